This is an optimization exercise on Yosys and OpenROAD, whose aim is small area, a short achievable clock period and few clock cycles, not a production implementation.
At most, simulation tests tie the RTL to the original design; equivalence was not proved.
Order is by start time. A run may have started before the one above it ended, and the first run may already hold edits.
The series may have gaps, and a smaller design here may also do less where the tests do not look.
Function not checked in runs 3 and 4: the RTL went through the layout flow alone.
Power is estimated from default activity; no workload was simulated.

## flow/run.sh

```bash
#!/bin/bash
# synth_recipe.tcl (not shown) runs the flow's synth.tcl, then flattens the netlist and writes it again
# the make line also repeats each setting of config.mk as NAME=value (left out here)
make -C /OpenROAD-flow-scripts/flow DESIGN_CONFIG=/design/flow/config.mk WORK_HOME=/design/flow/orfs CLKGATE_MAP_FILE= SYNTH_SCRIPT=/design/flow/synth_recipe.tcl finish
```

## flow/config.mk

```make
export PLATFORM = sky130hd
export DESIGN_NAME = exec_unit
export DESIGN_NICKNAME = exec_unit
export VERILOG_FILES = /design/flow/design.v
export SDC_FILE = /design/flow/constraint.sdc
export NUM_CORES = 4
export LEC_CHECK = 0
export CAP_MARGIN = 20
export CORE_MARGIN = 2
export CORE_UTILIZATION = 30
export SLEW_MARGIN = 20
```

## flow/constraint.sdc

```tcl
create_clock -name core_clock -period 12.0 [get_ports {CLK}]
set_input_delay 2.4000 -clock core_clock [delete_from_list [all_inputs] [get_ports {CLK}]]
set_output_delay 2.4000 -clock core_clock [all_outputs]
set_load 0.01 [all_outputs]
```

## flow/design.v

```verilog
`default_nettype none
package exec_pkg;
   localparam int XLEN   = 32;    
   localparam int REG_AW = 5;
   localparam int INS_W  = 16;
   localparam int FLAG_W = 4;
   localparam int OPC_LSB = 10;
   localparam int OPC_W   = 6;
   localparam int RD_LSB  = 5;    
   localparam int RS_LSB  = 0;    
   localparam int IMM_W   = 5;
   localparam int COND_W  = 4;
   localparam int FLAG_Z  = 0;
   localparam int FLAG_S  = 1;
   localparam int FLAG_OV = 2;
   localparam int FLAG_CY = 3;
   typedef enum logic [OPC_W-1:0] {
      OP_MOV_R = 6'b000000,
      OP_ADD_R = 6'b000001,
      OP_SUB_R = 6'b000010,
      OP_CMP_R = 6'b000011,
      OP_SHL_R = 6'b000100,
      OP_SHR_R = 6'b000101,
      OP_SAR_R = 6'b000111,
      OP_OR_R  = 6'b001100,
      OP_AND_R = 6'b001101,
      OP_XOR_R = 6'b001110,
      OP_NOT_R = 6'b001111,
      OP_MOV_I = 6'b010000,
      OP_ADD_I = 6'b010001,
      OP_SETF  = 6'b010010,
      OP_CMP_I = 6'b010011,
      OP_SHL_I = 6'b010100,
      OP_SHR_I = 6'b010101,
      OP_SAR_I = 6'b010111,
      OP_HALT  = 6'b011010
   } opcode_t;
   typedef enum logic [3:0] {
      ALU_MOV = 4'b0000,
      ALU_ADD = 4'b0001,
      ALU_SUB = 4'b0010,
      ALU_SHL = 4'b0100,
      ALU_SHR = 4'b0101,
      ALU_SAR = 4'b0111,
      ALU_OR  = 4'b1100,
      ALU_AND = 4'b1101,
      ALU_XOR = 4'b1110,
      ALU_NOT = 4'b1111
   } alu_op_t;
   typedef enum logic [1:0] {
      UPD_NONE  = 2'd0,
      UPD_ARITH = 2'd1,    
      UPD_LOGIC = 2'd2     
   } flag_upd_t;
   typedef enum logic [1:0] {
      ST_IDLE    = 2'd0,
      ST_EXECUTE = 2'd1,
      ST_COMMIT  = 2'd2,
      ST_HALTED  = 2'd3
   } ctrl_state_t;
endpackage
`default_nettype wire
`default_nettype none
module exec_regfile (
   input  wire                           CLK,
   input  wire  [exec_pkg::REG_AW-1:0]   rs_addr,
   input  wire  [exec_pkg::REG_AW-1:0]   rd_addr,
   output logic [exec_pkg::XLEN-1:0]     rs_data,
   output logic [exec_pkg::XLEN-1:0]     rd_data,
   input  wire                           wr_en,
   input  wire  [exec_pkg::REG_AW-1:0]   wr_addr,
   input  wire  [exec_pkg::XLEN-1:0]     wr_data
);
   logic [exec_pkg::XLEN-1:0] regs [0:(1 << exec_pkg::REG_AW)-1];
   assign rs_data = (rs_addr == '0) ? '0 : regs[rs_addr];
   assign rd_data = (rd_addr == '0) ? '0 : regs[rd_addr];
   always_ff @(posedge CLK) begin
      if (wr_en) begin
         regs[wr_addr] <= wr_data;
      end
   end
endmodule
`default_nettype wire
`default_nettype none
module exec_decode (
   input  wire                            CLK,
   input  wire                            arst_n,
   input  wire                            load_ins,
   input  wire  [exec_pkg::INS_W-1:0]     ins,
   output logic [exec_pkg::REG_AW-1:0]    rs_addr,
   output logic [exec_pkg::REG_AW-1:0]    rd_addr,
   output logic [exec_pkg::IMM_W-1:0]     imm5,
   output exec_pkg::alu_op_t              alu_op,
   output logic                           use_imm,
   output logic                           is_setf,
   output logic [exec_pkg::COND_W-1:0]    cond,
   output exec_pkg::flag_upd_t            flag_upd,
   output logic                           reg_write,
   output logic                           is_halt
);
   logic [exec_pkg::INS_W-1:0] ir;
   exec_pkg::opcode_t          opc;
   logic                       imm_form;
   always_ff @(posedge CLK or negedge arst_n) begin
      if (!arst_n) begin
         ir <= '0;    
      end else if (load_ins) begin
         ir <= ins;
      end
   end
   assign opc      = exec_pkg::opcode_t'(ir[exec_pkg::OPC_LSB +: exec_pkg::OPC_W]);
   assign rs_addr  = ir[exec_pkg::RS_LSB +: exec_pkg::REG_AW];
   assign rd_addr  = ir[exec_pkg::RD_LSB +: exec_pkg::REG_AW];
   assign imm5     = ir[exec_pkg::RS_LSB +: exec_pkg::IMM_W];
   assign cond     = ir[exec_pkg::RS_LSB +: exec_pkg::COND_W];
   assign imm_form = ir[exec_pkg::OPC_LSB + 4];    
   always_comb begin
      alu_op    = exec_pkg::ALU_MOV;
      use_imm   = 1'b0;
      is_setf   = 1'b0;
      flag_upd  = exec_pkg::UPD_NONE;
      reg_write = 1'b0;
      is_halt   = 1'b0;
      case (opc)
         exec_pkg::OP_MOV_R, exec_pkg::OP_MOV_I: begin
            use_imm   = imm_form;
            reg_write = 1'b1;
         end
         exec_pkg::OP_ADD_R, exec_pkg::OP_ADD_I, exec_pkg::OP_SUB_R: begin
            alu_op    = exec_pkg::alu_op_t'(opc[3:0]);
            use_imm   = imm_form;
            flag_upd  = exec_pkg::UPD_ARITH;
            reg_write = 1'b1;
         end
         exec_pkg::OP_CMP_R, exec_pkg::OP_CMP_I: begin
            alu_op   = exec_pkg::ALU_SUB;    
            use_imm  = imm_form;
            flag_upd = exec_pkg::UPD_ARITH;
         end
         exec_pkg::OP_SHL_R, exec_pkg::OP_SHR_R, exec_pkg::OP_SAR_R,
         exec_pkg::OP_SHL_I, exec_pkg::OP_SHR_I, exec_pkg::OP_SAR_I,
         exec_pkg::OP_OR_R, exec_pkg::OP_AND_R, exec_pkg::OP_XOR_R,
         exec_pkg::OP_NOT_R: begin
            alu_op    = exec_pkg::alu_op_t'(opc[3:0]);
            use_imm   = imm_form;
            flag_upd  = exec_pkg::UPD_LOGIC;
            reg_write = 1'b1;
         end
         exec_pkg::OP_SETF: begin
            is_setf   = 1'b1;    
            reg_write = 1'b1;
         end
         exec_pkg::OP_HALT: is_halt = 1'b1;
         default: ;
      endcase
      if (rd_addr == '0) begin
         reg_write = 1'b0;
      end
   end
endmodule
`default_nettype wire
`default_nettype none
module exec_alu (
   input  wire                            CLK,
   input  wire                            exec_en,
   input  exec_pkg::alu_op_t              alu_op,
   input  wire                            use_imm,
   input  wire  [exec_pkg::IMM_W-1:0]     imm5,
   input  wire                            is_setf,
   input  wire                            cond_met,
   input  wire  [exec_pkg::XLEN-1:0]      rs_data,
   input  wire  [exec_pkg::XLEN-1:0]      rd_data,
   output logic [exec_pkg::XLEN-1:0]      result,
   output logic [exec_pkg::FLAG_W-1:0]    result_flags
);
   logic [exec_pkg::XLEN-1:0]   op1, op2, imm_ext, alu_out;
   logic [exec_pkg::FLAG_W-1:0] alu_fl;
   logic [4:0]                  shamt;
   logic                        sext;
   logic                        s1, s2, so;
   logic                        cy, ov;
   assign sext = (alu_op == exec_pkg::ALU_MOV) || (alu_op == exec_pkg::ALU_ADD) ||
                 (alu_op == exec_pkg::ALU_SUB);
   assign imm_ext = sext ? {{(exec_pkg::XLEN-exec_pkg::IMM_W){imm5[exec_pkg::IMM_W-1]}}, imm5}
                         : {{(exec_pkg::XLEN-exec_pkg::IMM_W){1'b0}}, imm5};
   always_comb begin
      if (is_setf) begin
         op1 = {{(exec_pkg::XLEN-1){1'b0}}, cond_met};
      end else if (use_imm) begin
         op1 = imm_ext;
      end else begin
         op1 = rs_data;
      end
   end
   assign op2   = rd_data;
   assign shamt = op1[4:0];
   assign s1    = op1[exec_pkg::XLEN-1];
   assign s2    = op2[exec_pkg::XLEN-1];
   assign so    = alu_out[exec_pkg::XLEN-1];
   always_comb begin
      cy      = 1'b0;
      ov      = 1'b0;
      alu_out = op1;
      case (alu_op)
         exec_pkg::ALU_MOV: alu_out = op1;
         exec_pkg::ALU_ADD: begin
            {cy, alu_out} = {1'b0, op2} + {1'b0, op1};
            ov = (s1 == s2) && (s2 != alu_out[exec_pkg::XLEN-1]);
         end
         exec_pkg::ALU_SUB: begin
            {cy, alu_out} = {1'b0, op2} - {1'b0, op1};    
            ov = (s1 != s2) && (s2 != alu_out[exec_pkg::XLEN-1]);
         end
         exec_pkg::ALU_SHL: {cy, alu_out} = {1'b0, op2} << shamt;
         exec_pkg::ALU_SHR: {alu_out, cy} = {op2, 1'b0} >> shamt;
         exec_pkg::ALU_SAR: {alu_out, cy} = $signed({op2, 1'b0}) >>> shamt;
         exec_pkg::ALU_OR:  alu_out = op2 | op1;
         exec_pkg::ALU_AND: alu_out = op2 & op1;
         exec_pkg::ALU_XOR: alu_out = op2 ^ op1;
         exec_pkg::ALU_NOT: alu_out = ~op1;
         default: ;
      endcase
   end
   always_comb begin
      alu_fl                    = '0;
      alu_fl[exec_pkg::FLAG_Z]  = (alu_out == '0);
      alu_fl[exec_pkg::FLAG_S]  = so;
      alu_fl[exec_pkg::FLAG_OV] = ov;
      alu_fl[exec_pkg::FLAG_CY] = cy;
   end
   always_ff @(posedge CLK) begin
      if (exec_en) begin
         result       <= alu_out;
         result_flags <= alu_fl;
      end
   end
endmodule
`default_nettype wire
`default_nettype none
module exec_flags (
   input  wire                            CLK,
   input  wire                            arst_n,
   input  wire                            commit,
   input  exec_pkg::flag_upd_t            flag_upd,
   input  wire  [exec_pkg::FLAG_W-1:0]    result_flags,
   input  wire  [exec_pkg::COND_W-1:0]    cond,
   output logic [exec_pkg::FLAG_W-1:0]    flags,
   output logic                           cond_met
);
   logic z, s, ov, cy;
   logic hit;
   always_ff @(posedge CLK or negedge arst_n) begin
      if (!arst_n) begin
         flags <= '0;
      end else if (commit) begin
         case (flag_upd)
            exec_pkg::UPD_ARITH: flags <= result_flags;
            exec_pkg::UPD_LOGIC: begin
               flags[exec_pkg::FLAG_Z]  <= result_flags[exec_pkg::FLAG_Z];
               flags[exec_pkg::FLAG_S]  <= result_flags[exec_pkg::FLAG_S];
               flags[exec_pkg::FLAG_OV] <= 1'b0;    
            end
            default: ;
         endcase
      end
   end
   assign z  = flags[exec_pkg::FLAG_Z];
   assign s  = flags[exec_pkg::FLAG_S];
   assign ov = flags[exec_pkg::FLAG_OV];
   assign cy = flags[exec_pkg::FLAG_CY];
   always_comb begin
      case (cond[2:0])
         3'd0:    hit = ov;               
         3'd1:    hit = cy;               
         3'd2:    hit = z;                
         3'd3:    hit = cy | z;           
         3'd4:    hit = s;                
         3'd5:    hit = 1'b1;             
         3'd6:    hit = s ^ ov;           
         default: hit = (s ^ ov) | z;     
      endcase
      cond_met = hit ^ cond[3];    
   end
endmodule
`default_nettype wire
`default_nettype none
module exec_ctrl (
   input  wire   CLK,
   input  wire   arst_n,
   input  wire   ins_valid,
   input  wire   is_halt,
   output logic  load_ins,
   output logic  exec_en,
   output logic  commit,
   output logic  busy,
   output logic  halted
);
   exec_pkg::ctrl_state_t state, state_nxt;
   always_ff @(posedge CLK or negedge arst_n) begin
      if (!arst_n) begin
         state <= exec_pkg::ST_IDLE;
      end else begin
         state <= state_nxt;
      end
   end
   always_comb begin
      state_nxt = state;
      case (state)
         exec_pkg::ST_IDLE: begin
            if (ins_valid) begin
               state_nxt = exec_pkg::ST_EXECUTE;
            end
         end
         exec_pkg::ST_EXECUTE: state_nxt = exec_pkg::ST_COMMIT;
         exec_pkg::ST_COMMIT:  state_nxt = is_halt ? exec_pkg::ST_HALTED : exec_pkg::ST_IDLE;
         exec_pkg::ST_HALTED:  state_nxt = exec_pkg::ST_HALTED;
      endcase
   end
   assign load_ins = ins_valid && (state == exec_pkg::ST_IDLE);
   assign exec_en  = (state == exec_pkg::ST_EXECUTE);
   assign commit   = (state == exec_pkg::ST_COMMIT);    
   assign busy     = (state != exec_pkg::ST_IDLE);
   assign halted   = (state == exec_pkg::ST_HALTED);
endmodule
`default_nettype wire
`default_nettype none
module exec_unit (
   input  wire                           CLK,
   input  wire                           arst_n,
   input  wire                           ins_valid,
   input  wire  [exec_pkg::INS_W-1:0]    ins,
   output wire                           busy,
   output wire                           done,
   output wire                           halted,
   output wire                           wr_en,
   output wire  [exec_pkg::REG_AW-1:0]   wr_addr,
   output wire  [exec_pkg::XLEN-1:0]     wr_data,
   output wire  [exec_pkg::FLAG_W-1:0]   flags
);
   wire                          load_ins, exec_en, commit;
   wire                          is_halt, use_imm, is_setf, reg_write, cond_met;
   wire [exec_pkg::REG_AW-1:0]   rs_addr, rd_addr;
   wire [exec_pkg::IMM_W-1:0]    imm5;
   wire [exec_pkg::COND_W-1:0]   cond;
   wire [exec_pkg::XLEN-1:0]     rs_data, rd_data, result;
   wire [exec_pkg::FLAG_W-1:0]   result_flags;
   exec_pkg::alu_op_t            alu_op;
   exec_pkg::flag_upd_t          flag_upd;
   assign done    = commit;
   assign wr_en   = commit & reg_write;
   assign wr_addr = rd_addr;
   assign wr_data = result;
   exec_ctrl u_ctrl (
      .CLK(CLK), .arst_n(arst_n), .ins_valid(ins_valid), .is_halt(is_halt),
      .load_ins(load_ins), .exec_en(exec_en), .commit(commit),
      .busy(busy), .halted(halted)
   );
   exec_decode u_decode (
      .CLK(CLK), .arst_n(arst_n), .load_ins(load_ins), .ins(ins),
      .rs_addr(rs_addr), .rd_addr(rd_addr), .imm5(imm5), .alu_op(alu_op),
      .use_imm(use_imm), .is_setf(is_setf), .cond(cond), .flag_upd(flag_upd),
      .reg_write(reg_write), .is_halt(is_halt)
   );
   exec_regfile u_regfile (
      .CLK(CLK), .rs_addr(rs_addr), .rd_addr(rd_addr),
      .rs_data(rs_data), .rd_data(rd_data),
      .wr_en(wr_en), .wr_addr(wr_addr), .wr_data(wr_data)
   );
   exec_alu u_alu (
      .CLK(CLK), .exec_en(exec_en), .alu_op(alu_op), .use_imm(use_imm),
      .imm5(imm5), .is_setf(is_setf), .cond_met(cond_met),
      .rs_data(rs_data), .rd_data(rd_data),
      .result(result), .result_flags(result_flags)
   );
   exec_flags u_flags (
      .CLK(CLK), .arst_n(arst_n), .commit(commit), .flag_upd(flag_upd),
      .result_flags(result_flags), .cond(cond),
      .flags(flags), .cond_met(cond_met)
   );
endmodule
`default_nettype wire
```

==> flow_summary_export.csv, run 1 <==
group,metric,value,unit
min_path,min_path_cells,1,
critical_path,cp.required,12610,ps
routing,vias_per_cell,6.16,
synth,synth_common_cells,"edfxtp_1, mux2i_1, mux4_2, nand2_1, o22ai_1",
synth,synth_flop_cell,"edfxtp_1",
sta,tns,0,ps
min_path,hold_path_class,"flip-flop to flip-flop",
clocking,clk_root_buffer_cell,"clkbuf_16",
critical_path,crit_buf_inv,3,
placement,place_inst,6975,
clocking,cts-resized-gates,0,
clocking,cts.path.max_buffers,3,
finish,nets,4555,
critical_path,path_depth,22,
synth,syn_area,59900,um^2
synth,ys_ff_latch,1081,
global_route,grt_use_total,23.4,%
clocking,cts_sinks,1081,
floorplanning,die_x,451,um
sta,worst_slew_pin_slew,1220,ps
global_route,grt_pass1_vias,43059,
clocking,cts_tree,"built",
synth,synth_area_leaders,"edfxtp_1, mux4_2, mux2i_1, o22ai_1, ha_1",
routing,wl_met2,110,mm
critical_path,path_cells,"buf_12 > buf_4 > mux2i_1 > o22ai_1 > nor4_1 > nand2_1 > nand2_1 > inv_1 > ha_1 > a21oi_1 > o21bai_1 > or4_1 > o21ai_0 > o31a_1 > o41a_1 > o21ai_0 > nor4_1 > o21ai_0 > a211o_2 > nor4_1 > nand4_1 > nor2_1",
floorplanning,fp-row-count,164,
critical_path,path_class,"flip-flop to flip-flop",
synth,synth_cell_types,110,
floorplanning,die_h,451,um
critical_path,endpoint_kind,"flip-flop",
finish,layout-drive-gt1-share,17.7,%
sta,holdWs,495,ps
global_route,grt_pass1_wl,341,mm
flow_run,maxCapViolCount,0,
critical_path,critical-path-top-delay-family,"simple AND/OR/NAND/NOR gates",
placement,dp_hpwl,154,mm
synth,syn_area_per_cell,13.6,um^2
routing,firstDrtPassIters,6,
global_route,grt_antenna_before_repair,11,
sta,worst_slack,2770,ps
finish,area_growth_syn_to_layout,12.7,%
critical_path,reg2reg_depth,22,
routing,drt_iter0_markers,6587,
floorplanning,start_util,30.1,%
clocking,insertion_delay,760,ps
routing,drc_errors,0,
synth,synth-seq-area-share,54.0,%
critical_path,crit_fanout,123,
synth,synth_edf_count,1059,
synth,synth_most_common_cell,"edfxtp_1",
synth,synthCells,4390,
routing,antenna_left,0,
synth,yosysWarnings,5,
routing,dr.max_layer_used,"met5",
floorplanning,coreArea,199000,um^2
routing,routed_wl,246,mm
synth,yosysTopAreaCell,"edfxtp_1",
sta,finalHoldViolations,0,
outcome,outcome,"complete, no violations",
routing,route.vias.total,44284,
critical_path,slowest_delay,1060,ps
clocking,path_clk_slew,70,ps
critical_path,arrival,9850,ps
sta,drv_slew,0,
clocking,cts_hold_buf,0,
routing,wl_met3,28.0,mm
synth,async_flop_share,2.04,%
global_route,grt_max_degree,135,
placement,io_buffers,63,
routing,wl_met1,94.8,mm
clocking,post_cts_buffers,0,
sta,fin_skew,60.3,ps
critical_path,slowest_stage,"dfrtp_4",
sta,setup_viol,0,
clocking,htree_num_levels,3,
placement,dp_slack,3300,ps
floorplanning,die_area,203000,um^2
finish,final_cells,7184,
sta,post-route-min-period,9230,ps
routing,drt-wirelength-per-cell,34.2,um
clocking,numCtsBuffers,114,
floorplanning,num_io_pins,64,
critical_path,cp-start-kind,"flip-flop",
global_route,grt.overflow.total,0,
placement,place_congestion,1.01,
sta,slew-limit-headroom,18.7,%
synth,yosysTopAreaCellShare,53.1,%
sta,min_period_over_period,77.0,%
sta,rsz0062_at_grt,"no",
sta,max_freq,108,MHz
-- cell type report --
cell class,instances,area (um^2)
Sequential cell,1081,32400
Antenna cell,1,2.50
Clock inverter,63,657
Multi-Input combinational cell,2889,25700
Tap cell,2656,3320
Fill cell,19309,132000
Timing Repair Buffer,241,2060
Inverter,108,410
Clock buffer,145,3000
-- layout by cell type (no fill, tap or decap), drive strengths merged, types with 15 or more instances in the layout --
cell type      Yosys  final
a31oi             33     33
nand3             65     65
a21oi            155    155
inv              106    114
buf              217    178
o21ai            178    178
o21bai            15     15
o221ai            25     25
and2              16     16
o22ai            238    238
a221oi            39     39
clkbuf           124    145
nand2b            17     17
clkinv             2     42
edfxtp          1059   1059
clkdlybuf4s50      0     63
nor4              53     53
nor2b             33     33
o211ai            62     62
conb               1     32
nor2             235    235
a22oi             30     30
a21o              17     17
o2111ai           15     15
dfrtp             22     22
a211oi            38     38
o31ai             16     16
mux4             330    330
nand2            310    310
mux2              32     32
nor3              45     45
a2111oi           15     15
ha                99     99
mux2i            524    524
-- layer usage --
layer  global-route usage [%]  up-vias
met5                        0        -
met4                     11.3       12
met2                     36.1     3027
met3                     5.70      642
li1                         -    17821
met1                     30.8    22782
-- cell families (layout without fill, tap and decap cells) --
group	after synthesis	count (layout)	synth area share [%]
adder cells (fa/ha/maj)	101	101	2.13
AO/OA/AOI/OAI	1004	1004	11.3
AND/OR/NAND/NOR	859	859	6.76
other	1	33	0.00626
multiplexers	886	886	21.8
XOR/XNOR	7	7	0.102
flip-flops	1081	1081	54.0
buffers and inverters	451	557	3.90
-- flip-flops by register name, summed over array words and instances, names as in the netlist --
| register | flops |
|---|---|
| u_ctrl.state | 2 |
| u_alu.result_flags | 4 |
| u_flags.flags | 4 |
| u_regfile.regs | 1024 |
| u_decode.ir | 16 |
| u_alu.result | 31 |
-- worst paths after layout --
kind / start / end / slack (ps)
min in group asynchronous: arst_n / u_ctrl.state[0] / 2070
min reg2reg: u_alu.result_flags[3] / u_flags.flags[3] / 490
max in group asynchronous: arst_n / u_decode.ir[5] / 9550
min: u_alu.result_flags[3] / u_flags.flags[3] / 490
max reg2reg: u_decode.ir[6] / u_alu.result_flags[0] / 2770
max: u_decode.ir[6] / u_alu.result_flags[0] / 2770
-- metrics by stage --
stage	cell area [um^2]	utilization, %
2_1_floorplan	60000	-
4_1_cts	67500	33.9
5_1_grt	67500	33.9
3_5_place_dp	63900	32.1
6_report	67500	33.9
3_3_place_gp	63800	32.1
Testbench counts, summed over its fixed seeds: cycles 72,000.
Power of run 1 is left out: the tool's default activity adds up to more than one toggle a clock period on the data nets, which glitch-free logic cannot reach.
==> run 2: changes to the inputs <==
==> flow/design.v (replaced) <==
`default_nettype none
package exec_pkg;
   localparam int XLEN   = 32;    
   localparam int REG_AW = 5;
   localparam int INS_W  = 16;
   localparam int FLAG_W = 4;
   localparam int OPC_LSB = 10;
   localparam int OPC_W   = 6;
   localparam int RD_LSB  = 5;    
   localparam int RS_LSB  = 0;    
   localparam int IMM_W   = 5;
   localparam int COND_W  = 4;
   localparam int FLAG_Z  = 0;
   localparam int FLAG_S  = 1;
   localparam int FLAG_OV = 2;
   localparam int FLAG_CY = 3;
   typedef enum logic [OPC_W-1:0] {
      OP_MOV_R = 6'b000000,
      OP_ADD_R = 6'b000001,
      OP_SUB_R = 6'b000010,
      OP_CMP_R = 6'b000011,
      OP_SHL_R = 6'b000100,
      OP_SHR_R = 6'b000101,
      OP_SAR_R = 6'b000111,
      OP_OR_R  = 6'b001100,
      OP_AND_R = 6'b001101,
      OP_XOR_R = 6'b001110,
      OP_NOT_R = 6'b001111,
      OP_MOV_I = 6'b010000,
      OP_ADD_I = 6'b010001,
      OP_SETF  = 6'b010010,
      OP_CMP_I = 6'b010011,
      OP_SHL_I = 6'b010100,
      OP_SHR_I = 6'b010101,
      OP_SAR_I = 6'b010111,
      OP_HALT  = 6'b011010
   } opcode_t;
   typedef enum logic [3:0] {
      ALU_MOV = 4'b0000,
      ALU_ADD = 4'b0001,
      ALU_SUB = 4'b0010,
      ALU_SHL = 4'b0100,
      ALU_SHR = 4'b0101,
      ALU_SAR = 4'b0111,
      ALU_OR  = 4'b1100,
      ALU_AND = 4'b1101,
      ALU_XOR = 4'b1110,
      ALU_NOT = 4'b1111
   } alu_op_t;
   typedef enum logic [1:0] {
      UPD_NONE  = 2'd0,
      UPD_ARITH = 2'd1,    
      UPD_LOGIC = 2'd2     
   } flag_upd_t;
   typedef enum logic [1:0] {
      ST_IDLE    = 2'd0,
      ST_EXECUTE = 2'd1,
      ST_COMMIT  = 2'd2,
      ST_HALTED  = 2'd3
   } ctrl_state_t;
endpackage
`default_nettype wire
`default_nettype none
module exec_regfile (
   input  wire                           CLK,
   input  wire  [exec_pkg::REG_AW-1:0]   rs_addr,
   input  wire  [exec_pkg::REG_AW-1:0]   rd_addr,
   output logic [exec_pkg::XLEN-1:0]     rs_data,
   output logic [exec_pkg::XLEN-1:0]     rd_data,
   input  wire                           wr_en,
   input  wire  [exec_pkg::REG_AW-1:0]   wr_addr,
   input  wire  [exec_pkg::XLEN-1:0]     wr_data
);
   logic [exec_pkg::XLEN-1:0] regs [1:(1 << exec_pkg::REG_AW)-1];
   assign rs_data = (rs_addr == '0) ? '0 : regs[rs_addr];
   assign rd_data = (rd_addr == '0) ? '0 : regs[rd_addr];
   always_ff @(posedge CLK) begin
      if (wr_en && wr_addr != '0) begin
         regs[wr_addr] <= wr_data;
      end
   end
endmodule
`default_nettype wire
`default_nettype none
module exec_decode (
   input  wire  [exec_pkg::INS_W-1:0]     ir,
   output logic [exec_pkg::REG_AW-1:0]    rs_addr,
   output logic [exec_pkg::REG_AW-1:0]    rd_addr,
   output logic [exec_pkg::IMM_W-1:0]     imm5,
   output logic                           use_imm,
   output logic                           imm_sext,
   output logic                           is_add,      
   output logic                           is_sub,
   output logic                           is_shift,
   output logic                           shl,
   output logic                           sar,
   output logic [3:0]                     tt,          
   output logic                           is_setf,
   output logic [exec_pkg::COND_W-1:0]    cond,
   output logic                           upd_arith,
   output logic                           upd_logic,
   output logic                           reg_write,
   output logic                           is_halt
);
   logic [exec_pkg::OPC_W-1:0] opc;
   assign opc     = ir[exec_pkg::OPC_LSB +: exec_pkg::OPC_W];
   assign rs_addr = ir[exec_pkg::RS_LSB +: exec_pkg::REG_AW];
   assign rd_addr = ir[exec_pkg::RD_LSB +: exec_pkg::REG_AW];
   assign imm5    = ir[exec_pkg::RS_LSB +: exec_pkg::IMM_W];
   assign cond    = ir[exec_pkg::RS_LSB +: exec_pkg::COND_W];
   always_comb begin
      use_imm   = 1'b0;
      imm_sext  = 1'b0;
      is_add    = 1'b0;
      is_sub    = 1'b0;
      is_shift  = 1'b0;
      shl       = 1'b0;
      sar       = 1'b0;
      tt        = 4'b0000;
      is_setf   = 1'b0;
      upd_arith = 1'b0;
      upd_logic = 1'b0;
      reg_write = 1'b0;
      is_halt   = 1'b0;
      case (opc)
         exec_pkg::OP_MOV_R: begin tt = 4'b1010; reg_write = 1'b1; end
         exec_pkg::OP_MOV_I: begin tt = 4'b1010; reg_write = 1'b1; use_imm = 1'b1; imm_sext = 1'b1; end
         exec_pkg::OP_ADD_R: begin is_add = 1'b1; upd_arith = 1'b1; reg_write = 1'b1; end
         exec_pkg::OP_ADD_I: begin is_add = 1'b1; upd_arith = 1'b1; reg_write = 1'b1;
                                   use_imm = 1'b1; imm_sext = 1'b1; end
         exec_pkg::OP_SUB_R: begin is_add = 1'b1; is_sub = 1'b1; upd_arith = 1'b1; reg_write = 1'b1; end
         exec_pkg::OP_CMP_R: begin is_add = 1'b1; is_sub = 1'b1; upd_arith = 1'b1; end
         exec_pkg::OP_CMP_I: begin is_add = 1'b1; is_sub = 1'b1; upd_arith = 1'b1;
                                   use_imm = 1'b1; imm_sext = 1'b1; end
         exec_pkg::OP_SHL_R, exec_pkg::OP_SHL_I: begin
            is_shift = 1'b1; shl = 1'b1; upd_logic = 1'b1; reg_write = 1'b1; use_imm = opc[4];
         end
         exec_pkg::OP_SHR_R, exec_pkg::OP_SHR_I: begin
            is_shift = 1'b1; upd_logic = 1'b1; reg_write = 1'b1; use_imm = opc[4];
         end
         exec_pkg::OP_SAR_R, exec_pkg::OP_SAR_I: begin
            is_shift = 1'b1; sar = 1'b1; upd_logic = 1'b1; reg_write = 1'b1; use_imm = opc[4];
         end
         exec_pkg::OP_OR_R:  begin tt = 4'b1110; upd_logic = 1'b1; reg_write = 1'b1; end
         exec_pkg::OP_AND_R: begin tt = 4'b1000; upd_logic = 1'b1; reg_write = 1'b1; end
         exec_pkg::OP_XOR_R: begin tt = 4'b0110; upd_logic = 1'b1; reg_write = 1'b1; end
         exec_pkg::OP_NOT_R: begin tt = 4'b0101; upd_logic = 1'b1; reg_write = 1'b1; end
         exec_pkg::OP_SETF:  begin is_setf = 1'b1; reg_write = 1'b1; end
         exec_pkg::OP_HALT:  is_halt = 1'b1;
         default: ;
      endcase
      if (rd_addr == '0) begin
         reg_write = 1'b0;
      end
   end
endmodule
`default_nettype wire
`default_nettype none
module exec_alu (
   input  wire  [exec_pkg::XLEN-1:0]      a,
   input  wire  [exec_pkg::XLEN-1:0]      b,
   input  wire                            is_add,
   input  wire                            is_sub,
   input  wire                            is_shift,
   input  wire                            shl,
   input  wire                            sar,
   input  wire  [3:0]                     tt,
   input  wire                            is_setf,
   input  wire                            cond_met,
   output logic [exec_pkg::XLEN-1:0]      result,
   output logic                           cy,
   output logic                           ov
);
   localparam int W = exec_pkg::XLEN;
   logic [W-1:0] bx, sum, sh_in, sh_out, sh_rev, bitw;
   logic         co, fill;
   logic [W:0]   sh_wide;
   assign bx        = b ^ {W{is_sub}};
   assign {co, sum} = {1'b0, a} + {1'b0, bx} + {{W{1'b0}}, is_sub};
   assign cy        = co ^ is_sub;
   assign ov        = (a[W-1] == bx[W-1]) && (sum[W-1] != a[W-1]);
   always_comb begin
      for (int i = 0; i < W; i++) sh_in[i] = shl ? a[W-1-i] : a[i];
   end
   assign fill   = sar & a[W-1];
   assign sh_wide = $signed({fill, sh_in}) >>> b[4:0];
   assign sh_out  = sh_wide[W-1:0];
   always_comb begin
      for (int i = 0; i < W; i++) sh_rev[i] = shl ? sh_out[W-1-i] : sh_out[i];
   end
   always_comb begin
      for (int i = 0; i < W; i++) bitw[i] = tt[{a[i], b[i]}];
   end
   always_comb begin
      result    = bitw | (is_add ? sum : '0) | (is_shift ? sh_rev : '0);
      result[0] = result[0] | (is_setf & cond_met);
   end
endmodule
`default_nettype wire
`default_nettype none
module exec_flags (
   input  wire                            CLK,
   input  wire                            arst_n,
   input  wire                            upd_arith,    
   input  wire                            upd_logic,    
   input  wire  [exec_pkg::XLEN-1:0]      result,
   input  wire                            cy,
   input  wire                            ov,
   input  wire  [exec_pkg::COND_W-1:0]    cond,
   output logic [exec_pkg::FLAG_W-1:0]    flags,
   output logic                           cond_met
);
   logic [exec_pkg::FLAG_W-1:0] flags_nxt;
   logic                        z, s, v, c, hit, rz;
   assign rz = (result == '0);
   always_comb begin
      flags_nxt = flags;
      if (upd_arith || upd_logic) begin
         flags_nxt[exec_pkg::FLAG_Z]  = rz;
         flags_nxt[exec_pkg::FLAG_S]  = result[exec_pkg::XLEN-1];
         flags_nxt[exec_pkg::FLAG_OV] = upd_arith & ov;
      end
      if (upd_arith) begin
         flags_nxt[exec_pkg::FLAG_CY] = cy;
      end
   end
   always_ff @(posedge CLK or negedge arst_n) begin
      if (!arst_n) begin
         flags <= '0;
      end else begin
         flags <= flags_nxt;
      end
   end
   assign z = flags_nxt[exec_pkg::FLAG_Z];
   assign s = flags_nxt[exec_pkg::FLAG_S];
   assign v = flags_nxt[exec_pkg::FLAG_OV];
   assign c = flags_nxt[exec_pkg::FLAG_CY];
   always_comb begin
      case (cond[2:0])
         3'd0:    hit = v;               
         3'd1:    hit = c;               
         3'd2:    hit = z;               
         3'd3:    hit = c | z;           
         3'd4:    hit = s;               
         3'd5:    hit = 1'b1;            
         3'd6:    hit = s ^ v;           
         default: hit = (s ^ v) | z;     
      endcase
      cond_met = hit ^ cond[3];    
   end
endmodule
`default_nettype wire
`default_nettype none
module exec_ctrl (
   input  wire   CLK,
   input  wire   arst_n,
   input  wire   ins_valid,
   input  wire   ins_halt,     
   input  wire   halt_done,    
   output logic  accept,
   output logic  busy,
   output logic  halted
);
   assign accept = ins_valid & ~busy;
   always_ff @(posedge CLK or negedge arst_n) begin
      if (!arst_n) begin
         busy   <= 1'b0;
         halted <= 1'b0;
      end else begin
         if (accept && ins_halt) busy <= 1'b1;
         if (halt_done) halted <= 1'b1;
      end
   end
endmodule
`default_nettype wire
`default_nettype none
module exec_unit (
   input  wire                           CLK,
   input  wire                           arst_n,
   input  wire                           ins_valid,
   input  wire  [exec_pkg::INS_W-1:0]    ins,
   output wire                           busy,
   output wire                           done,
   output wire                           halted,
   output wire                           wr_en,
   output wire  [exec_pkg::REG_AW-1:0]   wr_addr,
   output wire  [exec_pkg::XLEN-1:0]     wr_data,
   output wire  [exec_pkg::FLAG_W-1:0]   flags
);
   localparam int W  = exec_pkg::XLEN;
   localparam int AW = exec_pkg::REG_AW;
   wire                     accept;
   logic                    v_d;
   logic [exec_pkg::INS_W-1:0] ir_d;
   exec_ctrl u_ctrl (
      .CLK(CLK), .arst_n(arst_n), .ins_valid(ins_valid),
      .ins_halt(ins[exec_pkg::OPC_LSB +: exec_pkg::OPC_W] == exec_pkg::OP_HALT),
      .halt_done(halt_w), .accept(accept), .busy(busy), .halted(halted)
   );
   always_ff @(posedge CLK or negedge arst_n) begin
      if (!arst_n) v_d <= 1'b0;
      else         v_d <= accept;
   end
   always_ff @(posedge CLK) ir_d <= ins;
   wire [AW-1:0]               rs_d, rd_d;
   wire [exec_pkg::IMM_W-1:0]  imm5_d;
   wire [exec_pkg::COND_W-1:0] cond_d;
   wire [3:0]                  tt_d;
   wire                        use_imm_d, imm_sext_d, is_add_d, is_sub_d, is_shift_d, shl_d, sar_d;
   wire                        is_setf_d, upd_arith_d, upd_logic_d, reg_write_d, is_halt_d;
   wire [W-1:0]                rs_data, rd_data;
   logic [W-1:0]               a_r, b_r;
   exec_decode u_decode (
      .ir(ir_d), .rs_addr(rs_d), .rd_addr(rd_d), .imm5(imm5_d), .use_imm(use_imm_d),
      .imm_sext(imm_sext_d), .is_add(is_add_d), .is_sub(is_sub_d), .is_shift(is_shift_d),
      .shl(shl_d), .sar(sar_d), .tt(tt_d), .is_setf(is_setf_d), .cond(cond_d),
      .upd_arith(upd_arith_d), .upd_logic(upd_logic_d), .reg_write(reg_write_d),
      .is_halt(is_halt_d)
   );
   logic          done_w, wr_w, upd_arith_w, upd_logic_w, halt_w, cy_w, ov_w;
   logic [AW-1:0] rd_w;
   logic [W-1:0]  res_w;
   exec_regfile u_regfile (
      .CLK(CLK), .rs_addr(rs_d), .rd_addr(rd_d),
      .rs_data(rs_data), .rd_data(rd_data),
      .wr_en(wr_w), .wr_addr(rd_w), .wr_data(res_w)
   );
   assign a_r = (wr_w && rd_w == rd_d) ? res_w : rd_data;
   assign b_r = use_imm_d ? {{(W-exec_pkg::IMM_W){imm_sext_d & imm5_d[exec_pkg::IMM_W-1]}}, imm5_d}
              : (wr_w && rd_w == rs_d) ? res_w : rs_data;
   logic                        v_x, fwd_a_x, fwd_b_x;
   logic                        is_add_x, is_sub_x, is_shift_x, shl_x, sar_x, is_setf_x;
   logic                        upd_arith_x, upd_logic_x, reg_write_x, is_halt_x;
   logic [3:0]                  tt_x;
   logic [exec_pkg::COND_W-1:0] cond_x;
   logic [AW-1:0]               rd_x;
   logic [W-1:0]                a_x, b_x;
   always_ff @(posedge CLK or negedge arst_n) begin
      if (!arst_n) v_x <= 1'b0;
      else         v_x <= v_d;
   end
   always_ff @(posedge CLK) begin
      a_x         <= a_r;
      b_x         <= b_r;
      fwd_a_x     <= v_x && reg_write_x && rd_x == rd_d;
      fwd_b_x     <= v_x && reg_write_x && rd_x == rs_d && !use_imm_d;
      is_add_x    <= is_add_d;
      is_sub_x    <= is_sub_d;
      is_shift_x  <= is_shift_d;
      shl_x       <= shl_d;
      sar_x       <= sar_d;
      tt_x        <= tt_d;
      is_setf_x   <= is_setf_d;
      cond_x      <= cond_d;
      upd_arith_x <= upd_arith_d;
      upd_logic_x <= upd_logic_d;
      reg_write_x <= reg_write_d;
      is_halt_x   <= is_halt_d;
      rd_x        <= rd_d;
   end
   wire [W-1:0] op_a = fwd_a_x ? res_w : a_x;
   wire [W-1:0] op_b = fwd_b_x ? res_w : b_x;
   wire [W-1:0] result;
   wire         cy, ov, cond_met;
   exec_alu u_alu (
      .a(op_a), .b(op_b), .is_add(is_add_x), .is_sub(is_sub_x), .is_shift(is_shift_x),
      .shl(shl_x), .sar(sar_x), .tt(tt_x), .is_setf(is_setf_x), .cond_met(cond_met),
      .result(result), .cy(cy), .ov(ov)
   );
   always_ff @(posedge CLK or negedge arst_n) begin
      if (!arst_n) begin
         done_w      <= 1'b0;
         wr_w        <= 1'b0;
         upd_arith_w <= 1'b0;
         upd_logic_w <= 1'b0;
         halt_w      <= 1'b0;
      end else begin
         done_w      <= v_x;
         wr_w        <= v_x & reg_write_x;
         upd_arith_w <= v_x & upd_arith_x;
         upd_logic_w <= v_x & upd_logic_x;
         halt_w      <= v_x & is_halt_x;
      end
   end
   always_ff @(posedge CLK) begin
      res_w <= result;
      cy_w  <= cy;
      ov_w  <= ov;
      rd_w  <= rd_x;
   end
   exec_flags u_flags (
      .CLK(CLK), .arst_n(arst_n), .upd_arith(upd_arith_w), .upd_logic(upd_logic_w),
      .result(res_w), .cy(cy_w), .ov(ov_w), .cond(cond_x),
      .flags(flags), .cond_met(cond_met)
   );
   assign done    = done_w;
   assign wr_en   = wr_w;
   assign wr_addr = rd_w;
   assign wr_data = res_w;
endmodule
`default_nettype wire
==> run 2 against run 1 <==
Effect of this change: still clean; critical path depth is 20 lower; synthesized cell count is 13% lower; sequential share of layout area is 1.3 points higher; core utilization is 0.48 points higher; final cell count is 9.0% lower; hold slack worse by 140 ps; design area is 0.64% lower.
==> flow_summary_export.csv, run 2 <==
group,metric,value,unit
clocking,numCtsBuffers,130,
outcome,outcome,"complete, no violations",
synth,syn_area_per_cell,15.5,um^2
clocking,cts_hold_buf,0,
flow_run,maxCapViolCount,0,
routing,routed_wl,192,mm
finish,final_cell_mix,"edfxtp_1, mux4_2, mux2i_1",
placement,io_buffers,63,
synth,synth_area_leaders,"edfxtp_1, mux4_2, dfxtp_1, mux2i_1, a211oi_1",
routing,drc_errors,0,
critical_path,cp-start-kind,"flip-flop",
floorplanning,die_x,447,um
critical_path,slowest_stage,"clkdlybuf4s50_1",
finish,largest-register,"u_regfile.regs",
global_route,grt-busiest-layer,"met2",
power_and_ir_drop,p_leak,21.5,nW
synth,yosysTopAreaCellShare,50.6,%
floorplanning,fp-row-count,162,
clocking,cts_tree,"built",
clocking,cts-resized-gates,0,
critical_path,critical-path-top-delay-family,"buffers and inverters",
clocking,cts.path.max_buffers,3,
synth,synth-seq-area-share,56.0,%
sta,setup_viol,0,
synth,synth_most_common_cell,"edfxtp_1",
sta,rsz0062_at_grt,"no",
floorplanning,start_util,30.2,%
finish,largest_register_ffs,992,
placement,place_congestion,0.928,
global_route,grt_antenna_before_repair,3,
synth,ys_ff_latch,1148,
clocking,insertion_delay,800,ps
finish,area_growth_syn_to_layout,14.0,%
critical_path,r2r-start,"fwd_b_x",
sta,finalHoldViolations,0,
global_route,grt_pass1_wl,273,mm
power_and_ir_drop,ir_worst_vdd,0.000111,V
critical_path,path_class,"flip-flop to output pin",
synth,yosysTopAreaCell,"edfxtp_1",
critical_path,slowest_delay,770,ps
global_route,grt_use_met3,4.00,%
sta,holdWs,357,ps
global_route,grt.overflow.total,0,
critical_path,crit_buf_inv,2,
sta,worst_slew_pin_slew,1110,ps
clocking,cts_sinks,1148,
finish,layout_commonest_cell,"edfxtp_1",
routing,antenna_left,0,
global_route,grt_pass1_vias,36973,
routing,route.vias.total,37738,
global_route,met1_usage,25.9,%
floorplanning,die_area,200000,um^2
clocking,post_cts_buffers,0,
synth,synth_common_cells,"edfxtp_1, mux4_2, mux2i_1, clkbuf_1, nor2_1",
sta,post-route-min-period,4910,ps
critical_path,cp.required,9600,ps
floorplanning,num_io_pins,64,
routing,vias_per_cell,5.77,
sta,fin_skew,50.1,ps
floorplanning,coreArea,195000,um^2
sta,max_freq,204,MHz
sta,slew-limit-headroom,25.9,%
min_path,min_from,"v_d",
global_route,use_met2,29.8,%
clocking,path_clk_slew,60,ps
critical_path,crit_fanout,37,
routing,drt_iter0_markers,4966,
clocking,clk_root_buffer_cell,"clkbuf_16",
routing,drt-wirelength-per-cell,29.4,um
sta,tns,0,ps
clocking,htree_num_levels,4,
synth,synth_edf_count,992,
routing,firstDrtPassIters,6,
critical_path,path_cells,"buf_4 > clkdlybuf4s50_1",
global_route,grt_max_degree,108,
synth,async_flop_share,1.13,%
synth,synth_cell_types,87,
critical_path,endpoint_kind,"output pin",
min_path,hold_path_class,"flip-flop to flip-flop",
finish,layout-drive-gt1-share,25.6,%
synth,synthCells,3805,
power_and_ir_drop,total_power,10.5,mW
synth,yosysWarnings,6,
synth,syn_area,58900,um^2
critical_path,arrival,2510,ps
finish,nets,3854,
sta,drv_slew,0,
synth,synth_flop_cell,"edfxtp_1",
sta,min_period_over_period,40.9,%
floorplanning,die_h,447,um
global_route,grt_use_total,18.9,%
power_and_ir_drop,cellPowerDensity,156,nW/um^2
placement,dp_hpwl,111,mm
critical_path,cp-startpoint,"res_w[11]",
==> run 2: kinds of logic (layout without fill, tap and decap cells) <==
group	after synthesis	in the layout	synth area share, %
compound gates	679	679	7.88
mux	861	861	26.2
xor+xnor	94	94	1.40
buf+inv	354	461	2.56
other cells	0	2	0
simple gates	637	637	5.22
flops	1148	1148	56.0
fa+ha+maj	32	32	0.693
==> run 2: power by group <==
part	total [mW]	internal [mW]	leakage, nW	switching [mW]
registers	4.69	4.56	10.4	0.126
clock network	4.04	2.29	2.10	1.75
logic	1.73	0.655	8.98	1.07
total	10.5	7.51	21.5	2.94
==> run 2: metal layers <==
layer	share of wire, %	up-vias
met2	46	1955
met4	3.4	0
met5	0	-
met3	9.4	348
met1	41	19879
li1	-	15556
==> run 2: per-stage QoR <==
stage                     instance area [um^2]  setup slack (ps)  cells  util [%]
after floorplan                          58900              7600   3805         -
after global placement                   62700              7410   6294      32.1
after detailed placement                 62700              7390   6294      32.2
after CTS                                67100              7050   6535      34.4
after global routing                     67100              7000   6536      34.4
final                                    67100              7090   6538      34.4
==> run 2: worst paths after layout <==
path | end | slack, ps | cells after the start
max | wr_data[11] | 7090 | 2
min | v_x | 360 | 0
max reg2reg | ov_w | 7300 | 11
min reg2reg | v_x | 360 | 0
max in group asynchronous | u_flags.flags[1] | 9450 | 1
min in group asynchronous | wr_w | 2070 | 1
==> run 2: worst register-to-register path, cell delays in order, from the launching register on <==
cell	delay [ps]
dfxtp_4	570
buf_4	740
or2_4	410
o21ai_0	120
a211oi_1	560
mux2_2	450
or3_1	370
or3_1	330
a21oi_2	370
o21ai_2	140
o21ai_1	170
mux2_1	330
==> run 2: final cells by class <==
type                       instances  area, um^2
antenna                            2        5.00
clock buffer                     164        3510
clock inverter                    77         867
fill                           18580      128000
inverter                          33         124
multi-input combinational       2303       24700
sequential                      1148       33000
tap                             2624        3280
timing repair buffer             187        1620
Testbench counts for the RTL of run 2, summed over its fixed seeds: cycles 24,024.
==> run 3: changes to the inputs <==
--- a/flow/design.v
+++ b/flow/design.v
@@ -73,6 +73,12 @@
 );
    logic [exec_pkg::XLEN-1:0] regs [1:(1 << exec_pkg::REG_AW)-1];
-   assign rs_data = (rs_addr == '0) ? '0 : regs[rs_addr];
-   assign rd_data = (rd_addr == '0) ? '0 : regs[rd_addr];
+   always_comb begin
+      rs_data = '0;
+      rd_data = '0;
+      for (int k = 1; k < (1 << exec_pkg::REG_AW); k++) begin
+         rs_data = rs_data | ({exec_pkg::XLEN{rs_addr == k}} & regs[k]);
+         rd_data = rd_data | ({exec_pkg::XLEN{rd_addr == k}} & regs[k]);
+      end
+   end
    always_ff @(posedge CLK) begin
       if (wr_en && wr_addr != '0) begin
==> flow/flow/run.sh (new file) <==
#!/bin/bash
set -euo pipefail
cd "$(dirname "$0")/.."
MARGIN=$(cat flow/margin.txt)
bash standard.sh SETUP_SLACK_MARGIN="$MARGIN" finish > flow_make.log 2>&1
==> flow/flow/margin.txt (new file) <==
8.2
==> flow/standard.sh (new file) <==
#!/bin/bash
# synth_recipe.tcl (not shown) runs the flow's synth.tcl, then flattens the netlist and writes it again
# the make line also repeats each setting of config.mk as NAME=value (left out here)
make -C /OpenROAD-flow-scripts/flow DESIGN_CONFIG=/design/flow/config.mk WORK_HOME=/design/flow/orfs CLKGATE_MAP_FILE= SYNTH_SCRIPT=/design/flow/synth_recipe.tcl "${@:-finish}"
removed: flow/run.sh
==> run 3 against run 2 <==
Effect of this change: register-to-register slack improved by 620 ps; clock-buffer cell count fell by 23; critical path depth rose by 5; sequential cell count did not move; global-route usage rose by 10 points; combinational power rose by 35%; core utilization rose by 2.0 points; critical path type is now flip-flop to flip-flop; largest power group unchanged.
==> flow_summary_export.csv, run 3 <==
group,metric,value,unit
clocking,numCtsBuffers,117,
global_route,use_met2,39.3,%
global_route,grt_max_degree,64,
power_and_ir_drop,ir_worst_vdd,0.000136,V
routing,drc_errors,0,
clocking,path_clk_slew,60,ps
critical_path,arrival,4720,ps
critical_path,critical-path-top-delay-family,"simple AND/OR/NAND/NOR gates",
synth,async_flop_share,1.13,%
placement,place_inst,6167,
critical_path,slowest_delay,980,ps
sta,slew-limit-headroom,14.0,%
global_route,grt_antenna_before_repair,19,
global_route,met1_usage,33.8,%
sta,fin_skew,55.3,ps
finish,final_cell_mix,"edfxtp_1, a22oi_1, a221oi_1",
sta,post-route-min-period,4080,ps
finish,largest_register_ffs,992,
synth,yosysWarnings,6,
global_route,grt_pass1_wl,358,mm
routing,antenna_left,0,
floorplanning,start_util,30.1,%
synth,syn_area_per_cell,13.4,um^2
critical_path,cp.required,12650,ps
routing,vias_per_cell,7.12,
routing,routed_wl,271,mm
flow_run,maxCapViolCount,0,
outcome,outcome,"complete, no violations",
critical_path,path_class,"flip-flop to flip-flop",
synth,synth_cell_types,78,
sta,max_freq,245,MHz
finish,area_growth_syn_to_layout,20.9,%
critical_path,cp-start-kind,"flip-flop",
clocking,insertion_delay,800,ps
synth,yosysTopAreaCellShare,57.0,%
sta,finalHoldViolations,0,
global_route,grt_use_total,29.0,%
min_path,min_from,"v_d",
critical_path,path_cells,"or3b_2 > nor2_4 > buf_4 > a22oi_1 > nand4_1 > o22ai_1 > a21oi_1",
floorplanning,coreArea,173000,um^2
floorplanning,die_h,421,um
synth,synth-seq-area-share,63.1,%
synth,synthCells,3910,
placement,io_buffers,63,
power_and_ir_drop,p_leak,20.8,nW
clocking,cts.path.max_buffers,3,
routing,drt-wirelength-per-cell,41.4,um
sta,rsz0062_at_grt,"yes",
critical_path,cp-startpoint,"ir_d[3]",
sta,tns,0,ps
routing,firstDrtPassIters,17,
synth,synth_flop_cell,"edfxtp_1",
routing,drt_iter0_markers,12285,
clocking,cts_sinks,1148,
sta,setup_viol,0,
sta,worst_slack,7920,ps
critical_path,crit_buf_inv,1,
sta,min_period_over_period,34.0,%
power_and_ir_drop,total_power,10.8,mW
synth,synth_common_cells,"edfxtp_1, a22oi_1, a221oi_1, a22o_1, clkbuf_1",
global_route,grt_use_met3,17.8,%
critical_path,slowest_stage,"nor2_4",
global_route,grt.overflow.total,0,
finish,layout_commonest_cell,"edfxtp_1",
routing,route.vias.total,46577,
synth,synth_edf_count,992,
critical_path,endpoint_kind,"flip-flop",
clocking,cts_hold_buf,0,
finish,nets,4143,
critical_path,r2r-start,"ir_d[3]",
finish,fin_util,36.4,%
clocking,cts_tree,"built",
finish,layout-drive-gt1-share,19.1,%
critical_path,crit_fanout,18,
global_route,grt_pass1_vias,42229,
placement,dp_slack,6930,ps
floorplanning,num_io_pins,64,
sta,worst_slew_pin_slew,1290,ps
floorplanning,die_area,178000,um^2
power_and_ir_drop,cellPowerDensity,171,nW/um^2
floorplanning,die_x,421,um
clocking,clk_root_buffer_cell,"clkbuf_16",
floorplanning,fp-row-count,153,
synth,synth_most_common_cell,"edfxtp_1",
placement,place_congestion,0.975,
placement,dp_hpwl,139,mm
clocking,htree_num_levels,3,
finish,final_cells,6539,
finish,largest-register,"u_regfile.regs",
sta,drv_slew,0,
synth,ys_ff_latch,1148,
synth,yosysTopAreaCell,"edfxtp_1",
min_path,hold_path_class,"flip-flop to flip-flop",
global_route,grt-busiest-layer,"met2",
synth,synth_area_leaders,"edfxtp_1, dfxtp_1, a22oi_1, a221oi_1, a22o_1",
synth,syn_area,52300,um^2
[run 3: changes by cell type after synthesis, moves of 47 or more]
cell / delta
a221oi_1: +273
a22oi_1: +317
mux2i_1: -121
mux4_2: -506
nand3_1: +69
nand4_1: +123
clkbuf_1: +58
nand2_1: -53
a22o_1: +265
a211oi_1: -125
a21oi_1: -47
nor2b_1: -73
a222oi_1: +66
[run 3: final timing paths]
check / endpoint / slack, ps / cells past startpoint
worst max-delay path: b_x[2] / 7920 / 7
worst min-delay path: v_x / 360 / 0
worst min register to register: v_x / 360 / 0
min in group asynchronous: u_flags.flags[3] / 2010 / 1
max in group asynchronous: wr_w / 9580 / 1
worst max register to register: b_x[2] / 7920 / 7
[run 3: stage by stage]
stage	cell area, um^2	hold slack [ps]
2_1_floorplan	52300	326
3_3_place_gp	56600	337
4_1_cts	62800	360
6_report	63200	358
3_5_place_dp	56600	337
5_1_grt	63100	373
[run 3: where the power goes]
group / internal (mW) / switching [mW]
clock: 2.03 / 1.66
combinational: 0.883 / 1.45
sequential: 4.65 / 0.106
[run 3: worst register-to-register path: cells and delay by family, from the launching register on]
kind                   cells  cell delay [ps]
AOI/OAI and AO/OA          3              740
DFF                        1              690
and+or+nand+nor            3             1790
buffers and inverters      1              750
[run 3: what timing repair did]
action                                  CTS  global route
resized for setup                       403            49
setup buffers                            90             8
pin swaps                                 9             7
gates cloned                             31             1
endpoints found under the setup margin   80            46
[run 3: per-layer routing]
metal  wire (um)  part of all wire, %
met1       87800                   32
met2      104000                   38
met3       53900                   20
met4       24200                  8.9
met5         845                 0.31
[run 3: cells by family (layout without fill, tap and decap cells)]
| logic type | Yosys count | in the layout | synth area share (%) |
|---|---|---|---|
| DFF | 1148 | 1148 | 63.1 |
| and+or+nand+nor | 719 | 719 | 6.80 |
| adders and majority gates | 32 | 32 | 0.781 |
| buffers and inverters | 350 | 633 | 2.75 |
| muxes | 206 | 206 | 4.83 |
| other | 0 | 21 | 0 |
| xor gates and xnor gates | 80 | 80 | 1.34 |
| AOI/OAI and AO/OA | 1375 | 1375 | 20.4 |
[run 3: area by class of cell]
class                   count  area, um^2
multi-input cells        2412       18900
repair buffers            371        4230
diodes                     21        52.6
clock buffers             141        3090
well taps                2325        2910
fillers                 16528      110000
clock inverters            79         719
flip-flops and latches   1148       33100
inverters                  42         158
==> run 4: changes to the inputs <==
==> flow/run.sh (new file) <==
#!/bin/bash
# synth_recipe.tcl (not shown) runs the flow's synth.tcl, then flattens the netlist and writes it again
# the make line also repeats each setting of config.mk as NAME=value (left out here)
make -C /OpenROAD-flow-scripts/flow DESIGN_CONFIG=/design/flow/config.mk WORK_HOME=/design/flow/orfs CLKGATE_MAP_FILE= SYNTH_SCRIPT=/design/flow/synth_recipe.tcl finish
--- a/flow/config.mk
+++ b/flow/config.mk
@@ -8,4 +8,6 @@
 export CAP_MARGIN = 20
 export CORE_MARGIN = 2
-export CORE_UTILIZATION = 30
+export CORE_UTILIZATION = 55
+export CTS_BUF_LIST = sky130_fd_sc_hd__clkbuf_8
+export CTS_CLUSTER_SIZE = 30
 export SLEW_MARGIN = 20
removed: flow/flow/run.sh
removed: flow/flow/margin.txt
removed: flow/standard.sh
==> run 4 against run 3 <==
Effect of this change: register-to-register slack got worse by 970 ps; die area is 45% lower; hold slack worse by 6.5 ps; critical path type unchanged; critical endpoint is now cy_w; largest cell class unchanged.
==> flow_summary_export.csv, run 4 <==
group,metric,value,unit
clocking,path_clk_slew,60,ps
floorplanning,fp-row-count,113,
min_path,hold_path_class,"flip-flop to flip-flop",
sta,fin_skew,43.5,ps
sta,min_period_over_period,42.1,%
critical_path,crit_fanout,38,
floorplanning,num_io_pins,64,
critical_path,path_class,"flip-flop to flip-flop",
finish,largest_register_ffs,992,
global_route,grt_pass1_wl,342,mm
placement,place_inst,5090,
clocking,post_cts_buffers,0,
finish,layout-drive-gt1-share,14.4,%
flow_run,maxCapViolCount,0,
synth,async_flop_share,1.13,%
routing,routed_wl,254,mm
power_and_ir_drop,p_clk_share,35.0,%
synth,synthCells,3910,
finish,final_cell_mix,"edfxtp_1, a22oi_1, a221oi_1",
finish,fill_cells,7186,
sta,drv_slew,0,
routing,vias_per_cell,8.45,
synth,synth_flop_cell,"edfxtp_1",
sta,tns,0,ps
clocking,cts_tree,"built",
routing,drc_errors,0,
placement,place_congestion,0.997,
synth,yosysWarnings,6,
clocking,insertion_delay,890,ps
sta,slew-limit-headroom,9.81,%
global_route,grt_antenna_before_repair,20,
synth,yosysTopAreaCellShare,57.0,%
synth,syn_area,52300,um^2
clocking,numCtsBuffers,181,
critical_path,slowest_delay,940,ps
routing,firstDrtPassIters,17,
synth,synth_area_leaders,"edfxtp_1, dfxtp_1, a22oi_1, a221oi_1, a22o_1",
placement,io_buffers,63,
floorplanning,die_area,97500,um^2
global_route,grt_max_degree,69,
sta,max_freq,198,MHz
global_route,grt_pass1_vias,43093,
critical_path,crit_buf_inv,2,
critical_path,cp.required,12750,ps
floorplanning,die_h,312,um
finish,final_cells,5444,
clocking,cts_sinks,1148,
sta,rsz0062_at_grt,"no",
synth,synth_most_common_cell,"edfxtp_1",
finish,largest-register,"u_regfile.regs",
synth,ys_ff_latch,1148,
routing,antenna_left,0,
floorplanning,start_util,55.2,%
global_route,grt.overflow.total,0,
placement,dpl-instance-area,55100,um^2
finish,layout_commonest_cell,"edfxtp_1",
synth,synth-seq-area-share,63.1,%
sta,finalHoldViolations,0,
sta,setup_viol,0,
routing,route.vias.total,45981,
power_and_ir_drop,combPwrFrac,17.3,%
synth,synth_edf_count,992,
finish,design_area,58900,um^2
clocking,cts.path.max_buffers,3,
critical_path,endpoint_kind,"flip-flop",
placement,dp_hpwl,134,mm
sta,worst_slew_pin_slew,1340,ps
power_and_ir_drop,p_leak,19.6,nW
power_and_ir_drop,ir_worst_vdd,0.000123,V
outcome,outcome,"complete, no violations",
synth,yosysTopAreaCell,"edfxtp_1",
power_and_ir_drop,p_sw,2.94,mW
finish,area_growth_syn_to_layout,12.7,%
sta,post-route-min-period,5050,ps
clocking,cts-resized-gates,0,
synth,syn_area_per_cell,13.4,um^2
clocking,cts_hold_buf,0,
power_and_ir_drop,power_frac_seq,47.7,%
synth,synth_common_cells,"edfxtp_1, a22oi_1, a221oi_1, a22o_1, clkbuf_1",
critical_path,path_cells,"buf_4 > mux2i_4 > xnor2_1 > ha_1 > a211oi_1 > nor2_1 > o31ai_2 > buf_4 > o21ai_1 > a221o_1 > a31o_1 > a41o_1 > a311o_1",
power_and_ir_drop,cellPowerDensity,169,nW/um^2
routing,drt_iter0_markers,12890,
critical_path,critical-path-top-delay-family,"compound AO/OA/AOI/OAI gates",
power_and_ir_drop,p_int,7.03,mW
critical_path,worst_path_most_repeated_cell,"buf_4",
power_and_ir_drop,switching_share,29.5,%
clocking,clk_root_buffer_cell,"clkbuf_8",
floorplanning,coreArea,94600,um^2
critical_path,cp-start-kind,"flip-flop",
clocking,htree_num_levels,4,
sta,holdWs,352,ps
synth,synth_cell_types,78,
critical_path,slowest_stage,"mux2i_4",
routing,drt-wirelength-per-cell,46.6,um
floorplanning,die_x,312,um
critical_path,arrival,5800,ps
global_route,grt_use_total,50.8,%
finish,nets,4059,
run 4: cell counts after synthesis:
Identical to the previous run, type by type.
run 4: power groups by stage:
stage,registers (mW),clock network (mW),logic (mW)
2_1_floorplan,4.93,0,0.827
3_3_place_gp,4.83,0,1.62
3_5_place_dp,4.83,0,1.64
4_1_cts,4.75,3.46,1.64
5_1_grt,4.76,3.64,1.78
6_report,4.75,3.49,1.73
run 4: path summary, 6_finish.rpt:
check / cells after the start / startpoint / slack [ps] / to
worst max-delay path: 13 / fwd_b_x / 6950 / cy_w
min in group asynchronous: 1 / arst_n / 1890 / u_ctrl.busy
worst min-delay path: 0 / v_d / 350 / v_x
worst min register to register: 0 / v_d / 350 / v_x
worst max register to register: 13 / fwd_b_x / 6950 / cy_w
max in group asynchronous: 1 / arst_n / 9730 / u_flags.flags[3]
run 4: layout make-up:
cell class / count / area, um^2 / area share [%]
multi-input cells: 2412 / 18600 / 31.6
repair buffers: 223 / 1830 / 3.11
diodes: 16 / 40.0 / 0.0680
flip-flops and latches: 1148 / 33000 / 56.0
clock inverters: 143 / 1030 / 1.75
well taps: 1265 / 1580 / 2.69
inverters: 42 / 158 / 0.268
clock buffers: 195 / 2680 / 4.56
run 4: cells by family after synthesis:
logic type      after synthesis  share of synthesized area [%]
compound gates             1375                           20.4
flops                      1148                           63.1
simple gates                719                           6.80
buf+inv                     350                           2.75
mux                         206                           4.83
xor+xnor                     80                           1.34
fa+ha+maj                    32                          0.781
run 4: through the flow:
stage / util (%) / worst slack, ps / total power [mW]
final: 62.3 / 6950 / 9.97
after global routing: 62.3 / 6740 / 10.2
after CTS: 62.2 / 6760 / 9.85
after detailed placement: 58.3 / 7020 / 6.47
after global placement: 58.3 / 7020 / 6.45
after floorplan: - / 7530 / 5.76
run 4: layer usage:
layer  GRT usage, %  vias up  routed length [um]  share of wire, %
met4           35.7       38               25100               9.9
met2           68.7     5732               98900                39
met1           61.3    21781               79600                31
met3           27.6     1867               49500                20
met5           3.38        -                 585              0.23
li1               -    16563                   -                 -
run 4: worst reg2reg max path: stages, from the launching register on:
cell and delay [ps]:
dfxtp_2 310, buf_4 610, mux2i_4 970, xnor2_1 150
ha_1 400, a211oi_1 260, nor2_1 100, o31ai_2 200
buf_4 200, o21ai_1 200, a221o_1 510, a31o_1 370
a41o_1 310, a311o_1 350
==> run 5: changes to the inputs <==
--- a/flow/design.v
+++ b/flow/design.v
@@ -64,6 +64,6 @@
 module exec_regfile (
    input  wire                           CLK,
-   input  wire  [exec_pkg::REG_AW-1:0]   rs_addr,
-   input  wire  [exec_pkg::REG_AW-1:0]   rd_addr,
+   input  wire  [(1 << exec_pkg::REG_AW)-1:0] rs_sel,
+   input  wire  [(1 << exec_pkg::REG_AW)-1:0] rd_sel,
    output logic [exec_pkg::XLEN-1:0]     rs_data,
    output logic [exec_pkg::XLEN-1:0]     rd_data,
@@ -77,6 +77,6 @@
       rd_data = '0;
       for (int k = 1; k < (1 << exec_pkg::REG_AW); k++) begin
-         rs_data = rs_data | ({exec_pkg::XLEN{rs_addr == k}} & regs[k]);
-         rd_data = rd_data | ({exec_pkg::XLEN{rd_addr == k}} & regs[k]);
+         rs_data = rs_data | ({exec_pkg::XLEN{rs_sel[k]}} & regs[k]);
+         rd_data = rd_data | ({exec_pkg::XLEN{rd_sel[k]}} & regs[k]);
       end
    end
@@ -308,5 +308,12 @@
       else         v_d <= accept;
    end
-   always_ff @(posedge CLK) ir_d <= ins;
+   logic [(1 << AW)-1:0] rs_sel_d, rd_sel_d;
+   always_ff @(posedge CLK) begin
+      ir_d <= ins;
+      for (int k = 0; k < (1 << AW); k++) begin
+         rs_sel_d[k] <= (ins[exec_pkg::RS_LSB +: AW] == k);
+         rd_sel_d[k] <= (ins[exec_pkg::RD_LSB +: AW] == k);
+      end
+   end
    wire [AW-1:0]               rs_d, rd_d;
    wire [exec_pkg::IMM_W-1:0]  imm5_d;
@@ -328,5 +335,5 @@
    logic [W-1:0]  res_w;
    exec_regfile u_regfile (
-      .CLK(CLK), .rs_addr(rs_d), .rd_addr(rd_d),
+      .CLK(CLK), .rs_sel(rs_sel_d), .rd_sel(rd_sel_d),
       .rs_data(rs_data), .rd_data(rd_data),
       .wr_en(wr_w), .wr_addr(rd_w), .wr_data(res_w)
==> flow/flow/run.sh (new file) <==
#!/bin/bash
set -euo pipefail
cd "$(dirname "$0")/.."
MARGIN=$(cat flow/margin.txt)
bash standard.sh SETUP_SLACK_MARGIN="$MARGIN" finish > flow_make.log 2>&1
==> flow/flow/margin.txt (new file) <==
8.2
==> flow/standard.sh (new file) <==
#!/bin/bash
# synth_recipe.tcl (not shown) runs the flow's synth.tcl, then flattens the netlist and writes it again
# the make line also repeats each setting of config.mk as NAME=value (left out here)
make -C /OpenROAD-flow-scripts/flow DESIGN_CONFIG=/design/flow/config.mk WORK_HOME=/design/flow/orfs CLKGATE_MAP_FILE= SYNTH_SCRIPT=/design/flow/synth_recipe.tcl "${@:-finish}"
--- a/flow/config.mk
+++ b/flow/config.mk
@@ -8,6 +8,4 @@
 export CAP_MARGIN = 20
 export CORE_MARGIN = 2
-export CORE_UTILIZATION = 55
-export CTS_BUF_LIST = sky130_fd_sc_hd__clkbuf_8
-export CTS_CLUSTER_SIZE = 30
+export CORE_UTILIZATION = 30
 export SLEW_MARGIN = 20
removed: flow/run.sh
==> run 5 against run 4 <==
Effect of this change: largest power group unchanged; first-iteration DRC count shrank 9.5%; critical path type is now flip-flop to output pin; maximum frequency grew 31%; sequential cell count rose by 62; largest cell class unchanged.
==> flow_summary_export.csv, run 5 <==
group,metric,value,unit
sta,fin_skew,47.0,ps
synth,syn_area_per_cell,13.4,um^2
synth,synthCells,3998,
finish,largest_register_ffs,992,
clocking,insertion_delay,790,ps
routing,firstDrtPassIters,11,
finish,layout-drive-gt1-share,17.7,%
synth,yosysTopAreaCellShare,55.7,%
sta,tns,0,ps
power_and_ir_drop,power_frac_seq,44.9,%
global_route,grt.overflow.total,0,
sta,drv_slew,0,
finish,design_area,63700,um^2
synth,yosysWarnings,6,
flow_run,maxCapViolCount,0,
routing,drc_errors,0,
finish,final_cell_mix,"edfxtp_1, a22oi_1, a221oi_1",
sta,worst_slew_pin_slew,1240,ps
placement,io_buffers,63,
clocking,cts_hold_buf,0,
floorplanning,die_area,182000,um^2
power_and_ir_drop,ir_worst_vdd,0.000150,V
finish,layout_commonest_cell,"edfxtp_1",
synth,synth_edf_count,992,
routing,route.vias.total,47160,
placement,dpl-instance-area,57400,um^2
synth,ys_ff_latch,1210,
critical_path,slowest_stage,"dfxtp_4",
sta,holdWs,347,ps
sta,post-route-min-period,3860,ps
min_path,hold_path_class,"flip-flop to flip-flop",
power_and_ir_drop,combPwrFrac,20.3,%
routing,vias_per_cell,7.13,
clocking,cts_sinks,1210,
power_and_ir_drop,p_leak,21.0,nW
routing,drt-wirelength-per-cell,42.3,um
critical_path,cp.required,9600,ps
synth,synth_area_leaders,"edfxtp_1, dfxtp_1, a22oi_1, a221oi_1, a22o_1",
critical_path,crit_fanout,8,
floorplanning,num_io_pins,64,
finish,nets,4206,
synth,synth_common_cells,"edfxtp_1, a22oi_1, a221oi_1, clkbuf_1, nor2_1",
global_route,grt_pass1_wl,370,mm
synth,synth_flop_cell,"edfxtp_1",
sta,rsz0062_at_grt,"yes",
placement,place_congestion,0.941,
finish,regArea,34400,um^2
sta,finalHoldViolations,0,
critical_path,endpoint_kind,"output pin",
clocking,cts_tree,"built",
floorplanning,die_h,426,um
synth,synth_most_common_cell,"edfxtp_1",
global_route,met1_usage,35.1,%
sta,min_period_over_period,32.1,%
floorplanning,fp-row-count,154,
floorplanning,start_util,30.3,%
finish,multiInputGateArea,18400,um^2
global_route,grt_antenna_before_repair,25,
finish,largest-register,"u_regfile.regs",
sta,slew-limit-headroom,17.3,%
global_route,grt_max_degree,65,
global_route,grt_pass1_vias,43061,
clocking,clk_root_buffer_cell,"clkbuf_16",
synth,synth-seq-area-share,64.0,%
routing,routed_wl,280,mm
power_and_ir_drop,switching_share,29.1,%
outcome,outcome,"complete, no violations",
routing,drt_iter0_markers,11660,
power_and_ir_drop,p_sw,3.21,mW
critical_path,path_cells,"buf_12 > buf_8",
global_route,grt-busiest-layer,"met2",
routing,antenna_left,0,
synth,async_flop_share,1.07,%
synth,synth_cell_types,79,
critical_path,slowest_delay,360,ps
global_route,grt_use_total,29.6,%
critical_path,arrival,1460,ps
power_and_ir_drop,cellPowerDensity,173,nW/um^2
power_and_ir_drop,p_int,7.82,mW
critical_path,critical-path-top-delay-family,"flip-flops",
clocking,htree_num_levels,3,
finish,fill_cells,16747,
sta,max_freq,259,MHz
critical_path,cp-start-kind,"flip-flop",
critical_path,crit_buf_inv,2,
global_route,use_met2,39.9,%
clocking,numCtsBuffers,120,
power_and_ir_drop,p_clk_share,34.8,%
clocking,path_clk_slew,80,ps
sta,setup_viol,0,
synth,syn_area,53500,um^2
synth,yosysTopAreaCell,"edfxtp_1",
global_route,grt_use_met3,16.6,%
power_and_ir_drop,total_power,11.0,mW
floorplanning,coreArea,177000,um^2
floorplanning,die_x,426,um
critical_path,path_class,"flip-flop to output pin",
placement,dp_hpwl,137,mm
finish,area_growth_syn_to_layout,19.0,%
clocking,cts.path.max_buffers,3,
==> run 5: layout make-up <==
type	instances	share of cell area, %
antenna	15	0.0590
clock buffer	159	5.15
clock inverter	68	1.00
inverter	42	0.248
multi-input combinational	2455	28.8
sequential	1210	54.1
tap	2340	4.60
timing repair buffer	326	6.01
==> run 5: power groups by stage <==
| stage | clock network, mW | registers, mW | logic [mW] |
|---|---|---|---|
| 2_1_floorplan | 0 | 5.11 | 0.808 |
| 3_3_place_gp | 0 | 5.01 | 1.62 |
| 3_5_place_dp | 0 | 5.01 | 1.62 |
| 4_1_cts | 3.82 | 4.94 | 2.09 |
| 5_1_grt | 3.98 | 4.95 | 2.28 |
| 6_report | 3.84 | 4.95 | 2.24 |
==> run 5: final timing paths <==
kind                               to  startpoint  slack (ps)  cells after the start
min in group asynchronous      halt_w      arst_n        2050                      1
min                               v_x         v_d         350                      0
max in group asynchronous        wr_w      arst_n        9430                      1
max reg2reg                      cy_w   res_w[14]        8280                     15
min reg2reg                       v_x         v_d         350                      0
max                        wr_data[0]    res_w[0]        8140                      2
==> run 5: stage by stage <==
| step | setup slack (ps) | instances | util, % |
|---|---|---|---|
| 2_1_floorplan | 8240 | 3998 | - |
| 3_3_place_gp | 7450 | 6256 | 32.5 |
| 3_5_place_dp | 7560 | 6256 | 32.5 |
| 4_1_cts | 8120 | 6589 | 35.9 |
| 5_1_grt | 8140 | 6603 | 36.0 |
| 6_report | 8140 | 6615 | 36.0 |
==> run 5: worst register-to-register path, delay by kind of cell, from the launching register on <==
kind	cells	cell delay, ps
compound gates	7	1410
buf+inv	3	730
simple gates	1	450
flops	1	360
fa+ha+maj	1	250
xor+xnor	2	240
mux	1	150
==> run 5: cell families (layout without fill, tap and decap cells) <==
| logic type | count (synthesis) | after routing | synth area share, % |
|---|---|---|---|
| compound gates | 1366 | 1366 | 19.5 |
| flops | 1210 | 1210 | 64.0 |
| simple gates | 774 | 774 | 7.24 |
| buf+inv | 334 | 595 | 2.49 |
| mux | 209 | 210 | 4.81 |
| xor+xnor | 73 | 73 | 1.20 |
| fa+ha+maj | 32 | 32 | 0.763 |
| other cells | 0 | 15 | 0 |
==> run 5: timing repair <==
| item | 4_1_cts | 5_1_grt |
|---|---|---|
| pin swaps | 0 | 3 |
| gates resized for setup | 376 | 25 |
| gates cloned | 32 | 3 |
| setup buffers | 74 | 8 |
| setup endpoints to repair | 69 | 31 |
==> run 5: per-layer routing <==
metal | part of all wire (%) | routed length [um] | up-vias
li1 | - | - | 16931
met3 | 20 | 55100 | 1670
met2 | 39 | 108000 | 5884
met5 | 0.14 | 378 | -
met1 | 32 | 90700 | 22645
met4 | 9.3 | 25900 | 30
Testbench counts for the RTL of run 5, summed over its fixed seeds: cycles 24,024.
==> run 6: changes to the inputs <==
==> flow/flow/run.sh (replaced) <==
#!/bin/bash
set -euo pipefail
cd "$(dirname "$0")/.."
args=()
while IFS= read -r line; do
  [[ -z "$line" || "$line" == \#* ]] && continue
  args+=("$line")
done < flow/knobs.txt
bash standard.sh "${args[@]}" finish > flow_make.log 2>&1
==> flow/flow/knobs.txt (new file) <==
SETUP_SLACK_MARGIN=8.4
CTS_ARGS=-sink_clustering_enable -repair_clock_nets -dont_use_dummy_load
removed: flow/flow/margin.txt
==> run 6 against run 5 <==
Effect of this change: sequential power is essentially flat; sequential share of layout area grew 0.49 points; critical path type unchanged; synthesized cell count unchanged; routed wire length decreased by 0.30%; largest cell class unchanged; register-to-register slack improved by 30 ps; highest routed layer unchanged.
==> flow_summary_export.csv, run 6 <==
group,metric,value,unit
global_route,grt_pass1_vias,42866,
critical_path,reg2reg_setup_slack,8310,ps
finish,layout-drive-gt1-share,18.0,%
power_and_ir_drop,p_sw,3.05,mW
power_and_ir_drop,power_frac_seq,47.5,%
routing,drt_iter0_markers,12002,
floorplanning,die_x,426,um
power_and_ir_drop,p_leak,20.6,nW
routing,wl_met1,92.1,mm
synth,synth_common_cells,"edfxtp_1, a22oi_1, a221oi_1, clkbuf_1, nor2_1",
synth,yosysTopAreaCell,"edfxtp_1",
finish,nets,4218,
power_and_ir_drop,p_clk_share,31.3,%
synth,async_flop_share,1.07,%
global_route,grt_pass1_wl,367,mm
routing,wl_met2,107,mm
critical_path,path_depth,2,
power_and_ir_drop,ir_worst_vdd,0.000121,V
clocking,cts_hold_buf,0,
sta,setup_viol,0,
synth,yosysWarnings,6,
critical_path,cp-start-kind,"flip-flop",
floorplanning,num_io_pins,64,
sta,post-route-min-period,3820,ps
finish,largest-register,"u_regfile.regs",
critical_path,arrival,1420,ps
routing,drc_errors,0,
global_route,grt_use_total,29.3,%
finish,final_cell_mix,"edfxtp_1, a22oi_1, a221oi_1",
floorplanning,start_util,30.3,%
sta,worst_slew_pin_slew,1330,ps
critical_path,slowest_stage,"dfxtp_4",
floorplanning,fp-row-count,154,
synth,ys_ff_latch,1210,
critical_path,cp-startpoint,"res_w[5]",
global_route,grt_antenna_before_repair,22,
finish,fill_cells,16801,
critical_path,r2r-start,"rd_w[2]",
critical_path,critical-path-top-delay-family,"flip-flops",
critical_path,path_class,"flip-flop to output pin",
sta,fin_skew,69.0,ps
sta,min_period_over_period,31.8,%
critical_path,slowest_delay,430,ps
placement,dp_hpwl,138,mm
routing,dr.max_layer_used,"met5",
synth,yosysTopAreaCellShare,55.7,%
clocking,path_clk_slew,60,ps
sta,max_freq,262,MHz
sta,finalHoldViolations,0,
routing,firstDrtPassIters,14,
power_and_ir_drop,cellPowerDensity,165,nW/um^2
critical_path,reg2reg_depth,7,
routing,antenna_left,0,
min_path,hold_path_class,"flip-flop to flip-flop",
finish,area_growth_syn_to_layout,18.0,%
synth,synth_edf_count,992,
sta,drv_slew,0,
clocking,insertion_delay,740,ps
critical_path,endpoint_kind,"output pin",
synth,synth_most_common_cell,"edfxtp_1",
routing,drt-wirelength-per-cell,42.8,um
flow_run,maxCapViolCount,0,
finish,largest_register_ffs,992,
finish,layout_commonest_cell,"edfxtp_1",
global_route,grt_max_degree,50,
synth,synth_flop_cell,"edfxtp_1",
clocking,numCtsBuffers,120,
synth,syn_area,53500,um^2
synth,synth_area_leaders,"edfxtp_1, dfxtp_1, a22oi_1, a221oi_1, a22o_1",
synth,synth_cell_types,79,
critical_path,path_cells,"buf_12 > buf_8",
synth,synth-seq-area-share,64.0,%
clocking,cts_sinks,1210,
clocking,cts.path.max_buffers,3,
critical_path,crit_buf_inv,2,
sta,slew-limit-headroom,11.6,%
sta,rsz0062_at_grt,"yes",
synth,syn_area_per_cell,13.4,um^2
power_and_ir_drop,switching_share,29.2,%
outcome,outcome,"complete, no violations",
power_and_ir_drop,combPwrFrac,21.2,%
placement,io_buffers,63,
clocking,cts_tree,"built",
routing,route.vias.total,47130,
sta,tns,0,ps
routing,routed_wl,279,mm
critical_path,timing.rr.end,"b_x[20]",
synth,synthCells,3998,
critical_path,critPathCapture,"wr_data[5]",
global_route,grt.overflow.total,0,
floorplanning,coreArea,177000,um^2
critical_path,cp.required,9600,ps
critical_path,crit_fanout,2,
routing,vias_per_cell,7.22,
finish,fin_util,35.7,%
clocking,clk_root_buffer_cell,"clkbuf_16",
power_and_ir_drop,p_int,7.39,mW
floorplanning,die_h,426,um
clocking,htree_num_levels,3,
placement,place_congestion,0.978,
routing,wl_met3,54.4,mm
floorplanning,die_area,182000,um^2
run 6: cell counts after synthesis:
Identical to the previous run, type by type.
run 6: repair_timing:
item                       CTS  global route
setup endpoints to repair   83            70
gates cloned                25             5
resized for setup          421            92
pin swaps                    0            14
setup buffers               77            23
run 6: cell families after synthesis:
group / synth area share (%)
compound gates: 19.5
flops: 64.0
simple gates: 7.24
buf+inv: 2.49
mux: 4.81
xor+xnor: 1.20
fa+ha+maj: 0.763
run 6: layer usage:
metal  vias to the layer above  global-route usage, %
met5                         -                   1.56
met2                      5869                   39.6
met3                      1562                   15.9
met1                     22789                   35.5
li1                      16880                      -
met4                        30                   18.9
run 6: power groups by stage:
stage | Clock (mW) | Combinational, mW | Sequential (mW)
after floorplan | 0 | 0.808 | 5.11
after global placement | 0 | 1.57 | 5.05
after detailed placement | 0 | 1.57 | 5.05
after CTS | 3.24 | 2.01 | 4.95
after global routing | 3.40 | 2.25 | 4.96
final | 3.27 | 2.21 | 4.96
run 6: layout make-up:
cell class	instances	area, um^2	area share, %
antenna	19	47.5	0.0753
clock buffer	120	3000	4.76
inverter	42	158	0.250
multi-input combinational	2457	18700	29.6
sequential	1210	34400	54.6
tap	2340	2930	4.64
timing repair buffer	336	3830	6.07
run 6: how the worst min path moves through the flow:
stage | slack, ps | to | depth (start not counted) | from
3_3_place_gp | 340 | v_x | 0 | v_d
4_1_cts | 350 | v_x | 0 | v_d
3_5_place_dp | 340 | v_x | 0 | v_d
6_report | 350 | v_x | 0 | v_d
5_1_grt | 360 | v_x | 0 | v_d
2_1_floorplan | 330 | v_x | 0 | v_d
run 6: stage by stage:
stage / area [um^2] / hold WS (ps) / power [mW] / worst slack, ps / std cells
3_5_place_dp: 57400 / 338 / 6.62 / 7150 / 6255
3_3_place_gp: 57400 / 338 / 6.62 / 7170 / 6255
2_1_floorplan: 53500 / 331 / 5.92 / 8410 / 3998
4_1_cts: 62400 / 350 / 10.2 / 8190 / 6477
5_1_grt: 63100 / 356 / 10.6 / 8200 / 6507
6_report: 63100 / 349 / 10.4 / 8180 / 6524
==> run 7: changes to the inputs <==
--- a/flow/design.v
+++ b/flow/design.v
@@ -396,4 +396,8 @@
       end
    end
+   logic [W-1:0] wr_data_w;
+   always_ff @(posedge CLK) begin
+      if (v_x && reg_write_x) wr_data_w <= result;
+   end
    always_ff @(posedge CLK) begin
       res_w <= result;
@@ -410,5 +414,5 @@
    assign wr_en   = wr_w;
    assign wr_addr = rd_w;
-   assign wr_data = res_w;
+   assign wr_data = wr_data_w;
 endmodule
 `default_nettype wire
==> flow/flow/knobs.txt (replaced) <==
SETUP_SLACK_MARGIN=8.5
CTS_ARGS=-sink_clustering_enable -repair_clock_nets -dont_use_dummy_load
==> run 7 against run 6 <==
Effect of this change: still clean on timing, DRC and antenna; clock skew is 6.5 ps lower; clock-buffer cell count up 11; sequential cell count up 32; hold slack worse by 13 ps; global-route usage down 2.0 points; register-to-register slack worse by 110 ps; design area is 0.87% higher; sequential power increased by 4.4%; critical path depth down 1; maximum frequency down 0.71%; routed wire length decreased by 5.6%; largest cell class unchanged; highest routed layer unchanged.
==> flow_summary_export.csv, run 7 <==
group,metric,value,unit
outcome,outcome,"complete, no violations",
sta,setup_viol,0,
clocking,numCtsBuffers,131,
routing,route.vias.total,45597,
global_route,grt_use_total,27.2,%
clocking,htree_num_levels,4,
placement,dp_hpwl,137,mm
synth,synthCells,3986,
global_route,grt_antenna_before_repair,9,
finish,fill_cells,17239,
finish,layout-drive-gt1-share,19.0,%
synth,synth-seq-area-share,64.8,%
clocking,cts_sinks,1242,
synth,yosysWarnings,6,
sta,worst_slew_pin_slew,1360,ps
routing,routed_wl,263,mm
critical_path,crit_buf_inv,1,
critical_path,critical-path-top-delay-family,"flip-flops",
synth,async_flop_share,1.05,%
finish,final_cell_mix,"edfxtp_1, a22oi_1, a221oi_1",
routing,antenna_left,0,
floorplanning,coreArea,180000,um^2
finish,nets,4189,
routing,drc_errors,0,
sta,max_freq,260,MHz
floorplanning,start_util,30.1,%
clocking,cts_tree,"built",
finish,largest_register_ffs,992,
flow_run,maxCapViolCount,0,
finish,area_growth_syn_to_layout,17.2,%
floorplanning,die_h,429,um
critical_path,path_class,"flip-flop to output pin",
power_and_ir_drop,p_leak,20.7,nW
placement,place_congestion,0.956,
routing,vias_per_cell,7.01,
critical_path,path_cells,"buf_2",
finish,layout_commonest_cell,"edfxtp_1",
synth,synth_edf_count,1024,
min_path,hold_path_class,"flip-flop to flip-flop",
routing,drt-wirelength-per-cell,40.5,um
clocking,clk_root_buffer_cell,"clkbuf_16",
sta,slew-limit-headroom,8.62,%
sta,tns,0,ps
critical_path,slowest_delay,500,ps
floorplanning,die_x,429,um
clocking,cts_hold_buf,0,
power_and_ir_drop,ir_worst_vdd,0.000142,V
synth,yosysTopAreaCellShare,56.6,%
finish,largest-register,"u_regfile.regs",
synth,syn_area_per_cell,13.6,um^2
floorplanning,die_area,184000,um^2
sta,post-route-min-period,3850,ps
critical_path,crit_fanout,1,
critical_path,arrival,1450,ps
synth,synth_area_leaders,"edfxtp_1, dfxtp_1, a22oi_1, a221oi_1, a22o_1",
floorplanning,fp-row-count,156,
sta,finalHoldViolations,0,
critical_path,endpoint_kind,"output pin",
synth,syn_area,54300,um^2
synth,ys_ff_latch,1242,
routing,drt_iter0_markers,11297,
global_route,grt.overflow.total,0,
synth,synth_cell_types,79,
clocking,cts.path.max_buffers,3,
critical_path,slowest_stage,"edfxtp_1",
floorplanning,num_io_pins,64,
global_route,grt_pass1_wl,350,mm
placement,io_buffers,63,
synth,synth_most_common_cell,"edfxtp_1",
placement,dp_slack,6910,ps
clocking,path_clk_slew,60,ps
sta,drv_slew,0,
global_route,grt_pass1_vias,42093,
critical_path,cp.required,9600,ps
sta,worst_slack,8150,ps
synth,synth_common_cells,"edfxtp_1, a22oi_1, a221oi_1, nor2_1, clkbuf_1",
power_and_ir_drop,cellPowerDensity,165,nW/um^2
routing,firstDrtPassIters,13,
global_route,grt_max_degree,41,
synth,synth_flop_cell,"edfxtp_1",
critical_path,cp-start-kind,"flip-flop",
clocking,insertion_delay,790,ps
sta,fin_skew,62.6,ps
sta,rsz0062_at_grt,"yes",
sta,min_period_over_period,32.1,%
synth,yosysTopAreaCell,"edfxtp_1",
[run 7: kinds of logic after synthesis]
| family | synth area share, % |
|---|---|
| xor+xnor | 1.27 |
| compound gates | 19.1 |
| buf+inv | 2.38 |
| mux | 4.78 |
| fa+ha+maj | 0.751 |
| flops | 64.8 |
| simple gates | 6.96 |
[run 7: final timing paths]
kind,from,end,slack [ps],cells after the start
worst min register to register,v_d,v_x,340,0
worst max-delay path,wr_data_w[29],wr_data[29],8150,1
min in group asynchronous,arst_n,done_w,2080,1
max in group asynchronous,arst_n,wr_w,9400,1
worst max register to register,res_w[5],wr_data_w[30],8200,14
worst min-delay path,v_d,v_x,340,0
[run 7: worst reg2reg max path, delay by kind of cell, from the launching register on]
family,cells,cell delay [ps]
XOR/XNOR,2,500
AO/OA/AOI/OAI,6,1420
buffers and inverters,2,570
adder cells (fa/ha/maj),1,280
multiplexers,1,160
flip-flops,1,310
AND/OR/NAND/NOR,2,280
[run 7: stage by stage]
| step | area [um^2] | hold WS, ps | total power, mW | utilization (%) | cells |
|---|---|---|---|---|---|
| 2_1_floorplan | 54500 | 331 | 6.09 | - | 3986 |
| 3_3_place_gp | 58300 | 340 | 6.72 | 32.3 | 6269 |
| 3_5_place_dp | 58300 | 345 | 6.73 | 32.3 | 6269 |
| 4_1_cts | 62600 | 343 | 10.3 | 34.7 | 6461 |
| 5_1_grt | 63700 | 360 | 10.7 | 35.3 | 6506 |
| 6_report | 63700 | 335 | 10.5 | 35.3 | 6509 |
[run 7: report_power, final]
| part | switching (mW) | internal [mW] | total, mW |
|---|---|---|---|
| Sequential | 0.185 | 4.99 | 5.18 |
| Clock | 1.57 | 1.91 | 3.48 |
| Combinational | 1.19 | 0.658 | 1.85 |
| Total | 2.95 | 7.56 | 10.5 |
[run 7: area by class of cell]
class                      count  area (um^2)  area share [%]
timing repair buffer         311         2770            4.35
sequential                  1242        35300            55.5
multi-input combinational   2420        19200            30.1
antenna                        3         7.51          0.0118
tap                         2370         2970            4.66
inverter                      32          120           0.189
clock buffer                 131         3280            5.15
[run 7: timing repair]
action	CTS	global route
resized for setup	318	117
cloned	8	2
pin swaps	23	41
setup buffers	53	43
endpoints found under the setup margin	119	91
[run 7: routing by layer]
metal / vias to the layer above / part of all wire [%] / global-route usage, %
li1: 16778 / - / -
met1: 22116 / 32 / 32.4
met2: 5215 / 41 / 39.3
met3: 1478 / 18 / 12.0
met4: 10 / 9.0 / 18.9
met5: - / 0.065 / 0.989
Testbench counts for the RTL of run 7, summed over its fixed seeds: cycles 24,024.
==> run 8: changes to the inputs <==
--- a/flow/design.v
+++ b/flow/design.v
@@ -62,8 +62,37 @@
 `default_nettype wire
 `default_nettype none
+module exec_rf_aoi3 (
+   input  wire  a0, b0, a1, b1, a2, b2,
+   output wire  y
+);
+   assign y = ~((a0 & b0) | (a1 & b1) | (a2 & b2));
+endmodule
+module exec_rf_rdbit #(
+   parameter int N = 33
+) (
+   input  wire  [N-1:0] sel,
+   input  wire  [N-1:0] d,
+   output wire          q
+);
+   wire [N/3-1:0] y;
+   for (genvar g = 0; g < N/3; g++) begin : g_aoi
+      exec_rf_aoi3 u_aoi (
+         .a0(sel[3*g]),   .b0(d[3*g]),
+         .a1(sel[3*g+1]), .b1(d[3*g+1]),
+         .a2(sel[3*g+2]), .b2(d[3*g+2]),
+         .y(y[g])
+      );
+   end
+   assign q = ~&y;
+endmodule
 module exec_regfile (
    input  wire                           CLK,
    input  wire  [(1 << exec_pkg::REG_AW)-1:0] rs_sel,
    input  wire  [(1 << exec_pkg::REG_AW)-1:0] rd_sel,
+   input  wire  [1:0]                    rs_xsel,
+   input  wire  [exec_pkg::XLEN-1:0]     rs_xd0,
+   input  wire  [exec_pkg::XLEN-1:0]     rs_xd1,
+   input  wire                           rd_xsel,
+   input  wire  [exec_pkg::XLEN-1:0]     rd_xd0,
    output logic [exec_pkg::XLEN-1:0]     rs_data,
    output logic [exec_pkg::XLEN-1:0]     rd_data,
@@ -72,13 +101,6 @@
    input  wire  [exec_pkg::XLEN-1:0]     wr_data
 );
-   logic [exec_pkg::XLEN-1:0] regs [1:(1 << exec_pkg::REG_AW)-1];
-   always_comb begin
-      rs_data = '0;
-      rd_data = '0;
-      for (int k = 1; k < (1 << exec_pkg::REG_AW); k++) begin
-         rs_data = rs_data | ({exec_pkg::XLEN{rs_sel[k]}} & regs[k]);
-         rd_data = rd_data | ({exec_pkg::XLEN{rd_sel[k]}} & regs[k]);
-      end
-   end
+   localparam int NR = (1 << exec_pkg::REG_AW);
+   logic [exec_pkg::XLEN-1:0] regs [1:NR-1];
    always_ff @(posedge CLK) begin
       if (wr_en && wr_addr != '0) begin
@@ -86,4 +108,27 @@
       end
    end
+   for (genvar i = 0; i < exec_pkg::XLEN; i++) begin : g_bit
+      wire [NR+1:0] s_sel, s_d, d_sel, d_d;
+      for (genvar k = 1; k < NR; k++) begin : g_reg
+         assign s_sel[k-1] = rs_sel[k];
+         assign s_d[k-1]   = regs[k][i];
+         assign d_sel[k-1] = rd_sel[k];
+         assign d_d[k-1]   = regs[k][i];
+      end
+      assign s_sel[NR-1] = rs_xsel[0];
+      assign s_d[NR-1]   = rs_xd0[i];
+      assign s_sel[NR]   = rs_xsel[1];
+      assign s_d[NR]     = rs_xd1[i];
+      assign s_sel[NR+1] = 1'b0;
+      assign s_d[NR+1]   = 1'b0;
+      assign d_sel[NR-1] = rd_xsel;
+      assign d_d[NR-1]   = rd_xd0[i];
+      assign d_sel[NR]   = 1'b0;
+      assign d_d[NR]     = 1'b0;
+      assign d_sel[NR+1] = 1'b0;
+      assign d_d[NR+1]   = 1'b0;
+      exec_rf_rdbit #(.N(NR+1)) u_rs (.sel(s_sel[NR:0]), .d(s_d[NR:0]), .q(rs_data[i]));
+      exec_rf_rdbit #(.N(NR+1)) u_rd (.sel(d_sel[NR:0]), .d(d_d[NR:0]), .q(rd_data[i]));
+   end
 endmodule
 `default_nettype wire
@@ -94,6 +139,5 @@
    output logic [exec_pkg::REG_AW-1:0]    rd_addr,
    output logic [exec_pkg::IMM_W-1:0]     imm5,
-   output logic                           use_imm,
-   output logic                           imm_sext,
+   output logic                           use_imm,     
    output logic                           is_add,      
    output logic                           is_sub,
@@ -115,7 +159,6 @@
    assign imm5    = ir[exec_pkg::RS_LSB +: exec_pkg::IMM_W];
    assign cond    = ir[exec_pkg::RS_LSB +: exec_pkg::COND_W];
+   assign use_imm = opc[4];
    always_comb begin
-      use_imm   = 1'b0;
-      imm_sext  = 1'b0;
       is_add    = 1'b0;
       is_sub    = 1'b0;
@@ -131,20 +174,18 @@
       case (opc)
          exec_pkg::OP_MOV_R: begin tt = 4'b1010; reg_write = 1'b1; end
-         exec_pkg::OP_MOV_I: begin tt = 4'b1010; reg_write = 1'b1; use_imm = 1'b1; imm_sext = 1'b1; end
+         exec_pkg::OP_MOV_I: begin tt = 4'b1010; reg_write = 1'b1; end
          exec_pkg::OP_ADD_R: begin is_add = 1'b1; upd_arith = 1'b1; reg_write = 1'b1; end
-         exec_pkg::OP_ADD_I: begin is_add = 1'b1; upd_arith = 1'b1; reg_write = 1'b1;
-                                   use_imm = 1'b1; imm_sext = 1'b1; end
+         exec_pkg::OP_ADD_I: begin is_add = 1'b1; upd_arith = 1'b1; reg_write = 1'b1; end
          exec_pkg::OP_SUB_R: begin is_add = 1'b1; is_sub = 1'b1; upd_arith = 1'b1; reg_write = 1'b1; end
          exec_pkg::OP_CMP_R: begin is_add = 1'b1; is_sub = 1'b1; upd_arith = 1'b1; end
-         exec_pkg::OP_CMP_I: begin is_add = 1'b1; is_sub = 1'b1; upd_arith = 1'b1;
-                                   use_imm = 1'b1; imm_sext = 1'b1; end
+         exec_pkg::OP_CMP_I: begin is_add = 1'b1; is_sub = 1'b1; upd_arith = 1'b1; end
          exec_pkg::OP_SHL_R, exec_pkg::OP_SHL_I: begin
-            is_shift = 1'b1; shl = 1'b1; upd_logic = 1'b1; reg_write = 1'b1; use_imm = opc[4];
+            is_shift = 1'b1; shl = 1'b1; upd_logic = 1'b1; reg_write = 1'b1;
          end
          exec_pkg::OP_SHR_R, exec_pkg::OP_SHR_I: begin
-            is_shift = 1'b1; upd_logic = 1'b1; reg_write = 1'b1; use_imm = opc[4];
+            is_shift = 1'b1; upd_logic = 1'b1; reg_write = 1'b1;
          end
          exec_pkg::OP_SAR_R, exec_pkg::OP_SAR_I: begin
-            is_shift = 1'b1; sar = 1'b1; upd_logic = 1'b1; reg_write = 1'b1; use_imm = opc[4];
+            is_shift = 1'b1; sar = 1'b1; upd_logic = 1'b1; reg_write = 1'b1;
          end
          exec_pkg::OP_OR_R:  begin tt = 4'b1110; upd_logic = 1'b1; reg_write = 1'b1; end
@@ -183,5 +224,26 @@
    logic [W:0]   sh_wide;
    assign bx        = b ^ {W{is_sub}};
-   assign {co, sum} = {1'b0, a} + {1'b0, bx} + {{W{1'b0}}, is_sub};
+   logic [W-1:0] pg, pp, gg, gp;
+   always_comb begin
+      pg = a & bx;
+      pp = a ^ bx;
+      gg = pg;
+      gp = pp;
+      gg[0] = pg[0] | (pp[0] & is_sub);
+      for (int l = 0; l < 5; l++) begin
+         for (int i = (2 << l) - 1; i < W; i += (2 << l)) begin
+            gg[i] = gg[i] | (gp[i] & gg[i - (1 << l)]);
+            gp[i] = gp[i] & gp[i - (1 << l)];
+         end
+      end
+      for (int l = 3; l >= 0; l--) begin
+         for (int i = 3 * (1 << l) - 1; i < W; i += (2 << l)) begin
+            gg[i] = gg[i] | (gp[i] & gg[i - (1 << l)]);
+            gp[i] = gp[i] & gp[i - (1 << l)];
+         end
+      end
+      sum = pp ^ {gg[W-2:0], is_sub};
+      co  = gg[W-1];
+   end
    assign cy        = co ^ is_sub;
    assign ov        = (a[W-1] == bx[W-1]) && (sum[W-1] != a[W-1]);
@@ -296,4 +358,11 @@
    localparam int W  = exec_pkg::XLEN;
    localparam int AW = exec_pkg::REG_AW;
+   logic                        v_x, fwd_a_x, fwd_b_x;
+   logic                        is_add_x, is_sub_x, is_shift_x, shl_x, sar_x, is_setf_x;
+   logic                        upd_arith_x, upd_logic_x, reg_write_x, is_halt_x;
+   logic [3:0]                  tt_x;
+   logic [exec_pkg::COND_W-1:0] cond_x;
+   logic [AW-1:0]               rd_x;
+   logic [W-1:0]                a_x, b_x;
    wire                     accept;
    logic                    v_d;
@@ -309,9 +378,18 @@
    end
    logic [(1 << AW)-1:0] rs_sel_d, rd_sel_d;
+   logic                 fw_rs_d, fw_rd_d;
+   wire  [AW-1:0]        ins_rs  = ins[exec_pkg::RS_LSB +: AW];
+   wire  [AW-1:0]        ins_rd  = ins[exec_pkg::RD_LSB +: AW];
+   wire                  ins_imm = ins[exec_pkg::OPC_LSB + 4];
+   wire                  fw_rs, fw_rd;
+   assign fw_rs = v_x && reg_write_x && rd_x == ins_rs && !ins_imm;
+   assign fw_rd = v_x && reg_write_x && rd_x == ins_rd;
    always_ff @(posedge CLK) begin
-      ir_d <= ins;
+      ir_d    <= ins;
+      fw_rs_d <= fw_rs;
+      fw_rd_d <= fw_rd;
       for (int k = 0; k < (1 << AW); k++) begin
-         rs_sel_d[k] <= (ins[exec_pkg::RS_LSB +: AW] == k);
-         rd_sel_d[k] <= (ins[exec_pkg::RD_LSB +: AW] == k);
+         rs_sel_d[k] <= (ins_rs == k) && !ins_imm && !fw_rs;
+         rd_sel_d[k] <= (ins_rd == k) && !fw_rd;
       end
    end
@@ -320,5 +398,5 @@
    wire [exec_pkg::COND_W-1:0] cond_d;
    wire [3:0]                  tt_d;
-   wire                        use_imm_d, imm_sext_d, is_add_d, is_sub_d, is_shift_d, shl_d, sar_d;
+   wire                        use_imm_d, is_add_d, is_sub_d, is_shift_d, shl_d, sar_d;
    wire                        is_setf_d, upd_arith_d, upd_logic_d, reg_write_d, is_halt_d;
    wire [W-1:0]                rs_data, rd_data;
@@ -326,5 +404,5 @@
    exec_decode u_decode (
       .ir(ir_d), .rs_addr(rs_d), .rd_addr(rd_d), .imm5(imm5_d), .use_imm(use_imm_d),
-      .imm_sext(imm_sext_d), .is_add(is_add_d), .is_sub(is_sub_d), .is_shift(is_shift_d),
+      .is_add(is_add_d), .is_sub(is_sub_d), .is_shift(is_shift_d),
       .shl(shl_d), .sar(sar_d), .tt(tt_d), .is_setf(is_setf_d), .cond(cond_d),
       .upd_arith(upd_arith_d), .upd_logic(upd_logic_d), .reg_write(reg_write_d),
@@ -334,19 +412,14 @@
    logic [AW-1:0] rd_w;
    logic [W-1:0]  res_w;
+   wire [W-1:0] imm_ext_d = {{(W-exec_pkg::IMM_W){imm5_d[exec_pkg::IMM_W-1]}}, imm5_d};
    exec_regfile u_regfile (
       .CLK(CLK), .rs_sel(rs_sel_d), .rd_sel(rd_sel_d),
+      .rs_xsel({use_imm_d, fw_rs_d}), .rs_xd0(res_w), .rs_xd1(imm_ext_d),
+      .rd_xsel(fw_rd_d), .rd_xd0(res_w),
       .rs_data(rs_data), .rd_data(rd_data),
       .wr_en(wr_w), .wr_addr(rd_w), .wr_data(res_w)
    );
-   assign a_r = (wr_w && rd_w == rd_d) ? res_w : rd_data;
-   assign b_r = use_imm_d ? {{(W-exec_pkg::IMM_W){imm_sext_d & imm5_d[exec_pkg::IMM_W-1]}}, imm5_d}
-              : (wr_w && rd_w == rs_d) ? res_w : rs_data;
-   logic                        v_x, fwd_a_x, fwd_b_x;
-   logic                        is_add_x, is_sub_x, is_shift_x, shl_x, sar_x, is_setf_x;
-   logic                        upd_arith_x, upd_logic_x, reg_write_x, is_halt_x;
-   logic [3:0]                  tt_x;
-   logic [exec_pkg::COND_W-1:0] cond_x;
-   logic [AW-1:0]               rd_x;
-   logic [W-1:0]                a_x, b_x;
+   assign a_r = rd_data;
+   assign b_r = rs_data;
    always_ff @(posedge CLK or negedge arst_n) begin
       if (!arst_n) v_x <= 1'b0;
--- a/flow/config.mk
+++ b/flow/config.mk
@@ -10,2 +10,3 @@
 export CORE_UTILIZATION = 30
 export SLEW_MARGIN = 20
+export SYNTH_HIERARCHICAL = 1
==> run 8 against run 7 <==
Effect of this change: still clean; sequential power is 4.2% lower; hold slack improved by 13 ps; clock power down 1%; die area fell by 4.5%; design area shrank 4.7%; critical path depth grew 14; largest cell class unchanged.
==> flow_summary_export.csv, run 8 <==
group,metric,value,unit
floorplanning,num_io_pins,64,
clocking,cts.path.max_buffers,3,
clocking,cts_sinks,1245,
sta,worst_slew_pin_slew,1230,ps
global_route,grt_max_degree,43,
finish,area_growth_syn_to_layout,17.1,%
power_and_ir_drop,p_sw,2.50,mW
critical_path,timing.rr.end,"wr_data_w[15]",
floorplanning,coreArea,172000,um^2
clocking,path_clk_slew,60,ps
critical_path,reg2reg_depth,15,
power_and_ir_drop,p_leak,19.6,nW
power_and_ir_drop,combPwrFrac,13.7,%
finish,fin_util,35.4,%
finish,layout-drive-gt1-share,19.5,%
power_and_ir_drop,total_power,9.74,mW
sta,max_freq,244,MHz
clocking,htree_num_levels,4,
sta,drv_slew,0,
power_and_ir_drop,p_clk_share,35.3,%
global_route,grt.overflow.total,0,
critical_path,endpoint_kind,"flip-flop",
placement,place_congestion,0.923,
critical_path,arrival,4490,ps
routing,drc_errors,0,
placement,io_buffers,63,
synth,syn_area,51800,um^2
floorplanning,die_x,420,um
finish,largest-register,"u_regfile.regs",
placement,dpl-instance-area,56300,um^2
floorplanning,die_area,176000,um^2
placement,dp_hpwl,115,mm
sta,setup_viol,0,
sta,fin_skew,77.9,ps
synth,syn_area_per_cell,16.2,um^2
critical_path,cp.required,12390,ps
power_and_ir_drop,power_frac_seq,51.0,%
sta,min_period_over_period,34.1,%
flow_run,maxCapViolCount,0,
sta,rsz0062_at_grt,"yes",
floorplanning,fp-row-count,152,
routing,vias_per_cell,6.65,
power_and_ir_drop,cellPowerDensity,160,nW/um^2
clocking,clk_root_buffer_cell,"clkbuf_16",
critical_path,path_class,"flip-flop to flip-flop",
finish,largest_register_ffs,992,
floorplanning,die_h,420,um
sta,slew-limit-headroom,18.0,%
placement,place_inst,5654,
synth,synthCells,3195,
power_and_ir_drop,p_int,7.23,mW
routing,antenna_left,0,
clocking,insertion_delay,780,ps
sta,finalHoldViolations,0,
global_route,grt_pass1_wl,277,mm
sta,post-route-min-period,4090,ps
placement,dp_slack,7170,ps
min_path,hold_path_class,"flip-flop to flip-flop",
routing,drt-wirelength-per-cell,34.5,um
synth,yosysWarnings,12,
routing,route.vias.total,38956,
critical_path,crit_fanout,5,
sta,holdWs,348,ps
sta,worst_slack,7910,ps
finish,design_area,60700,um^2
global_route,grt_use_total,22.0,%
power_and_ir_drop,ir_worst_vdd,0.0000936,V
routing,drt_iter0_markers,10514,
clocking,cts_tree,"built",
sta,tns,0,ps
floorplanning,start_util,30.2,%
finish,final_cell_mix,"edfxtp_1, a222oi_1, dfxtp_1",
routing,firstDrtPassIters,13,
global_route,grt_antenna_before_repair,14,
power_and_ir_drop,switching_share,25.7,%
critical_path,cp-startpoint,"fwd_b_x",
critical_path,cp-start-kind,"flip-flop",
global_route,grt_pass1_vias,37165,
critical_path,critPathCapture,"wr_data_w[15]",
routing,routed_wl,202,mm
finish,nets,3608,
critical_path,r2r-start,"fwd_b_x",
finish,layout_commonest_cell,"edfxtp_1",
outcome,outcome,"complete, no violations",
critical_path,reg2reg_setup_slack,7910,ps
clocking,numCtsBuffers,131,
finish,final_cells,5854,
-- run 8: critical path, stage by stage (launching register included) --
cell	delay (ps)
dfxtp_4	380
buf_8	130
mux2_8	360
mux2_4	310
fa_2	350
a211o_1	310
a211oi_4	310
buf_4	160
buf_6	90
o311ai_4	110
a21o_1	210
a21o_1	200
fa_2	390
xor2_1	160
a21oi_1	130
o211ai_1	120
-- run 8: power by group through the flow --
| stage | Combinational [mW] | Sequential [mW] | Clock [mW] |
|---|---|---|---|
| 2_1_floorplan | 0.614 | 5.07 | 0 |
| 3_3_place_gp | 1.13 | 5.04 | 0 |
| 3_5_place_dp | 1.14 | 5.05 | 0 |
| 4_1_cts | 1.23 | 4.95 | 3.47 |
| 5_1_grt | 1.39 | 4.96 | 3.62 |
| 6_report | 1.34 | 4.96 | 3.44 |
-- run 8: layout make-up --
type                       instances  area, um^2
timing repair buffer             260        2130
inverter                          29         118
multi-input combinational       1876       16900
clock buffer                     131        3280
fill                           16337      111000
antenna                            3        7.51
sequential                      1245       35300
tap                             2310        2890
-- run 8: layer usage --
metal	part of all wire [%]	GRT usage (%)
met3	16	7.03
met2	42	31.7
met1	35	29.0
met4	6.4	13.0
met5	0.060	0
-- run 8: worst min path at each step --
stage / start / to / slack, ps / cells past startpoint
after floorplan: v_d / v_x / 330 / 0
after global placement: v_d / v_x / 330 / 0
after detailed placement: v_d / v_x / 340 / 0
after CTS: v_d / v_x / 350 / 0
after global routing: v_d / v_x / 360 / 0
final: v_d / v_x / 350 / 0
-- run 8: what timing repair did --
item,in CTS,in global routing
pin swaps,33,36
gates resized for setup,291,53
setup buffers,44,18
setup endpoints to repair,131,121
gates cloned,4,0
hold buffers,0,0
Testbench counts for the RTL of run 8, summed over its fixed seeds: cycles 24,024.
==> run 9: changes to the inputs <==
--- a/flow/design.v
+++ b/flow/design.v
@@ -469,8 +469,4 @@
       end
    end
-   logic [W-1:0] wr_data_w;
-   always_ff @(posedge CLK) begin
-      if (v_x && reg_write_x) wr_data_w <= result;
-   end
    always_ff @(posedge CLK) begin
       res_w <= result;
@@ -487,5 +483,5 @@
    assign wr_en   = wr_w;
    assign wr_addr = rd_w;
-   assign wr_data = wr_data_w;
+   assign wr_data = res_w;
 endmodule
 `default_nettype wire
--- a/flow/config.mk
+++ b/flow/config.mk
@@ -8,5 +8,5 @@
 export CAP_MARGIN = 20
 export CORE_MARGIN = 2
-export CORE_UTILIZATION = 30
+export CORE_UTILIZATION = 45
 export SLEW_MARGIN = 20
 export SYNTH_HIERARCHICAL = 1
==> run 9 against run 8 <==
Effect of this change: sequential cell count is 32 lower; first-iteration DRC count is 5.1% higher; synthesized cell count is 1.1% lower; final cell count is 13% lower; non-clock buffer count is 110 higher; combinational power is 25% higher; area after synthesis is 1.5% lower; design area is 0.37% lower; still clean; largest power group unchanged; core utilization is 18 points higher; maximum frequency is 0.41% lower.
==> flow_summary_export.csv, run 9 <==
group,metric,value,unit
outcome,outcome,"complete, no violations",
global_route,grt_use_total,36.6,%
sta,worst_slack,7890,ps
synth,syn_area,51000,um^2
routing,antenna_left,0,
placement,place_congestion,0.936,
routing,vias_per_cell,7.85,
finish,layout_commonest_cell,"edfxtp_1",
global_route,grt.overflow.total,0,
critical_path,arrival,4620,ps
finish,largest-register,"u_regfile.regs",
critical_path,cp.required,12510,ps
power_and_ir_drop,cellPowerDensity,160,nW/um^2
clocking,cts_hold_buf,0,
finish,largest_register_ffs,992,
routing,drc_errors,0,
synth,syn_area_per_cell,16.2,um^2
floorplanning,start_util,45.4,%
critical_path,crit_buf_inv,2,
routing,drt-wirelength-per-cell,43.1,um
flow_run,maxCapViolCount,0,
floorplanning,die_h,341,um
placement,dp_slack,7370,ps
clocking,cts_tree,"built",
sta,slew-limit-headroom,24.1,%
critical_path,critical-path-top-delay-family,"compound AO/OA/AOI/OAI gates",
clocking,path_clk_slew,60,ps
clocking,cts.path.max_buffers,3,
routing,drt_iter0_markers,11049,
critical_path,cp-start-kind,"flip-flop",
sta,finalHoldViolations,0,
critical_path,endpoint_kind,"flip-flop",
sta,drv_slew,0,
finish,layout-drive-gt1-share,22.2,%
finish,final_cell_mix,"edfxtp_1, a222oi_1, buf_4",
synth,synthCells,3159,
sta,rsz0062_at_grt,"yes",
critical_path,path_class,"flip-flop to flip-flop",
clocking,htree_num_levels,3,
placement,dp_hpwl,112,mm
floorplanning,coreArea,112000,um^2
global_route,grt_max_degree,50,
critical_path,slowest_delay,370,ps
critical_path,slowest_stage,"dfxtp_4",
floorplanning,fp-row-count,123,
routing,route.vias.total,40197,
clocking,insertion_delay,740,ps
power_and_ir_drop,p_leak,20.2,nW
routing,routed_wl,220,mm
global_route,grt_pass1_vias,38086,
critical_path,worst_path_most_repeated_cell,"fa_2",
clocking,clk_root_buffer_cell,"clkbuf_16",
sta,tns,0,ps
routing,firstDrtPassIters,12,
floorplanning,die_area,116000,um^2
synth,yosysWarnings,12,
min_path,hold_path_class,"flip-flop to flip-flop",
sta,min_period_over_period,34.2,%
sta,holdWs,358,ps
sta,worst_slew_pin_slew,1130,ps
clocking,numCtsBuffers,119,
global_route,grt_pass1_wl,298,mm
placement,io_buffers,63,
clocking,cts_sinks,1213,
global_route,grt_antenna_before_repair,16,
sta,setup_viol,0,
power_and_ir_drop,ir_worst_vdd,0.000134,V
finish,area_growth_syn_to_layout,18.4,%
critical_path,path_cells,"buf_12 > mux2_8 > mux2_4 > fa_2 > a211oi_2 > o211ai_1 > buf_4 > a32o_2 > o21ai_4 > and3_4 > o21bai_4 > a21oi_2 > fa_2 > xnor2_1 > a21o_1 > a221o_1",
sta,fin_skew,108,ps
floorplanning,num_io_pins,64,
critical_path,crit_fanout,8,
finish,nets,3673,
sta,max_freq,243,MHz
sta,post-route-min-period,4110,ps
floorplanning,die_x,341,um
finish,fill_cells,8860,
-- run 9: changes by cell type in the layout (fill, tap and decap cells not counted), sizes merged, moves of 7 or more --
cell / before / now
buf: 241 / 326
edfxtp: 1024 / 992
bufbuf: 1 / 25
clkbuf: 131 / 120
nand2: 102 / 91
diode: 3 / 12
o211ai: 23 / 14
mux2: 88 / 95
mux2i: 32 / 39
-- run 9: metal layers --
layer,vias up,global-route usage [%],share of wire [%]
met4,16,26.3,9.0
met1,19932,44.9,32
met5,-,1.35,0.16
li1,15394,-,-
met3,791,14.1,17
met2,4064,52.6,42
-- run 9: worst paths after layout --
check / from / to / slack (ps) / cells past startpoint
hold reg to reg: v_d / v_x / 360 / 0
min in group asynchronous: arst_n / wr_w / 2280 / 1
max in group asynchronous: arst_n / u_flags.flags[1] / 8990 / 1
setup / recovery: fwd_b_x / res_w[27] / 7890 / 16
setup reg to reg: fwd_b_x / res_w[27] / 7890 / 16
hold / removal: v_d / v_x / 360 / 0
-- run 9: what timing repair did --
item,CTS,global route
pin swaps,40,26
resized for setup,432,55
setup endpoints to repair,111,113
cloned,30,3
setup buffers,118,23
-- run 9: stage by stage --
stage	instances	total power, mW	area, um^2	util [%]
finish	5118	9.68	60400	53.7
global route	5107	9.87	60400	53.7
CTS	5080	9.53	59900	53.3
detailed placement	4813	6.08	54400	48.4
global placement	4813	6.06	54400	48.4
floorplan	3222	5.56	51300	-
-- run 9: worst register-to-register path, stage by stage (launching register included) --
cell      delay [ps]
dfxtp_4          370
buf_12           140
mux2_8           370
mux2_4           310
fa_2             360
a211oi_2         240
o211ai_1         240
buf_4            200
a32o_2           270
o21ai_4          210
and3_4           240
o21bai_4          60
a21oi_2          170
fa_2             220
xnor2_1           60
a21o_1           190
a221o_1          280
-- run 9: where the power goes --
group | total (mW) | internal [mW] | switching [mW]
Sequential | 4.82 | 4.73 | 0.0920
Combinational | 1.67 | 0.645 | 1.03
Clock | 3.18 | 1.72 | 1.46
-- run 9: cell type report --
class	count	area (um^2)	area share, %
antenna	12	30.0	0.0497
clock buffer	119	2980	4.93
inverter	29	109	0.180
multi-input combinational	1875	17000	28.1
sequential	1213	34400	56.9
tap	1500	1880	3.11
timing repair buffer	370	4070	6.74
Testbench counts for the RTL of run 9, summed over its fixed seeds: cycles 24,024.
==> run 10: changes to the inputs <==
--- a/flow/design.v
+++ b/flow/design.v
@@ -224,26 +224,5 @@
    logic [W:0]   sh_wide;
    assign bx        = b ^ {W{is_sub}};
-   logic [W-1:0] pg, pp, gg, gp;
-   always_comb begin
-      pg = a & bx;
-      pp = a ^ bx;
-      gg = pg;
-      gp = pp;
-      gg[0] = pg[0] | (pp[0] & is_sub);
-      for (int l = 0; l < 5; l++) begin
-         for (int i = (2 << l) - 1; i < W; i += (2 << l)) begin
-            gg[i] = gg[i] | (gp[i] & gg[i - (1 << l)]);
-            gp[i] = gp[i] & gp[i - (1 << l)];
-         end
-      end
-      for (int l = 3; l >= 0; l--) begin
-         for (int i = 3 * (1 << l) - 1; i < W; i += (2 << l)) begin
-            gg[i] = gg[i] | (gp[i] & gg[i - (1 << l)]);
-            gp[i] = gp[i] & gp[i - (1 << l)];
-         end
-      end
-      sum = pp ^ {gg[W-2:0], is_sub};
-      co  = gg[W-1];
-   end
+   assign {co, sum} = {1'b0, a} + {1'b0, bx} + {{W{1'b0}}, is_sub};
    assign cy        = co ^ is_sub;
    assign ov        = (a[W-1] == bx[W-1]) && (sum[W-1] != a[W-1]);
--- a/flow/config.mk
+++ b/flow/config.mk
@@ -8,5 +8,5 @@
 export CAP_MARGIN = 20
 export CORE_MARGIN = 2
-export CORE_UTILIZATION = 45
+export CORE_UTILIZATION = 30
 export SLEW_MARGIN = 20
 export SYNTH_HIERARCHICAL = 1
==> run 10 against run 9 <==
Effect of this change: still clean on timing, DRC and antenna; sequential share of layout area fell by 1.4 points; final cell count rose by 16%; die area rose by 51%; global-route usage fell by 12 points; via count rose by 0.73%; sequential power barely moved; sequential cell count did not move; area after synthesis rose by 0.80%; maximum frequency rose by 10%; critical path depth fell by 14.
==> flow_summary_export.csv, run 10 <==
group,metric,value,unit
clocking,cts.path.max_buffers,3,
critical_path,crit_fanout,2,
placement,io_buffers,63,
sta,fin_skew,115,ps
clocking,cts_hold_buf,0,
global_route,grt_pass1_vias,37467,
sta,worst_slack,8280,ps
clocking,path_clk_slew,50,ps
routing,wl_met1,73.4,mm
routing,drc_errors,0,
clocking,insertion_delay,750,ps
sta,worst_slew_pin_slew,1290,ps
power_and_ir_drop,ir_worst_vdd,0.000126,V
sta,min_period_over_period,31.0,%
power_and_ir_drop,total_power,9.93,mW
finish,largest-register,"u_regfile.regs",
finish,layout_commonest_cell,"edfxtp_1",
synth,syn_area_per_cell,15.7,um^2
sta,drv_slew,0,
floorplanning,coreArea,170000,um^2
finish,layout-drive-gt1-share,21.4,%
clocking,numCtsBuffers,121,
outcome,outcome,"complete, no violations",
routing,route.vias.total,40490,
placement,place_congestion,0.938,
sta,slew-limit-headroom,14.1,%
routing,drt_iter0_markers,11098,
floorplanning,start_util,30.3,%
routing,firstDrtPassIters,13,
routing,vias_per_cell,6.83,
clocking,cts_tree,"built",
floorplanning,num_io_pins,64,
finish,final_cells,5932,
finish,fill_cells,15780,
sta,rsz0062_at_grt,"yes",
min_path,hold_path_class,"flip-flop to flip-flop",
finish,largest_register_ffs,992,
synth,syn_area,51400,um^2
placement,dpl-instance-area,55800,um^2
sta,finalHoldViolations,0,
floorplanning,fp-row-count,151,
critical_path,path_class,"flip-flop to output pin",
routing,antenna_left,0,
finish,final_cell_mix,"edfxtp_1, a222oi_1, buf_4",
flow_run,maxCapViolCount,0,
sta,post-route-min-period,3720,ps
critical_path,cp-start-kind,"flip-flop",
sta,tns,0,ps
floorplanning,die_h,418,um
finish,multiInputGateArea,17500,um^2
power_and_ir_drop,p_leak,20.4,nW
placement,place_inst,5631,
power_and_ir_drop,cellPowerDensity,160,nW/um^2
clocking,cts_sinks,1213,
sta,holdWs,346,ps
global_route,grt.overflow.total,0,
finish,regArea,34400,um^2
synth,yosysWarnings,12,
routing,routed_wl,221,mm
floorplanning,die_area,175000,um^2
critical_path,endpoint_kind,"output pin",
finish,area_growth_syn_to_layout,20.6,%
sta,max_freq,269,MHz
sta,setup_viol,0,
global_route,grt_max_degree,61,
floorplanning,die_x,418,um
routing,wl_met2,93.5,mm
routing,wl_met3,35.9,mm
global_route,grt_pass1_wl,298,mm
routing,dr.max_layer_used,"met5",
finish,fin_util,36.5,%
placement,dp_hpwl,114,mm
clocking,clk_root_buffer_cell,"clkbuf_16",
global_route,grt_use_total,24.1,%
finish,design_area,62000,um^2
clocking,htree_num_levels,3,
finish,nets,3770,
routing,drt-wirelength-per-cell,37.2,um
critical_path,arrival,1320,ps
critical_path,cp.required,9600,ps
placement,dp_slack,7220,ps
global_route,grt_antenna_before_repair,16,
synth,synthCells,3272,
[run 10: worst paths after layout]
path / startpoint / to / slack (ps) / depth (start not counted)
max reg2reg: res_w[3] / res_w[28] / 8330 / 15
min in group asynchronous: arst_n / wr_w / 2060 / 2
max in group asynchronous: arst_n / u_ctrl.busy / 9600 / 2
max: res_w[27] / wr_data[27] / 8280 / 2
min: v_d / v_x / 350 / 0
min reg2reg: v_d / v_x / 350 / 0
[run 10: area by class of cell]
class	instances	area share, %
Antenna cell	5	0.0202
Clock buffer	121	4.88
Inverter	18	0.109
Multi-Input combinational cell	1987	28.2
Sequential cell	1213	55.5
Tap cell	2218	4.47
Timing Repair Buffer	370	6.83
[run 10: power breakdown]
group	internal [mW]	switching [mW]
clock network	1.75	1.50
registers	4.74	0.0973
logic	0.726	1.12
total	7.21	2.72
[run 10: worst max-delay path: stages (launching register included)]
cell,delay (ps)
dfxtp_4,410
buf_12,150
buf_8,110
[run 10: timing repair]
action	in CTS	in global routing
setup endpoints to repair	84	108
gates cloned	32	1
pin swaps	24	28
gates resized for setup	463	71
setup buffers	126	16
[run 10: metal layers]
layer,GRT usage [%],up-vias
met5,0,-
met4,15.8,16
met3,9.07,730
met2,35.5,3827
met1,29.5,20138
li1,-,15779
Testbench counts for the RTL of run 10, summed over its fixed seeds: cycles 24,024.
==> run 11: changes to the inputs <==
--- a/flow/design.v
+++ b/flow/design.v
@@ -223,5 +223,5 @@
    logic         co, fill;
    logic [W:0]   sh_wide;
-   assign bx        = b ^ {W{is_sub}};
+   assign bx        = b;
    assign {co, sum} = {1'b0, a} + {1'b0, bx} + {{W{1'b0}}, is_sub};
    assign cy        = co ^ is_sub;
@@ -400,5 +400,5 @@
    );
    assign a_r = rd_data;
-   assign b_r = rs_data;
+   assign b_r = rs_data ^ {W{is_sub_d}};
    always_ff @(posedge CLK or negedge arst_n) begin
       if (!arst_n) v_x <= 1'b0;
@@ -425,5 +425,5 @@
    end
    wire [W-1:0] op_a = fwd_a_x ? res_w : a_x;
-   wire [W-1:0] op_b = fwd_b_x ? res_w : b_x;
+   wire [W-1:0] op_b = fwd_b_x ? (res_w ^ {W{is_sub_x}}) : b_x;
    wire [W-1:0] result;
    wire         cy, ov, cond_met;
@@ -448,4 +448,8 @@
       end
    end
+   logic [W-1:0] wr_data_w;
+   always_ff @(posedge CLK) begin
+      wr_data_w <= (v_x && reg_write_x) ? result : '0;
+   end
    always_ff @(posedge CLK) begin
       res_w <= result;
@@ -462,5 +466,5 @@
    assign wr_en   = wr_w;
    assign wr_addr = rd_w;
-   assign wr_data = res_w;
+   assign wr_data = wr_data_w;
 endmodule
 `default_nettype wire
==> run 11 against run 10 <==
Effect of this change: still clean on timing, DRC and antenna; sequential cell count increased by 32; critical path depth grew 12; routed wire length fell by 0.16%; core utilization fell by 0.64 points; maximum frequency decreased by 0.30%; die area up 3.1%; register-to-register slack worse by 60 ps; first-iteration DRC count down 4.2%; global-route usage down 0.82 points; sequential power up 2%; combinational power hardly changed; design area rose by 1.8%.
==> flow_summary_export.csv, run 11 <==
group,metric,value,unit
critical_path,slowest_delay,440,ps
flow_run,maxCapViolCount,0,
clocking,cts_sinks,1245,
synth,yosysWarnings,12,
routing,drt-wirelength-per-cell,36.0,um
placement,dp_hpwl,122,mm
clocking,cts.path.max_buffers,3,
routing,drt_iter0_markers,10634,
sta,holdWs,358,ps
sta,worst_slack,8270,ps
finish,fill_cells,16461,
finish,nets,3839,
sta,fin_skew,69.3,ps
critical_path,path_class,"flip-flop to flip-flop",
floorplanning,start_util,30.2,%
finish,design_area,63100,um^2
routing,vias_per_cell,6.75,
critical_path,endpoint_kind,"flip-flop",
power_and_ir_drop,p_leak,20.6,nW
sta,setup_viol,0,
placement,io_buffers,63,
routing,firstDrtPassIters,13,
floorplanning,die_x,425,um
synth,syn_area,53100,um^2
clocking,clk_root_buffer_cell,"clkbuf_16",
critical_path,critical-path-top-delay-family,"compound AO/OA/AOI/OAI gates",
synth,syn_area_per_cell,15.5,um^2
power_and_ir_drop,cellPowerDensity,161,nW/um^2
finish,largest_register_ffs,992,
finish,area_growth_syn_to_layout,18.9,%
sta,min_period_over_period,31.1,%
routing,antenna_left,0,
sta,slew-limit-headroom,19.4,%
sta,finalHoldViolations,0,
placement,place_congestion,0.942,
power_and_ir_drop,ir_worst_vdd,0.000145,V
placement,dpl-instance-area,57600,um^2
sta,drv_slew,0,
routing,route.vias.total,41365,
routing,routed_wl,221,mm
clocking,cts_tree,"built",
finish,layout_commonest_cell,"edfxtp_1",
global_route,grt_use_total,23.3,%
critical_path,crit_fanout,7,
sta,max_freq,268,MHz
clocking,numCtsBuffers,130,
clocking,htree_num_levels,4,
sta,rsz0062_at_grt,"yes",
sta,post-route-min-period,3730,ps
critical_path,cp.required,12600,ps
critical_path,arrival,4330,ps
finish,layout-drive-gt1-share,21.7,%
critical_path,worst_path_most_repeated_cell,"a211o_1",
outcome,outcome,"complete, no violations",
global_route,grt_max_degree,43,
min_path,hold_path_class,"flip-flop to flip-flop",
synth,synthCells,3424,
routing,drc_errors,0,
clocking,path_clk_slew,60,ps
floorplanning,die_area,180000,um^2
global_route,grt_pass1_vias,39330,
global_route,grt_antenna_before_repair,23,
critical_path,cp-start-kind,"flip-flop",
floorplanning,fp-row-count,154,
finish,largest-register,"u_regfile.regs",
floorplanning,coreArea,176000,um^2
floorplanning,num_io_pins,64,
sta,worst_slew_pin_slew,1200,ps
finish,final_cell_mix,"edfxtp_1, a222oi_1, buf_4",
clocking,cts_hold_buf,0,
clocking,insertion_delay,760,ps
critical_path,slowest_stage,"ha_1",
floorplanning,die_h,425,um
placement,dp_slack,7060,ps
critical_path,path_cells,"buf_4 > buf_6 > buf_6 > mux2_4 > ha_1 > a211o_1 > a21oi_2 > a211oi_4 > or2_1 > a211o_1 > a221oi_4 > xnor2_1 > a211o_1 > and3_1",
global_route,grt.overflow.total,0,
critical_path,crit_buf_inv,3,
sta,tns,0,ps
global_route,grt_pass1_wl,300,mm
## run 11: cell type report
class,instances,area (um^2),area share (%)
Sequential cell,1245,35000,55.5
Inverter,23,95.1,0.151
Tap cell,2340,2930,4.64
Clock buffer,130,3250,5.15
Antenna cell,7,17.5,0.0278
Multi-Input combinational cell,2081,18800,29.7
Timing Repair Buffer,306,3040,4.81
## run 11: where the power goes
group,internal (mW),total [mW],switching (mW),leakage (nW)
clock network,1.90,3.43,1.54,1.60
registers,4.84,4.92,0.0714,11.3
logic,0.668,1.83,1.17,7.70
total,7.41,10.2,2.77,20.6
## run 11: final timing paths
| path | start | endpoint | slack [ps] | cells after the start |
|---|---|---|---|---|
| max reg2reg | fwd_a_x | wr_data_w[22] | 8270 | 14 |
| min | v_d | v_x | 360 | 0 |
| min in group asynchronous | arst_n | wr_w | 2110 | 1 |
| min reg2reg | v_d | v_x | 360 | 0 |
| max in group asynchronous | arst_n | wr_w | 9370 | 1 |
| max | fwd_a_x | wr_data_w[22] | 8270 | 14 |
## run 11: worst register-to-register path: stages, from the launching register on
cell      delay, ps
dfxtp_4         380
buf_4           140
buf_6           120
buf_6           130
mux2_4          370
ha_1            440
a211o_1         370
a21oi_2         170
a211oi_4         80
or2_1           240
a211o_1         350
a221oi_4        270
xnor2_1         100
a211o_1         310
and3_1          140
## run 11: what timing repair did
action                                  in CTS  in global routing
gates resized for setup                    383                168
gates cloned                                11                  3
endpoints found under the setup margin     175                157
setup buffers                               59                 25
pin swaps                                   19                 46
## run 11: metal layers
metal	GRT usage [%]	vias up	wire length, um
met3	9.22	780	35400
met1	28.6	20627	75400
li1	-	16186	-
met5	0.344	-	217
met4	15.1	22	16800
met2	33.8	3750	92700
## run 11: stage by stage
| step | cells | utilization (%) | total power [mW] |
|---|---|---|---|
| floorplan | 3487 | - | 5.86 |
| global placement | 5897 | 32.7 | 6.46 |
| detailed placement | 5897 | 32.7 | 6.47 |
| CTS | 6097 | 35.3 | 9.96 |
| global route | 6127 | 35.9 | 10.4 |
| finish | 6132 | 35.9 | 10.2 |
Testbench counts for the RTL of run 11, summed over its fixed seeds: cycles 24,024.
==> run 12: changes to the inputs <==
==> flow/flow/knobs.txt (replaced) <==
SETUP_SLACK_MARGIN=8.5
CTS_ARGS=-sink_clustering_enable -repair_clock_nets -dont_use_dummy_load -sink_clustering_buffer sky130_fd_sc_hd__clkbuf_4
==> run 12 against run 11 <==
Effect of this change: design area is 0.29% higher; critical path depth is 13 lower; largest power group unchanged; hold slack better by 5.0 ps; area after synthesis stayed put; still clean; routed wire length is 1.6% higher; largest cell class unchanged.
==> flow_summary_export.csv, run 12 <==
group,metric,value,unit
outcome,outcome,"complete, no violations",
sta,slew-limit-headroom,18.6,%
routing,firstDrtPassIters,13,
routing,routed_wl,224,mm
finish,largest_register_ffs,992,
finish,final_cell_mix,"edfxtp_1, a222oi_1, clkbuf_4",
critical_path,path_cells,"buf_2",
sta,min_period_over_period,31.8,%
floorplanning,fp-row-count,154,
critical_path,critical-path-top-delay-family,"flip-flops",
global_route,grt_max_degree,45,
routing,vias_per_cell,6.73,
sta,fin_skew,62.4,ps
finish,layout-drive-gt1-share,25.3,%
floorplanning,die_h,425,um
power_and_ir_drop,p_leak,21.0,nW
sta,worst_slew_pin_slew,1210,ps
critical_path,slowest_stage,"dfrtp_1",
placement,dp_hpwl,122,mm
critical_path,slowest_delay,430,ps
finish,largest-register,"u_regfile.regs",
global_route,grt_use_total,23.6,%
critical_path,critPathCapture,"flags[0]",
clocking,numCtsBuffers,331,
synth,yosysWarnings,12,
global_route,grt_pass1_wl,304,mm
finish,area_growth_syn_to_layout,19.3,%
synth,syn_area,53100,um^2
clocking,cts_tree,"built",
critical_path,arrival,1420,ps
global_route,grt_pass1_vias,41101,
routing,drt-wirelength-per-cell,35.3,um
min_path,hold_path_class,"flip-flop to flip-flop",
clocking,clk_root_buffer_cell,"clkbuf_16",
global_route,grt.overflow.total,0,
flow_run,maxCapViolCount,0,
critical_path,reg2reg_setup_slack,8290,ps
critical_path,path_class,"flip-flop to output pin",
critical_path,crit_fanout,3,
clocking,cts.path.max_buffers,4,
clocking,path_clk_slew,60,ps
sta,finalHoldViolations,0,
critical_path,endpoint_kind,"output pin",
finish,fill_cells,16587,
critical_path,reg2reg_depth,12,
critical_path,cp-startpoint,"u_flags.flags[0]",
placement,place_congestion,0.942,
power_and_ir_drop,total_power,10.2,mW
clocking,cts_hold_buf,0,
finish,layout_commonest_cell,"edfxtp_1",
critical_path,timing.rr.end,"wr_data_w[30]",
critical_path,path_depth,1,
floorplanning,num_io_pins,64,
sta,max_freq,262,MHz
routing,drc_errors,0,
synth,synthCells,3424,
sta,tns,0,ps
sta,drv_slew,0,
global_route,grt_antenna_before_repair,24,
routing,drt_iter0_markers,10441,
synth,syn_area_per_cell,15.5,um^2
finish,multiInputGateArea,18700,um^2
critical_path,r2r-start,"res_w[19]",
sta,setup_viol,0,
floorplanning,coreArea,176000,um^2
critical_path,cp.required,9600,ps
floorplanning,start_util,30.2,%
power_and_ir_drop,cellPowerDensity,160,nW/um^2
floorplanning,die_area,180000,um^2
floorplanning,die_x,425,um
sta,post-route-min-period,3820,ps
power_and_ir_drop,ir_worst_vdd,0.000152,V
finish,regArea,35000,um^2
critical_path,cp-start-kind,"flip-flop",
clocking,htree_num_levels,5,
clocking,insertion_delay,850,ps
clocking,cts_sinks,1245,
sta,rsz0062_at_grt,"yes",
finish,nets,4051,
routing,route.vias.total,42678,
critical_path,crit_buf_inv,1,
placement,io_buffers,63,
routing,antenna_left,0,
-- run 12: final cells by class --
class | instances | area share, %
flip-flops and latches | 1245 | 55.3
multi-input cells | 2083 | 29.6
clock buffers | 331 | 5.28
repair buffers | 315 | 5.02
well taps | 2340 | 4.63
inverters | 23 | 0.144
diodes | 9 | 0.0356
-- run 12: worst min path at each step --
stage	cells after the start	from	end	slack [ps]
2_1_floorplan	0	v_d	v_x	330
6_report	0	v_d	v_x	360
5_1_grt	0	v_d	v_x	360
4_1_cts	0	v_d	v_x	370
3_3_place_gp	0	v_d	v_x	330
3_5_place_dp	0	v_d	v_x	350
-- run 12: what timing repair did --
item | 4_1_cts | 5_1_grt
setup buffers | 53 | 40
cloned | 9 | 7
gates resized for setup | 387 | 152
pin swaps | 27 | 32
setup endpoints to repair | 175 | 142
-- run 12: per-layer routing --
| layer | vias up | track usage [%] | wire length, um |
|---|---|---|---|
| li1 | 16701 | - | - |
| met1 | 21003 | 28.6 | 75000 |
| met2 | 4113 | 33.9 | 94200 |
| met3 | 839 | 9.97 | 37500 |
| met4 | 22 | 16.2 | 17200 |
| met5 | - | 0.847 | 260 |
-- run 12: where the power goes --
part / switching, mW / leakage, nW / internal (mW)
Sequential: 0.0754 / 11.3 / 4.84
Combinational: 1.16 / 7.79 / 0.672
Clock: 1.61 / 1.90 / 1.79
Total: 2.85 / 21.0 / 7.31
-- run 12: per-stage QoR --
step	area, um^2	utilization (%)	hold slack (ps)	cells	worst slack (ps)
after floorplan	53400	-	331	3487	8290
after global placement	57600	32.7	332	5897	7140
after detailed placement	57600	32.7	353	5897	7060
after CTS	62200	35.3	367	6290	8160
after global routing	63300	36.0	363	6339	8140
final	63300	36.0	363	6346	8180
==> run 13: changes to the inputs <==
--- a/flow/design.v
+++ b/flow/design.v
@@ -223,5 +223,5 @@
    logic         co, fill;
    logic [W:0]   sh_wide;
-   assign bx        = b;
+   assign bx        = b ^ {W{is_sub}};
    assign {co, sum} = {1'b0, a} + {1'b0, bx} + {{W{1'b0}}, is_sub};
    assign cy        = co ^ is_sub;
@@ -338,4 +338,5 @@
    localparam int AW = exec_pkg::REG_AW;
    logic                        v_x, fwd_a_x, fwd_b_x;
+   wire  [W-1:0]                result;
    logic                        is_add_x, is_sub_x, is_shift_x, shl_x, sar_x, is_setf_x;
    logic                        upd_arith_x, upd_logic_x, reg_write_x, is_halt_x;
@@ -400,14 +401,14 @@
    );
    assign a_r = rd_data;
-   assign b_r = rs_data ^ {W{is_sub_d}};
+   assign b_r = rs_data;
    always_ff @(posedge CLK or negedge arst_n) begin
       if (!arst_n) v_x <= 1'b0;
       else         v_x <= v_d;
    end
+   assign fwd_a_x = v_x && reg_write_x && rd_x == rd_d;
+   assign fwd_b_x = v_x && reg_write_x && rd_x == rs_d && !use_imm_d;
    always_ff @(posedge CLK) begin
-      a_x         <= a_r;
-      b_x         <= b_r;
-      fwd_a_x     <= v_x && reg_write_x && rd_x == rd_d;
-      fwd_b_x     <= v_x && reg_write_x && rd_x == rs_d && !use_imm_d;
+      a_x         <= fwd_a_x ? result : a_r;
+      b_x         <= fwd_b_x ? result : b_r;
       is_add_x    <= is_add_d;
       is_sub_x    <= is_sub_d;
@@ -424,7 +425,6 @@
       rd_x        <= rd_d;
    end
-   wire [W-1:0] op_a = fwd_a_x ? res_w : a_x;
-   wire [W-1:0] op_b = fwd_b_x ? (res_w ^ {W{is_sub_x}}) : b_x;
-   wire [W-1:0] result;
+   wire [W-1:0] op_a = a_x;
+   wire [W-1:0] op_b = b_x;
    wire         cy, ov, cond_met;
    exec_alu u_alu (
@@ -448,8 +448,4 @@
       end
    end
-   logic [W-1:0] wr_data_w;
-   always_ff @(posedge CLK) begin
-      wr_data_w <= (v_x && reg_write_x) ? result : '0;
-   end
    always_ff @(posedge CLK) begin
       res_w <= result;
@@ -466,5 +462,5 @@
    assign wr_en   = wr_w;
    assign wr_addr = rd_w;
-   assign wr_data = wr_data_w;
+   assign wr_data = res_w;
 endmodule
 `default_nettype wire
==> flow/flow/knobs.txt (replaced) <==
SETUP_SLACK_MARGIN=8.5
CTS_ARGS=-sink_clustering_enable -repair_clock_nets -dont_use_dummy_load
==> run 13 against run 12 <==
Effect of this change: clock skew rose by 51 ps; critical path type unchanged; largest power group unchanged; still clean on timing, DRC and antenna; combinational power fell by 9%; first-iteration DRC count rose by 4.9%.
==> flow_summary_export.csv, run 13 <==
group,metric,value,unit
outcome,outcome,"complete, no violations",
finish,largest-register,"u_regfile.regs",
power_and_ir_drop,p_sw,2.57,mW
critical_path,timing.rr.end,"a_x[25]",
global_route,grt.overflow.total,0,
finish,layout_commonest_cell,"edfxtp_1",
finish,layout-drive-gt1-share,20.0,%
min_path,min_from,"v_d",
routing,antenna_left,0,
critical_path,endpoint_kind,"output pin",
global_route,grt_use_met3,9.35,%
global_route,use_met2,34.4,%
sta,tns,0,ps
floorplanning,num_io_pins,64,
critical_path,cp-start-kind,"flip-flop",
global_route,grt_use_total,23.4,%
power_and_ir_drop,power_frac_seq,49.9,%
power_and_ir_drop,p_int,7.13,mW
floorplanning,fp-row-count,151,
power_and_ir_drop,cellPowerDensity,158,nW/um^2
global_route,grt_antenna_before_repair,32,
critical_path,reg2reg_setup_slack,8490,ps
synth,syn_area,51200,um^2
floorplanning,die_area,174000,um^2
sta,max_freq,264,MHz
min_path,min_path_cells,0,
synth,synthCells,3233,
clocking,numCtsBuffers,120,
sta,drv_slew,0,
global_route,grt_pass1_vias,37225,
routing,drt_iter0_markers,10955,
floorplanning,start_util,30.2,%
sta,worst_slew_pin_slew,1110,ps
clocking,htree_num_levels,3,
floorplanning,die_h,417,um
sta,rsz0062_at_grt,"yes",
finish,nets,3730,
critical_path,r2r-start,"is_sub_x",
power_and_ir_drop,p_leak,20.4,nW
critical_path,crit_fanout,2,
placement,io_buffers,63,
sta,fin_skew,114,ps
global_route,grt_max_degree,45,
critical_path,cp-startpoint,"res_w[8]",
critical_path,path_class,"flip-flop to output pin",
clocking,insertion_delay,770,ps
clocking,clk_root_buffer_cell,"clkbuf_16",
placement,dp_hpwl,116,mm
floorplanning,coreArea,169000,um^2
critical_path,cp.required,9600,ps
min_path,hold_path_class,"flip-flop to flip-flop",
clocking,cts_hold_buf,0,
clocking,cts_sinks,1211,
synth,yosysWarnings,12,
sta,post-route-min-period,3790,ps
finish,area_growth_syn_to_layout,19.9,%
sta,slew-limit-headroom,25.4,%
power_and_ir_drop,combPwrFrac,17.1,%
clocking,cts_tree,"built",
clocking,cts.path.max_buffers,3,
routing,drc_errors,0,
critical_path,reg2reg_depth,14,
power_and_ir_drop,switching_share,26.5,%
sta,finalHoldViolations,0,
synth,syn_area_per_cell,15.8,um^2
power_and_ir_drop,ir_worst_vdd,0.000124,V
sta,min_period_over_period,31.6,%
clocking,path_clk_slew,60,ps
global_route,met1_usage,29.8,%
routing,drt-wirelength-per-cell,36.4,um
flow_run,maxCapViolCount,0,
routing,routed_wl,214,mm
power_and_ir_drop,p_clk_share,33.0,%
routing,firstDrtPassIters,14,
sta,setup_viol,0,
finish,largest_register_ffs,992,
sta,holdWs,352,ps
placement,place_congestion,0.917,
critical_path,arrival,1390,ps
critical_path,critPathCapture,"wr_data[8]",
global_route,grt-busiest-layer,"met2",
global_route,grt_pass1_wl,289,mm
routing,route.vias.total,40144,
finish,final_cell_mix,"edfxtp_1, a222oi_1, buf_4",
routing,vias_per_cell,6.81,
floorplanning,die_x,417,um
[run 13: metal layers]
metal	up-vias	part of all wire, %
met5	-	0.090
met4	30	5.9
met3	710	17
met2	3771	42
met1	20014	35
li1	15619	-
[run 13: cell type report]
type	count	area [um^2]
diodes	7	17.5
flip-flops and latches	1211	34400
repair buffers	355	4140
inverters	19	71.3
multi-input cells	1964	17000
well taps	2218	2780
clock buffers	120	3000
fillers	15820	108000
[run 13: critical path, stage by stage, from the launching register on]
cell and delay, ps:
dfxtp_4 350, buf_12 140, buf_6 120
[run 13: repair_timing]
item                                    4_1_cts  5_1_grt
gates resized for setup                     444       47
cloned                                       30        2
endpoints found under the setup margin      150      137
setup buffers                                89       23
pin swaps                                     8       15
[run 13: worst min-delay path by stage]
stage / end / slack, ps
2_1_floorplan: v_x / 330
3_3_place_gp: v_x / 340
3_5_place_dp: v_x / 330
4_1_cts: v_x / 360
5_1_grt: v_x / 360
6_report: v_x / 350
[run 13: power groups by stage]
| stage | registers, mW | clock network (mW) | logic (mW) |
|---|---|---|---|
| after detailed placement | 4.91 | 0 | 1.24 |
| after global placement | 4.90 | 0 | 1.23 |
| after CTS | 4.83 | 3.21 | 1.56 |
| after floorplan | 4.97 | 0 | 0.646 |
| after global routing | 4.84 | 3.36 | 1.71 |
| final | 4.84 | 3.20 | 1.66 |
[run 13: per-stage QoR]
stage	util [%]	std cells	cell area, um^2	total power [mW]	setup WS [ps]
floorplan	-	3296	51400	5.61	8450
global placement	32.8	5622	55600	6.14	7500
detailed placement	32.8	5622	55600	6.15	7470
CTS	35.9	5861	60900	9.59	8200
global route	36.2	5887	61400	9.90	8200
finish	36.2	5894	61400	9.70	8210
Testbench counts for the RTL of run 13, summed over its fixed seeds: cycles 24,024.
==> run 14: changes to the inputs <==
==> flow/flow/knobs.txt (replaced) <==
SETUP_SLACK_MARGIN=8.5
CTS_ARGS=-sink_clustering_enable -repair_clock_nets -dont_use_dummy_load -sink_clustering_size 24 -sink_clustering_max_diameter 150
==> run 14 against run 13 <==
Effect of this change: sequential cell count unchanged; largest cell class unchanged; sequential power about the same; area after synthesis unchanged; non-clock buffer count decreased by 8; final cell count decreased by 1.2%; hold slack improved by 3.5 ps.
==> flow_summary_export.csv, run 14 <==
group,metric,value,unit
outcome,outcome,"complete, no violations",
sta,rsz0062_at_grt,"yes",
critical_path,slowest_delay,370,ps
global_route,grt_use_total,23.2,%
routing,drt_iter0_markers,11220,
finish,area_growth_syn_to_layout,16.6,%
critical_path,arrival,1350,ps
clocking,path_clk_slew,100,ps
floorplanning,die_area,174000,um^2
sta,drv_slew,0,
finish,nets,3658,
power_and_ir_drop,p_leak,19.5,nW
critical_path,path_cells,"buf_12 > buf_6",
critical_path,slowest_stage,"dfxtp_4",
clocking,cts_sinks,1211,
sta,min_period_over_period,31.3,%
critical_path,crit_buf_inv,2,
global_route,grt_pass1_wl,287,mm
clocking,cts.path.max_buffers,3,
placement,dp_hpwl,116,mm
critical_path,endpoint_kind,"output pin",
finish,largest_register_ffs,992,
floorplanning,die_h,417,um
placement,dpl-instance-area,55600,um^2
sta,fin_skew,74.9,ps
synth,yosysWarnings,12,
sta,setup_viol,0,
global_route,grt_antenna_before_repair,23,
finish,layout_commonest_cell,"edfxtp_1",
finish,layout-drive-gt1-share,18.3,%
placement,place_inst,5622,
floorplanning,die_x,417,um
sta,finalHoldViolations,0,
routing,vias_per_cell,6.82,
global_route,use_met2,34.5,%
routing,route.vias.total,39704,
routing,drc_errors,0,
critical_path,cp-start-kind,"flip-flop",
global_route,met1_usage,30.4,%
clocking,htree_num_levels,2,
power_and_ir_drop,total_power,8.57,mW
sta,worst_slew_pin_slew,1100,ps
synth,syn_area_per_cell,15.8,um^2
critical_path,critical-path-top-delay-family,"flip-flops",
clocking,numCtsBuffers,56,
floorplanning,fp-row-count,151,
placement,io_buffers,63,
sta,max_freq,266,MHz
clocking,insertion_delay,720,ps
routing,firstDrtPassIters,15,
power_and_ir_drop,ir_worst_vdd,0.000131,V
routing,antenna_left,0,
routing,routed_wl,212,mm
floorplanning,start_util,30.2,%
critical_path,cp.required,9600,ps
sta,tns,0,ps
placement,place_congestion,0.917,
global_route,grt_pass1_vias,36422,
finish,final_cell_mix,"edfxtp_1, a222oi_1, buf_4",
synth,synthCells,3233,
clocking,cts_tree,"built",
finish,final_cells,5821,
critical_path,crit_fanout,2,
finish,design_area,59700,um^2
power_and_ir_drop,cellPowerDensity,144,nW/um^2
global_route,grt_max_degree,45,
clocking,cts_hold_buf,0,
routing,drt-wirelength-per-cell,36.4,um
sta,post-route-min-period,3750,ps
critical_path,path_class,"flip-flop to output pin",
floorplanning,num_io_pins,64,
clocking,clk_root_buffer_cell,"clkbuf_16",
floorplanning,coreArea,169000,um^2
flow_run,maxCapViolCount,0,
global_route,grt.overflow.total,0,
finish,largest-register,"u_regfile.regs",
sta,slew-limit-headroom,26.6,%
synth,syn_area,51200,um^2
global_route,grt-busiest-layer,"met2",
global_route,grt_use_met3,8.36,%
min_path,hold_path_class,"flip-flop to flip-flop",
==> run 14: layout make-up <==
| cell class | instances | area (um^2) |
|---|---|---|
| diodes | 6 | 15.0 |
| clock buffers | 56 | 1400 |
| fillers | 15990 | 110000 |
| inverters | 19 | 71.3 |
| multi-input cells | 1964 | 16900 |
| flip-flops and latches | 1211 | 34400 |
| well taps | 2218 | 2780 |
| repair buffers | 347 | 4070 |
==> run 14: stage by stage <==
step                utilization, %  setup WS [ps]  hold WS (ps)
CTS                           35.0           8230           356
global route                  35.2           8230           372
floorplan                        -           8450           331
detailed placement            32.8           7470           335
global placement              32.8           7500           337
finish                        35.2           8250           355
==> run 14: per-layer routing <==
layer	part of all wire [%]	vias up
met1	35	19825
met5	0.063	-
met2	42	3813
met3	17	597
met4	5.3	18
li1	-	15451
==> run 14: worst paths after layout <==
kind | to | from | slack [ps] | depth (start not counted)
min reg2reg | v_x | v_d | 360 | 0
min | v_x | v_d | 360 | 0
min in group asynchronous | wr_w | arst_n | 2220 | 1
max in group asynchronous | u_flags.flags[2] | arst_n | 9110 | 1
max | wr_data[8] | res_w[8] | 8250 | 2
max reg2reg | a_x[0] | res_w[18] | 8400 | 11
==> run 14: where the power goes <==
part	leakage, nW	internal [mW]	total [mW]	switching, mW
clock network	0.690	0.832	2.11	1.27
logic	7.78	0.662	1.64	0.979
registers	11.0	4.72	4.82	0.107
==> run 14: what timing repair did <==
action	4_1_cts	5_1_grt
setup buffers	87	17
cloned	30	2
setup endpoints to repair	156	145
pin swaps	8	11
resized for setup	444	40
==> run 15: changes to the inputs <==
==> flow/flow/knobs.txt (replaced) <==
SETUP_SLACK_MARGIN=8.3
CTS_ARGS=-sink_clustering_enable -repair_clock_nets -dont_use_dummy_load
==> run 15 against run 14 <==
Effect of this change: still clean; clock skew shrank 2.3 ps; global-route usage increased by 0.19 points; register-to-register slack lost 20 ps; clock power up 52%; die area unchanged; maximum frequency rose by 0.26%; combinational power down 6%; power is 12% higher; synthesized cell count unchanged; area after synthesis is the same; sequential cell count is the same; largest cell class unchanged; highest routed layer unchanged.
==> flow_summary_export.csv, run 15 <==
group,metric,value,unit
outcome,outcome,"complete, no violations",
critical_path,reg2reg_depth,12,
sta,min_period_over_period,31.2,%
routing,firstDrtPassIters,13,
critical_path,crit_fanout,2,
clocking,cts_hold_buf,0,
clocking,htree_num_levels,3,
global_route,grt_max_degree,45,
placement,dp_hpwl,114,mm
sta,slew-limit-headroom,25.4,%
power_and_ir_drop,ir_worst_vdd,0.000152,V
floorplanning,start_util,30.2,%
clocking,insertion_delay,750,ps
finish,final_cell_mix,"edfxtp_1, a222oi_1, buf_4",
routing,drt_iter0_markers,10707,
sta,post-route-min-period,3740,ps
critical_path,cp-startpoint,"res_w[2]",
finish,design_area,60400,um^2
placement,dpl-instance-area,55600,um^2
placement,place_congestion,0.917,
critical_path,reg2reg_setup_slack,8380,ps
clocking,cts_tree,"built",
critical_path,cp-start-kind,"flip-flop",
synth,syn_area_per_cell,15.8,um^2
sta,tns,0,ps
synth,synthCells,3233,
critical_path,cp.required,9600,ps
finish,area_growth_syn_to_layout,18.0,%
synth,syn_area,51200,um^2
finish,layout_commonest_cell,"edfxtp_1",
global_route,grt_antenna_before_repair,13,
finish,nets,3675,
sta,drv_slew,0,
synth,yosysWarnings,12,
floorplanning,num_io_pins,64,
global_route,grt_pass1_vias,37315,
critical_path,timing.rr.end,"a_x[27]",
routing,vias_per_cell,6.77,
routing,drt-wirelength-per-cell,36.5,um
floorplanning,die_area,174000,um^2
critical_path,arrival,1340,ps
global_route,grt_use_total,23.4,%
sta,setup_viol,0,
clocking,clk_root_buffer_cell,"clkbuf_16",
critical_path,critPathCapture,"wr_data[2]",
routing,routed_wl,213,mm
floorplanning,fp-row-count,151,
sta,worst_slew_pin_slew,1110,ps
routing,drc_errors,0,
placement,io_buffers,63,
routing,route.vias.total,39516,
global_route,grt_pass1_wl,288,mm
clocking,cts_sinks,1211,
critical_path,endpoint_kind,"output pin",
floorplanning,coreArea,169000,um^2
sta,fin_skew,72.6,ps
placement,place_inst,5620,
sta,max_freq,267,MHz
power_and_ir_drop,cellPowerDensity,159,nW/um^2
floorplanning,die_x,417,um
critical_path,r2r-start,"is_sub_x",
finish,final_cells,5836,
floorplanning,die_h,417,um
flow_run,maxCapViolCount,0,
critical_path,path_class,"flip-flop to output pin",
global_route,grt.overflow.total,0,
sta,finalHoldViolations,0,
finish,layout-drive-gt1-share,18.2,%
clocking,cts.path.max_buffers,3,
finish,largest_register_ffs,992,
finish,fill_cells,15838,
power_and_ir_drop,p_leak,19.9,nW
min_path,hold_path_class,"flip-flop to flip-flop",
clocking,numCtsBuffers,120,
clocking,path_clk_slew,70,ps
routing,antenna_left,0,
sta,rsz0062_at_grt,"yes",
finish,largest-register,"u_regfile.regs",
-- run 15: area by class of cell --
type                            count  area [um^2]  area share [%]
Sequential cell                  1211        34400            56.9
Multi-Input combinational cell   1964        16800            27.8
Antenna cell                        4         10.0          0.0166
Timing Repair Buffer              300         3380            5.60
Clock buffer                      120         3000            4.97
Tap cell                         2218         2780            4.59
Inverter                           19         71.3           0.118
-- run 15: through the flow --
stage	total power [mW]	worst slack (ps)	hold WS, ps	util [%]
after detailed placement	6.15	7460	338	32.8
after global routing	9.81	8230	371	35.6
after floorplan	5.61	8330	331	-
final	9.58	8260	351	35.6
after global placement	6.14	7480	333	32.8
after CTS	9.52	8090	352	35.5
-- run 15: critical path, stage by stage (launching register included) --
cell and delay (ps):
dfxtp_4 350, buf_12 140, buf_6 120
-- run 15: worst min-delay path by stage --
stage	start	to	slack [ps]	cells after the start
after global placement	v_d	v_x	330	0
final	v_d	v_x	350	0
after floorplan	v_d	v_x	330	0
after global routing	v_d	v_x	370	0
after detailed placement	v_d	v_x	340	0
after CTS	v_d	v_x	350	0
-- run 15: report_power, final --
group	switching (mW)	total, mW	internal, mW
logic	0.945	1.54	0.600
clock network	1.46	3.20	1.73
registers	0.109	4.84	4.73
-- run 15: per-layer routing --
layer / vias up / part of all wire [%] / GRT usage (%)
li1: 15491 / - / -
met1: 19669 / 34 / 29.3
met2: 3672 / 42 / 33.6
met3: 670 / 16 / 7.96
met4: 14 / 7.9 / 16.9
met5: - / 0.10 / 0.611
-- run 15: repair_timing --
| action | in CTS | in global routing |
|---|---|---|
| pin swaps | 0 | 4 |
| setup buffers | 61 | 5 |
| gates cloned | 23 | 1 |
| gates resized for setup | 385 | 18 |
| setup endpoints to repair | 100 | 52 |
==> run 16: changes to the inputs <==
--- a/flow/design.v
+++ b/flow/design.v
@@ -448,4 +448,8 @@
       end
    end
+   logic [W-1:0] wr_data_w;
+   always_ff @(posedge CLK) begin
+      wr_data_w <= (v_x && reg_write_x) ? result : '0;
+   end
    always_ff @(posedge CLK) begin
       res_w <= result;
@@ -462,5 +466,5 @@
    assign wr_en   = wr_w;
    assign wr_addr = rd_w;
-   assign wr_data = res_w;
+   assign wr_data = wr_data_w;
 endmodule
 `default_nettype wire
==> flow/flow/knobs.txt (replaced) <==
SETUP_SLACK_MARGIN=8.5
CTS_ARGS=-sink_clustering_enable -repair_clock_nets -dont_use_dummy_load -sink_clustering_size 24 -sink_clustering_max_diameter 150
==> run 16 against run 15 <==
Effect of this change: via count decreased by 1.9%; critical path depth decreased by 1; largest cell class unchanged; still clean; setup slack improved by 42 ps.
==> flow_summary_export.csv, run 16 <==
group,metric,value,unit
finish,fill_cells,16654,
routing,firstDrtPassIters,13,
critical_path,r2r-start,"is_sub_x",
floorplanning,fp-row-count,152,
global_route,grt_max_degree,45,
power_and_ir_drop,p_leak,19.0,nW
global_route,grt_pass1_wl,272,mm
critical_path,reg2reg_depth,13,
power_and_ir_drop,cellPowerDensity,143,nW/um^2
power_and_ir_drop,ir_worst_vdd,0.000107,V
flow_run,maxCapViolCount,0,
finish,final_cell_mix,"edfxtp_1, a222oi_1, dfxtp_1",
sta,worst_slew_pin_slew,955,ps
routing,antenna_left,0,
sta,setup_viol,0,
finish,area_growth_syn_to_layout,12.9,%
global_route,grt-busiest-layer,"met2",
floorplanning,num_io_pins,64,
global_route,grt_antenna_before_repair,14,
critical_path,cp-startpoint,"u_flags.flags[0]",
sta,fin_skew,104,ps
floorplanning,start_util,30.3,%
sta,slew-limit-headroom,36.3,%
floorplanning,die_x,420,um
critical_path,arrival,1300,ps
critical_path,path_class,"flip-flop to output pin",
global_route,met1_usage,28.5,%
clocking,numCtsBuffers,58,
clocking,insertion_delay,740,ps
finish,fin_util,34.2,%
min_path,hold_path_class,"flip-flop to flip-flop",
critical_path,endpoint_kind,"output pin",
sta,finalHoldViolations,0,
critical_path,slowest_stage,"dfrtp_1",
clocking,cts_sinks,1243,
sta,rsz0062_at_grt,"yes",
clocking,clk_root_buffer_cell,"clkbuf_16",
clocking,htree_num_levels,2,
critical_path,crit_fanout,2,
placement,io_buffers,63,
sta,min_period_over_period,30.9,%
clocking,cts_tree,"built",
routing,drc_errors,0,
critical_path,slowest_delay,430,ps
sta,holdWs,367,ps
routing,vias_per_cell,6.59,
finish,design_area,58800,um^2
clocking,cts.path.max_buffers,3,
finish,final_cells,5880,
finish,layout_commonest_cell,"edfxtp_1",
finish,nets,3625,
sta,max_freq,270,MHz
routing,drt-wirelength-per-cell,33.7,um
routing,route.vias.total,38773,
sta,drv_slew,0,
floorplanning,coreArea,172000,um^2
finish,largest_register_ffs,992,
floorplanning,die_h,420,um
min_path,min_path_cells,0,
sta,tns,0,ps
placement,place_inst,5774,
global_route,use_met2,31.8,%
placement,place_congestion,0.955,
global_route,grt_use_total,21.4,%
global_route,grt_use_met3,6.32,%
placement,dp_slack,7350,ps
synth,syn_area,52000,um^2
routing,routed_wl,198,mm
critical_path,critical-path-top-delay-family,"flip-flops",
synth,synthCells,3303,
finish,layout-drive-gt1-share,16.0,%
critical_path,crit_buf_inv,1,
min_path,min_from,"v_d",
critical_path,path_cells,"buf_2",
floorplanning,die_area,177000,um^2
placement,dpl-instance-area,56500,um^2
placement,dp_hpwl,116,mm
sta,post-route-min-period,3700,ps
power_and_ir_drop,total_power,8.43,mW
finish,largest-register,"u_regfile.regs",
critical_path,cp.required,9600,ps
global_route,grt_pass1_vias,36919,
global_route,grt.overflow.total,0,
outcome,outcome,"complete, no violations",
synth,syn_area_per_cell,15.8,um^2
clocking,path_clk_slew,100,ps
sta,worst_slack,8300,ps
synth,yosysWarnings,12,
routing,drt_iter0_markers,9921,
critical_path,path_depth,1,
critical_path,cp-start-kind,"flip-flop",
-- run 16: path summary, 6_finish.rpt --
check	to	slack, ps
min reg2reg	v_x	370
min	v_x	370
min in group asynchronous	wr_w	1650
max reg2reg	b_x[29]	8530
max	flags[0]	8300
max in group asynchronous	upd_logic_w	9920
-- run 16: what timing repair did --
action / CTS / global route
pin swaps: 9 / 14
hold buffers: 0 / 0
cloned: 1 / 3
endpoints found under the hold margin: 0 / 0
setup buffers: 23 / 15
resized for setup: 280 / 54
setup endpoints to repair: 222 / 160
-- run 16: layout make-up --
type	instances	area, um^2	share of cell area (%)
inverter	19	75.1	0.128
tap	2310	2890	4.92
sequential	1243	35000	59.5
timing repair buffer	248	2170	3.70
multi-input combinational	1996	17200	29.3
clock buffer	58	1450	2.47
antenna	6	15.0	0.0256
-- run 16: layer usage --
metal	vias to the layer above	wire length, um	part of all wire [%]
met5	-	97	0.049
met1	19448	71100	36
met4	12	10600	5.4
met3	478	31000	16
li1	15446	-	-
met2	3389	85400	43
-- run 16: power by group --
part           total, mW  internal (mW)  leakage (nW)  switching [mW]
combinational       1.31          0.454          7.05           0.857
clock               2.17          0.860         0.715            1.31
sequential          4.95           4.82          11.3           0.127
total               8.43           6.14          19.0            2.29
Testbench counts for the RTL of run 16, summed over its fixed seeds: cycles 24,024.
==> run 17: changes to the inputs <==
--- a/flow/design.v
+++ b/flow/design.v
@@ -448,8 +448,4 @@
       end
    end
-   logic [W-1:0] wr_data_w;
-   always_ff @(posedge CLK) begin
-      wr_data_w <= (v_x && reg_write_x) ? result : '0;
-   end
    always_ff @(posedge CLK) begin
       res_w <= result;
@@ -466,5 +462,5 @@
    assign wr_en   = wr_w;
    assign wr_addr = rd_w;
-   assign wr_data = wr_data_w;
+   assign wr_data = res_w;
 endmodule
 `default_nettype wire
==> flow/flow/knobs.txt (replaced) <==
SETUP_SLACK_MARGIN=8.3
CTS_ARGS=-sink_clustering_enable -repair_clock_nets -dont_use_dummy_load -sink_clustering_size 24 -sink_clustering_max_diameter 150
==> run 17 against run 16 <==
Effect of this change: final cell count shrank 1.8%; critical path type unchanged; via count grew 0.84%; global-route usage grew 1.9 points.
==> flow_summary_export.csv, run 17 <==
group,metric,value,unit
outcome,outcome,"complete, no violations",
sta,max_freq,267,MHz
finish,nets,3610,
critical_path,crit_buf_inv,1,
critical_path,cp.required,9600,ps
global_route,grt_pass1_vias,36554,
floorplanning,die_x,417,um
routing,route.vias.total,39099,
power_and_ir_drop,p_clk_share,24.9,%
floorplanning,num_io_pins,64,
min_path,hold_path_class,"flip-flop to flip-flop",
power_and_ir_drop,ir_worst_vdd,0.000133,V
clocking,insertion_delay,740,ps
flow_run,maxCapViolCount,0,
global_route,grt.overflow.total,0,
finish,final_cell_mix,"edfxtp_1, a222oi_1, buf_4",
routing,drt-wirelength-per-cell,36.8,um
sta,worst_slew_pin_slew,1110,ps
global_route,grt_pass1_wl,287,mm
sta,post-route-min-period,3740,ps
finish,layout_commonest_cell,"edfxtp_1",
finish,design_area,58800,um^2
clocking,cts_sinks,1211,
critical_path,crit_fanout,2,
synth,yosysWarnings,12,
placement,dpl-instance-area,55600,um^2
floorplanning,fp-row-count,151,
routing,drc_errors,0,
floorplanning,coreArea,169000,um^2
clocking,cts_hold_buf,0,
critical_path,critical-path-top-delay-family,"flip-flops",
routing,antenna_left,0,
global_route,grt_antenna_before_repair,13,
power_and_ir_drop,p_sw,2.34,mW
finish,largest_register_ffs,992,
global_route,grt_use_total,23.3,%
placement,place_congestion,0.917,
power_and_ir_drop,p_leak,19.1,nW
power_and_ir_drop,power_frac_seq,56.9,%
sta,slew-limit-headroom,25.3,%
clocking,cts_tree,"built",
synth,synthCells,3233,
critical_path,path_cells,"buf_6",
critical_path,path_class,"flip-flop to output pin",
finish,fin_util,34.7,%
clocking,clk_root_buffer_cell,"clkbuf_16",
floorplanning,die_area,174000,um^2
clocking,numCtsBuffers,56,
finish,layout-drive-gt1-share,16.7,%
finish,fill_cells,15984,
power_and_ir_drop,switching_share,27.6,%
critical_path,endpoint_kind,"output pin",
critical_path,cp-start-kind,"flip-flop",
critical_path,arrival,1340,ps
finish,largest-register,"u_regfile.regs",
floorplanning,die_h,417,um
routing,drt_iter0_markers,10885,
routing,firstDrtPassIters,12,
clocking,htree_num_levels,2,
finish,area_growth_syn_to_layout,14.8,%
power_and_ir_drop,p_int,6.14,mW
critical_path,slowest_delay,460,ps
floorplanning,start_util,30.2,%
power_and_ir_drop,total_power,8.48,mW
clocking,cts.path.max_buffers,3,
sta,finalHoldViolations,0,
placement,io_buffers,63,
critical_path,slowest_stage,"dfrtp_2",
power_and_ir_drop,cellPowerDensity,144,nW/um^2
routing,routed_wl,213,mm
synth,syn_area,51200,um^2
placement,dp_hpwl,114,mm
sta,fin_skew,86.1,ps
sta,tns,0,ps
synth,syn_area_per_cell,15.8,um^2
routing,vias_per_cell,6.77,
global_route,grt_max_degree,45,
sta,setup_viol,0,
power_and_ir_drop,combPwrFrac,18.2,%
clocking,path_clk_slew,100,ps
sta,drv_slew,0,
sta,rsz0062_at_grt,"yes",
sta,min_period_over_period,31.2,%
## run 17: changes by cell type in the layout (fill, tap and decap cells not counted), moves of 22 or more
| cell | change |
|---|---|
| dfxtp_1 | -36 |
| and3_1 | -32 |
| dfxtp_4 | +26 |
| buf_12 | +22 |
| bufbuf_16 | +22 |
| dfxtp_2 | -22 |
## run 17: power by group through the flow
stage / combinational [mW] / clock, mW / sequential, mW
after floorplan: 0.645 / 0 / 4.97
after global placement: 1.23 / 0 / 4.91
after detailed placement: 1.24 / 0 / 4.91
after CTS: 1.48 / 2.11 / 4.82
after global routing: 1.60 / 2.25 / 4.84
final: 1.55 / 2.11 / 4.83
## run 17: worst register-to-register path, stage by stage, from the launching register on
cell and delay, ps:
dfxtp_1 310, buf_4 220, inv_1 230, buf_4 390
mux2_2 440, a21oi_1 200, o21ai_0 120, o31ai_1 540
o21ai_0 280, a221o_1 470, mux2_4 290
## run 17: what timing repair did
action                     in CTS  in global routing
gates resized for setup       372                 23
setup endpoints to repair     100                 48
pin swaps                       0                  3
setup buffers                  63                  4
cloned                         23                  1
## run 17: through the flow
stage | hold WS [ps] | std cells | setup WS (ps)
global placement | 333 | 5620 | 7480
CTS | 358 | 5762 | 8110
global route | 376 | 5769 | 8230
detailed placement | 338 | 5620 | 7460
finish | 361 | 5773 | 8260
floorplan | 331 | 3296 | 8330
## run 17: final cells by class
type	instances	area, um^2	area share [%]
multi-input combinational	1964	16800	28.6
clock buffer	56	1400	2.38
tap	2218	2780	4.72
sequential	1211	34400	58.5
inverter	19	71.3	0.121
antenna	6	15.0	0.0255
timing repair buffer	299	3330	5.67
## run 17: worst paths after layout
| path | start | endpoint | slack, ps | cells after the start |
|---|---|---|---|---|
| hold / removal | v_d | v_x | 360 | 0 |
| hold reg to reg | v_d | v_x | 360 | 0 |
| min in group asynchronous | arst_n | wr_w | 2240 | 1 |
| setup reg to reg | b_x[1] | b_x[18] | 8430 | 10 |
| max in group asynchronous | arst_n | u_flags.flags[2] | 8980 | 1 |
| setup / recovery | wr_w | wr_en | 8260 | 1 |
## run 17: metal layers
layer  GRT usage [%]  share of wire [%]
met5            1.19               0.15
met4            14.3                7.6
met2            34.5                 42
met3            7.41                 16
met1            29.5                 34
Testbench counts for the RTL of run 17, summed over its fixed seeds: cycles 24,024.
==> run 18: changes to the inputs <==
--- a/flow/design.v
+++ b/flow/design.v
@@ -448,4 +448,8 @@
       end
    end
+   logic [W-1:0] wr_data_w;
+   always_ff @(posedge CLK) begin
+      wr_data_w <= (v_x && reg_write_x) ? result : '0;
+   end
    always_ff @(posedge CLK) begin
       res_w <= result;
@@ -462,5 +466,5 @@
    assign wr_en   = wr_w;
    assign wr_addr = rd_w;
-   assign wr_data = res_w;
+   assign wr_data = wr_data_w;
 endmodule
 `default_nettype wire
==> flow/flow/knobs.txt (replaced) <==
SETUP_SLACK_MARGIN=8.35
CTS_ARGS=-sink_clustering_enable -repair_clock_nets -dont_use_dummy_load -sink_clustering_size 24 -sink_clustering_max_diameter 150
==> run 18 against run 17 <==
Effect of this change: still clean; sequential cell count increased by 32; core utilization decreased by 0.86 points; clock skew increased by 15 ps; sequential share of layout area increased by 1.6 points; global-route usage decreased by 2.1 points; first-iteration DRC count decreased by 8.8%; area after synthesis increased by 1.7%; hold slack improved by 1.2 ps; register-to-register slack got worse by 140 ps; critical path type unchanged; design area decreased by 1.1%.
==> flow_summary_export.csv, run 18 <==
group,metric,value,unit
flow_run,maxCapViolCount,0,
routing,firstDrtPassIters,14,
floorplanning,die_area,177000,um^2
sta,max_freq,268,MHz
finish,layout_commonest_cell,"edfxtp_1",
critical_path,reg2reg_depth,8,
sta,fin_skew,101,ps
outcome,outcome,"complete, no violations",
floorplanning,die_x,420,um
finish,regArea,34900,um^2
sta,rsz0062_at_grt,"yes",
sta,min_period_over_period,31.1,%
critical_path,cp-start-kind,"flip-flop",
global_route,grt_pass1_wl,269,mm
clocking,cts_tree,"built",
finish,fill_cells,16590,
clocking,cts_sinks,1243,
synth,synthCells,3303,
min_path,min_path_cells,0,
clocking,insertion_delay,740,ps
critical_path,slowest_delay,470,ps
global_route,grt_use_total,21.2,%
clocking,numCtsBuffers,57,
global_route,grt_antenna_before_repair,22,
power_and_ir_drop,p_leak,18.8,nW
synth,syn_area,52000,um^2
routing,drt_iter0_markers,9929,
routing,routed_wl,197,mm
finish,final_cell_mix,"edfxtp_1, a222oi_1, dfxtp_1",
critical_path,crit_buf_inv,1,
clocking,cts.path.max_buffers,3,
finish,nets,3600,
global_route,grt_max_degree,45,
placement,io_buffers,63,
clocking,path_clk_slew,100,ps
global_route,grt.overflow.total,0,
critical_path,arrival,1330,ps
power_and_ir_drop,ir_worst_vdd,0.000118,V
routing,vias_per_cell,6.59,
power_and_ir_drop,cellPowerDensity,144,nW/um^2
critical_path,slowest_stage,"dfrtp_2",
clocking,htree_num_levels,2,
finish,multiInputGateArea,17000,um^2
synth,yosysWarnings,12,
sta,worst_slew_pin_slew,1280,ps
finish,design_area,58100,um^2
sta,finalHoldViolations,0,
finish,area_growth_syn_to_layout,11.7,%
finish,layout-drive-gt1-share,14.3,%
critical_path,timing.rr.end,"b_x[8]",
routing,drt-wirelength-per-cell,33.6,um
critical_path,crit_fanout,2,
placement,dp_hpwl,115,mm
critical_path,r2r-start,"b_x[0]",
synth,syn_area_per_cell,15.8,um^2
placement,place_congestion,0.903,
critical_path,critical-path-top-delay-family,"flip-flops",
min_path,hold_path_class,"flip-flop to flip-flop",
critical_path,path_cells,"buf_6",
floorplanning,coreArea,172000,um^2
sta,slew-limit-headroom,13.4,%
critical_path,endpoint_kind,"output pin",
floorplanning,die_h,420,um
min_path,min_from,"v_d",
floorplanning,num_io_pins,64,
floorplanning,fp-row-count,152,
critical_path,reg2reg_setup_slack,8290,ps
placement,dpl-instance-area,56500,um^2
finish,largest-register,"u_regfile.regs",
sta,setup_viol,0,
finish,largest_register_ffs,992,
clocking,clk_root_buffer_cell,"clkbuf_16",
routing,drc_errors,0,
min_path,hold-path-endpoint,"v_x",
routing,antenna_left,0,
sta,tns,0,ps
floorplanning,start_util,30.3,%
sta,post-route-min-period,3730,ps
sta,drv_slew,0,
routing,route.vias.total,38564,
critical_path,cp.required,9600,ps
critical_path,path_class,"flip-flop to output pin",
global_route,grt_pass1_vias,36478,
==> run 18: per-stage QoR <==
step	power [mW]	std cells	util (%)	hold WS, ps	setup WS, ps
2_1_floorplan	5.72	3366	-	331	8410
3_3_place_gp	6.22	5775	32.9	350	7370
3_5_place_dp	6.24	5775	32.9	354	7360
4_1_cts	8.31	5845	33.8	373	8160
5_1_grt	8.58	5850	33.8	382	8250
6_report	8.36	5852	33.8	362	8270
==> run 18: where the power goes <==
group | switching [mW] | internal, mW
registers | 0.114 | 4.82
clock network | 1.31 | 0.846
logic | 0.846 | 0.427
==> run 18: final cells by class <==
class,count,share of cell area (%)
multi-input combinational,1996,29.3
timing repair buffer,224,3.06
clock buffer,57,2.45
sequential,1243,60.1
tap,2310,4.97
antenna,3,0.0129
inverter,19,0.123
==> run 18: repair_timing <==
item	in CTS	in global routing
hold buffers	0	0
setup buffers	13	3
setup endpoints to repair	182	46
cloned	0	1
pin swaps	3	6
gates resized for setup	203	28
==> run 18: per-layer routing <==
layer	up-vias	wire length, um	global-route usage (%)
met5	-	88	0
met4	12	11000	10.9
met3	499	29900	6.35
met2	3362	84800	31.3
met1	19287	70800	27.9
li1	15404	-	-
==> run 18: how the worst max path moves through the flow <==
stage                     slack (ps)        startpoint  depth (start not counted)            to
final                           8270  u_flags.flags[0]                          1      flags[0]
after CTS                       8160              wr_w                          1         wr_en
after global placement          7370           ins[14]                          4  rs_sel_d[31]
after detailed placement        7360           ins[14]                          4  rs_sel_d[31]
after floorplan                 8410            ins[9]                          5  rd_sel_d[28]
after global routing            8250  u_flags.flags[0]                          1      flags[0]
Testbench counts for the RTL of run 18, summed over its fixed seeds: cycles 24,024.
==> run 19: changes to the inputs <==
--- a/flow/design.v
+++ b/flow/design.v
@@ -357,5 +357,6 @@
       else         v_d <= accept;
    end
-   logic [(1 << AW)-1:0] rs_sel_d, rd_sel_d;
+   logic [3:0]           rs_lo_d, rd_lo_d;
+   logic [7:0]           rs_hi_d, rd_hi_d;
    logic                 fw_rs_d, fw_rd_d;
    wire  [AW-1:0]        ins_rs  = ins[exec_pkg::RS_LSB +: AW];
@@ -369,7 +370,18 @@
       fw_rs_d <= fw_rs;
       fw_rd_d <= fw_rd;
+      for (int k = 0; k < 4; k++) begin
+         rs_lo_d[k] <= (ins_rs[1:0] == k);
+         rd_lo_d[k] <= (ins_rd[1:0] == k);
+      end
+      for (int k = 0; k < 8; k++) begin
+         rs_hi_d[k] <= (ins_rs[4:2] == k) && !ins_imm && !fw_rs;
+         rd_hi_d[k] <= (ins_rd[4:2] == k) && !fw_rd;
+      end
+   end
+   logic [(1 << AW)-1:0] rs_sel_d, rd_sel_d;
+   always_comb begin
       for (int k = 0; k < (1 << AW); k++) begin
-         rs_sel_d[k] <= (ins_rs == k) && !ins_imm && !fw_rs;
-         rd_sel_d[k] <= (ins_rd == k) && !fw_rd;
+         rs_sel_d[k] = rs_lo_d[k % 4] && rs_hi_d[k / 4];
+         rd_sel_d[k] = rd_lo_d[k % 4] && rd_hi_d[k / 4];
       end
    end
==> flow/flow/knobs.txt (replaced) <==
SETUP_SLACK_MARGIN=8.3
CTS_ARGS=-sink_clustering_enable -repair_clock_nets -dont_use_dummy_load -sink_clustering_size 24 -sink_clustering_max_diameter 150
==> run 19 against run 18 <==
Effect of this change: the flow now stops in global routing; synthesized cell count down 1.7%; area after synthesis down 1.3%.
==> flow_summary_export.csv, run 19 <==
group,metric,value,unit
placement,dpl-instance-area,55700,um^2
clocking,cts.path.max_buffers,3,
synth,yosysWarnings,12,
placement,io_buffers,63,
floorplanning,fp-row-count,151,
floorplanning,die_x,418,um
global_route,grt.overflow.total,1,
placement,place_congestion,0.976,
floorplanning,num_io_pins,64,
clocking,htree_num_levels,2,
synth,syn_area,51300,um^2
clocking,numCtsBuffers,56,
outcome,outcome,"stopped before the end",
clocking,cts_sinks,1205,
global_route,grt_pass1_vias,36336,
placement,dp_hpwl,117,mm
synth,syn_area_per_cell,15.8,um^2
global_route,grt_use_total,21.7,%
global_route,grt_max_degree,43,
floorplanning,die_h,418,um
outcome,lastStage,"global routing",
floorplanning,start_util,30.3,%
global_route,grt_pass1_wl,275,mm
clocking,clk_root_buffer_cell,"clkbuf_16",
synth,synthCells,3248,
outcome,error,"[ERROR GRT-0116] Global routing finished with congestion. Check the congestion regions in the DRC Viewer.",
==> run 19: how the worst min path moves through the flow <==
stage | start | endpoint | slack [ps]
global placement | v_d | v_x | 330
detailed placement | v_d | v_x | 340
floorplan | v_d | v_x | 330
CTS | v_d | v_x | 360
==> run 19: per-stage QoR <==
| stage | cells | setup WS (ps) | utilization, % |
|---|---|---|---|
| CTS | 5697 | 8210 | 33.7 |
| global placement | 5632 | 7790 | 32.9 |
| detailed placement | 5632 | 7760 | 32.9 |
| floorplan | 3311 | 8410 | - |
==> run 19: repair_timing <==
| item | CTS |
|---|---|
| setup buffers | 9 |
| hold buffers | 0 |
| cloned | 0 |
| setup endpoints to repair | 121 |
| resized for setup | 131 |
| pin swaps | 0 |
==> run 19: routing by layer <==
layer  track usage, %  overflow
met5                0         0
met4             9.44         1
met3             7.25         0
met2             32.3         0
met1             28.8         0
Testbench counts for the RTL of run 19, summed over its fixed seeds: cycles 24,024.
==> run 20: changes to the inputs <==
--- a/flow/design.v
+++ b/flow/design.v
@@ -224,5 +224,26 @@
    logic [W:0]   sh_wide;
    assign bx        = b ^ {W{is_sub}};
-   assign {co, sum} = {1'b0, a} + {1'b0, bx} + {{W{1'b0}}, is_sub};
+   logic [W-1:0] pg, pp, gg, gp, ng, np;
+   always_comb begin
+      pg = a & bx;
+      pp = a ^ bx;
+      gg = pg;
+      gp = pp;
+      gg[0] = pg[0] | (pp[0] & is_sub);
+      for (int l = 0; l < 5; l++) begin
+         ng = gg;
+         np = gp;
+         for (int i = 0; i < W; i++) begin
+            if (i & (1 << l)) begin
+               ng[i] = gg[i] | (gp[i] & gg[(i >> l << l) - 1]);
+               np[i] = gp[i] & gp[(i >> l << l) - 1];
+            end
+         end
+         gg = ng;
+         gp = np;
+      end
+      sum = pp ^ {gg[W-2:0], is_sub};
+      co  = gg[W-1];
+   end
    assign cy        = co ^ is_sub;
    assign ov        = (a[W-1] == bx[W-1]) && (sum[W-1] != a[W-1]);
==> run 20 against run 19 <==
Effect of this change: the run now finishes clean; area after synthesis is 1.1% lower; synthesized cell count is 3.1% lower.
==> flow_summary_export.csv, run 20 <==
group,metric,value,unit
outcome,outcome,"complete, no violations",
critical_path,timing.rr.end,"a_x[19]",
critical_path,reg2reg_depth,10,
finish,fin_util,33.5,%
routing,drc_errors,0,
sta,rsz0062_at_grt,"yes",
global_route,grt_pass1_vias,34945,
sta,tns,0,ps
critical_path,slowest_stage,"dfrtp_2",
synth,syn_area_per_cell,16.1,um^2
critical_path,arrival,1270,ps
placement,place_congestion,0.913,
floorplanning,num_io_pins,64,
min_path,hold_path_class,"flip-flop to flip-flop",
sta,worst_slack,8330,ps
clocking,cts_hold_buf,0,
global_route,grt_pass1_wl,266,mm
floorplanning,fp-row-count,151,
critical_path,r2r-start,"shl_x",
routing,drt-wirelength-per-cell,34.8,um
critical_path,path_cells,"buf_6",
critical_path,path_depth,1,
flow_run,maxCapViolCount,0,
clocking,path_clk_slew,90,ps
clocking,cts.path.max_buffers,3,
placement,dpl-instance-area,55000,um^2
clocking,htree_num_levels,2,
finish,regArea,34200,um^2
sta,drv_slew,0,
placement,dp_hpwl,117,mm
clocking,numCtsBuffers,56,
routing,firstDrtPassIters,11,
min_path,min_path_cells,0,
global_route,grt_use_total,21.4,%
finish,layout-drive-gt1-share,14.3,%
placement,dp_slack,7660,ps
sta,finalHoldViolations,0,
clocking,insertion_delay,730,ps
sta,holdWs,368,ps
routing,drt_iter0_markers,9593,
finish,nets,3436,
finish,multiInputGateArea,16500,um^2
finish,final_cell_mix,"edfxtp_1, a222oi_1, dfxtp_1",
min_path,min_from,"v_d",
clocking,cts_tree,"built",
routing,routed_wl,195,mm
routing,vias_per_cell,6.59,
synth,synthCells,3147,
floorplanning,die_h,415,um
sta,slew-limit-headroom,17.9,%
floorplanning,start_util,30.1,%
finish,largest-register,"u_regfile.regs",
finish,area_growth_syn_to_layout,11.4,%
synth,syn_area,50800,um^2
sta,fin_skew,67.3,ps
power_and_ir_drop,cellPowerDensity,143,nW/um^2
critical_path,path_class,"flip-flop to output pin",
sta,min_period_over_period,30.6,%
critical_path,crit_buf_inv,1,
routing,antenna_left,0,
power_and_ir_drop,ir_worst_vdd,0.000122,V
sta,worst_slew_pin_slew,1230,ps
floorplanning,coreArea,169000,um^2
critical_path,endpoint_kind,"output pin",
global_route,grt_antenna_before_repair,17,
sta,post-route-min-period,3670,ps
critical_path,cp-start-kind,"flip-flop",
floorplanning,die_area,173000,um^2
critical_path,slowest_delay,420,ps
global_route,grt.overflow.total,0,
finish,fill_cells,16279,
sta,max_freq,272,MHz
critical_path,critical-path-top-delay-family,"flip-flops",
global_route,grt_max_degree,46,
finish,largest_register_ffs,992,
critical_path,crit_fanout,2,
synth,yosysWarnings,12,
min_path,hold-path-endpoint,"v_x",
finish,design_area,56600,um^2
power_and_ir_drop,p_leak,18.3,nW
floorplanning,die_x,415,um
critical_path,reg2reg_setup_slack,8400,ps
clocking,clk_root_buffer_cell,"clkbuf_16",
clocking,cts_sinks,1205,
placement,io_buffers,63,
routing,route.vias.total,36921,
finish,layout_commonest_cell,"edfxtp_1",
sta,setup_viol,0,
critical_path,cp.required,9600,ps
[run 20: stage by stage]
stage	instances	power, mW
final	5602	8.11
after global routing	5599	8.31
after CTS	5593	8.06
after detailed placement	5525	6.02
after global placement	5525	6.01
after floorplan	3210	5.52
[run 20: report_power, final]
part / total (mW) / switching (mW) / internal [mW]
clock: 2.11 / 1.28 / 0.832
combinational: 1.18 / 0.793 / 0.389
sequential: 4.81 / 0.117 / 4.70
total: 8.11 / 2.19 / 5.92
[run 20: how the worst max path moves through the flow]
stage,slack [ps],end,from
after CTS,8160,wr_en,wr_w
after global placement,7650,b_x[28],b_x[0]
after detailed placement,7660,b_x[25],b_x[0]
final,8330,wr_en,wr_w
after floorplan,8300,b_x[21],b_x[0]
after global routing,8290,wr_en,wr_w
[run 20: cell type report]
class,count,share of cell area [%]
sequential,1205,60.4
multi-input combinational,1893,29.2
inverter,19,0.126
tap,2218,4.91
timing repair buffer,207,2.83
clock buffer,56,2.48
antenna,4,0.0177
[run 20: per-layer routing]
metal | share of wire [%] | track usage [%]
met4 | 6.5 | 12.3
met1 | 35 | 26.9
met2 | 45 | 33.4
met5 | 0.045 | 0
met3 | 14 | 5.45
[run 20: repair_timing]
action,in CTS,in global routing
setup buffers,12,5
pin swaps,1,3
gates resized for setup,182,27
setup endpoints to repair,141,65
endpoints found under the hold margin,0,0
gates cloned,0,0
Testbench counts for the RTL of run 20, summed over its fixed seeds: cycles 24,024.
==> run 21: changes to the inputs <==
==> flow/flow/knobs.txt (replaced) <==
SETUP_SLACK_MARGIN=8.5
CTS_ARGS=-sink_clustering_enable -repair_clock_nets -dont_use_dummy_load -sink_clustering_size 24 -sink_clustering_max_diameter 150
==> run 21 against run 20 <==
Effect of this change: still clean; area after synthesis unchanged; register-to-register slack got worse by 30 ps; combinational power about the same; sequential power about the same; die area unchanged; hold slack worse by 9.4 ps; non-clock buffer count rose by 10; synthesized cell count did not move; core utilization up 0.21 points; critical endpoint is now flags[1].
==> flow_summary_export.csv, run 21 <==
group,metric,value,unit
outcome,outcome,"complete, no violations",
global_route,grt_use_total,21.4,%
sta,min_period_over_period,30.6,%
sta,finalHoldViolations,0,
routing,routed_wl,193,mm
clocking,cts_hold_buf,0,
sta,slew-limit-headroom,17.1,%
sta,drv_slew,0,
clocking,cts.path.max_buffers,3,
sta,fin_skew,43.4,ps
critical_path,slowest_stage,"dfrtp_1",
finish,nets,3446,
synth,syn_area,50800,um^2
global_route,grt.overflow.total,0,
clocking,path_clk_slew,90,ps
floorplanning,die_x,415,um
power_and_ir_drop,p_leak,18.4,nW
critical_path,crit_buf_inv,1,
global_route,grt_max_degree,46,
synth,synthCells,3147,
routing,antenna_left,0,
synth,syn_area_per_cell,16.1,um^2
sta,setup_viol,0,
sta,post-route-min-period,3670,ps
floorplanning,coreArea,169000,um^2
global_route,grt_pass1_wl,267,mm
critical_path,path_cells,"buf_2",
floorplanning,start_util,30.1,%
finish,layout-drive-gt1-share,15.0,%
finish,final_cell_mix,"edfxtp_1, a222oi_1, dfxtp_1",
floorplanning,fp-row-count,151,
routing,drt_iter0_markers,9073,
clocking,htree_num_levels,2,
global_route,grt_antenna_before_repair,13,
clocking,numCtsBuffers,56,
finish,layout_commonest_cell,"edfxtp_1",
critical_path,path_class,"flip-flop to output pin",
sta,tns,0,ps
critical_path,cp-start-kind,"flip-flop",
floorplanning,die_area,173000,um^2
placement,dp_hpwl,117,mm
routing,vias_per_cell,6.57,
clocking,cts_sinks,1205,
global_route,grt_pass1_vias,35061,
finish,area_growth_syn_to_layout,12.1,%
routing,drc_errors,0,
clocking,insertion_delay,730,ps
power_and_ir_drop,combPwrFrac,14.8,%
clocking,cts_tree,"built",
critical_path,endpoint_kind,"output pin",
critical_path,slowest_delay,410,ps
critical_path,arrival,1270,ps
sta,max_freq,272,MHz
finish,fill_cells,16142,
critical_path,reg2reg_setup_slack,8370,ps
finish,largest_register_ffs,992,
power_and_ir_drop,ir_worst_vdd,0.000116,V
finish,largest-register,"u_regfile.regs",
power_and_ir_drop,p_sw,2.20,mW
power_and_ir_drop,switching_share,27.1,%
critical_path,cp.required,9600,ps
floorplanning,die_h,415,um
critical_path,crit_fanout,2,
power_and_ir_drop,cellPowerDensity,143,nW/um^2
power_and_ir_drop,power_frac_seq,59.2,%
routing,firstDrtPassIters,14,
flow_run,maxCapViolCount,0,
placement,io_buffers,63,
placement,place_congestion,0.963,
floorplanning,num_io_pins,64,
min_path,hold_path_class,"flip-flop to flip-flop",
sta,worst_slew_pin_slew,1240,ps
routing,drt-wirelength-per-cell,34.4,um
critical_path,critical-path-top-delay-family,"flip-flops",
finish,fin_util,33.7,%
routing,route.vias.total,36856,
power_and_ir_drop,p_int,5.93,mW
synth,yosysWarnings,12,
power_and_ir_drop,p_clk_share,26.0,%
clocking,clk_root_buffer_cell,"clkbuf_16",
sta,rsz0062_at_grt,"yes",
-- run 21: worst paths after layout --
| kind | to | from | cells past startpoint |
|---|---|---|---|
| max reg2reg | b_x[30] | rs_lo_d[0] | 5 |
| min in group asynchronous | u_ctrl.busy | arst_n | 1 |
| max | flags[1] | u_flags.flags[1] | 1 |
| max in group asynchronous | wr_w | arst_n | 1 |
| min | v_x | v_d | 0 |
| min reg2reg | v_x | v_d | 0 |
-- run 21: repair_timing --
action | 4_1_cts | 5_1_grt
resized for setup | 268 | 30
setup endpoints to repair | 152 | 112
pin swaps | 1 | 5
setup buffers | 12 | 5
cloned | 0 | 1
-- run 21: cell type report --
cell class                      instances  area (um^2)  area share [%]
Timing Repair Buffer                  217         1900            3.34
Sequential cell                      1205        34200            60.1
Tap cell                             2218         2780            4.87
Clock buffer                           56         1400            2.46
Inverter                               19         71.3           0.125
Antenna cell                            4         10.0          0.0176
Multi-Input combinational cell       1893        16600            29.1
-- run 21: power groups by stage --
stage | registers [mW] | clock network (mW) | logic [mW]
floorplan | 4.92 | 0 | 0.599
global placement | 4.91 | 0 | 1.11
detailed placement | 4.91 | 0 | 1.11
CTS | 4.81 | 2.13 | 1.14
global route | 4.82 | 2.28 | 1.25
finish | 4.81 | 2.11 | 1.20
-- run 21: layer usage --
metal / vias to the layer above / track usage, % / share of wire [%]
met1: 18448 / 26.6 / 35
met3: 487 / 6.29 / 14
met4: 10 / 12.4 / 6.7
li1: 14852 / - / -
met5: - / 0.194 / 0.046
met2: 3059 / 32.9 / 44
-- run 21: metrics by stage --
step / worst slack (ps) / hold WS [ps] / instances / power, mW / instance area [um^2]
final: 8330 / 359 / 5612 / 8.13 / 56900
after global routing: 8300 / 378 / 5609 / 8.35 / 56900
after CTS: 8300 / 361 / 5602 / 8.08 / 56700
after detailed placement: 7490 / 339 / 5534 / 6.03 / 55100
after global placement: 7570 / 337 / 5534 / 6.02 / 55100
after floorplan: 8540 / 331 / 3210 / 5.52 / 51100
==> run 22: changes to the inputs <==
--- a/flow/design.v
+++ b/flow/design.v
@@ -277,4 +277,5 @@
    input  wire  [exec_pkg::COND_W-1:0]    cond,
    output logic [exec_pkg::FLAG_W-1:0]    flags,
+   output logic [exec_pkg::FLAG_W-1:0]    flags_port,    
    output logic                           cond_met
 );
@@ -300,4 +301,7 @@
       end
    end
+   always_ff @(posedge CLK) begin
+      flags_port <= flags_nxt;
+   end
    assign z = flags_nxt[exec_pkg::FLAG_Z];
    assign s = flags_nxt[exec_pkg::FLAG_S];
@@ -328,5 +332,6 @@
    output logic  accept,
    output logic  busy,
-   output logic  halted
+   output logic  halted,
+   output logic  halted_port    
 );
    assign accept = ins_valid & ~busy;
@@ -340,4 +345,7 @@
       end
    end
+   always_ff @(posedge CLK) begin
+      halted_port <= halted | halt_done;
+   end
 endmodule
 `default_nettype wire
@@ -366,5 +374,6 @@
    logic [AW-1:0]               rd_x;
    logic [W-1:0]                a_x, b_x;
-   wire                     accept;
+   wire                     accept, halted_int;
+   wire [exec_pkg::FLAG_W-1:0] flags_int;
    logic                    v_d;
    logic [exec_pkg::INS_W-1:0] ir_d;
@@ -372,5 +381,6 @@
       .CLK(CLK), .arst_n(arst_n), .ins_valid(ins_valid),
       .ins_halt(ins[exec_pkg::OPC_LSB +: exec_pkg::OPC_W] == exec_pkg::OP_HALT),
-      .halt_done(halt_w), .accept(accept), .busy(busy), .halted(halted)
+      .halt_done(halt_w), .accept(accept), .busy(busy), .halted(halted_int),
+      .halted_port(halted)
    );
    always_ff @(posedge CLK or negedge arst_n) begin
@@ -494,9 +504,16 @@
       .CLK(CLK), .arst_n(arst_n), .upd_arith(upd_arith_w), .upd_logic(upd_logic_w),
       .result(res_w), .cy(cy_w), .ov(ov_w), .cond(cond_x),
-      .flags(flags), .cond_met(cond_met)
+      .flags(flags_int), .flags_port(flags), .cond_met(cond_met)
    );
-   assign done    = done_w;
-   assign wr_en   = wr_w;
-   assign wr_addr = rd_w;
+   logic          done_o, wr_en_o;
+   logic [AW-1:0] wr_addr_o;
+   always_ff @(posedge CLK) begin
+      done_o    <= v_x;
+      wr_en_o   <= v_x && reg_write_x;
+      wr_addr_o <= (v_x && reg_write_x) ? rd_x : '0;
+   end
+   assign done    = done_o;
+   assign wr_en   = wr_en_o;
+   assign wr_addr = wr_addr_o;
    assign wr_data = wr_data_w;
 endmodule
==> flow/flow/knobs.txt (replaced) <==
SETUP_SLACK_MARGIN=8.3
CTS_ARGS=-sink_clustering_enable -repair_clock_nets -dont_use_dummy_load -sink_clustering_size 24 -sink_clustering_max_diameter 150
==> run 22 against run 21 <==
Effect of this change: sequential power rose by 1%; non-clock buffer count shrank 21; core utilization shrank 0.15 points; critical endpoint is now wr_data[21]; critical path depth is the same; clock power hardly changed; largest power group unchanged; register-to-register slack better by 20 ps; still clean on timing, DRC and antenna; largest cell class unchanged; maximum frequency fell by 0.21%; design area decreased by 0.11%; global-route usage is 0.061 points higher.
==> flow_summary_export.csv, run 22 <==
group,metric,value,unit
floorplanning,num_io_pins,64,
placement,place_inst,5539,
outcome,outcome,"complete, no violations",
finish,nets,3442,
critical_path,reg2reg_setup_slack,8390,ps
sta,worst_slack,8320,ps
routing,drc_errors,0,
sta,post-route-min-period,3680,ps
clocking,numCtsBuffers,56,
finish,largest-register,"u_regfile.regs",
min_path,hold_path_class,"flip-flop to flip-flop",
power_and_ir_drop,power_frac_seq,59.6,%
sta,worst_slew_pin_slew,1210,ps
placement,place_congestion,0.940,
critical_path,slowest_delay,370,ps
routing,firstDrtPassIters,13,
clocking,cts.path.max_buffers,3,
global_route,grt_pass1_wl,268,mm
routing,antenna_left,0,
sta,tns,0,ps
synth,yosysWarnings,12,
placement,dp_hpwl,114,mm
power_and_ir_drop,p_int,5.96,mW
global_route,grt_use_total,21.4,%
global_route,grt_max_degree,46,
clocking,htree_num_levels,2,
finish,final_cell_mix,"edfxtp_1, a222oi_1, dfxtp_1",
sta,slew-limit-headroom,19.3,%
power_and_ir_drop,switching_share,27.0,%
finish,final_cells,5611,
critical_path,slowest_stage,"dfxtp_2",
power_and_ir_drop,combPwrFrac,14.3,%
routing,vias_per_cell,6.66,
floorplanning,fp-row-count,151,
floorplanning,coreArea,169000,um^2
placement,dp_slack,7600,ps
critical_path,cp-start-kind,"flip-flop",
routing,routed_wl,196,mm
critical_path,crit_buf_inv,1,
global_route,grt_antenna_before_repair,15,
clocking,path_clk_slew,110,ps
floorplanning,die_h,417,um
finish,layout-drive-gt1-share,14.2,%
global_route,grt.overflow.total,0,
floorplanning,die_x,417,um
sta,rsz0062_at_grt,"yes",
power_and_ir_drop,p_sw,2.20,mW
clocking,cts_sinks,1216,
power_and_ir_drop,total_power,8.16,mW
power_and_ir_drop,cellPowerDensity,144,nW/um^2
clocking,cts_tree,"built",
finish,fin_util,33.6,%
flow_run,maxCapViolCount,0,
critical_path,crit_fanout,1,
floorplanning,start_util,30.2,%
critical_path,endpoint_kind,"output pin",
routing,route.vias.total,37379,
power_and_ir_drop,p_clk_share,26.1,%
placement,io_buffers,63,
finish,area_growth_syn_to_layout,11.2,%
sta,setup_viol,0,
routing,drt-wirelength-per-cell,34.9,um
critical_path,path_cells,"clkdlybuf4s15_2",
critical_path,critical-path-top-delay-family,"flip-flops",
sta,max_freq,272,MHz
power_and_ir_drop,p_leak,18.4,nW
critical_path,path_class,"flip-flop to output pin",
finish,fill_cells,16250,
synth,syn_area,51100,um^2
synth,synthCells,3171,
global_route,grt_pass1_vias,35268,
routing,drt_iter0_markers,9523,
sta,drv_slew,0,
sta,finalHoldViolations,0,
clocking,clk_root_buffer_cell,"clkbuf_16",
critical_path,cp.required,9600,ps
finish,layout_commonest_cell,"edfxtp_1",
synth,syn_area_per_cell,16.1,um^2
power_and_ir_drop,ir_worst_vdd,0.000120,V
floorplanning,die_area,174000,um^2
sta,fin_skew,77.0,ps
finish,largest_register_ffs,992,
critical_path,arrival,1280,ps
sta,min_period_over_period,30.6,%
clocking,insertion_delay,740,ps
## run 22: stage by stage
stage                     hold slack, ps  instance area [um^2]
after floorplan                      329                 51400
after global placement               336                 55300
after detailed placement             336                 55300
after CTS                            368                 56800
after global routing                 385                 56900
final                                363                 56900
## run 22: repair_timing
action                     CTS  global route
hold buffers                 0             0
pin swaps                    1             0
setup buffers                5             4
gates resized for setup    162            16
setup endpoints to repair  142            52
## run 22: final cells by class
type	instances	area (um^2)	share of cell area, %
Clock buffer	56	1400	2.46
Inverter	19	75.1	0.132
Timing Repair Buffer	196	1600	2.81
Sequential cell	1216	34400	60.5
Multi-Input combinational cell	1899	16600	29.2
Tap cell	2218	2780	4.88
Antenna cell	7	17.5	0.0308
## run 22: power groups by stage
stage / Combinational, mW / Clock, mW / Sequential [mW]
after floorplan: 0.602 / 0 / 4.96
after global placement: 1.10 / 0 / 4.96
after detailed placement: 1.10 / 0 / 4.96
after CTS: 1.12 / 2.14 / 4.86
after global routing: 1.22 / 2.27 / 4.88
final: 1.17 / 2.13 / 4.87
## run 22: path summary, 6_finish.rpt
check	from	endpoint	cells after the start
setup / recovery	wr_data_w[21]	wr_data[21]	1
hold / removal	v_d	v_x	0
setup reg to reg	shl_x	a_x[19]	9
hold reg to reg	v_d	v_x	0
max in group asynchronous	arst_n	u_flags.flags[3]	1
min in group asynchronous	arst_n	halt_w	1
## run 22: metal layers
metal / part of all wire (%) / vias to the layer above / track usage (%)
li1: - / 14865 / -
met1: 35 / 18835 / 27.1
met2: 43 / 3181 / 32.3
met3: 16 / 492 / 7.04
met4: 6.1 / 6 / 12.0
met5: 0.014 / - / 0
Testbench counts for the RTL of run 22, summed over its fixed seeds: cycles 24,024.
==> run 23: changes to the inputs <==
==> flow/flow/knobs.txt (replaced) <==
SETUP_SLACK_MARGIN=8.5
CTS_ARGS=-sink_clustering_enable -repair_clock_nets -dont_use_dummy_load -sink_clustering_size 24 -sink_clustering_max_diameter 150
==> run 23 against run 22 <==
Effect of this change: global-route usage fell by 0.37 points; clock skew rose by 58 ps; area after synthesis is the same.
==> flow_summary_export.csv, run 23 <==
group,metric,value,unit
outcome,outcome,"complete, no violations",
clocking,path_clk_slew,100,ps
critical_path,slowest_delay,400,ps
power_and_ir_drop,p_leak,18.6,nW
routing,drc_errors,0,
finish,layout-drive-gt1-share,15.5,%
routing,routed_wl,193,mm
clocking,cts.path.max_buffers,3,
sta,min_period_over_period,30.2,%
min_path,hold_path_class,"flip-flop to flip-flop",
critical_path,critical-path-top-delay-family,"flip-flops",
finish,fin_util,33.8,%
floorplanning,fp-row-count,151,
finish,nets,3463,
global_route,grt_antenna_before_repair,25,
min_path,min_from,"v_d",
finish,final_cell_mix,"edfxtp_1, a222oi_1, dfxtp_1",
placement,place_inst,5547,
clocking,numCtsBuffers,56,
sta,worst_slack,8380,ps
power_and_ir_drop,combPwrFrac,14.7,%
critical_path,path_class,"flip-flop to output pin",
clocking,clk_root_buffer_cell,"clkbuf_16",
power_and_ir_drop,p_int,5.98,mW
sta,worst_slew_pin_slew,1120,ps
critical_path,arrival,1220,ps
global_route,grt_pass1_vias,34751,
power_and_ir_drop,ir_worst_vdd,0.000128,V
clocking,cts_hold_buf,0,
finish,largest_register_ffs,992,
clocking,htree_num_levels,2,
critical_path,slowest_stage,"dfrtp_1",
global_route,grt_use_total,21.1,%
floorplanning,num_io_pins,64,
power_and_ir_drop,cellPowerDensity,143,nW/um^2
routing,firstDrtPassIters,13,
placement,place_congestion,0.930,
flow_run,maxCapViolCount,0,
floorplanning,die_h,417,um
floorplanning,die_area,174000,um^2
global_route,grt_max_degree,46,
critical_path,cp-start-kind,"flip-flop",
clocking,cts_tree,"built",
clocking,cts_sinks,1216,
global_route,grt_pass1_wl,265,mm
critical_path,cp-startpoint,"u_ctrl.busy",
finish,final_cells,5633,
critical_path,crit_buf_inv,1,
sta,max_freq,276,MHz
placement,dp_slack,7610,ps
synth,synthCells,3171,
power_and_ir_drop,p_clk_share,25.8,%
synth,syn_area_per_cell,16.1,um^2
floorplanning,start_util,30.2,%
routing,route.vias.total,36939,
sta,fin_skew,135,ps
floorplanning,coreArea,169000,um^2
routing,drt-wirelength-per-cell,34.2,um
finish,area_growth_syn_to_layout,11.9,%
critical_path,endpoint_kind,"output pin",
placement,io_buffers,63,
routing,vias_per_cell,6.56,
critical_path,path_cells,"buf_6",
sta,post-route-min-period,3620,ps
global_route,grt.overflow.total,0,
sta,finalHoldViolations,0,
sta,rsz0062_at_grt,"yes",
power_and_ir_drop,total_power,8.17,mW
synth,syn_area,51100,um^2
sta,setup_viol,0,
power_and_ir_drop,p_sw,2.20,mW
power_and_ir_drop,switching_share,26.9,%
sta,tns,0,ps
critical_path,crit_fanout,2,
sta,drv_slew,0,
critical_path,cp.required,9600,ps
floorplanning,die_x,417,um
sta,slew-limit-headroom,25.4,%
synth,yosysWarnings,12,
routing,antenna_left,0,
routing,drt_iter0_markers,9633,
critical_path,r2r-start,"b_x[2]",
power_and_ir_drop,power_frac_seq,59.5,%
placement,dp_hpwl,115,mm
finish,largest-register,"u_regfile.regs",
finish,layout_commonest_cell,"edfxtp_1",
clocking,insertion_delay,770,ps
## run 23: what timing repair did
item                                    in CTS  in global routing
endpoints found under the setup margin     161                107
pin swaps                                    1                  7
setup buffers                                6                 15
gates cloned                                 0                  1
endpoints found under the hold margin        0                  0
resized for setup                          263                 35
## run 23: area by class of cell
class                   instances  area [um^2]
fillers                     16318       112000
flip-flops and latches       1216        34400
multi-input cells            1899        16700
well taps                    2218         2780
repair buffers                217         1880
clock buffers                  56         1400
inverters                      19         71.3
diodes                          8         20.0
## run 23: per-layer routing
metal  track usage (%)  part of all wire (%)  wire, um
met4              11.9                   6.1     11700
met2              32.5                    45     86000
met1              27.4                    36     69000
met5                 0                 0.040        77
met3              4.66                    13     25800
## run 23: stage by stage
stage	hold WS, ps	instance area [um^2]
3_3_place_gp	348	55400
5_1_grt	375	57200
2_1_floorplan	329	51400
6_report	362	57200
4_1_cts	366	56900
3_5_place_dp	337	55400
## run 23: worst reg2reg max path, stage by stage, from the launching register on
cell and delay (ps):
dfxtp_1 390, buf_4 340, inv_1 510, o311ai_0 930, o21ai_0 160, o211ai_1 730
and3_1 270
## run 23: power groups by stage
stage	registers [mW]	logic, mW	clock network, mW
2_1_floorplan	4.96	0.605	0
3_3_place_gp	4.96	1.11	0
3_5_place_dp	4.96	1.11	0
4_1_cts	4.86	1.13	2.13
5_1_grt	4.87	1.25	2.26
6_report	4.86	1.20	2.11
## run 23: worst paths after layout
check | to | slack [ps] | cells after the start
max | busy | 8380 | 1
min | v_x | 360 | 0
max reg2reg | wr_data_w[7] | 8570 | 6
min reg2reg | v_x | 360 | 0
max in group asynchronous | wr_w | 9480 | 1
min in group asynchronous | v_x | 2090 | 1
==> run 24: changes to the inputs <==
--- a/flow/design.v
+++ b/flow/design.v
@@ -277,5 +277,4 @@
    input  wire  [exec_pkg::COND_W-1:0]    cond,
    output logic [exec_pkg::FLAG_W-1:0]    flags,
-   output logic [exec_pkg::FLAG_W-1:0]    flags_port,    
    output logic                           cond_met
 );
@@ -301,7 +300,4 @@
       end
    end
-   always_ff @(posedge CLK) begin
-      flags_port <= flags_nxt;
-   end
    assign z = flags_nxt[exec_pkg::FLAG_Z];
    assign s = flags_nxt[exec_pkg::FLAG_S];
@@ -332,6 +328,5 @@
    output logic  accept,
    output logic  busy,
-   output logic  halted,
-   output logic  halted_port    
+   output logic  halted
 );
    assign accept = ins_valid & ~busy;
@@ -345,7 +340,4 @@
       end
    end
-   always_ff @(posedge CLK) begin
-      halted_port <= halted | halt_done;
-   end
 endmodule
 `default_nettype wire
@@ -374,6 +366,5 @@
    logic [AW-1:0]               rd_x;
    logic [W-1:0]                a_x, b_x;
-   wire                     accept, halted_int;
-   wire [exec_pkg::FLAG_W-1:0] flags_int;
+   wire                     accept;
    logic                    v_d;
    logic [exec_pkg::INS_W-1:0] ir_d;
@@ -381,6 +372,5 @@
       .CLK(CLK), .arst_n(arst_n), .ins_valid(ins_valid),
       .ins_halt(ins[exec_pkg::OPC_LSB +: exec_pkg::OPC_W] == exec_pkg::OP_HALT),
-      .halt_done(halt_w), .accept(accept), .busy(busy), .halted(halted_int),
-      .halted_port(halted)
+      .halt_done(halt_w), .accept(accept), .busy(busy), .halted(halted)
    );
    always_ff @(posedge CLK or negedge arst_n) begin
@@ -504,16 +494,9 @@
       .CLK(CLK), .arst_n(arst_n), .upd_arith(upd_arith_w), .upd_logic(upd_logic_w),
       .result(res_w), .cy(cy_w), .ov(ov_w), .cond(cond_x),
-      .flags(flags_int), .flags_port(flags), .cond_met(cond_met)
+      .flags(flags), .cond_met(cond_met)
    );
-   logic          done_o, wr_en_o;
-   logic [AW-1:0] wr_addr_o;
-   always_ff @(posedge CLK) begin
-      done_o    <= v_x;
-      wr_en_o   <= v_x && reg_write_x;
-      wr_addr_o <= (v_x && reg_write_x) ? rd_x : '0;
-   end
-   assign done    = done_o;
-   assign wr_en   = wr_en_o;
-   assign wr_addr = wr_addr_o;
+   assign done    = done_w;
+   assign wr_en   = wr_w;
+   assign wr_addr = rd_w;
    assign wr_data = wr_data_w;
 endmodule
==> flow/flow/knobs.txt (replaced) <==
SETUP_SLACK_MARGIN=8.3
CTS_ARGS=-sink_clustering_enable -repair_clock_nets -dont_use_dummy_load -sink_clustering_size 24 -sink_clustering_max_diameter 150
--- a/flow/config.mk
+++ b/flow/config.mk
@@ -8,5 +8,5 @@
 export CAP_MARGIN = 20
 export CORE_MARGIN = 2
-export CORE_UTILIZATION = 30
+export CORE_UTILIZATION = 40
 export SLEW_MARGIN = 20
 export SYNTH_HIERARCHICAL = 1
==> run 24 against run 23 <==
Effect of this change: still clean on timing, DRC and antenna; core utilization grew 11 points; die area shrank 25%; sequential power shrank 1%; non-clock buffer count grew 5; global-route usage grew 7.1 points; design area shrank 2.1%; critical path type unchanged; highest routed layer unchanged.
==> flow_summary_export.csv, run 24 <==
group,metric,value,unit
flow_run,maxCapViolCount,0,
floorplanning,die_area,130000,um^2
synth,syn_area,50800,um^2
power_and_ir_drop,p_clk_share,26.2,%
floorplanning,die_h,360,um
sta,tns,0,ps
sta,holdWs,372,ps
floorplanning,num_io_pins,64,
clocking,cts_hold_buf,0,
routing,vias_per_cell,7.32,
critical_path,slowest_stage,"dfrtp_4",
routing,route.vias.total,37010,
sta,post-route-min-period,3730,ps
sta,slew-limit-headroom,26.2,%
clocking,cts.path.max_buffers,3,
clocking,cts_tree,"built",
sta,worst_slew_pin_slew,1110,ps
critical_path,arrival,1330,ps
power_and_ir_drop,ir_worst_vdd,0.000124,V
outcome,outcome,"complete, no violations",
sta,rsz0062_at_grt,"yes",
critical_path,path_class,"flip-flop to output pin",
power_and_ir_drop,p_leak,18.4,nW
critical_path,reg2reg_setup_slack,8440,ps
finish,fill_cells,11132,
global_route,grt_use_total,28.2,%
power_and_ir_drop,total_power,8.09,mW
sta,drv_slew,0,
power_and_ir_drop,p_sw,2.16,mW
power_and_ir_drop,p_int,5.93,mW
min_path,hold_path_class,"flip-flop to flip-flop",
critical_path,cp.required,9600,ps
critical_path,critical-path-top-delay-family,"flip-flops",
routing,drc_errors,0,
global_route,grt_pass1_vias,34736,
placement,place_congestion,0.915,
finish,nets,3452,
finish,area_growth_syn_to_layout,10.3,%
clocking,insertion_delay,720,ps
critical_path,crit_fanout,2,
sta,min_period_over_period,31.1,%
min_path,min_from,"v_d",
routing,antenna_left,0,
clocking,htree_num_levels,2,
critical_path,cp-start-kind,"flip-flop",
critical_path,endpoint_kind,"output pin",
synth,syn_area_per_cell,16.1,um^2
clocking,clk_root_buffer_cell,"clkbuf_16",
sta,max_freq,268,MHz
power_and_ir_drop,cellPowerDensity,144,nW/um^2
power_and_ir_drop,power_frac_seq,59.4,%
routing,drt-wirelength-per-cell,37.8,um
critical_path,path_cells,"buf_6",
clocking,numCtsBuffers,57,
floorplanning,coreArea,126000,um^2
critical_path,crit_buf_inv,1,
floorplanning,die_x,360,um
critical_path,slowest_delay,490,ps
finish,final_cell_mix,"edfxtp_1, a222oi_1, dfxtp_1",
critical_path,r2r-start,"shl_x",
routing,firstDrtPassIters,13,
finish,largest-register,"u_regfile.regs",
global_route,grt.overflow.total,0,
synth,yosysWarnings,12,
power_and_ir_drop,switching_share,26.6,%
critical_path,cp-startpoint,"wr_w",
global_route,grt_pass1_wl,263,mm
placement,dp_hpwl,113,mm
floorplanning,fp-row-count,130,
sta,setup_viol,0,
sta,fin_skew,82.6,ps
floorplanning,start_util,40.3,%
power_and_ir_drop,combPwrFrac,14.5,%
routing,routed_wl,191,mm
global_route,grt_max_degree,46,
placement,io_buffers,63,
sta,finalHoldViolations,0,
finish,largest_register_ffs,992,
clocking,path_clk_slew,100,ps
finish,layout-drive-gt1-share,14.2,%
clocking,cts_sinks,1205,
global_route,grt_antenna_before_repair,21,
synth,synthCells,3147,
finish,layout_commonest_cell,"edfxtp_1",
routing,drt_iter0_markers,9604,
## run 24: power groups by stage
stage	sequential, mW	combinational [mW]	clock [mW]
after floorplan	4.92	0.596	0
after global placement	4.90	1.10	0
after detailed placement	4.90	1.11	0
after CTS	4.80	1.13	2.13
after global routing	4.81	1.22	2.27
final	4.80	1.17	2.12
## run 24: layout make-up
type	count	area [um^2]	area share, %
clock buffers	57	1430	2.55
diodes	7	17.5	0.0313
repair buffers	222	1770	3.15
well taps	1650	2060	3.68
inverters	19	71.3	0.127
multi-input cells	1893	16500	29.4
flip-flops and latches	1205	34200	61.0
## run 24: per-stage QoR
step / setup WS, ps / util (%) / std cells / cell area [um^2]
2_1_floorplan: 8300 / - / 3210 / 51000
3_3_place_gp: 7630 / 43.2 / 4971 / 54400
3_5_place_dp: 7560 / 43.2 / 4971 / 54400
4_1_cts: 8090 / 44.4 / 5042 / 55900
5_1_grt: 8240 / 44.5 / 5046 / 56000
6_report: 8270 / 44.5 / 5053 / 56000
## run 24: layer usage
layer  vias up  GRT usage (%)  share of wire (%)
met5         -              0              0.042
met4        12           15.8                6.3
met3       433           6.59                 13
met2      3086           42.5                 44
met1     18611           37.6                 36
li1      14868              -                  -
## run 24: worst paths after layout
path                            cells past startpoint  endpoint
worst max register to register                      9   a_x[29]
max in group asynchronous                           1      wr_w
worst min register to register                      0       v_x
min in group asynchronous                           1    done_w
worst max-delay path                                1     wr_en
worst min-delay path                                0       v_x
## run 24: repair_timing
action	CTS	global route
setup buffers	14	1
pin swaps	1	2
gates resized for setup	192	13
cloned	0	0
setup endpoints to repair	129	40
Testbench counts for the RTL of run 24, summed over its fixed seeds: cycles 24,024.
==> run 25: changes to the inputs <==
--- a/flow/design.v
+++ b/flow/design.v
@@ -277,4 +277,5 @@
    input  wire  [exec_pkg::COND_W-1:0]    cond,
    output logic [exec_pkg::FLAG_W-1:0]    flags,
+   output logic [exec_pkg::FLAG_W-1:0]    flags_port,    
    output logic                           cond_met
 );
@@ -300,4 +301,7 @@
       end
    end
+   always_ff @(posedge CLK) begin
+      flags_port <= flags_nxt;
+   end
    assign z = flags_nxt[exec_pkg::FLAG_Z];
    assign s = flags_nxt[exec_pkg::FLAG_S];
@@ -328,5 +332,7 @@
    output logic  accept,
    output logic  busy,
-   output logic  halted
+   output logic  halted,
+   output logic  halted_port,   
+   output logic  busy_port      
 );
    assign accept = ins_valid & ~busy;
@@ -340,4 +346,14 @@
       end
    end
+   always_ff @(posedge CLK or negedge arst_n) begin
+      if (!arst_n) begin
+         busy_port <= 1'b0;
+      end else if (ins_valid && !busy_port && ins_halt) begin
+         busy_port <= 1'b1;
+      end
+   end
+   always_ff @(posedge CLK) begin
+      halted_port <= halted | halt_done;
+   end
 endmodule
 `default_nettype wire
@@ -366,5 +382,6 @@
    logic [AW-1:0]               rd_x;
    logic [W-1:0]                a_x, b_x;
-   wire                     accept;
+   wire                     accept, busy_int, halted_int;
+   wire [exec_pkg::FLAG_W-1:0] flags_int;
    logic                    v_d;
    logic [exec_pkg::INS_W-1:0] ir_d;
@@ -372,5 +389,6 @@
       .CLK(CLK), .arst_n(arst_n), .ins_valid(ins_valid),
       .ins_halt(ins[exec_pkg::OPC_LSB +: exec_pkg::OPC_W] == exec_pkg::OP_HALT),
-      .halt_done(halt_w), .accept(accept), .busy(busy), .halted(halted)
+      .halt_done(halt_w), .accept(accept), .busy(busy_int), .halted(halted_int),
+      .halted_port(halted), .busy_port(busy)
    );
    always_ff @(posedge CLK or negedge arst_n) begin
@@ -494,9 +512,16 @@
       .CLK(CLK), .arst_n(arst_n), .upd_arith(upd_arith_w), .upd_logic(upd_logic_w),
       .result(res_w), .cy(cy_w), .ov(ov_w), .cond(cond_x),
-      .flags(flags), .cond_met(cond_met)
+      .flags(flags_int), .flags_port(flags), .cond_met(cond_met)
    );
-   assign done    = done_w;
-   assign wr_en   = wr_w;
-   assign wr_addr = rd_w;
+   logic          done_o, wr_en_o;
+   logic [AW-1:0] wr_addr_o;
+   always_ff @(posedge CLK) begin
+      done_o    <= v_x;
+      wr_en_o   <= v_x && reg_write_x;
+      wr_addr_o <= (v_x && reg_write_x) ? rd_x : '0;
+   end
+   assign done    = done_o;
+   assign wr_en   = wr_en_o;
+   assign wr_addr = wr_addr_o;
    assign wr_data = wr_data_w;
 endmodule
==> flow/flow/knobs.txt (replaced) <==
SETUP_SLACK_MARGIN=8.5
CTS_ARGS=-sink_clustering_enable -repair_clock_nets -dont_use_dummy_load -sink_clustering_size 24 -sink_clustering_max_diameter 150
--- a/flow/config.mk
+++ b/flow/config.mk
@@ -8,5 +8,5 @@
 export CAP_MARGIN = 20
 export CORE_MARGIN = 2
-export CORE_UTILIZATION = 40
+export CORE_UTILIZATION = 30
 export SLEW_MARGIN = 20
 export SYNTH_HIERARCHICAL = 1
==> run 25 against run 24 <==
Effect of this change: clock-buffer cell count shrank 1; core utilization fell by 11 points; synthesized cell count increased by 0.83%; area after synthesis is 0.73% higher; setup slack improved by 130 ps; sequential power is 1% higher; clock skew down 9.3 ps; critical path depth unchanged; clock power about the same; via count down 0.23%; combinational power is essentially flat; largest power group unchanged.
==> flow_summary_export.csv, run 25 <==
group,metric,value,unit
routing,drt_iter0_markers,9198,
synth,yosysWarnings,12,
floorplanning,start_util,30.2,%
critical_path,crit_buf_inv,1,
routing,drt-wirelength-per-cell,34.5,um
clocking,cts.path.max_buffers,3,
finish,layout-drive-gt1-share,15.2,%
routing,antenna_left,0,
synth,synthCells,3173,
sta,drv_slew,0,
finish,layout_commonest_cell,"edfxtp_1",
power_and_ir_drop,combPwrFrac,14.7,%
critical_path,slowest_delay,380,ps
finish,largest-register,"u_regfile.regs",
critical_path,endpoint_kind,"output pin",
synth,syn_area_per_cell,16.1,um^2
global_route,grt_max_degree,46,
critical_path,cp.required,9600,ps
power_and_ir_drop,ir_worst_vdd,0.000124,V
finish,nets,3455,
power_and_ir_drop,p_clk_share,25.9,%
floorplanning,coreArea,169000,um^2
power_and_ir_drop,p_int,5.99,mW
floorplanning,die_h,417,um
finish,final_cells,5620,
routing,route.vias.total,36924,
finish,final_cell_mix,"edfxtp_1, a222oi_1, dfxtp_1",
power_and_ir_drop,p_leak,18.5,nW
sta,min_period_over_period,30.0,%
placement,io_buffers,63,
critical_path,slowest_stage,"dfrtp_1",
critical_path,path_class,"flip-flop to output pin",
sta,slew-limit-headroom,26.2,%
global_route,grt_antenna_before_repair,16,
finish,fill_cells,16299,
placement,place_inst,5541,
finish,largest_register_ffs,992,
finish,area_growth_syn_to_layout,11.7,%
global_route,grt.overflow.total,0,
global_route,grt_pass1_vias,34835,
clocking,htree_num_levels,2,
floorplanning,num_io_pins,64,
sta,tns,0,ps
power_and_ir_drop,switching_share,27.0,%
routing,firstDrtPassIters,14,
sta,setup_viol,0,
global_route,grt_pass1_wl,265,mm
critical_path,path_cells,"buf_2",
critical_path,critical-path-top-delay-family,"flip-flops",
sta,max_freq,278,MHz
placement,dpl-instance-area,55400,um^2
sta,post-route-min-period,3600,ps
clocking,clk_root_buffer_cell,"clkbuf_16",
floorplanning,die_area,174000,um^2
sta,worst_slew_pin_slew,1110,ps
clocking,numCtsBuffers,56,
floorplanning,die_x,417,um
min_path,hold_path_class,"flip-flop to flip-flop",
routing,vias_per_cell,6.57,
finish,design_area,57100,um^2
sta,rsz0062_at_grt,"yes",
routing,routed_wl,194,mm
clocking,path_clk_slew,90,ps
critical_path,crit_fanout,2,
critical_path,cp-start-kind,"flip-flop",
critical_path,arrival,1200,ps
flow_run,maxCapViolCount,0,
placement,place_congestion,0.936,
floorplanning,fp-row-count,151,
power_and_ir_drop,cellPowerDensity,144,nW/um^2
sta,finalHoldViolations,0,
placement,dp_hpwl,115,mm
clocking,insertion_delay,730,ps
global_route,grt_use_total,21.2,%
finish,fin_util,33.7,%
sta,fin_skew,73.3,ps
clocking,cts_sinks,1217,
routing,drc_errors,0,
outcome,outcome,"complete, no violations",
power_and_ir_drop,p_sw,2.21,mW
clocking,cts_tree,"built",
power_and_ir_drop,power_frac_seq,59.4,%
synth,syn_area,51200,um^2
## run 25: path summary, 6_finish.rpt
| path | from | depth (start not counted) | slack, ps | end |
|---|---|---|---|---|
| max in group asynchronous | arst_n | 1 | 9430 | u_flags.flags[1] |
| min reg2reg | v_d | 0 | 370 | v_x |
| max reg2reg | is_sub_x | 12 | 8580 | b_x[9] |
| max | u_ctrl.busy_port | 1 | 8400 | busy |
| min in group asynchronous | arst_n | 1 | 2120 | u_ctrl.halted |
| min | v_d | 0 | 370 | v_x |
## run 25: per-stage QoR
step           total power, mW  setup slack [ps]  hold WS (ps)
6_report                  8.20              8400           372
5_1_grt                   8.40              8370           389
4_1_cts                   8.16              8360           375
3_5_place_dp              6.08              7810           353
3_3_place_gp              6.07              7790           334
2_1_floorplan             5.57              8540           329
## run 25: routing by layer
metal  up-vias  routed length [um]  GRT usage [%]  part of all wire, %
met5         -                  67              0                0.035
met3       421               26900           5.28                   14
met4        10               11300           11.0                  5.8
met2      3023               86600           33.1                   45
li1      14886                   -              -                    -
met1     18584               69100           27.3                   36
## run 25: cell type report
cell class,instances,area [um^2],share of cell area [%]
Antenna cell,3,7.51,0.0131
Clock buffer,56,1400,2.45
Inverter,19,75.1,0.131
Multi-Input combinational cell,1900,16700,29.2
Sequential cell,1217,34400,60.3
Tap cell,2218,2780,4.86
Timing Repair Buffer,206,1770,3.10
Timing Repair inverter,1,5.00,0.00876
## run 25: power by group through the flow
stage / clock network [mW] / registers, mW / logic [mW]
2_1_floorplan: 0 / 4.97 / 0.605
3_3_place_gp: 0 / 4.96 / 1.11
3_5_place_dp: 0 / 4.96 / 1.12
4_1_cts: 2.15 / 4.87 / 1.15
5_1_grt: 2.27 / 4.88 / 1.25
6_report: 2.12 / 4.87 / 1.20
## run 25: what timing repair did
action | 4_1_cts | 5_1_grt
pin swaps | 10 | 13
cloned | 1 | 2
endpoints found under the setup margin | 136 | 95
setup buffers | 10 | 7
resized for setup | 266 | 27
hold buffers | 0 | 0
hold endpoints to repair | 0 | 0
Testbench counts for the RTL of run 25, summed over its fixed seeds: cycles 24,024.
==> run 26: changes to the inputs <==
--- a/flow/design.v
+++ b/flow/design.v
@@ -333,6 +333,5 @@
    output logic  busy,
    output logic  halted,
-   output logic  halted_port,   
-   output logic  busy_port      
+   output logic  halted_port    
 );
    assign accept = ins_valid & ~busy;
@@ -346,11 +345,4 @@
       end
    end
-   always_ff @(posedge CLK or negedge arst_n) begin
-      if (!arst_n) begin
-         busy_port <= 1'b0;
-      end else if (ins_valid && !busy_port && ins_halt) begin
-         busy_port <= 1'b1;
-      end
-   end
    always_ff @(posedge CLK) begin
       halted_port <= halted | halt_done;
@@ -382,5 +374,5 @@
    logic [AW-1:0]               rd_x;
    logic [W-1:0]                a_x, b_x;
-   wire                     accept, busy_int, halted_int;
+   wire                     accept, halted_int;
    wire [exec_pkg::FLAG_W-1:0] flags_int;
    logic                    v_d;
@@ -389,6 +381,6 @@
       .CLK(CLK), .arst_n(arst_n), .ins_valid(ins_valid),
       .ins_halt(ins[exec_pkg::OPC_LSB +: exec_pkg::OPC_W] == exec_pkg::OP_HALT),
-      .halt_done(halt_w), .accept(accept), .busy(busy_int), .halted(halted_int),
-      .halted_port(halted), .busy_port(busy)
+      .halt_done(halt_w), .accept(accept), .busy(busy), .halted(halted_int),
+      .halted_port(halted)
    );
    always_ff @(posedge CLK or negedge arst_n) begin
--- a/flow/config.mk
+++ b/flow/config.mk
@@ -6,7 +6,7 @@
 export NUM_CORES = 4
 export LEC_CHECK = 0
-export CAP_MARGIN = 20
+export CAP_MARGIN = 10
 export CORE_MARGIN = 2
 export CORE_UTILIZATION = 30
-export SLEW_MARGIN = 20
+export SLEW_MARGIN = 10
 export SYNTH_HIERARCHICAL = 1
==> run 26 against run 25 <==
Effect of this change: clock-buffer cell count is the same; setup slack worse by 22 ps; routed wire length down 0.64%; sequential cell count decreased by 1; still clean.
==> flow_summary_export.csv, run 26 <==
group,metric,value,unit
outcome,outcome,"complete, no violations",
power_and_ir_drop,ir_worst_vdd,0.000128,V
synth,syn_area_per_cell,16.1,um^2
critical_path,endpoint_kind,"output pin",
critical_path,critPathCapture,"busy",
sta,min_period_over_period,30.2,%
critical_path,cp-start-kind,"flip-flop",
finish,largest_register_ffs,992,
critical_path,crit_fanout,2,
synth,synthCells,3171,
clocking,path_clk_slew,100,ps
routing,vias_per_cell,6.56,
sta,finalHoldViolations,0,
floorplanning,start_util,30.2,%
finish,fill_cells,16318,
global_route,grt_pass1_wl,265,mm
power_and_ir_drop,switching_share,26.9,%
routing,drt_iter0_markers,9633,
floorplanning,coreArea,169000,um^2
floorplanning,num_io_pins,64,
clocking,cts.path.max_buffers,3,
critical_path,path_depth,1,
floorplanning,die_area,174000,um^2
clocking,cts_sinks,1216,
clocking,clk_root_buffer_cell,"clkbuf_16",
synth,yosysWarnings,12,
flow_run,maxCapViolCount,0,
finish,nets,3463,
critical_path,critical-path-top-delay-family,"flip-flops",
placement,dp_hpwl,115,mm
clocking,cts_hold_buf,0,
sta,tns,0,ps
power_and_ir_drop,power_frac_seq,59.5,%
critical_path,crit_buf_inv,1,
clocking,insertion_delay,770,ps
finish,area_growth_syn_to_layout,11.9,%
global_route,grt.overflow.total,0,
critical_path,r2r-start,"b_x[2]",
finish,largest-register,"u_regfile.regs",
placement,dpl-instance-area,55400,um^2
finish,layout_commonest_cell,"edfxtp_1",
placement,place_congestion,0.930,
power_and_ir_drop,p_leak,18.6,nW
power_and_ir_drop,cellPowerDensity,143,nW/um^2
critical_path,reg2reg_setup_slack,8570,ps
critical_path,path_class,"flip-flop to output pin",
critical_path,slowest_delay,400,ps
power_and_ir_drop,p_clk_share,25.8,%
critical_path,arrival,1220,ps
synth,syn_area,51100,um^2
routing,drc_errors,0,
power_and_ir_drop,total_power,8.17,mW
min_path,hold_path_class,"flip-flop to flip-flop",
placement,io_buffers,63,
clocking,htree_num_levels,2,
global_route,grt_max_degree,46,
routing,routed_wl,193,mm
critical_path,cp.required,9600,ps
sta,max_freq,276,MHz
global_route,grt_pass1_vias,34751,
critical_path,cp-startpoint,"u_ctrl.busy",
sta,worst_slew_pin_slew,1120,ps
critical_path,path_cells,"buf_6",
sta,rsz0062_at_grt,"yes",
critical_path,timing.rr.end,"wr_data_w[7]",
global_route,grt_use_total,21.1,%
sta,slew-limit-headroom,25.4,%
floorplanning,die_h,417,um
clocking,cts_tree,"built",
sta,fin_skew,135,ps
power_and_ir_drop,p_int,5.98,mW
global_route,grt_antenna_before_repair,25,
sta,post-route-min-period,3620,ps
finish,layout-drive-gt1-share,15.5,%
floorplanning,die_x,417,um
routing,firstDrtPassIters,13,
critical_path,slowest_stage,"dfrtp_1",
floorplanning,fp-row-count,151,
sta,drv_slew,0,
finish,final_cell_mix,"edfxtp_1, a222oi_1, dfxtp_1",
power_and_ir_drop,p_sw,2.20,mW
sta,setup_viol,0,
finish,design_area,57200,um^2
routing,drt-wirelength-per-cell,34.2,um
clocking,numCtsBuffers,56,
routing,antenna_left,0,
routing,route.vias.total,36939,
critical_path,reg2reg_depth,6,
power_and_ir_drop,combPwrFrac,14.7,%
[run 26: how the worst min path moves through the flow]
stage,to,from,depth (start not counted)
final,v_x,v_d,0
after global routing,v_x,v_d,0
after CTS,v_x,v_d,0
after detailed placement,v_x,v_d,0
after global placement,v_x,v_d,0
after floorplan,rd_w[1],rd_x[1],0
[run 26: final cells by class]
type	instances	area (um^2)	share of cell area (%)
sequential	1216	34400	60.1
clock buffer	56	1400	2.45
antenna	8	20.0	0.0350
inverter	19	71.3	0.125
timing repair buffer	217	1880	3.29
tap	2218	2780	4.85
multi-input combinational	1899	16700	29.1
[run 26: metrics by stage]
stage               instances  util [%]  hold WS (ps)  setup slack [ps]
floorplan                3234         -           329              8540
global placement         5547      32.7           348              7630
detailed placement       5547      32.7           337              7610
CTS                      5609      33.6           366              8360
global route             5626      33.8           375              8320
finish                   5633      33.8           362              8380
[run 26: layer usage]
| layer | vias up | part of all wire [%] | track usage (%) |
|---|---|---|---|
| li1 | 14898 | - | - |
| met1 | 18494 | 36 | 27.4 |
| met2 | 3079 | 45 | 32.5 |
| met3 | 462 | 13 | 4.66 |
| met4 | 6 | 6.1 | 11.9 |
| met5 | - | 0.040 | 0 |
[run 26: what timing repair did]
item	in CTS	in global routing
gates resized for setup	263	35
endpoints found under the setup margin	161	107
pin swaps	1	7
cloned	0	1
setup buffers	6	15
[run 26: power groups by stage]
stage	Clock (mW)	Sequential (mW)	Combinational, mW
after floorplan	0	4.96	0.605
after global placement	0	4.96	1.11
after detailed placement	0	4.96	1.11
after CTS	2.13	4.86	1.13
after global routing	2.26	4.87	1.25
final	2.11	4.86	1.20
Testbench counts for the RTL of run 26, summed over its fixed seeds: cycles 24,024.
==> run 27: changes to the inputs <==
--- a/flow/design.v
+++ b/flow/design.v
@@ -333,5 +333,6 @@
    output logic  busy,
    output logic  halted,
-   output logic  halted_port    
+   output logic  halted_port,   
+   output logic  busy_port      
 );
    assign accept = ins_valid & ~busy;
@@ -345,4 +346,11 @@
       end
    end
+   always_ff @(posedge CLK or negedge arst_n) begin
+      if (!arst_n) begin
+         busy_port <= 1'b0;
+      end else if (ins_valid && !busy_port && ins_halt) begin
+         busy_port <= 1'b1;
+      end
+   end
    always_ff @(posedge CLK) begin
       halted_port <= halted | halt_done;
@@ -374,5 +382,5 @@
    logic [AW-1:0]               rd_x;
    logic [W-1:0]                a_x, b_x;
-   wire                     accept, halted_int;
+   wire                     accept, busy_int, halted_int;
    wire [exec_pkg::FLAG_W-1:0] flags_int;
    logic                    v_d;
@@ -381,6 +389,6 @@
       .CLK(CLK), .arst_n(arst_n), .ins_valid(ins_valid),
       .ins_halt(ins[exec_pkg::OPC_LSB +: exec_pkg::OPC_W] == exec_pkg::OP_HALT),
-      .halt_done(halt_w), .accept(accept), .busy(busy), .halted(halted_int),
-      .halted_port(halted)
+      .halt_done(halt_w), .accept(accept), .busy(busy_int), .halted(halted_int),
+      .halted_port(halted), .busy_port(busy)
    );
    always_ff @(posedge CLK or negedge arst_n) begin
==> flow/flow/knobs.txt (replaced) <==
SETUP_SLACK_MARGIN=8.7
CTS_ARGS=-sink_clustering_enable -repair_clock_nets -dont_use_dummy_load -sink_clustering_size 24 -sink_clustering_max_diameter 150
--- a/flow/config.mk
+++ b/flow/config.mk
@@ -6,7 +6,7 @@
 export NUM_CORES = 4
 export LEC_CHECK = 0
-export CAP_MARGIN = 10
+export CAP_MARGIN = 20
 export CORE_MARGIN = 2
 export CORE_UTILIZATION = 30
-export SLEW_MARGIN = 10
+export SLEW_MARGIN = 20
 export SYNTH_HIERARCHICAL = 1
==> run 27 against run 26 <==
Effect of this change: still clean; maximum frequency rose by 0.34%; non-clock buffer count increased by 22; sequential share of layout area is 0.47 points lower; power grew 0.88%; first-iteration DRC count is 1.8% lower; register-to-register slack improved by 70 ps; setup slack improved by 12 ps; combinational power increased by 6%; synthesized cell count about the same; final cell count increased by 0.44%; largest cell class unchanged.
==> flow_summary_export.csv, run 27 <==
group,metric,value,unit
outcome,outcome,"complete, no violations",
floorplanning,coreArea,169000,um^2
routing,wl_met3,27.4,mm
critical_path,arrival,1210,ps
routing,vias_per_cell,6.57,
routing,drc_errors,0,
critical_path,crit_fanout,2,
sta,drv_slew,0,
routing,dr.max_layer_used,"met5",
sta,tns,0,ps
floorplanning,die_x,417,um
finish,area_growth_syn_to_layout,12.8,%
global_route,grt_antenna_before_repair,19,
floorplanning,die_h,417,um
routing,drt-wirelength-per-cell,34.2,um
global_route,grt_pass1_wl,264,mm
floorplanning,start_util,30.2,%
global_route,grt_max_degree,46,
placement,place_congestion,0.988,
finish,nets,3487,
finish,regArea,34400,um^2
sta,max_freq,277,MHz
critical_path,slowest_delay,400,ps
synth,yosysWarnings,12,
critical_path,critical-path-top-delay-family,"flip-flops",
sta,setup_viol,0,
sta,slew-limit-headroom,23.4,%
finish,layout-drive-gt1-share,17.0,%
synth,syn_area,51200,um^2
sta,rsz0062_at_grt,"yes",
synth,synthCells,3173,
floorplanning,die_area,174000,um^2
routing,route.vias.total,37183,
clocking,cts_tree,"built",
sta,finalHoldViolations,0,
critical_path,path_class,"flip-flop to output pin",
power_and_ir_drop,ir_worst_vdd,0.000115,V
critical_path,cp-start-kind,"flip-flop",
clocking,path_clk_slew,100,ps
routing,routed_wl,194,mm
finish,fin_util,34.1,%
global_route,grt_use_total,21.1,%
sta,fin_skew,85.6,ps
routing,wl_met2,86.0,mm
finish,largest_register_ffs,992,
global_route,grt.overflow.total,0,
floorplanning,num_io_pins,64,
clocking,cts.path.max_buffers,3,
finish,design_area,57700,um^2
clocking,clk_root_buffer_cell,"clkbuf_16",
routing,wl_met1,67.3,mm
placement,dp_hpwl,116,mm
clocking,numCtsBuffers,56,
critical_path,slowest_stage,"dfrtp_1",
clocking,htree_num_levels,2,
sta,min_period_over_period,30.1,%
finish,fill_cells,16193,
finish,final_cell_mix,"edfxtp_1, a222oi_1, dfxtp_1",
placement,dpl-instance-area,55400,um^2
critical_path,cp.required,9600,ps
routing,antenna_left,0,
routing,firstDrtPassIters,13,
floorplanning,fp-row-count,151,
critical_path,path_cells,"buf_2",
sta,post-route-min-period,3610,ps
flow_run,maxCapViolCount,0,
finish,largest-register,"u_regfile.regs",
clocking,cts_sinks,1217,
synth,syn_area_per_cell,16.1,um^2
routing,drt_iter0_markers,9463,
min_path,hold_path_class,"flip-flop to flip-flop",
finish,layout_commonest_cell,"edfxtp_1",
finish,multiInputGateArea,16900,um^2
clocking,insertion_delay,730,ps
placement,io_buffers,63,
power_and_ir_drop,p_leak,18.8,nW
global_route,grt_pass1_vias,34604,
critical_path,endpoint_kind,"output pin",
critical_path,crit_buf_inv,1,
sta,worst_slew_pin_slew,1150,ps
power_and_ir_drop,cellPowerDensity,143,nW/um^2
run 27: worst paths after layout:
check | depth (start not counted) | to | slack [ps] | start
worst max register to register | 6 | a_x[28] | 8640 | rd_lo_d[1]
worst min-delay path | 0 | v_x | 350 | v_d
worst min register to register | 0 | v_x | 350 | v_d
max in group asynchronous | 1 | wr_w | 9400 | arst_n
min in group asynchronous | 1 | v_x | 2140 | arst_n
worst max-delay path | 1 | busy | 8390 | u_ctrl.busy_port
run 27: layout make-up:
type,count,area share (%)
antenna,9,0.0390
clock buffer,56,2.43
inverter,19,0.124
multi-input combinational,1900,29.2
sequential,1217,59.7
tap,2218,4.81
timing repair buffer,239,3.73
run 27: metal layers:
| metal | GRT usage [%] | vias to the layer above |
|---|---|---|
| li1 | - | 14961 |
| met1 | 26.8 | 18640 |
| met2 | 32.8 | 3055 |
| met3 | 5.54 | 521 |
| met4 | 11.3 | 6 |
| met5 | 0 | - |
run 27: stage by stage:
step | cells | setup WS (ps) | total power, mW | hold slack (ps)
5_1_grt | 5651 | 8360 | 8.45 | 382
4_1_cts | 5623 | 8360 | 8.14 | 356
3_3_place_gp | 5550 | 7880 | 6.07 | 335
2_1_floorplan | 3236 | 8670 | 5.58 | 329
6_report | 5658 | 8390 | 8.24 | 352
3_5_place_dp | 5550 | 7930 | 6.08 | 343
run 27: power by group:
part	internal [mW]	switching [mW]	leakage (nW)
logic	0.447	0.820	6.99
registers	4.74	0.125	11.1
clock network	0.832	1.27	0.690
total	6.02	2.22	18.8
run 27: what timing repair did:
action / in CTS / in global routing
endpoints found under the setup margin: 177 / 127
setup buffers: 16 / 22
cloned: 1 / 4
pin swaps: 14 / 28
hold buffers: 0 / 0
resized for setup: 281 / 71
Testbench counts for the RTL of run 27, summed over its fixed seeds: cycles 24,024.

port drivers added, routing unchanged:
Ports are ideal in the flow. The routed layouts listed here were re-timed in OpenROAD.
Step 1: set_driving_cell puts a clkbuf_16 on CLK and a buf_2 on each other input, an assumption about the parent block.
Step 2 moves the port delays by t, midway between the first and last clock arrival at a register: inputs arrive t later, outputs are due t later. That takes back most of the time a late clock gives input paths.
Slacks: ideal / step 1 / step 2; pairs: ideal / step 1.
run | t (ns) | setup slack, ns | latest minus earliest clock arrival (ns) | worst register clock-pin slew, ns
run 1 | 0.816 | 2.765 / 2.765 / 2.765 | 0.060 / 0.061 | 0.07 / 0.07
run 2 | 0.863 | 7.090 / 6.999 / 7.304 | 0.057 / 0.057 | 0.07 / 0.07
run 3 | 0.853 | 7.923 / 7.923 / 7.923 | 0.058 / 0.057 | 0.07 / 0.07
run 4 | 0.954 | 6.954 / 6.954 / 6.954 | 0.048 / 0.048 | 0.08 / 0.08
run 5 | 0.847 | 8.145 / 8.060 / 8.089 | 0.049 / 0.048 | 0.08 / 0.08
run 6 | 0.784 | 8.179 / 8.100 / 8.118 | 0.075 / 0.075 | 0.07 / 0.07
run 7 | 0.844 | 8.152 / 8.064 / 8.052 | 0.078 / 0.077 | 0.07 / 0.07
run 8 | 0.827 | 7.908 / 7.908 / 7.885 | 0.078 / 0.078 | 0.06 / 0.06
run 9 | 0.757 | 7.891 / 7.891 / 7.886 | 0.111 / 0.112 | 0.07 / 0.07
run 10 | 0.769 | 8.280 / 8.204 / 7.903 | 0.117 / 0.117 | 0.07 / 0.07
run 11 | 0.796 | 8.269 / 8.222 / 7.742 | 0.069 / 0.070 | 0.07 / 0.07
run 12 | 0.891 | 8.184 / 8.113 / 7.707 | 0.068 / 0.068 | 0.07 / 0.07
run 13 | 0.787 | 8.214 / 8.141 / 7.853 | 0.115 / 0.114 | 0.06 / 0.06
run 14 | 0.764 | 8.245 / 8.167 / 7.756 | 0.077 / 0.077 | 0.11 / 0.11
run 15 | 0.790 | 8.255 / 8.183 / 7.611 | 0.074 / 0.074 | 0.07 / 0.07
run 16 | 0.763 | 8.297 / 8.223 / 7.841 | 0.115 / 0.114 | 0.10 / 0.10
run 17 | 0.780 | 8.260 / 8.180 / 7.645 | 0.088 / 0.088 | 0.10 / 0.10
run 18 | 0.768 | 8.265 / 8.187 / 7.802 | 0.102 / 0.102 | 0.11 / 0.11
run 20 | 0.790 | 8.329 / 8.239 / 7.818 | 0.067 / 0.067 | 0.10 / 0.10
run 21 | 0.787 | 8.330 / 8.250 / 7.943 | 0.046 / 0.046 | 0.10 / 0.10
run 22 | 0.785 | 8.323 / 8.241 / 7.909 | 0.080 / 0.080 | 0.11 / 0.11
run 23 | 0.783 | 8.376 / 8.301 / 7.891 | 0.141 / 0.141 | 0.11 / 0.11
run 24 | 0.754 | 8.265 / 8.192 / 7.771 | 0.085 / 0.086 | 0.11 / 0.11
run 25 | 0.772 | 8.398 / 8.317 / 7.943 | 0.077 / 0.077 | 0.11 / 0.11
run 26 | 0.783 | 8.376 / 8.301 / 7.891 | 0.141 / 0.141 | 0.11 / 0.11
run 27 | 0.771 | 8.388 / 8.307 / 8.073 | 0.087 / 0.087 | 0.11 / 0.11
After both steps setup and hold are still met in every run listed. The setup slack of run 15, which loses most, moves by -0.072 ns with the drivers and by -0.644 ns with both steps.
